Source: an optimization exercise on an open RTL-to-GDS flow (aim: small area). Production flows keep margins and buffers that such runs may drop. At most, simulation tests tie the RTL to the original design; equivalence was not proved. Order is by start time. A run may have started before the one above it ended, and the first run may already hold edits. Not every run is shown, and edits may drop behaviour that the tests do not exercise. Only the layout flow was run in run 10; the RTL was not checked for function there. Power is estimated from default activity; no workload was simulated.

===== flow/design.v =====
`default_nettype none
package eegp_pkg;
  localparam int BAND_W   = 24;
  localparam int CFG_IDX_W = 4;
  localparam int Q_DEPTH  = 2;
  localparam logic [7:0] QUALITY_DEFAULT = 8'd200;
  localparam logic [7:0] RAW_ROW_LEN     = 8'd2;
  localparam logic [7:0] BAND_ROW_LEN    = 8'd24;
  localparam logic [7:0] SYNC_FIRST_RST  = 8'd170;
  localparam logic [7:0] SYNC_SECOND_RST = 8'd170;
  localparam logic [6:0] CODE_QUAL_RST   = 7'd2;
  localparam logic [6:0] CODE_ATTN_RST   = 7'd4;
  localparam logic [6:0] CODE_MED_RST    = 7'd5;
  localparam logic [7:0] CODE_RAW_RST    = 8'd128;
  localparam logic [7:0] CODE_BAND_RST   = 8'd131;
  localparam logic [7:0] MAX_PAYLOAD_RST = 8'd169;
  localparam logic [CFG_IDX_W-1:0] REG_SYNC_FIRST  = 4'd0;
  localparam logic [CFG_IDX_W-1:0] REG_SYNC_SECOND = 4'd1;
  localparam logic [CFG_IDX_W-1:0] REG_CODE_QUAL   = 4'd2;
  localparam logic [CFG_IDX_W-1:0] REG_CODE_ATTN   = 4'd3;
  localparam logic [CFG_IDX_W-1:0] REG_CODE_MED    = 4'd4;
  localparam logic [CFG_IDX_W-1:0] REG_CODE_RAW    = 4'd5;
  localparam logic [CFG_IDX_W-1:0] REG_CODE_BAND   = 4'd6;
  localparam logic [CFG_IDX_W-1:0] REG_MAX_PAYLOAD = 4'd7;
  localparam logic [3:0] KIND_QUALITY    = 4'd0;
  localparam logic [3:0] KIND_ATTENTION  = 4'd1;
  localparam logic [3:0] KIND_MEDITATION = 4'd2;
  localparam logic [3:0] KIND_RAW        = 4'd3;
  localparam logic [3:0] KIND_BAND0      = 4'd4;
  typedef struct packed {
    logic [7:0]  quality;
    logic [7:0]  attention;
    logic [7:0]  meditation;
    logic [15:0] raw;
    logic        raw_seen;
    logic        band_seen;
  } snap_t;
  localparam int SNAP_W = 42;   
endpackage
`default_nettype wire
`default_nettype none
import eegp_pkg::*;
module eeg_packet_parser #(
  parameter int BAND_COUNT = 8
) (
  input  wire logic                 clk,
  input  wire logic                 rst,
  input  wire logic                 cfg_valid,
  output logic                      cfg_ready,
  input  wire logic [CFG_IDX_W-1:0] cfg_index,
  input  wire logic [7:0]           cfg_data,
  input  wire logic                 push,
  output logic                      full,
  input  wire logic [7:0]           rx_byte,
  input  wire logic                 pop,
  output logic                      empty,
  output logic [3:0]                value_kind,
  output logic signed [24:0]        value_data,
  output logic                      last_value
);
  localparam logic [2:0] F_SYNC1 = 3'd0, F_SYNC2 = 3'd1, F_LEN = 3'd2, F_PAY = 3'd3, F_CHK = 3'd4;
  localparam logic [1:0] R_CODE = 2'd0, R_LEN = 2'd1, R_SINGLE = 2'd2, R_DATA = 2'd3;
  localparam logic [1:0] C_NONE = 2'd0, C_Q = 2'd1, C_A = 2'd2, C_M = 2'd3;
  localparam logic [1:0] C_RAW = 2'd1, C_BAND = 2'd2;
  assign cfg_ready = 1'b1;
  logic [7:0] sync_first, sync_second, code_raw_wave, code_band_power, max_payload;
  logic [6:0] code_quality, code_attn, code_med;
  logic [7:0] cfg_one, cfg_zero;    
  logic [7:0] cfg_en;
  assign cfg_one  = cfg_data | {8{rst}};
  assign cfg_zero = cfg_data & {8{~rst}};
  always_comb begin
    for (int k = 0; k < 8; k++) cfg_en[k] = rst || (cfg_valid && cfg_index == 4'(k));
  end
  function automatic logic [7:0] cfg_d(input logic [7:0] rst_val);
    for (int b = 0; b < 8; b++) cfg_d[b] = rst_val[b] ? cfg_one[b] : cfg_zero[b];
  endfunction
  logic [7:0] d_qual, d_attn, d_med;
  assign d_qual = cfg_d({1'b0, CODE_QUAL_RST});
  assign d_attn = cfg_d({1'b0, CODE_ATTN_RST});
  assign d_med  = cfg_d({1'b0, CODE_MED_RST});
  always_ff @(posedge clk) begin
    if (cfg_en[REG_SYNC_FIRST])  sync_first      <= cfg_d(SYNC_FIRST_RST);
    if (cfg_en[REG_SYNC_SECOND]) sync_second     <= cfg_d(SYNC_SECOND_RST);
    if (cfg_en[REG_CODE_QUAL])   code_quality    <= d_qual[6:0];
    if (cfg_en[REG_CODE_ATTN])   code_attn       <= d_attn[6:0];
    if (cfg_en[REG_CODE_MED])    code_med        <= d_med[6:0];
    if (cfg_en[REG_CODE_RAW])    code_raw_wave   <= cfg_d(CODE_RAW_RST);
    if (cfg_en[REG_CODE_BAND])   code_band_power <= cfg_d(CODE_BAND_RST);
    if (cfg_en[REG_MAX_PAYLOAD]) max_payload     <= cfg_d(MAX_PAYLOAD_RST);
  end
  logic [2:0]  frame_phase;
  logic [1:0]  row_phase, row_class;
  logic [7:0]  pay_rem, row_rem, checksum_sum;
  logic        q_full, q_push;
  logic [1:0]  q_count;
  logic        wr_ptr, rd_ptr;
  logic        accept, in_pay, in_data, band_row, last_row_byte;
  logic        pay_ge2, pay_ge3;
  assign full          = (frame_phase == F_CHK) && q_full;
  assign accept        = push && !full;
  assign in_pay        = accept && (frame_phase == F_PAY);
  assign in_data       = in_pay && (row_phase == R_DATA);
  assign band_row      = (row_class == C_BAND);
  assign last_row_byte = (row_rem == 8'd1);
  assign pay_ge2       = (pay_rem != 8'd1);
  assign pay_ge3       = pay_ge2 && (pay_rem != 8'd2);
  assign q_push        = accept && (frame_phase == F_CHK) && match_a;
  logic [7:0] cmp_a, cmp_b;
  logic       match_a, match_b, match_c;
  always_comb begin
    case (frame_phase)
      F_SYNC1: cmp_a = sync_first;
      F_SYNC2: cmp_a = sync_second;
      F_PAY:   cmp_a = rx_byte[7] ? code_raw_wave : {1'b0, code_quality};
      default: cmp_a = ~checksum_sum;
    endcase
  end
  assign cmp_b   = rx_byte[7] ? code_band_power : {1'b0, code_attn};
  assign match_a = (rx_byte == cmp_a);
  assign match_b = (rx_byte == cmp_b);
  assign match_c = (rx_byte == {1'b0, code_med});
  always_ff @(posedge clk) begin
    if (rst) begin
      frame_phase <= F_SYNC1;
    end else if (accept) begin
      case (frame_phase)
        F_SYNC1: if (match_a) frame_phase <= F_SYNC2;
        F_SYNC2: frame_phase <= match_a ? F_LEN : F_SYNC1;
        F_LEN: begin
          if (rx_byte > max_payload) frame_phase <= F_SYNC1;
          else frame_phase <= (rx_byte == 8'd0) ? F_CHK : F_PAY;
        end
        F_PAY: if (pay_rem == 8'd1) frame_phase <= F_CHK;
        default: frame_phase <= F_SYNC1;
      endcase
    end
  end
  always_ff @(posedge clk) begin
    if (accept && frame_phase == F_LEN) begin
      pay_rem      <= rx_byte;
      checksum_sum <= '0;
      row_phase    <= R_CODE;
    end else if (in_pay) begin
      pay_rem      <= pay_rem - 8'd1;
      checksum_sum <= checksum_sum + rx_byte;
      case (row_phase)
        R_CODE: begin
          row_phase <= rx_byte[7] ? R_LEN : R_SINGLE;
          if (match_a) row_class <= C_Q;
          else if (match_b) row_class <= C_A;
          else if (match_c) row_class <= C_M;
          else row_class <= C_NONE;
        end
        R_SINGLE: row_phase <= R_CODE;
        R_LEN: begin
          row_rem   <= rx_byte;
          row_phase <= (rx_byte == 8'd0) ? R_CODE : R_DATA;
          if ((row_class == C_RAW && rx_byte != RAW_ROW_LEN) ||
              (row_class == C_BAND && rx_byte != BAND_ROW_LEN)) row_class <= C_NONE;
        end
        default: begin
          row_rem <= row_rem - 8'd1;
          if (last_row_byte) row_phase <= R_CODE;
        end
      endcase
    end
  end
  logic [7:0]  p_quality, p_attention, p_meditation;
  logic [15:0] p_raw;
  logic        p_raw_seen, p_band_seen;
  logic [BAND_W-1:0] p_band [BAND_COUNT];
  always_ff @(posedge clk) begin
    if (accept && frame_phase == F_LEN) begin
      p_quality    <= QUALITY_DEFAULT;
      p_attention  <= '0;
      p_meditation <= '0;
      p_raw_seen   <= 1'b0;
      p_band_seen  <= 1'b0;
    end else if (in_pay) begin
      if (row_phase == R_SINGLE) begin
        if (row_class == C_Q) p_quality    <= rx_byte;
        if (row_class == C_A) p_attention  <= rx_byte;
        if (row_class == C_M) p_meditation <= rx_byte;
      end
      if (row_phase == R_DATA && row_class == C_RAW && last_row_byte) p_raw_seen <= 1'b1;
      if (row_phase == R_DATA && band_row && last_row_byte) p_band_seen <= 1'b1;
    end
  end
  always_ff @(posedge clk) begin
    if (in_data && row_class == C_RAW && row_rem[1:0] == 2'd2 && pay_ge2) p_raw[15:8] <= rx_byte;
    if (in_data && row_class == C_RAW && last_row_byte) p_raw[7:0] <= rx_byte;
  end
  for (genvar g = 0; g < BAND_COUNT; g++) begin : g_band
    always_ff @(posedge clk) begin
      if (in_data && band_row && row_rem[4:0] == 5'(24 - 3 * g) && pay_ge3) p_band[g][23:16] <= rx_byte;
      if (in_data && band_row && row_rem[4:0] == 5'(23 - 3 * g) && pay_ge2) p_band[g][15:8]  <= rx_byte;
      if (in_data && band_row && row_rem[4:0] == 5'(22 - 3 * g))            p_band[g][7:0]   <= rx_byte;
    end
  end
  logic [7:0]  e_quality [2], e_attention [2], e_meditation [2];
  logic [15:0] e_raw [2];
  logic        e_raw_seen [2], e_band_seen [2];
  logic [BAND_W-1:0] e_band [2][BAND_COUNT];
  logic        rd_en;
  assign q_full = q_count[1];
  assign empty  = (q_count == 2'd0);
  for (genvar e = 0; e < 2; e++) begin : g_entry
    always_ff @(posedge clk) begin
      if (q_push && wr_ptr == 1'(e)) begin
        e_quality[e]    <= p_quality;
        e_attention[e]  <= p_attention;
        e_meditation[e] <= p_meditation;
        e_raw[e]        <= p_raw;
        e_raw_seen[e]   <= p_raw_seen;
        e_band_seen[e]  <= p_band_seen;
        for (int i = 0; i < BAND_COUNT; i++) e_band[e][i] <= p_band[i];
      end
    end
  end
  always_ff @(posedge clk) begin
    if (rst) begin
      wr_ptr  <= 1'b0;
      rd_ptr  <= 1'b0;
      q_count <= '0;
    end else begin
      if (q_push) wr_ptr <= ~wr_ptr;
      if (rd_en) rd_ptr <= ~rd_ptr;
      if (q_push && !rd_en) q_count <= q_count + 2'd1;
      else if (rd_en && !q_push) q_count <= q_count - 2'd1;
    end
  end
  logic [3:0] kind;
  logic       h_raw_seen, h_band_seen;
  logic [15:0] h_raw;
  logic       take;
  assign value_kind  = kind;
  assign h_raw_seen  = e_raw_seen[rd_ptr];
  assign h_band_seen = e_band_seen[rd_ptr];
  assign h_raw       = e_raw[rd_ptr];
  assign take        = pop && !empty;
  logic [1:0]  hsel;
  logic [11:0] ksel;
  assign hsel = {rd_ptr, ~rd_ptr};
  always_comb begin
    for (int k = 0; k < 12; k++) ksel[k] = (kind == 4'(k));
  end
  always_comb begin
    value_data = '0;
    for (int e = 0; e < 2; e++) begin
      value_data |= {25{hsel[e] & ksel[0]}} & {17'd0, e_quality[e]};
      value_data |= {25{hsel[e] & ksel[1]}} & {17'd0, e_attention[e]};
      value_data |= {25{hsel[e] & ksel[2]}} & {17'd0, e_meditation[e]};
      value_data |= {25{hsel[e] & ksel[3]}} & {{9{e_raw[e][15]}}, e_raw[e]};
      for (int i = 0; i < BAND_COUNT; i++)
        value_data |= {25{hsel[e] & ksel[4+i]}} & {1'b0, e_band[e][i]};
    end
  end
  assign last_value = (kind == 4'd11) ||
                      (kind == KIND_RAW && !h_band_seen) ||
                      (kind == KIND_MEDITATION && !h_raw_seen && !h_band_seen);
  assign rd_en = take && last_value;
  always_ff @(posedge clk) begin
    if (rst) begin
      kind <= KIND_QUALITY;
    end else if (take) begin
      if (last_value) kind <= KIND_QUALITY;
      else if (kind == KIND_MEDITATION) kind <= h_raw_seen ? KIND_RAW : KIND_BAND0;
      else kind <= kind + 4'd1;
    end
  end
endmodule
`default_nettype wire

===== flow/run.sh =====
#!/bin/bash
# synth_recipe.tcl (not shown) runs the flow's synth.tcl, then flattens the netlist and writes it again
# the make line also repeats each setting of config.mk as NAME=value (left out here)
make -C /OpenROAD-flow-scripts/flow DESIGN_CONFIG=/design/flow/config.mk WORK_HOME=/design/flow/orfs CLKGATE_MAP_FILE= SYNTH_SCRIPT=/design/flow/synth_recipe.tcl finish

===== flow/config.mk =====
export PLATFORM = sky130hd
export DESIGN_NAME = eeg_packet_parser
export DESIGN_NICKNAME = eeg_packet_parser
export VERILOG_FILES = /design/flow/design.v
export SDC_FILE = /design/flow/constraint.sdc
export NUM_CORES = 4
export LEC_CHECK = 0
export CAP_MARGIN = 20
export CORE_MARGIN = 2
export CORE_UTILIZATION = 45
export CTS_BUF_LIST = sky130_fd_sc_hd__clkbuf_16
export CTS_CLUSTER_DIAMETER = 60
export CTS_CLUSTER_SIZE = 25
export PLACE_DENSITY = 0.6
export SLEW_MARGIN = 20

===== flow/constraint.sdc =====
create_clock -name core_clock -period 7.0 [get_ports {clk}]
set_input_delay 1.4000 -clock core_clock [delete_from_list [all_inputs] [get_ports {clk}]]
set_output_delay 1.4000 -clock core_clock [all_outputs]
set_load 0.01 [all_outputs]

==> out/results.ini, run 1 <==
[final_layout]
final_cell_mix=edfxtp_1, a22oi_1, nor2_1
syn2layout_area_growth_pct=10.8
drive_above_1_share_pct=9.32
layout_commonest_cell=edfxtp_1
diodes=0
nNetsFinal=1801

[setup_path]
cp_common_cell=nand4_1
cp.buffers_inverters=1
worstPathRequired_ns=5.60
cpLargestDelayFamily=simple AND/OR/NAND/NOR gates
crit_type=register to output port
path_cells=nand2b_1 > nor2_4 > a222oi_1 > nand4_1 > nor3_1 > nand4_1 > clkdlybuf4s50_1
cp_max_fo=21
cp-start-kind=register
end_kind=output port
max_stage_delay_ns=0.67
slowest_stage=dfxtp_1
arrival_ns=4.17

[routing]
vias_per_cell=5.90
drtIter0Drc=1886
dr.pass1.iters=6
wl_per_cell_um=26.9
vias=15600
drc=0
ant_nets=0
drt-total-wl_mm=71.0

[timing]
fin_skew_ns=0.0431
finalCritPeriodShare_pct=79.5
worst_pin_slew_ns=1.12
fmax_ghz=0.180
setup_viol=0
grt_setup_unrepaired=no
setup_tns_ns=0
final_max_slew_viol_count=0
post-route-min-period_ns=5.57
holdWs_ns=0.419
slew_headroom_pct=24.8
final_hold_viol_count=0

[die]
ios=58
rows=93
start_util_pct=45.7
dieArea_mm2=0.0676
dieHeight_um=260
core_mm2=0.0646
die_w_um=260

[synthesis]
synth_cells=1684
synth_warnings=9
synth_edf_count=755
ys_ff_latch=802
avgSynthCellArea_um2=17.5
synth-async-reset-ratio_pct=0
synth_cell_types=69
syn_area_mm2=0.0295
yosysSeqAreaShare_pct=80.1
synth_nets=1738
ys.flop_type=edfxtp_1

[global_route]
grt_util_all_layers_pct=21.0
grt_pass1_vias=15300
grt_antenna_before_repair=0
grt_overflow=0
grt_max_degree=93
grt_first_pass_wirelength_mm=103

[job]
maxCapViolations=0

[power_and_ir_drop]
p_clk_share_pct=35.6
power-per-cell-area_mw_per_mm2=256
p_sw_share_pct=20.7
peakVddDrop_mv=0.212
static-leakage-power_nw=10.4
seq_power_share_pct=62.6
p_switching_w=0.00173
p_int_w=0.00662
combPwrFrac_pct=1.8

[clock_tree]
tritoncts.num_buffers=47
clock_latency_ns=0.62
clockBufferDepth=3
cts_tree=built
cts_hold_buffers=0
cts_resized=0
h-tree-depth=2
cts_sinks=802
clk_pin_slew_ns=0.09
cts_root_buf=clkbuf_16
cts_setup_buffers=0

[place]
globalplace.congestion=0.818
dpl.hpwl_mm=42.7
io_buffers=56

[min_path]
min_path_type=register to register

[status]
status=no timing/DRC/antenna violations

flip-flops by register name, summed over array words and instances (netlist names), 8 cells and up:
name	count
sync_first	8
e_meditation	16
p_quality	8
code_band_power	8
p_meditation	8
row_rem	8
e_quality	16
max_payload	8
e_band	384
checksum_sum	8
e_raw	32
p_raw	16
p_band	192
code_raw_wave	8
p_attention	8
e_attention	16
sync_second	8
pay_rem	8
logic make-up after synthesis:
kind of cell	Yosys count	synth area share, %
flip-flops	802	80.1
adder cells (fa/ha/maj)	29	1.26
other	1	0.0127
AND/OR/NAND/NOR	332	5.83
multiplexers	48	1.66
XOR/XNOR	41	1.22
buffers and inverters	110	1.57
AO/OA/AOI/OAI	321	8.38
worst paths after layout:
kind	startpoint	endpoint	slack (ns)	cells past startpoint
setup / recovery	kind[2]	value_data[0]	1.43	7
hold / removal	p_band[4][4]	e_band[4][4]	0.42	0
setup reg to reg	frame_phase[2]	e_band[10][17]	3.16	8
hold reg to reg	p_band[4][4]	e_band[4][4]	0.42	0
metal layers:
metal | track usage (%) | part of all wire (%)
met1 | 29.3 | 43
met2 | 35.4 | 49
met3 | 2.88 | 6.0
met4 | 4.49 | 1.7
met5 | 0 | 0
cell type report:
class	instances	area [µm²]
clock buffer	48	1200
fill	5278	31900
clock inverter	35	333
inverter	33	124
multi-input combinational	772	5510
tap	855	1070
sequential	802	23600
timing repair buffer	91	833
worst reg2reg max path, delay by kind of cell, from the launching register on:
family          cells  cell delay (ns)
buf+inv             1             0.60
flops               1             0.58
xor+xnor            1             0.21
simple gates        5             1.90
compound gates      1             0.18
Yosys cell counts, drive strengths merged (3+ instances only):
library cell  number  area [µm²]
edfxtp           755       22700
a22oi             93         698
nor2              87         334
clkbuf            56         220
nand2             56         210
dfxtp             47         941
a221oi            42         368
mux2i             42         420
and3              39         244
a222oi            35         350
a22o              33         289
inv               33         124
nand4             32         206
nor3              32         176
a21oi             31         155
o21ai             31         155
ha                28         350
xor2              23         201
nand3             22         110
buf               21         118
nor2b             18         113
xnor2             18         158
nand2b            13        81.3
a21o               7        52.6
a2bb2oi            6        52.6
mux2               6        67.6
nor4               6        43.8
or2                6        37.5
a211oi             5        37.5
o221ai             5        43.8
o22ai              5        31.3
or3                5        31.3
a31o               4        35.0
and2               4        25.0
a31oi              3        18.8
a41o               3        30.0
nor3b              3        27.5
o21a               3        22.5
power by group through the flow:
stage | Clock, W | Combinational, W | Sequential (W)
detailed placement | 0 | 0.000155 | 0.00534
global route | 0.00318 | 0.000168 | 0.00523
global placement | 0 | 0.000152 | 0.00534
finish | 0.00297 | 0.000154 | 0.00523
floorplan | 0 | 0.0000815 | 0.00533
CTS | 0.00302 | 0.000156 | 0.00523
through the flow:
step	setup slack, ns	total power [W]	area [µm²]	utilization [%]	instances
2_1_floorplan	1.07	0.00542	29500	-	1684
3_3_place_gp	1.67	0.00549	31100	48.2	2552
3_5_place_dp	1.63	0.00549	31100	48.2	2553
4_1_cts	1.50	0.00841	32700	50.6	2636
5_1_grt	1.32	0.00858	32700	50.6	2636
6_report	1.43	0.00836	32700	50.6	2636
==> run 2, diff against run 1 <==
--- a/flow/config.mk
+++ b/flow/config.mk
@@ -7,9 +7,9 @@
 export LEC_CHECK = 0
 export CAP_MARGIN = 20
 export CORE_MARGIN = 2
-export CORE_UTILIZATION = 45
+export CORE_UTILIZATION = 60
 export CTS_BUF_LIST = sky130_fd_sc_hd__clkbuf_16
-export CTS_CLUSTER_DIAMETER = 60
-export CTS_CLUSTER_SIZE = 25
-export PLACE_DENSITY = 0.6
+export CTS_CLUSTER_DIAMETER = 70
+export CTS_CLUSTER_SIZE = 30
+export PLACE_DENSITY = 0.7
 export SLEW_MARGIN = 20
==> run 2 against run 1 <==
Global-route usage is 6.4 points higher. Routed wire length is 2.2% lower. Clock skew is 0.021 ns lower. Sequential cell count stayed put. Clock power is 11% lower. Non-clock buffer count is 2 higher. Clock-buffer cell count is 9 lower. Fmax hardly changed. Die area is 25% lower. Synthesized cell count stayed put. Via count is 0.70% higher. Critical endpoint is now value_data[19]. Largest power group unchanged.
==> out/results.ini, run 2 <==
[setup_path]
arrival_ns=4.16  ; about the same
worstPathRequired_ns=5.60  ; about the same
r2r_cells=8  ; unchanged
cp_common_cell=nand3_1
r2r-end=e_band[3][18]
cp_max_fo=19  ; -9.5%
end_kind=output port
max_stage_delay_ns=0.72  ; +0.05 ns
cpLargestDelayFamily=simple AND/OR/NAND/NOR gates
cp-start-kind=register
path_cells=nand2b_1 > nor2_2 > a221oi_1 > nand3_1 > a211oi_1 > nand3_1 > clkdlybuf4s50_1
crit_start=kind[2]
cp.buffers_inverters=1  ; unchanged
r2r_setup_slack_ns=3.12  ; -0.04 ns
slowest_stage=a211oi_1
crit_type=register to output port
r2r_start=frame_phase[2]

[synthesis]
synth_compound_area_share_pct=8.38  ; unchanged
ys.flop_type=edfxtp_1
synth_edf_count=755  ; unchanged
ys_ff_latch=802  ; unchanged
synth_top_cells_by_count=edfxtp_1, a22oi_1, nor2_1
synthMuxAreaShare_pct=1.66  ; unchanged
synth_warnings=9  ; unchanged
synth_cell_types=69  ; unchanged
synth_simple_gate_area_share_pct=5.83  ; unchanged
syn_area_mm2=0.0295  ; unchanged
yosysMostFrequentCell=edfxtp_1
yosysSeqAreaShare_pct=80.1  ; unchanged
avgSynthCellArea_um2=17.5  ; unchanged
synthAdderAreaFrac_pct=1.26  ; unchanged
synth_comb_area_leader=compound AO/OA/AOI/OAI gates
yosysTopAreaCellShare_pct=76.9  ; unchanged
synth_xor_area_share_pct=1.22  ; unchanged
yosysTopAreaCell=edfxtp_1
synth-async-reset-ratio_pct=0  ; unchanged
synthTopCellsByArea=edfxtp_1, dfxtp_1, a22oi_1
synth_cells=1684  ; unchanged
synth_nets=1738  ; unchanged

[place]
dpl.hpwl_mm=42.7  ; about the same
post_dp_cell_area_mm2=0.0309  ; -0.82%
globalplace.congestion=0.907  ; +11%
io_buffers=56  ; unchanged

[power_and_ir_drop]
power-per-cell-area_mw_per_mm2=250  ; -2.4%
p_clk_share_pct=32.9  ; -2.7 points
p_switching_w=0.00161  ; -7.1%
p_sw_share_pct=20.0  ; -0.68 points
p_total_w=0.00802  ; -4.0%
seq_power_share_pct=65.2  ; +2.6 points
combPwrFrac_pct=1.9  ; about the same
p_int_w=0.00642  ; -3.1%
static-leakage-power_nw=10.3  ; -1.3%
peakVddDrop_mv=0.157  ; -26%

[final_layout]
top_regs=e_band x384, p_band x192, e_raw x32
syn2layout_area_growth_pct=9.02
ff_latch_area_mm2=0.0236  ; unchanged
final_cell_mix=edfxtp_1, a22oi_1, nor2_1
nNetsFinal=1793  ; -0.44%
drive_above_1_share_pct=8.34  ; -0.98 points
fin_area_mm2=0.0321  ; -1.6%
multi_input_area_mm2=0.00548  ; -0.52%
largest_reg_flops=384  ; unchanged
layout_commonest_cell=edfxtp_1
fillers=3240  ; -39%
largest-register=e_band

[timing]
grt_setup_unrepaired=no
setup_tns_ns=0  ; unchanged
fin_skew_ns=0.0225  ; -0.0207 ns
setup_viol=0  ; unchanged
final_max_slew_viol_count=0  ; unchanged
final_hold_viol_count=0  ; unchanged
post-route-min-period_ns=5.56  ; -0.00350 ns
worst_pin_slew_ns=1.11  ; -0.0146 ns
slew_headroom_pct=25.8  ; +0.97 points
fmax_ghz=0.180  ; about the same
finalCritPeriodShare_pct=79.5  ; about the same

[clock_tree]
clk_pin_slew_ns=0.10  ; about the same
cts_tree=built
cts_setup_buffers=0  ; unchanged
tritoncts.num_buffers=37  ; -21%
cts_resized=0  ; unchanged
cts_hold_buffers=0  ; unchanged
h-tree-depth=2  ; unchanged
cts_root_buf=clkbuf_16
clockBufferDepth=3  ; unchanged
cts_sinks=802  ; unchanged
clock_latency_ns=0.60  ; -0.02 ns

[status]
status=no timing/DRC/antenna violations

[routing]
vias=15700  ; +0.70%
drtIter0Drc=1882  ; -0.21%
ant_nets=0  ; unchanged
wl_per_cell_um=28.6  ; +6.2%
vias_per_cell=6.46  ; +9.4%
drt-total-wl_mm=69.4  ; -2.2%
dr.pass1.iters=8  ; +2
drc=0  ; unchanged

[die]
die_w_um=226  ; -13%
core_mm2=0.0487  ; -25%
dieHeight_um=226  ; -13%
rows=81  ; -13%
ios=58  ; unchanged
dieArea_mm2=0.0509  ; -25%
start_util_pct=60.5  ; +15 points

[global_route]
grt_pass1_vias=15400  ; +0.52%
grt_max_degree=79  ; -15%
grt_overflow=0  ; unchanged
grt_antenna_before_repair=0  ; unchanged
grt_util_all_layers_pct=27.4  ; +6.4 points
grt_first_pass_wirelength_mm=99.0  ; -3.9%

[min_path]
hold_end=e_band[1][2]
min_from=p_band[1][2]
hold_depth=0  ; unchanged
min_path_type=register to register

[job]
maxCapViolations=0  ; unchanged

-- run 2: cell counts after synthesis --
Identical to the previous run, type by type.
-- run 2: power groups by stage --
| stage | Sequential, W | Combinational (W) | Clock, W |
|---|---|---|---|
| floorplan | 0.00533 | 0.0000815 | 0 |
| global placement | 0.00534 | 0.000149 | 0 |
| detailed placement | 0.00534 | 0.000154 | 0 |
| CTS | 0.00523 | 0.000154 | 0.00267 |
| global route | 0.00523 | 0.000168 | 0.00281 |
| finish | 0.00523 | 0.000155 | 0.00264 |
-- run 2: metal layers --
metal / up-vias / GRT usage, % / part of all wire, %
met1: 7947 / 36.2 / 39
li1: 6843 / - / -
met4: 0 / 11.8 / 4.3
met2: 750 / 45.5 / 49
met3: 129 / 4.44 / 7.8
met5: - / 0 / 0
-- run 2: cell type report --
cell class | instances | share of cell area [%]
well taps | 664 | 2.58
clock buffers | 39 | 3.04
multi-input cells | 772 | 17.0
inverters | 33 | 0.385
repair buffers | 93 | 2.64
flip-flops and latches | 802 | 73.5
clock inverters | 23 | 0.841
diodes | 1 | 0.00779
-- run 2: per-stage QoR --
step	util, %	cells	hold slack [ns]	setup slack, ns
2_1_floorplan	-	1684	0.421	1.07
3_3_place_gp	63.4	2364	0.422	1.85
3_5_place_dp	63.4	2364	0.429	1.77
4_1_cts	65.9	2426	0.442	1.36
5_1_grt	65.9	2426	0.451	1.41
6_report	65.9	2427	0.441	1.44
-- run 2: how the worst max path moves through the flow --
stage | end | slack [ns] | cells past startpoint
final | value_data[19] | 1.44 | 7
after global routing | value_data[9] | 1.41 | 8
after CTS | value_data[19] | 1.36 | 7
after detailed placement | e_band[2][18] | 1.77 | 10
after global placement | e_band[15][12] | 1.85 | 10
after floorplan | e_attention[1][0] | 1.07 | 7
-- run 2: logic make-up after synthesis --
| logic type | after synthesis |
|---|---|
| AO/OA/AOI/OAI | 321 |
| buffers and inverters | 110 |
| flip-flops | 802 |
| XOR/XNOR | 41 |
| adder cells (fa/ha/maj) | 29 |
| other | 1 |
| multiplexers | 48 |
| AND/OR/NAND/NOR | 332 |
==> run 3, diff against run 2 <==
--- a/flow/config.mk
+++ b/flow/config.mk
@@ -7,9 +7,9 @@
 export LEC_CHECK = 0
 export CAP_MARGIN = 20
 export CORE_MARGIN = 2
-export CORE_UTILIZATION = 60
+export CORE_UTILIZATION = 70
 export CTS_BUF_LIST = sky130_fd_sc_hd__clkbuf_16
-export CTS_CLUSTER_DIAMETER = 70
-export CTS_CLUSTER_SIZE = 30
-export PLACE_DENSITY = 0.7
+export CTS_CLUSTER_DIAMETER = 60
+export CTS_CLUSTER_SIZE = 28
+export PLACE_DENSITY = 0.8
 export SLEW_MARGIN = 20
==> run 3 against run 2 <==
Still clean. Sequential cell count is the same. Register-to-register slack lost 0.06 ns. Clock-buffer cell count up 2. Clock power about the same. Sequential power about the same. Die area decreased by 14%. Sequential share of layout area is 0.21 points higher. Area after synthesis is the same. Routed wire length is 0.29% lower. Design area down 0.29%. Via count increased by 2.8%. Synthesized cell count unchanged. Critical endpoint is now value_data[6].
==> out/results.ini, run 3 <==
[global_route]
grt_pass1_vias=15900  ; +3.6%
grt_max_degree=75  ; -5.1%
grt_util_all_layers_pct=32.0  ; +4.6 points
grt_antenna_before_repair=2  ; +2
grt_first_pass_wirelength_mm=100  ; +1.2%
grt_overflow=0  ; unchanged

[synthesis]
synth_top_cells_by_count=edfxtp_1, a22oi_1, nor2_1
synth_edf_count=755  ; unchanged
avgSynthCellArea_um2=17.5  ; unchanged
syn_area_mm2=0.0295  ; unchanged
synth_nets=1738  ; unchanged
yosysMostFrequentCell=edfxtp_1
synthTopCellsByArea=edfxtp_1, dfxtp_1, a22oi_1
yosysSeqAreaShare_pct=80.1  ; unchanged
synth_cells=1684  ; unchanged
ys.flop_type=edfxtp_1
synth-async-reset-ratio_pct=0  ; unchanged
ys_ff_latch=802  ; unchanged
yosysTopAreaCell=edfxtp_1
synth_warnings=9  ; unchanged
synth_cell_types=69  ; unchanged
yosysTopAreaCellShare_pct=76.9  ; unchanged

[clock_tree]
tritoncts.num_buffers=40  ; +8.1%
clock_latency_ns=0.59  ; about the same
cts_sinks=802  ; unchanged
cts_tree=built
cts_resized=0  ; unchanged
cts_root_buf=clkbuf_16
cts_setup_buffers=0  ; unchanged
h-tree-depth=2  ; unchanged
clk_pin_slew_ns=0.10  ; about the same
clockBufferDepth=3  ; unchanged
cts_hold_buffers=0  ; unchanged

[place]
post_dp_cell_area_mm2=0.0308  ; -0.45%
dpl.hpwl_mm=41.8  ; -2.1%
globalplace.congestion=0.860  ; -5.1%
placed_cells=2239  ; -5.3%
io_buffers=56  ; unchanged

[min_path]
min_from=p_raw[2]
min_path_type=register to register

[setup_path]
crit_type=register to output port
cpLargestDelayFamily=simple AND/OR/NAND/NOR gates
arrival_ns=4.03  ; -0.13 ns
end_kind=output port
cp-start-kind=register
cp.buffers_inverters=2  ; +1
worstPathRequired_ns=5.60  ; about the same
max_stage_delay_ns=0.70  ; -0.02 ns
r2r_start=frame_phase[0]
slowest_stage=nor3_1
path_cells=inv_1 > ha_1 > nand2b_1 > nor2_4 > a22oi_1 > nand2_1 > nor3_1 > nand4_1 > clkdlybuf4s50_1
cp_max_fo=24  ; +5
crit_start=kind[0]

[timing]
final_max_slew_viol_count=0  ; unchanged
finalCritPeriodShare_pct=77.5  ; -1.9 points
slew_headroom_pct=21.4  ; -4.4 points
final_hold_viol_count=0  ; unchanged
holdWs_ns=0.433  ; -0.00736 ns
post-route-min-period_ns=5.43  ; -0.136 ns
grt_setup_unrepaired=no
worst_pin_slew_ns=1.18  ; +0.0701 ns
setup_viol=0  ; unchanged
fmax_ghz=0.184  ; +2.5%
fin_skew_ns=0.0284  ; +0.00597 ns
setup_tns_ns=0  ; unchanged

[die]
dieArea_mm2=0.0438  ; -14%
dieHeight_um=209  ; -7.3%
ios=58  ; unchanged
core_mm2=0.0418  ; -14%
start_util_pct=70.6  ; +10 points
rows=75  ; -7.4%
die_w_um=209  ; -7.3%

[routing]
drtIter0Drc=2817  ; +50%
vias=16100  ; +2.8%
dr.pass1.iters=9  ; +1
ant_nets=0  ; unchanged
drc=0  ; unchanged
wl_per_cell_um=30.0  ; +4.9%
drt-total-wl_mm=69.2  ; -0.29%
vias_per_cell=6.98  ; +8.1%

[final_layout]
top_regs=e_band x384, p_band x192, e_raw x32
diodes=0  ; -1
fin_area_mm2=0.0320  ; -0.29%
nNetsFinal=1796  ; +0.17%
largest_reg_flops=384  ; unchanged
layout_commonest_cell=edfxtp_1
syn2layout_area_growth_pct=8.70
drive_above_1_share_pct=8.31  ; -0.033 points
stdcell_count=2308  ; -4.9%
final_cell_mix=edfxtp_1, a22oi_1, nor2_1
largest-register=e_band

[job]
maxCapViolations=0  ; unchanged

[power_and_ir_drop]
peakVddDrop_mv=0.187  ; +20%
static-leakage-power_nw=10.3  ; +0.34%
p_total_w=0.00805  ; +0.30%
power-per-cell-area_mw_per_mm2=251  ; +0.60%

[status]
status=no timing/DRC/antenna violations

==> run 3: metal layers <==
metal	wire length [µm]	part of all wire, %	global-route usage (%)
met1	24100	35	40.6
met2	34300	50	54.1
met3	7130	10	5.91
met4	3630	5.2	15.2
met5	0	0	0
==> run 3: cells by family (layout without fill, tap and decap cells) <==
family	count (synthesis)	in the layout	share of synthesized area, %
AOI/OAI and AO/OA	321	321	8.38
xor gates and xnor gates	41	41	1.22
adders and majority gates	29	29	1.26
buffers and inverters	110	195	1.57
DFF	802	802	80.1
muxes	48	48	1.66
other	1	1	0.0127
and+or+nand+nor	332	332	5.83
==> run 3: layout make-up <==
type,instances,area [µm²]
timing repair buffer,93,873
clock buffer,41,1030
fill,2224,9710
multi-input combinational,772,5470
clock inverter,28,273
tap,539,674
inverter,33,124
sequential,802,23600
==> run 3: power breakdown <==
part	internal [W]	switching, W	leakage [nW]
sequential	0.00522	0.00000960	7.25
clock	0.00117	0.00150	0.648
combinational	0.0000513	0.000102	2.44
total	0.00644	0.00161	10.3
==> run 3: through the flow <==
| stage | setup WS (ns) | util, % |
|---|---|---|
| 3_3_place_gp | 1.88 | 73.6 |
| 5_1_grt | 1.38 | 76.7 |
| 2_1_floorplan | 1.07 | - |
| 3_5_place_dp | 1.75 | 73.6 |
| 6_report | 1.57 | 76.7 |
| 4_1_cts | 1.67 | 76.7 |
==> run 3: worst paths after layout <==
path | to | slack (ns) | depth (start not counted)
worst max register to register | e_band[3][19] | 3.06 | 8
worst max-delay path | value_data[6] | 1.57 | 9
worst min-delay path | e_raw[0][2] | 0.43 | 0
worst min register to register | e_raw[0][2] | 0.43 | 0
==> run 4, diff against run 3 <==
==> flow/flow/run.sh (new file) <==
#!/bin/bash
# Own layout flow: the standard ORFS flow (standard.sh), with a leaner
# clock tree (no dummy loads, larger sink clusters of clkbuf_16) and
# single-drive buffers on the ports. Make's output goes to flow_make.log here;
# each ORFS step keeps its own log under orfs/logs/.
set -euo pipefail
cd "$(dirname "$0")/.."
CTS="-sink_clustering_enable -repair_clock_nets -dont_use_dummy_load"
CTS="$CTS -buf_list sky130_fd_sc_hd__clkbuf_16 -sink_clustering_size 30 -sink_clustering_max_diameter 70"
bash standard.sh "CTS_ARGS=$CTS" "BUFFER_PORTS_ARGS=-buffer_cell sky130_fd_sc_hd__buf_1" finish > flow_make.log 2>&1
==> flow/standard.sh (new file) <==
#!/bin/bash
# synth_recipe.tcl (not shown) runs the flow's synth.tcl, then flattens the netlist and writes it again
# the make line also repeats each setting of config.mk as NAME=value (left out here)
make -C /OpenROAD-flow-scripts/flow DESIGN_CONFIG=/design/flow/config.mk WORK_HOME=/design/flow/orfs CLKGATE_MAP_FILE= SYNTH_SCRIPT=/design/flow/synth_recipe.tcl "${@:-finish}"
==> flow/config.mk (replaced) <==
export PLATFORM = sky130hd
export DESIGN_NAME = eeg_packet_parser
export DESIGN_NICKNAME = eeg_packet_parser
export VERILOG_FILES = /design/flow/design.v
export SDC_FILE = /design/flow/constraint.sdc
export NUM_CORES = 4
export LEC_CHECK = 0
export CAP_MARGIN = 20
export CORE_MARGIN = 2
export CORE_UTILIZATION = 60
export PLACE_DENSITY = 0.7
export SLEW_MARGIN = 20
removed: flow/run.sh
==> run 4 against run 3 <==
Highest routed layer unchanged. Area after synthesis did not move. Synthesized cell count did not move. Routed wire length decreased by 2.3%. Critical path type unchanged.
==> out/results.ini, run 4 <==
[global_route]
grt_max_degree=126  ; +68%
grt_antenna_before_repair=0  ; -2
grt_util_all_layers_pct=27.0  ; -5.0 points
grt_first_pass_wirelength_mm=97.5  ; -2.7%
grt_overflow=0  ; unchanged
grt_pass1_vias=15200  ; -4.7%

[clock_tree]
cts_root_buf=clkbuf_16
clk_pin_slew_ns=0.10  ; about the same
clock_latency_ns=0.61  ; +0.02 ns
cts_resized=0  ; unchanged
cts_hold_buffers=0  ; unchanged
clockBufferDepth=3  ; unchanged
cts_tree=built
cts_sinks=802  ; unchanged
cts_setup_buffers=0  ; unchanged
h-tree-depth=2  ; unchanged
tritoncts.num_buffers=36  ; -10%

[place]
post_dp_cell_area_mm2=0.0306  ; -0.63%
dpl.hpwl_mm=41.4  ; -0.83%
globalplace.congestion=0.896  ; +4.1%
io_buffers=56  ; unchanged

[synthesis]
ys.flop_type=edfxtp_1
synth_compound_area_share_pct=8.38  ; unchanged
ys_ff_latch=802  ; unchanged
synth-async-reset-ratio_pct=0  ; unchanged
synth_edf_count=755  ; unchanged
synthMuxAreaShare_pct=1.66  ; unchanged
yosysTopAreaCell=edfxtp_1
synth_simple_gate_area_share_pct=5.83  ; unchanged
synth_top_cells_by_count=edfxtp_1, a22oi_1, nor2_1
synth_xor_area_share_pct=1.22  ; unchanged
synth_nets=1738  ; unchanged
synth_cell_types=69  ; unchanged
synthTopCellsByArea=edfxtp_1, dfxtp_1, a22oi_1
yosysTopAreaCellShare_pct=76.9  ; unchanged
synthAdderAreaFrac_pct=1.26  ; unchanged
yosysMostFrequentCell=edfxtp_1
syn_area_mm2=0.0295  ; unchanged
synth_warnings=9  ; unchanged
synth_cells=1684  ; unchanged
avgSynthCellArea_um2=17.5  ; unchanged
yosysSeqAreaShare_pct=80.1  ; unchanged
synth_comb_area_leader=compound AO/OA/AOI/OAI gates

[setup_path]
crit_start=kind[0]
r2r_start=frame_phase[0]
end_kind=output port
crit_type=register to output port
worstPathRequired_ns=5.60  ; about the same
cp-start-kind=register
arrival_ns=3.62  ; -0.41 ns
cp_max_fo=24  ; unchanged

[die]
rows=81  ; +8.0%
die_w_um=226  ; +7.9%
dieArea_mm2=0.0509  ; +16%
start_util_pct=60.5  ; -10 points
core_mm2=0.0487  ; +17%
dieHeight_um=226  ; +7.9%
ios=58  ; unchanged

[timing]
fmax_ghz=0.199  ; +8.0%
worst_pin_slew_ns=1.12  ; -0.0604 ns
post-route-min-period_ns=5.02  ; -0.404 ns
fin_skew_ns=0.0658  ; +0.0373 ns
setup_viol=0  ; unchanged
final_hold_viol_count=0  ; unchanged
slew_headroom_pct=25.1  ; +3.7 points
finalCritPeriodShare_pct=71.8  ; -5.8 points
setup_tns_ns=0  ; unchanged
final_max_slew_viol_count=0  ; unchanged
grt_setup_unrepaired=no

[routing]
wl_per_cell_um=28.2  ; -5.8%
drc=0  ; unchanged
vias_per_cell=6.49  ; -7.0%
drtIter0Drc=2144  ; -24%
drt-total-wl_mm=67.6  ; -2.3%
ant_nets=0  ; unchanged
vias=15600  ; -3.4%
dr.pass1.iters=6  ; -3

[final_layout]
largest_reg_flops=384  ; unchanged
final_cell_mix=edfxtp_1, a22oi_1, nor2_1
drive_above_1_share_pct=7.11  ; -1.2 points
nNetsFinal=1787  ; -0.50%
syn2layout_area_growth_pct=6.71
largest-register=e_band
diodes=0  ; unchanged
layout_commonest_cell=edfxtp_1
fin_area_mm2=0.0315  ; -1.8%
top_regs=e_band x384, p_band x192, e_raw x32

[min_path]
min_from=p_band[4][8]
min_path_type=register to register

[power_and_ir_drop]
power-per-cell-area_mw_per_mm2=242  ; -3.7%
peakVddDrop_mv=0.204  ; +9.0%
static-leakage-power_nw=9.99  ; -3.4%

[status]
status=no timing/DRC/antenna violations

[job]
maxCapViolations=0  ; unchanged

-- run 4: cell count changes in the layout (fill, tap and decap cells not counted), moves of 4 or more --
cell,delta
buf_1,+48
clkdlybuf4s50_1,-48
inv_1,-4
clkbuf_16,-5
clkinv_8,-4
clkbuf_2,+8
inv_6,-5
buf_4,-4
clkinv_1,-4
and3_2,+4
and3_1,-4
buf_2,-8
-- run 4: logic make-up (layout without fill, tap and decap cells) --
family,Yosys count,count (layout)
buffers and inverters,110,157
flip-flops,802,802
AO/OA/AOI/OAI,321,321
multiplexers,48,48
other,1,1
AND/OR/NAND/NOR,332,332
XOR/XNOR,41,41
adder cells (fa/ha/maj),29,29
-- run 4: final timing paths --
path	cells after the start	slack, ns	to
max reg2reg	8	3.24	e_band[15][13]
min reg2reg	0	0.41	e_band[4][8]
max	9	1.98	value_data[0]
min	0	0.41	e_band[4][8]
-- run 4: routing by layer --
metal / track usage (%) / vias to the layer above / share of wire [%]
met5: 0 / - / 0
met4: 13.5 / 0 / 5.1
met3: 2.86 / 128 / 7.9
met2: 44.4 / 769 / 49
met1: 36.3 / 7879 / 38
li1: - / 6776 / -
-- run 4: final cells by class --
cell class,count,area [µm²]
Timing Repair Buffer,88,523
Fill cell,3316,17300
Inverter,33,124
Clock buffer,36,901
Tap cell,664,831
Sequential cell,802,23600
Multi-Input combinational cell,772,5470
-- run 4: report_power, final --
part,internal [W],switching (W),total (W)
clock network,0.000928,0.00131,0.00223
registers,0.00522,0.00000965,0.00523
logic,0.0000455,0.000101,0.000147
total,0.00619,0.00142,0.00761
-- run 4: worst max-delay path, stage by stage, from the launching register on --
cell,delay [ns]
dfxtp_1,0.43
inv_1,0.12
ha_1,0.27
nand2b_1,0.34
nor2_4,0.30
a222oi_1,0.36
nand4_1,0.13
nor3_1,0.78
nand4_1,0.17
buf_1,0.18
-- run 4: per-stage QoR --
step	util [%]	total power, W	cells	hold slack (ns)	setup WS [ns]
global route	64.5	0.00781	2395	0.414	1.83
floorplan	-	0.00542	1684	0.421	1.07
CTS	64.5	0.00764	2395	0.401	1.99
finish	64.5	0.00761	2395	0.405	1.98
detailed placement	62.7	0.00548	2359	0.429	1.88
global placement	62.7	0.00548	2359	0.423	1.91
==> run 5, diff against run 4 <==
--- a/flow/design.v
+++ b/flow/design.v
@@ -201,11 +201,25 @@
   logic [7:0]  e_quality [2], e_attention [2], e_meditation [2];
   logic [15:0] e_raw [2];
   logic        e_raw_seen [2], e_band_seen [2];
-  logic [BAND_W-1:0] e_band [2][BAND_COUNT];
+  logic [BAND_W-1:0] ring [2][BAND_COUNT];
+  logic [2:0]  ring_base [2];    
+  logic [2:0]  phase;            
+  logic [2:0]  xfer_idx;         
+  logic        xfer_ent;         
+  logic        xfer_go;
+  logic [1:0]  ring_ins;
+  logic [BAND_W-1:0] xfer_word;
   logic        rd_en;
-  assign q_full = q_count[1];
-  assign empty  = (q_count == 2'd0);
+  assign q_full  = q_count[1];
+  assign empty   = (q_count == 2'd0);
+  assign xfer_go = q_push && p_band_seen;
+  always_comb begin
+    xfer_word = '0;
+    for (int i = 0; i < BAND_COUNT; i++)
+      xfer_word |= {BAND_W{xfer_idx == 3'(i)}} & p_band[i];
+  end
   for (genvar e = 0; e < 2; e++) begin : g_entry
+    assign ring_ins[e] = (xfer_go && wr_ptr == 1'(e)) || (xfer_idx != 3'd0 && xfer_ent == 1'(e));
     always_ff @(posedge clk) begin
       if (q_push && wr_ptr == 1'(e)) begin
         e_quality[e]    <= p_quality;
@@ -214,9 +228,26 @@
         e_raw[e]        <= p_raw;
         e_raw_seen[e]   <= p_raw_seen;
         e_band_seen[e]  <= p_band_seen;
-        for (int i = 0; i < BAND_COUNT; i++) e_band[e][i] <= p_band[i];
+        ring_base[e]    <= phase + 3'd1;
       end
     end
+    always_ff @(posedge clk) begin
+      ring[e][0] <= ring_ins[e] ? xfer_word : ring[e][BAND_COUNT-1];
+      for (int i = 1; i < BAND_COUNT; i++) ring[e][i] <= ring[e][i-1];
+    end
+  end
+  always_ff @(posedge clk) begin
+    if (rst) begin
+      phase    <= '0;
+      xfer_idx <= '0;
+    end else begin
+      phase <= phase + 3'd1;
+      if (xfer_go) xfer_idx <= 3'd1;
+      else if (xfer_idx != 3'd0) xfer_idx <= xfer_idx + 3'd1;
+    end
+  end
+  always_ff @(posedge clk) begin
+    if (xfer_go) xfer_ent <= wr_ptr;
   end
   always_ff @(posedge clk) begin
     if (rst) begin
@@ -234,16 +265,23 @@
   logic       h_raw_seen, h_band_seen;
   logic [15:0] h_raw;
   logic       take;
+  logic [2:0] band_idx, band_place;
   assign value_kind  = kind;
   assign h_raw_seen  = e_raw_seen[rd_ptr];
   assign h_band_seen = e_band_seen[rd_ptr];
   assign h_raw       = e_raw[rd_ptr];
   assign take        = pop && !empty;
+  assign band_idx    = {~kind[2], kind[1:0]};
+  assign band_place  = phase - ring_base[rd_ptr] - band_idx;
   logic [1:0]  hsel;
-  logic [11:0] ksel;
-  assign hsel = {rd_ptr, ~rd_ptr};
-  always_comb begin
-    for (int k = 0; k < 12; k++) ksel[k] = (kind == 4'(k));
+  logic [3:0]  ksel;
+  logic        kband;
+  logic [BAND_COUNT-1:0] psel;
+  assign hsel  = {rd_ptr, ~rd_ptr};
+  assign kband = kind[3] || kind[2];
+  always_comb begin
+    for (int k = 0; k < 4; k++) ksel[k] = (kind == 4'(k));
+    for (int i = 0; i < BAND_COUNT; i++) psel[i] = kband && (band_place == 3'(i));
   end
   always_comb begin
     value_data = '0;
@@ -253,7 +291,7 @@
       value_data |= {25{hsel[e] & ksel[2]}} & {17'd0, e_meditation[e]};
       value_data |= {25{hsel[e] & ksel[3]}} & {{9{e_raw[e][15]}}, e_raw[e]};
       for (int i = 0; i < BAND_COUNT; i++)
-        value_data |= {25{hsel[e] & ksel[4+i]}} & {1'b0, e_band[e][i]};
+        value_data |= {25{hsel[e] & psel[i]}} & {1'b0, ring[e][i]};
     end
   end
   assign last_value = (kind == 4'd11) ||
==> flow/run.sh (new file) <==
#!/bin/bash
# synth_recipe.tcl (not shown) runs the flow's synth.tcl, then flattens the netlist and writes it again
# the make line also repeats each setting of config.mk as NAME=value (left out here)
make -C /OpenROAD-flow-scripts/flow DESIGN_CONFIG=/design/flow/config.mk WORK_HOME=/design/flow/orfs CLKGATE_MAP_FILE= SYNTH_SCRIPT=/design/flow/synth_recipe.tcl finish
--- a/flow/config.mk
+++ b/flow/config.mk
@@ -8,5 +8,8 @@
 export CAP_MARGIN = 20
 export CORE_MARGIN = 2
 export CORE_UTILIZATION = 60
+export CTS_BUF_LIST = sky130_fd_sc_hd__clkbuf_16
+export CTS_CLUSTER_DIAMETER = 70
+export CTS_CLUSTER_SIZE = 30
 export PLACE_DENSITY = 0.7
 export SLEW_MARGIN = 20
removed: flow/flow/run.sh
removed: flow/standard.sh
==> run 5 against run 4 <==
Still clean on timing, DRC and antenna. Routed wire length decreased by 1.5%. Die area decreased by 2.1%. Fmax decreased by 25%. Clock power increased by 19%. Area after synthesis decreased by 2.1%. Via count increased by 11%. Largest power group unchanged.
==> out/results.ini, run 5 <==
[power_and_ir_drop]
p_switching_w=0.00229  ; +61%
p_int_w=0.00712  ; +15%
power-per-cell-area_mw_per_mm2=299  ; +24%
peakVddDrop_mv=0.190  ; -6.9%
static-leakage-power_nw=11.2  ; +12%
p_sw_share_pct=24.3  ; +5.7 points
p_clk_share_pct=28.1  ; -1.3 points
combPwrFrac_pct=7.8  ; +5.9 points
seq_power_share_pct=64.1  ; -4.6 points

[clock_tree]
cts_hold_buffers=0  ; unchanged
clock_latency_ns=0.61  ; about the same
clockBufferDepth=3  ; unchanged
cts_resized=0  ; unchanged
cts_tree=built
cts_root_buf=clkbuf_16
clk_pin_slew_ns=0.11  ; about the same
cts_sinks=815  ; +1.6%
cts_setup_buffers=0  ; unchanged
h-tree-depth=2  ; unchanged
tritoncts.num_buffers=38  ; +5.6%

[global_route]
grt_pass1_vias=17100  ; +13%
grt_antenna_before_repair=0  ; unchanged
grt_overflow=0  ; unchanged
grt_util_all_layers_pct=26.8  ; -0.21 points
grt_max_degree=51  ; -60%
grt_first_pass_wirelength_mm=101  ; +3.9%

[die]
die_w_um=223  ; -1.1%
rows=80  ; -1.2%
dieArea_mm2=0.0499  ; -2.1%
ios=58  ; unchanged
core_mm2=0.0476  ; -2.3%
dieHeight_um=223  ; -1.1%
start_util_pct=60.6  ; +0.078 points

[final_layout]
syn2layout_area_growth_pct=9.02
largest_reg_flops=384  ; unchanged
diodes=0  ; unchanged
layout_commonest_cell=dfxtp_1
drive_above_1_share_pct=10.3  ; +3.2 points
nNetsFinal=2189  ; +22%
multi_input_area_mm2=0.00825  ; +51%
largest-register=ring
ff_latch_area_mm2=0.0201  ; -15%
fin_util_pct=66.0  ; +1.5 points
top_regs=ring x384, p_band x192, e_raw x32
fillers=3452  ; +4.1%
final_cell_mix=dfxtp_1, edfxtp_1, nand2_1

[synthesis]
synthMuxAreaShare_pct=6.01  ; +4.4 points
synth_compound_area_share_pct=11.5  ; +3.1 points
synth_top_cells_by_count=dfxtp_1, edfxtp_1, nand2_1
synth_xor_area_share_pct=1.67  ; +0.45 points
synthTopCellsByArea=edfxtp_1, dfxtp_1, mux2i_1
synthAdderAreaFrac_pct=1.86  ; +0.60 points
synth_cell_types=76  ; +10%
syn_area_mm2=0.0289  ; -2.1%
synth_cells=2088  ; +24%
synth_simple_gate_area_share_pct=7.12  ; +1.3 points
yosysMostFrequentCell=dfxtp_1
synth_warnings=10  ; +1
ys.flop_type=dfxtp_1
avgSynthCellArea_um2=13.8  ; -21%
yosysTopAreaCellShare_pct=39.3  ; -38 points
synth_comb_area_leader=compound AO/OA/AOI/OAI gates
yosysTopAreaCell=edfxtp_1
synth_edf_count=378  ; -50%
ys_ff_latch=815  ; +1.6%
yosysSeqAreaShare_pct=69.7  ; -10 points
synth-async-reset-ratio_pct=0  ; unchanged
synth_nets=2154  ; +24%

[timing]
fmax_ghz=0.149  ; -25%
final_max_slew_viol_count=0  ; unchanged
setup_viol=0  ; unchanged
fin_skew_ns=0.0370  ; -0.0288 ns
grt_setup_unrepaired=no
worst_pin_slew_ns=1.07  ; -0.0461 ns
setup_tns_ns=0  ; unchanged
slew_headroom_pct=28.2  ; +3.1 points
final_hold_viol_count=0  ; unchanged
finalCritPeriodShare_pct=95.9  ; +24 points
post-route-min-period_ns=6.71  ; +1.69 ns

[job]
maxCapViolations=0  ; unchanged

[routing]
drtIter0Drc=1950  ; -9.0%
drc=0  ; unchanged
ant_nets=0  ; unchanged
dr.pass1.iters=7  ; +1
vias_per_cell=6.27  ; -3.4%
drt-total-wl_mm=66.6  ; -1.5%
wl_per_cell_um=24.1  ; -15%
vias=17300  ; +11%

[place]
dpl.hpwl_mm=42.2  ; +1.8%
io_buffers=56  ; unchanged
globalplace.congestion=0.856  ; -4.4%

[setup_path]
worstPathRequired_ns=5.60  ; about the same
arrival_ns=5.31  ; +1.69 ns
cp-start-kind=register
cp_max_fo=23  ; -4.2%
end_kind=output port
crit_type=register to output port

[status]
status=no timing/DRC/antenna violations

[min_path]
min_path_type=register to register

[run 5: changes by cell type in the layout (fill, tap and decap cells not counted), sizes merged, moves of 34 or more]
| cell | previous run | this run |
|---|---|---|
| mux2 | 6 | 61 |
| mux2i | 42 | 83 |
| a222oi | 35 | 69 |
| clkdlybuf4s50 | 0 | 53 |
| a21oi | 31 | 81 |
| edfxtp | 755 | 378 |
| nand2 | 56 | 162 |
| dfxtp | 47 | 437 |
[run 5: power groups by stage]
stage          sequential, W  clock, W  combinational (W)
6_report             0.00603   0.00265           0.000729
3_5_place_dp         0.00611         0           0.000722
5_1_grt              0.00609   0.00285           0.000785
3_3_place_gp         0.00609         0           0.000709
2_1_floorplan        0.00597         0           0.000488
4_1_cts              0.00602   0.00269           0.000726
[run 5: logic make-up (layout without fill, tap and decap cells)]
family                     Yosys count  after routing
AOI/OAI and AO/OA                  443            443
xor gates and xnor gates            47             47
adders and majority gates           41             41
buffers and inverters              152            212
DFF                                815            815
muxes                              147            147
other                                1              1
and+or+nand+nor                    442            442
[run 5: worst paths after layout]
check | startpoint | endpoint | slack [ns] | depth (start not counted)
max | kind[0] | value_data[10] | 0.29 | 13
min | ring[6][11] | ring[7][11] | 0.34 | 0
max reg2reg | frame_phase[0] | q_count[1] | 3.57 | 10
min reg2reg | ring[6][11] | ring[7][11] | 0.34 | 0
[run 5: metal layers]
metal / track usage, % / wire (µm) / vias up
met2: 41.8 / 31000 / 634
li1: - / - / 7950
met1: 38.6 / 28900 / 8639
met3: 5.00 / 4830 / 102
met5: 0 / 0 / -
met4: 7.94 / 1770 / 0
[run 5: per-stage QoR]
step / cell area [µm²] / hold WS, ns / worst slack [ns] / power (W) / std cells
after global placement: 30200 / 0.332 / 0.908 / 0.00680 / 2698
final: 31500 / 0.338 / 0.289 / 0.00941 / 2763
after CTS: 31400 / 0.337 / 0.214 / 0.00943 / 2763
after floorplan: 28900 / 0.323 / 0.246 / 0.00646 / 2088
after detailed placement: 30200 / 0.334 / 0.903 / 0.00683 / 2698
after global routing: 31500 / 0.348 / 0.0470 / 0.00973 / 2763
[run 5: cell type report]
class,instances,area share [%]
Multi-Input combinational cell,1121,26.2
Inverter,37,0.441
Clock inverter,25,0.756
Clock buffer,40,3.18
Sequential cell,815,63.9
Timing Repair Buffer,110,3.06
Tap cell,615,2.45
[run 5: critical path, cell delays in order (launching register included)]
cell	delay, ns
dfxtp_1	0.44
inv_1	0.15
fa_1	0.58
inv_1	0.05
ha_1	0.16
or2_2	0.31
fa_2	0.39
xnor2_1	0.29
xor3_4	0.64
buf_4	0.27
nor2_1	0.29
a22oi_1	0.15
o221ai_1	0.36
clkdlybuf4s50_1	0.61
==> run 6, diff against run 5 <==
==> flow/flow/run.sh (new file) <==
#!/bin/bash
# Own layout flow: the standard ORFS flow (standard.sh), with a leaner
# clock tree (no dummy loads, larger sink clusters of clkbuf_16) and
# single-drive buffers on the ports. Make's output goes to flow_make.log here;
# each ORFS step keeps its own log under orfs/logs/.
set -euo pipefail
cd "$(dirname "$0")/.."
CTS="-sink_clustering_enable -repair_clock_nets -dont_use_dummy_load"
CTS="$CTS -buf_list sky130_fd_sc_hd__clkbuf_16 -sink_clustering_size 30 -sink_clustering_max_diameter 70"
bash standard.sh "CTS_ARGS=$CTS" "BUFFER_PORTS_ARGS=-buffer_cell sky130_fd_sc_hd__buf_1" finish > flow_make.log 2>&1
==> flow/standard.sh (new file) <==
#!/bin/bash
# synth_recipe.tcl (not shown) runs the flow's synth.tcl, then flattens the netlist and writes it again
# the make line also repeats each setting of config.mk as NAME=value (left out here)
make -C /OpenROAD-flow-scripts/flow DESIGN_CONFIG=/design/flow/config.mk WORK_HOME=/design/flow/orfs CLKGATE_MAP_FILE= SYNTH_SCRIPT=/design/flow/synth_recipe.tcl "${@:-finish}"
==> flow/config.mk (replaced) <==
export PLATFORM = sky130hd
export DESIGN_NAME = eeg_packet_parser
export DESIGN_NICKNAME = eeg_packet_parser
export VERILOG_FILES = /design/flow/design.v
export SDC_FILE = /design/flow/constraint.sdc
export NUM_CORES = 4
export LEC_CHECK = 0
export CAP_MARGIN = 0
export CORE_MARGIN = 2
export CORE_UTILIZATION = 60
export PLACE_DENSITY = 0.7
export SLEW_MARGIN = 0
removed: flow/run.sh
==> run 6 against run 5 <==
Area after synthesis is the same. Sequential cell count did not move. Hold slack lost 0.030 ns. Still clean. Critical endpoint is now value_data[2].
==> out/results.ini, run 6 <==
[setup_path]
r2r_start=frame_phase[0]
end_kind=output port
cp_max_fo=24  ; +4.3%
arrival_ns=5.18  ; -0.13 ns
r2r-end=e_attention[0][4]
cp-start-kind=register
path_cells=inv_1 > fa_1 > inv_1 > ha_1 > or2_2 > fa_2 > inv_1 > or2_2 > nor2_1 > buf_4 > a22oi_1 > nand4_1 > nor2_1 > o21ai_0 > buf_1
crit_start=kind[0]
r2r_cells=8  ; -2
slowest_stage=or2_2
cp_common_cell=inv_1
worstPathRequired_ns=5.60  ; about the same
max_stage_delay_ns=0.61  ; -0.03 ns
crit_type=register to output port
r2r_setup_slack_ns=3.49  ; -0.08 ns

[global_route]
grt_util_all_layers_pct=26.6  ; -0.12 points
grt_max_degree=51  ; unchanged
grt_overflow=0  ; unchanged
grt_first_pass_wirelength_mm=101  ; -0.26%
grt_antenna_before_repair=0  ; unchanged
grt_pass1_vias=17100  ; -0.18%

[synthesis]
avgSynthCellArea_um2=13.8  ; unchanged
syn_area_mm2=0.0289  ; unchanged
yosysMostFrequentCell=dfxtp_1
synth_cell_types=76  ; unchanged
synth_warnings=10  ; unchanged
synth_nets=2154  ; unchanged
ys_ff_latch=815  ; unchanged
synthTopCellsByArea=edfxtp_1, dfxtp_1, mux2i_1
synth-async-reset-ratio_pct=0  ; unchanged
yosysTopAreaCell=edfxtp_1
yosysSeqAreaShare_pct=69.7  ; unchanged
ys.flop_type=dfxtp_1
synth_edf_count=378  ; unchanged
yosysTopAreaCellShare_pct=39.3  ; unchanged
synth_top_cells_by_count=dfxtp_1, edfxtp_1, nand2_1
synth_cells=2088  ; unchanged

[die]
dieArea_mm2=0.0499  ; unchanged
rows=80  ; unchanged
core_mm2=0.0476  ; unchanged
start_util_pct=60.6  ; unchanged
ios=58  ; unchanged
dieHeight_um=223  ; unchanged
die_w_um=223  ; unchanged

[clock_tree]
tritoncts.num_buffers=38  ; unchanged
cts_sinks=815  ; unchanged
cts_tree=built
h-tree-depth=2  ; unchanged
clk_pin_slew_ns=0.10  ; about the same
cts_setup_buffers=0  ; unchanged
cts_resized=0  ; unchanged
clock_latency_ns=0.62  ; about the same
cts_root_buf=clkbuf_16
cts_hold_buffers=0  ; unchanged
clockBufferDepth=3  ; unchanged

[timing]
setup_tns_ns=0  ; unchanged
slew_headroom_pct=27.5  ; -0.78 points
fmax_ghz=0.152  ; +1.9%
final_max_slew_viol_count=0  ; unchanged
holdWs_ns=0.308  ; -0.0303 ns
setup_viol=0  ; unchanged
worst_pin_slew_ns=1.08  ; +0.00609 ns
fin_skew_ns=0.0802  ; +0.0432 ns
post-route-min-period_ns=6.58  ; -0.127 ns
grt_setup_unrepaired=no
finalCritPeriodShare_pct=94.1  ; -1.8 points
final_hold_viol_count=0  ; unchanged

[final_layout]
syn2layout_area_growth_pct=6.65
layout_commonest_cell=dfxtp_1
ff_latch_area_mm2=0.0201  ; unchanged
largest-register=ring
nNetsFinal=2182  ; -0.32%
top_regs=ring x384, p_band x192, e_raw x32
drive_above_1_share_pct=9.46  ; -0.83 points
largest_reg_flops=384  ; unchanged
final_cell_mix=dfxtp_1, edfxtp_1, nand2_1
fillers=3525  ; +2.1%
multi_input_area_mm2=0.00822  ; -0.27%

[status]
status=no timing/DRC/antenna violations

[routing]
drtIter0Drc=1997  ; +2.4%
vias_per_cell=6.37  ; +1.5%
dr.pass1.iters=7  ; unchanged
vias=17400  ; +0.31%
wl_per_cell_um=24.3  ; +0.73%
drt-total-wl_mm=66.3  ; -0.47%
ant_nets=0  ; unchanged
drc=0  ; unchanged

[place]
globalplace.congestion=0.855  ; -0.16%
dpl.hpwl_mm=41.6  ; -1.5%
io_buffers=56  ; unchanged

[min_path]
hold_end=ring[15][16]
hold_depth=0  ; unchanged
min_path_type=register to register
min_from=ring[14][16]

[power_and_ir_drop]
peakVddDrop_mv=0.181  ; -5.1%
static-leakage-power_nw=10.9  ; -3.0%
power-per-cell-area_mw_per_mm2=295  ; -1.3%

[job]
maxCapViolations=0  ; unchanged

-- run 6: cell counts after synthesis --
Identical to the previous run, type by type.
-- run 6: routing by layer --
layer	part of all wire (%)	vias up	wire (µm)	GRT usage [%]
met5	0	-	0	0
met4	3.3	0	2180	9.29
met3	6.8	120	4490	4.00
met2	46	652	30600	42.3
met1	44	8702	28900	37.9
li1	-	7905	-	-
-- run 6: power breakdown --
part | leakage, nW | internal, W | switching, W
Sequential | 7.02 | 0.00566 | 0.000376
Combinational | 3.40 | 0.000302 | 0.000393
Clock | 0.468 | 0.000977 | 0.00138
-- run 6: worst max-delay path by stage --
stage                   endpoint
2_1_floorplan  e_attention[0][0]
3_3_place_gp       value_data[2]
3_5_place_dp       value_data[2]
4_1_cts           value_data[10]
5_1_grt           value_data[10]
6_report           value_data[2]
-- run 6: cell type report --
class                   count  area share (%)
flip-flops and latches    815            65.3
multi-input cells        1121            26.7
clock buffers              38            3.09
well taps                 615            2.50
repair buffers            103            1.90
inverters                  37           0.451
diodes                      1         0.00813
-- run 6: critical path: cells and delay by family (launching register included) --
kind	cells	cell delay [ns]
buf+inv	5	0.86
simple gates	5	1.44
fa+ha+maj	3	1.33
flops	1	0.43
compound gates	2	0.53
-- run 6: cell families (layout without fill, tap and decap cells) --
family,Yosys count,in the layout,share of synthesized area [%]
buffers and inverters,152,178,2.17
AO/OA/AOI/OAI,443,443,11.5
multiplexers,147,147,6.01
adder cells (fa/ha/maj),41,41,1.86
AND/OR/NAND/NOR,442,442,7.12
XOR/XNOR,47,47,1.67
flip-flops,815,815,69.7
other,1,2,0.0130
-- run 6: stage by stage --
stage          instances  setup slack, ns  cell area (µm²)  total power, W  util [%]
5_1_grt             2729            0.118            30800         0.00938      64.6
6_report            2730            0.416            30800         0.00908      64.6
4_1_cts             2729            0.497            30800         0.00909      64.6
3_5_place_dp        2691             1.14            29800         0.00681      62.6
3_3_place_gp        2691             1.24            29800         0.00677      62.6
2_1_floorplan       2088            0.246            28900         0.00646         -
==> run 7, diff against run 6 <==
--- a/flow/config.mk
+++ b/flow/config.mk
@@ -5,8 +5,8 @@
 export SDC_FILE = /design/flow/constraint.sdc
 export NUM_CORES = 4
 export LEC_CHECK = 0
-export CAP_MARGIN = 0
+export CAP_MARGIN = 20
 export CORE_MARGIN = 2
 export CORE_UTILIZATION = 60
 export PLACE_DENSITY = 0.7
-export SLEW_MARGIN = 0
+export SLEW_MARGIN = 20
==> run 7 against run 6 <==
Synthesized cell count stayed put. Clock power hardly changed. Critical path type unchanged. Register-to-register slack hardly changed. Sequential power hardly changed. First-iteration DRC count is 2.1% higher. Critical endpoint unchanged. Clock-buffer cell count stayed put. Fmax is 0.13% higher.
==> out/results.ini, run 7 <==
[setup_path]
cp_common_cell=inv_1
path_cells=inv_1 > fa_1 > inv_1 > ha_1 > or2_2 > fa_2 > inv_1 > or2_2 > nor2_1 > buf_4 > a22oi_1 > nand4_1 > nor2_1 > o21ai_0 > buf_1
r2r_start=frame_phase[0]
cp-start-kind=register
max_stage_delay_ns=0.61  ; about the same
worstPathRequired_ns=5.60  ; about the same
crit_start=kind[0]
r2r_setup_slack_ns=3.48  ; about the same
arrival_ns=5.18  ; about the same
end_kind=output port
crit_type=register to output port
slowest_stage=or2_2
cp_max_fo=24  ; unchanged

[synthesis]
yosysTopAreaCellShare_pct=39.3  ; unchanged
avgSynthCellArea_um2=13.8  ; unchanged
yosysTopAreaCell=edfxtp_1
syn_area_mm2=0.0289  ; unchanged
synth_edf_count=378  ; unchanged
yosysMostFrequentCell=dfxtp_1
ys_ff_latch=815  ; unchanged
synth_top_cells_by_count=dfxtp_1, edfxtp_1, nand2_1
synthTopCellsByArea=edfxtp_1, dfxtp_1, mux2i_1
synth-async-reset-ratio_pct=0  ; unchanged
yosysSeqAreaShare_pct=69.7  ; unchanged
synth_nets=2154  ; unchanged
synth_warnings=10  ; unchanged
synth_cells=2088  ; unchanged
ys.flop_type=dfxtp_1
synth_cell_types=76  ; unchanged

[place]
dpl.hpwl_mm=41.6  ; unchanged
globalplace.congestion=0.855  ; unchanged
io_buffers=56  ; unchanged

[final_layout]
layout_commonest_cell=dfxtp_1
top_regs=ring x384, p_band x192, e_raw x32
drive_above_1_share_pct=9.46  ; unchanged
largest-register=ring
nNetsFinal=2182  ; unchanged
final_cell_mix=dfxtp_1, edfxtp_1, nand2_1
largest_reg_flops=384  ; unchanged
syn2layout_area_growth_pct=6.68  ; about the same

[global_route]
grt_first_pass_wirelength_mm=101  ; unchanged
grt_max_degree=51  ; unchanged
grt_antenna_before_repair=0  ; unchanged
grt_overflow=0  ; unchanged
grt_pass1_vias=17100  ; unchanged
grt_util_all_layers_pct=26.6  ; unchanged

[timing]
grt_setup_unrepaired=no
slew_headroom_pct=30.0  ; +2.6 points
setup_tns_ns=0  ; unchanged
fmax_ghz=0.152  ; +0.13%
fin_skew_ns=0.0795  ; -0.000704 ns
final_hold_viol_count=0  ; unchanged
worst_pin_slew_ns=1.04  ; -0.0377 ns
setup_viol=0  ; unchanged
finalCritPeriodShare_pct=93.9  ; -0.12 points
post-route-min-period_ns=6.58  ; -0.00822 ns
holdWs_ns=0.309  ; +0.00165 ns
final_max_slew_viol_count=0  ; unchanged

[job]
maxCapViolations=0  ; unchanged

[die]
die_w_um=223  ; unchanged
dieArea_mm2=0.0499  ; unchanged
rows=80  ; unchanged
dieHeight_um=223  ; unchanged
start_util_pct=60.6  ; unchanged
ios=58  ; unchanged
core_mm2=0.0476  ; unchanged

[routing]
drt-total-wl_mm=66.4  ; +0.17%
wl_per_cell_um=24.3  ; +0.17%
vias_per_cell=6.35  ; -0.30%
drc=0  ; unchanged
drtIter0Drc=2038  ; +2.1%
dr.pass1.iters=7  ; unchanged
vias=17300  ; -0.30%
ant_nets=0  ; unchanged

[clock_tree]
clk_pin_slew_ns=0.10  ; about the same
cts_root_buf=clkbuf_16
cts_tree=built
cts_setup_buffers=0  ; unchanged
cts_hold_buffers=0  ; unchanged
cts_resized=0  ; unchanged
h-tree-depth=2  ; unchanged
clock_latency_ns=0.62  ; about the same
tritoncts.num_buffers=38  ; unchanged
cts_sinks=815  ; unchanged
clockBufferDepth=3  ; unchanged

[power_and_ir_drop]
power-per-cell-area_mw_per_mm2=295  ; about the same
static-leakage-power_nw=10.9  ; about the same
peakVddDrop_mv=0.183  ; +1.1%

[min_path]
min_from=ring[14][16]
min_path_type=register to register

[status]
status=no timing/DRC/antenna violations

-- run 7: cell types whose count changed in the layout (fill, tap and decap cells not counted) --
cell | previous run | this run
nor4_2 | 1 | 0
nor4_4 | 1 | 2
-- run 7: area by class of cell --
type	instances	area, µm²
inverters	37	139
multi-input cells	1121	8230
repair buffers	103	586
clock buffers	38	951
flip-flops and latches	815	20100
fillers	3522	16900
diodes	1	2.50
well taps	615	769
-- run 7: worst paths after layout --
path / to / depth (start not counted)
worst max-delay path: value_data[2] / 15
worst min-delay path: ring[15][16] / 0
worst max register to register: e_quality[0][1] / 8
worst min register to register: ring[15][16] / 0
-- run 7: routing by layer --
layer	track usage, %	up-vias	wire length, µm
met5	0	-	0
li1	-	7901	-
met4	9.29	0	2140
met2	42.3	600	30900
met1	37.9	8714	28900
met3	4.00	111	4410
-- run 7: through the flow --
step	util (%)	area, µm²	power (W)	instances	setup WS (ns)
floorplan	-	28900	0.00646	2088	0.246
global placement	62.6	29800	0.00677	2691	1.24
detailed placement	62.6	29800	0.00681	2691	1.14
CTS	64.6	30800	0.00909	2729	0.497
global route	64.6	30800	0.00938	2729	0.118
finish	64.6	30800	0.00908	2730	0.425
-- run 7: worst max-delay path, delay by kind of cell (launching register included) --
family | cells | cell delay [ns]
AOI/OAI and AO/OA | 2 | 0.53
DFF | 1 | 0.43
adders and majority gates | 3 | 1.33
buffers and inverters | 5 | 0.86
and+or+nand+nor | 5 | 1.44
-- run 7: power by group --
part	total, W	internal, W	switching [W]
sequential	0.00603	0.00566	0.000377
combinational	0.000695	0.000302	0.000394
clock	0.00236	0.000977	0.00138
-- run 7: logic make-up after synthesis --
| logic type | synth area share [%] |
|---|---|
| compound gates | 11.5 |
| xor+xnor | 1.67 |
| fa+ha+maj | 1.86 |
| buf+inv | 2.17 |
| flops | 69.7 |
| mux | 6.01 |
| other cells | 0.0130 |
| simple gates | 7.12 |
==> run 8, diff against run 7 <==
--- a/flow/design.v
+++ b/flow/design.v
@@ -58,7 +58,7 @@
   output logic signed [24:0]        value_data,
   output logic                      last_value
 );
-  localparam logic [2:0] F_SYNC1 = 3'd0, F_SYNC2 = 3'd1, F_LEN = 3'd2, F_PAY = 3'd3, F_CHK = 3'd4;
+  localparam logic [4:0] F_SYNC1 = 5'd1, F_SYNC2 = 5'd2, F_LEN = 5'd4, F_PAY = 5'd8, F_CHK = 5'd16;
   localparam logic [1:0] R_CODE = 2'd0, R_LEN = 2'd1, R_SINGLE = 2'd2, R_DATA = 2'd3;
   localparam logic [1:0] C_NONE = 2'd0, C_Q = 2'd1, C_A = 2'd2, C_M = 2'd3;
   localparam logic [1:0] C_RAW = 2'd1, C_BAND = 2'd2;
@@ -89,7 +89,7 @@
     if (cfg_en[REG_CODE_BAND])   code_band_power <= cfg_d(CODE_BAND_RST);
     if (cfg_en[REG_MAX_PAYLOAD]) max_payload     <= cfg_d(MAX_PAYLOAD_RST);
   end
-  logic [2:0]  frame_phase;
+  logic [4:0]  frame_phase;
   logic [1:0]  row_phase, row_class;
   logic [7:0]  pay_rem, row_rem, checksum_sum;
   logic        q_full, q_push;
@@ -228,7 +228,7 @@
         e_raw[e]        <= p_raw;
         e_raw_seen[e]   <= p_raw_seen;
         e_band_seen[e]  <= p_band_seen;
-        ring_base[e]    <= phase + 3'd1;
+        ring_base[e]    <= phase + 3'd5;
       end
     end
     always_ff @(posedge clk) begin
@@ -272,7 +272,7 @@
   assign h_raw       = e_raw[rd_ptr];
   assign take        = pop && !empty;
   assign band_idx    = {~kind[2], kind[1:0]};
-  assign band_place  = phase - ring_base[rd_ptr] - band_idx;
+  assign band_place  = phase - ring_base[rd_ptr] - kind[2:0];
   logic [1:0]  hsel;
   logic [3:0]  ksel;
   logic        kband;
==> run 8 against run 7 <==
Combinational power is 35% lower. Die area is 2.0% lower. Design area is 1.9% lower. Synthesized cell count is 7.6% lower. Highest routed layer unchanged.
==> out/results.ini, run 8 <==
[synthesis]
synthTopCellsByArea=edfxtp_1, dfxtp_1, a222oi_1
synth_warnings=10  ; unchanged
yosysTopAreaCellShare_pct=40.1  ; +0.80 points
yosysTopAreaCell=edfxtp_1
synth_nets=1996  ; -7.3%
synth_cells=1930  ; -7.6%
synth_cell_types=77  ; +1.3%
avgSynthCellArea_um2=14.7  ; +6.0%
synth_edf_count=378  ; unchanged
synth_top_cells_by_count=dfxtp_1, edfxtp_1, a22oi_1
yosysMostFrequentCell=dfxtp_1
ys.flop_type=dfxtp_1
ys_ff_latch=817  ; +0.25%
syn_area_mm2=0.0283  ; -2.0%
yosysSeqAreaShare_pct=71.2  ; +1.6 points
synth-async-reset-ratio_pct=0  ; unchanged

[final_layout]
final_cell_mix=dfxtp_1, edfxtp_1, a22oi_1
fillers=3376  ; -4.1%
top_regs=ring x384, p_band x192, e_raw x32
fin_util_pct=64.8  ; +0.25 points
syn2layout_area_growth_pct=6.76  ; about the same
stdcell_count=2574  ; -5.7%
largest_reg_flops=384  ; unchanged
drive_above_1_share_pct=8.80  ; -0.67 points
layout_commonest_cell=dfxtp_1
fin_area_mm2=0.0302  ; -1.9%
diodes=0  ; -1
nNetsFinal=2035  ; -6.7%
largest-register=ring

[setup_path]
r2r_setup_slack_ns=2.82  ; -0.66 ns
path_cells=inv_1 > fa_1 > inv_1 > ha_1 > or2_2 > fa_1 > xnor2_1 > xnor3_1 > nand2_1 > nor2_2 > buf_4 > a22o_1 > a221oi_1 > and3_1 > nand3_1 > buf_1
r2r_start=frame_phase[0]
worstPathRequired_ns=5.60  ; about the same
crit_type=register to output port
r2r-end=ring_base[0][0]
cp_max_fo=15  ; -38%
r2r_cells=8  ; unchanged
slowest_stage=nor2_2
arrival_ns=5.30  ; +0.12 ns
max_stage_delay_ns=0.79  ; +0.18 ns
end_kind=output port
cp-start-kind=register

[die]
ios=58  ; unchanged
dieArea_mm2=0.0489  ; -2.0%
dieHeight_um=221  ; -0.98%
start_util_pct=60.7  ; +0.18 points
core_mm2=0.0466  ; -2.3%
rows=79  ; -1.3%
die_w_um=221  ; -0.98%

[clock_tree]
cts_sinks=817  ; +0.25%
clk_pin_slew_ns=0.11  ; about the same
cts_root_buf=clkbuf_16
cts_tree=built
clockBufferDepth=3  ; unchanged
tritoncts.num_buffers=39  ; +2.6%
cts_hold_buffers=0  ; unchanged
h-tree-depth=2  ; unchanged
clock_latency_ns=0.59  ; -0.03 ns
cts_setup_buffers=0  ; unchanged
cts_resized=0  ; unchanged

[power_and_ir_drop]
static-leakage-power_nw=11.0  ; +0.97%
power-per-cell-area_mw_per_mm2=296  ; +0.26%
peakVddDrop_mv=0.290  ; +59%

[status]
status=no timing/DRC/antenna violations

[place]
placed_cells=2535  ; -5.8%
post_dp_cell_area_mm2=0.0292  ; -2.0%
dpl.hpwl_mm=41.2  ; -0.93%
io_buffers=56  ; unchanged
dpl_worst_slack_ns=0.851  ; -0.290 ns
globalplace.congestion=0.835  ; -2.3%

[global_route]
grt_antenna_before_repair=0  ; unchanged
grt_overflow=0  ; unchanged
grt_first_pass_wirelength_mm=99.8  ; -1.3%
grt_pass1_vias=16500  ; -3.2%
grt_max_degree=49  ; -3.9%
grt_util_all_layers_pct=26.5  ; -0.13 points

[timing]
final_max_slew_viol_count=0  ; unchanged
setup_viol=0  ; unchanged
finalCritPeriodShare_pct=95.7  ; +1.7 points
setup_tns_ns=0  ; unchanged
grt_setup_unrepaired=no
slew_headroom_pct=24.5  ; -5.5 points
setup_slack_ns=0.303  ; -0.121 ns
final_hold_viol_count=0  ; unchanged
fin_skew_ns=0.0830  ; +0.00352 ns
fmax_ghz=0.149  ; -1.8%
post-route-min-period_ns=6.70  ; +0.121 ns
worst_pin_slew_ns=1.13  ; +0.0910 ns

[min_path]
hold_depth=0  ; unchanged
hold_end=ring[4][5]
min_path_type=register to register
min_from=ring[3][5]

[routing]
vias=16700  ; -3.4%
wl_per_cell_um=25.6  ; +5.4%
ant_nets=0  ; unchanged
drc=0  ; unchanged
drtIter0Drc=2042  ; +0.20%
dr.pass1.iters=10  ; +3
drt-total-wl_mm=65.9  ; -0.66%
vias_per_cell=6.50  ; +2.4%

[job]
maxCapViolations=0  ; unchanged

run 8: cell types whose count changed after synthesis, moves of 12 or more:
| cell | delta |
|---|---|
| nand4_1 | +13 |
| mux2i_1 | -12 |
| nor3_1 | -19 |
| a221oi_1 | +17 |
| o211ai_1 | -14 |
| a22oi_1 | +18 |
| mux2_4 | -20 |
| mux2_1 | +20 |
| nand2_1 | -91 |
| a21oi_1 | -54 |
| o21ai_0 | -24 |
| a222oi_1 | +16 |
| a22o_1 | +26 |
run 8: power breakdown:
part / internal, W / switching [W]
sequential: 0.00570 / 0.000402
clock: 0.00100 / 0.00138
combinational: 0.000200 / 0.000250
run 8: area by class of cell:
cell class,count,area [µm²],area share (%)
Sequential cell,817,20100,66.7
Multi-Input combinational cell,979,7650,25.3
Clock buffer,39,976,3.23
Tap cell,607,759,2.52
Timing Repair Buffer,98,537,1.78
Inverter,34,128,0.423
run 8: how the worst max path moves through the flow:
stage / cells past startpoint / endpoint / start
after detailed placement: 16 / value_data[10] / kind[0]
after global routing: 16 / value_data[13] / kind[0]
after global placement: 16 / value_data[11] / kind[0]
after CTS: 16 / value_data[10] / kind[0]
after floorplan: 15 / value_data[18] / rd_ptr
final: 16 / value_data[11] / kind[0]
run 8: logic make-up after synthesis:
logic type	count (synthesis)	share of synthesized area [%]
other	1	0.0133
flip-flops	817	71.2
AO/OA/AOI/OAI	396	11.6
AND/OR/NAND/NOR	367	6.64
multiplexers	124	4.89
adder cells (fa/ha/maj)	41	1.89
buffers and inverters	134	2.06
XOR/XNOR	50	1.65
run 8: metrics by stage:
| stage | power [W] | hold WS, ns |
|---|---|---|
| after floorplan | 0.00636 | 0.330 |
| after global placement | 0.00659 | 0.333 |
| after detailed placement | 0.00663 | 0.336 |
| after CTS | 0.00894 | 0.324 |
| after global routing | 0.00922 | 0.331 |
| final | 0.00893 | 0.316 |
run 8: per-layer routing:
layer  part of all wire [%]  track usage [%]  wire [µm]  up-vias
met5                      0                0          0        -
li1                       -                -          -     7493
met1                     43             37.2      28500     8481
met2                     48             43.8      31800      652
met3                    6.5             3.64       4280      103
met4                    2.1             7.21       1390        0
run 8: critical path: cells and delay by family, from the launching register on:
kind / cells / cell delay, ns
buffers and inverters: 4 / 0.69
AO/OA/AOI/OAI: 2 / 0.19
flip-flops: 1 / 0.45
AND/OR/NAND/NOR: 5 / 1.57
adder cells (fa/ha/maj): 3 / 1.20
XOR/XNOR: 2 / 0.61
==> run 9, diff against run 8 <==
==> flow/flow/run.sh (replaced) <==
#!/bin/bash
# Own layout flow: the standard ORFS flow (standard.sh, synth_recipe.tcl)
# with three changes to how the layout is made:
#  - logic mapping in synthesis uses flow/abc_map.script, an area-oriented ABC
#    script, in place of ORFS's abc_speed.script (flip-flop mapping, flattening
#    and renaming are unchanged, so the registers are the standard ones);
#  - a leaner clock tree: no dummy loads, larger sink clusters of clkbuf_16;
#  - single-drive buffers on the ports.
# Make's output goes to flow_make.log here; each ORFS step keeps its own log
# under orfs/logs/.
set -euo pipefail
cd "$(dirname "$0")/.."
rm -rf scripts_abc
cp -r "$FLOW_HOME/scripts" scripts_abc
cp flow/abc_map.script scripts_abc/abc_speed.script
CTS="-sink_clustering_enable -repair_clock_nets -dont_use_dummy_load"
CTS="$CTS -buf_list sky130_fd_sc_hd__clkbuf_16 -sink_clustering_size 30 -sink_clustering_max_diameter 70"
bash standard.sh "SCRIPTS_DIR=$PWD/scripts_abc" "CTS_ARGS=$CTS" \
  "BUFFER_PORTS_ARGS=-buffer_cell sky130_fd_sc_hd__buf_1" finish > flow_make.log 2>&1
==> flow/flow/abc_map.script (new file) <==
strash
&get -n
&st
&dch -f
&nf -R 1000
&put
topo
stime -c
==> run 9 against run 8 <==
Critical path depth shrank 1. Die area shrank 3.9%. Setup slack gained 0.19 ns. Area after synthesis shrank 4.0%. Highest routed layer unchanged. Cell count grew 1.7%. Global-route usage grew 0.77 points.
==> out/results.ini, run 9 <==
[synthesis]
ys.flop_type=dfxtp_1
synthAdderAreaFrac_pct=1.97  ; +0.078 points
synth_warnings=10  ; unchanged
synth_xor_area_share_pct=1.48  ; -0.17 points
synth_edf_count=378  ; unchanged
ys_ff_latch=817  ; unchanged
yosysTopAreaCellShare_pct=41.8  ; +1.7 points
synth_cells=1879  ; -2.6%
synthTopCellsByArea=edfxtp_1, dfxtp_1, a222oi_1
syn_area_mm2=0.0272  ; -4.0%
synth_nets=1945  ; -2.6%
synth_compound_area_share_pct=11.9  ; +0.22 points
yosysMostFrequentCell=dfxtp_1
avgSynthCellArea_um2=14.5  ; -1.3%
synth_top_cells_by_count=dfxtp_1, edfxtp_1, nor2_1
synthMuxAreaShare_pct=1.71  ; -3.2 points
yosysTopAreaCell=edfxtp_1
yosysSeqAreaShare_pct=74.1  ; +2.9 points
synth_comb_area_leader=compound AO/OA/AOI/OAI gates
synth-async-reset-ratio_pct=0  ; unchanged
synth_simple_gate_area_share_pct=8.34  ; +1.7 points
synth_cell_types=45  ; -42%

[final_layout]
ff_latch_area_mm2=0.0201  ; unchanged
layout_commonest_cell=dfxtp_1
drive_above_1_share_pct=5.82  ; -3.0 points
final_cell_mix=dfxtp_1, edfxtp_1, nor2_1
nNetsFinal=2095  ; +2.9%
multi_input_area_mm2=0.00702  ; -8.3%
largest-register=ring
fin_area_mm2=0.0296  ; -1.9%
largest_reg_flops=384  ; unchanged
syn2layout_area_growth_pct=9.04
top_regs=ring x384, p_band x192, e_raw x32
diodes=0  ; unchanged
fillers=3199  ; -5.2%

[setup_path]
end_kind=output port
cp-start-kind=register
r2r_start=frame_phase[4]
cpLargestDelayFamily=simple AND/OR/NAND/NOR gates
r2r_setup_slack_ns=2.66  ; -0.16 ns
crit_start=kind[0]
worstPathRequired_ns=5.60  ; about the same
slowest_stage=nor2_2
r2r-end=ring[8][6]
cp.buffers_inverters=5  ; +1
arrival_ns=5.11  ; -0.19 ns
max_stage_delay_ns=0.69  ; -0.10 ns
r2r_cells=17  ; +9
path_cells=clkinv_1 > fa_1 > clkinv_1 > ha_1 > or2_0 > fa_1 > xor2_1 > nand3_1 > nor2_2 > buf_4 > buf_4 > a22oi_1 > nand4_1 > or2_0 > buf_1
cp_max_fo=14  ; -1
crit_type=register to output port

[die]
rows=77  ; -2.5%
ios=58  ; unchanged
dieArea_mm2=0.0470  ; -3.9%
dieHeight_um=217  ; -2.0%
start_util_pct=61.2  ; +0.41 points
die_w_um=217  ; -2.0%
core_mm2=0.0444  ; -4.6%

[timing]
fmax_ghz=0.154  ; +2.9%
finalCritPeriodShare_pct=93.0  ; -2.7 points
setup_slack_ns=0.493  ; +0.190 ns
final_max_slew_viol_count=0  ; unchanged
fin_skew_ns=0.0644  ; -0.0186 ns
slew_headroom_pct=26.8  ; +2.3 points
post-route-min-period_ns=6.51  ; -0.190 ns
worst_pin_slew_ns=1.10  ; -0.0342 ns
setup_tns_ns=0  ; unchanged
grt_setup_unrepaired=no
final_hold_viol_count=0  ; unchanged
setup_viol=0  ; unchanged

[min_path]
min_from=ring[5][20]
min_path_type=register to register
hold_end=ring[6][20]
hold_depth=0  ; unchanged

[clock_tree]
h-tree-depth=2  ; unchanged
clk_pin_slew_ns=0.10  ; about the same
cts_tree=built
cts_root_buf=clkbuf_16
cts_setup_buffers=0  ; unchanged
clockBufferDepth=3  ; unchanged
cts_sinks=817  ; unchanged
tritoncts.num_buffers=37  ; -5.1%
clock_latency_ns=0.60  ; about the same
cts_hold_buffers=0  ; unchanged
cts_resized=0  ; unchanged

[routing]
ant_nets=0  ; unchanged
wl_per_cell_um=24.6  ; -3.9%
drt-total-wl_mm=64.5  ; -2.2%
dr.pass1.iters=10  ; unchanged
drc=0  ; unchanged
vias_per_cell=6.42  ; -1.2%
vias=16800  ; +0.53%
drtIter0Drc=2317  ; +13%

[global_route]
grt_pass1_vias=16400  ; -0.87%
grt_first_pass_wirelength_mm=96.9  ; -2.9%
grt_max_degree=46  ; -6.1%
grt_overflow=0  ; unchanged
grt_util_all_layers_pct=27.3  ; +0.77 points
grt_antenna_before_repair=0  ; unchanged

[place]
post_dp_cell_area_mm2=0.0287  ; -1.8%
dpl_worst_slack_ns=1.15  ; +0.299 ns
dpl.hpwl_mm=40.2  ; -2.3%
io_buffers=56  ; unchanged
globalplace.congestion=0.846  ; +1.3%

[job]
maxCapViolations=0  ; unchanged

[power_and_ir_drop]
power-per-cell-area_mw_per_mm2=338  ; +14%
p_total_w=0.0100  ; +12%
peakVddDrop_mv=0.255  ; -12%
static-leakage-power_nw=10.5  ; -4.5%

[status]
status=no timing/DRC/antenna violations

-- run 9: final cells by class --
class / instances / area share [%]
flip-flops and latches: 817 / 68.0
clock buffers: 37 / 3.13
inverters: 33 / 0.418
multi-input cells: 1028 / 23.7
repair buffers: 112 / 2.25
well taps: 592 / 2.50
-- run 9: kinds of logic after synthesis --
| logic type | Yosys count |
|---|---|
| DFF | 817 |
| and+or+nand+nor | 474 |
| AOI/OAI and AO/OA | 421 |
| xor gates and xnor gates | 46 |
| muxes | 45 |
| adders and majority gates | 41 |
| buffers and inverters | 34 |
| other | 1 |
-- run 9: per-stage QoR --
| step | cells | utilization (%) | hold WS (ns) |
|---|---|---|---|
| finish | 2619 | 66.7 | 0.305 |
| global route | 2619 | 66.7 | 0.307 |
| CTS | 2619 | 66.7 | 0.304 |
| detailed placement | 2582 | 64.6 | 0.335 |
| global placement | 2582 | 64.5 | 0.332 |
| floorplan | 1879 | - | 0.330 |
-- run 9: worst max-delay path by stage --
stage	to	slack, ns	depth (start not counted)
2_1_floorplan	value_data[9]	1.13	13
3_3_place_gp	value_data[21]	1.35	15
3_5_place_dp	value_data[21]	1.15	15
4_1_cts	value_data[21]	0.52	15
5_1_grt	value_data[21]	0.20	15
6_report	value_data[21]	0.49	15
-- run 9: layer usage --
layer | share of wire, % | GRT usage [%] | vias to the layer above
met5 | 0 | 0 | -
met2 | 48 | 44.8 | 745
met3 | 8.3 | 3.48 | 106
met1 | 41 | 38.2 | 8345
li1 | - | - | 7622
met4 | 2.4 | 8.86 | 0
-- run 9: power breakdown --
| group | switching [W] | internal (W) |
|---|---|---|
| sequential | 0.000641 | 0.00619 |
| combinational | 0.000554 | 0.000313 |
| clock | 0.00135 | 0.000953 |
| total | 0.00255 | 0.00745 |
==> run 10, diff against run 9 <==
--- a/flow/design.v
+++ b/flow/design.v
@@ -210,6 +210,7 @@
   logic [1:0]  ring_ins;
   logic [BAND_W-1:0] xfer_word;
   logic        rd_en;
+  assign rd_ptr  = wr_ptr ^ (q_count == 2'd1);
   assign q_full  = q_count[1];
   assign empty   = (q_count == 2'd0);
   assign xfer_go = q_push && p_band_seen;
@@ -252,11 +253,9 @@
   always_ff @(posedge clk) begin
     if (rst) begin
       wr_ptr  <= 1'b0;
-      rd_ptr  <= 1'b0;
       q_count <= '0;
     end else begin
       if (q_push) wr_ptr <= ~wr_ptr;
-      if (rd_en) rd_ptr <= ~rd_ptr;
       if (q_push && !rd_en) q_count <= q_count + 2'd1;
       else if (rd_en && !q_push) q_count <= q_count - 2'd1;
     end
==> flow/flow/abc_map.script (replaced) <==
strash
dc2
&get -n
&st
&dch -f
&nf -R 1000
&put
topo
stime -c
==> run 10 against run 9 <==
Setup slack worse by 0.16 ns. Total power down 5.4%. First-iteration DRC count down 1.1%. Largest power group unchanged. Critical endpoint is now value_data[11].
==> out/results.ini, run 10 <==
[status]
status=no timing/DRC/antenna violations

[final_layout]
top_regs=ring x384, p_band x192, e_raw x32
fin_util_pct=66.8  ; +0.089 points
nNetsFinal=2067  ; -1.3%
fillers=3179  ; -0.63%
syn2layout_area_growth_pct=9.40
final_cell_mix=dfxtp_1, edfxtp_1, nor2_1
largest_reg_flops=384  ; unchanged
diodes=0  ; unchanged
layout_commonest_cell=dfxtp_1
largest-register=ring
drive_above_1_share_pct=6.96  ; +1.1 points

[timing]
setup_tns_ns=0  ; unchanged
slew_headroom_pct=27.3  ; +0.50 points
finalCritPeriodShare_pct=95.3  ; +2.3 points
fin_skew_ns=0.0793  ; +0.0148 ns
final_hold_viol_count=0  ; unchanged
post-route-min-period_ns=6.67  ; +0.163 ns
fmax_ghz=0.150  ; -2.4%
worst_pin_slew_ns=1.09  ; -0.0115 ns
setup_viol=0  ; unchanged
final_max_slew_viol_count=0  ; unchanged

[power_and_ir_drop]
peakVddDrop_mv=0.197  ; -23%
p_clk_share_pct=24.8  ; +1.7 points
p_switching_w=0.00242  ; -5.0%
seq_power_share_pct=64.4  ; -3.9 points
p_sw_share_pct=25.6  ; +0.11 points
power-per-cell-area_mw_per_mm2=320  ; -5.3%
static-leakage-power_nw=10.3  ; -1.5%
p_total_w=0.00946  ; -5.4%
combPwrFrac_pct=10.8  ; +2.1 points
p_int_w=0.00704  ; -5.6%

[die]
start_util_pct=61.0  ; -0.12 points
die_w_um=216  ; -0.21%
ios=58  ; unchanged
core_mm2=0.0443  ; -0.22%
dieArea_mm2=0.0468  ; -0.41%
dieHeight_um=216  ; -0.21%
rows=77  ; unchanged

[setup_path]
crit_start=q_count[1]
r2r_setup_slack_ns=2.46  ; -0.20 ns
arrival_ns=5.27  ; +0.16 ns
cp_max_fo=8  ; -6
cp-start-kind=register
end_kind=output port
worstSetupEndpoint=value_data[11]
worstPathRequired_ns=5.60  ; about the same
r2r_start=frame_phase[2]
r2r-end=ring[8][3]
crit_type=register to output port
r2r_cells=15  ; -2

[synthesis]
synthTopCellsByArea=edfxtp_1, dfxtp_1, a222oi_1
synth-async-reset-ratio_pct=0  ; unchanged
synth_top_cells_by_count=dfxtp_1, edfxtp_1, nor2_1
yosysMostFrequentCell=dfxtp_1
synth_edf_count=378  ; unchanged
synth_compound_area_share_pct=12.3  ; +0.43 points
avgSynthCellArea_um2=14.7  ; +1.7%
synth_warnings=10  ; unchanged
synth_comb_area_leader=compound AO/OA/AOI/OAI gates
yosysTopAreaCell=edfxtp_1
synth_cells=1840  ; -2.1%
ys.flop_type=dfxtp_1
synth_nets=1908  ; -1.9%
ys_ff_latch=816  ; -0.12%
yosysSeqAreaShare_pct=74.4  ; +0.24 points
syn_area_mm2=0.0270  ; -0.42%
synth_simple_gate_area_share_pct=7.76  ; -0.58 points
synth_xor_area_share_pct=1.17  ; -0.32 points
synth_cell_types=49  ; +8.9%
yosysTopAreaCellShare_pct=42.0  ; +0.18 points
synthAdderAreaFrac_pct=2.07  ; +0.10 points
synthMuxAreaShare_pct=1.69  ; -0.021 points

[routing]
vias=16900  ; +0.20%
drt-total-wl_mm=66.2  ; +2.8%
wl_per_cell_um=25.6  ; +4.0%
ant_nets=0  ; unchanged
drtIter0Drc=2292  ; -1.1%
vias_per_cell=6.51  ; +1.4%
dr.pass1.iters=9  ; -1
drc=0  ; unchanged

[place]
globalplace.congestion=0.862  ; +1.8%
dpl.hpwl_mm=40.9  ; +1.8%
io_buffers=56  ; unchanged

[clock_tree]
cts_setup_buffers=0  ; unchanged
tritoncts.num_buffers=38  ; +2.7%
cts_resized=0  ; unchanged
cts_root_buf=clkbuf_16
cts_hold_buffers=0  ; unchanged
h-tree-depth=2  ; unchanged
cts_sinks=816  ; -0.12%
cts_tree=built
clockBufferDepth=3  ; unchanged
clk_pin_slew_ns=0.11  ; about the same
clock_latency_ns=0.60  ; about the same

[global_route]
grt_util_all_layers_pct=28.3  ; +1.0 points
grt_antenna_before_repair=0  ; unchanged
grt_overflow=0  ; unchanged
grt_max_degree=46  ; unchanged
grt_first_pass_wirelength_mm=99.7  ; +2.9%
grt_pass1_vias=16700  ; +2.2%

[min_path]
min_path_type=register to register

[job]
maxCapViolations=0  ; unchanged

run 10: cell type report:
cell class	count	area, µm²	share of cell area [%]
sequential	816	20100	68.0
multi-input combinational	979	6900	23.3
clock buffer	38	951	3.21
tap	592	741	2.50
timing repair buffer	120	714	2.41
inverter	44	165	0.558
run 10: kinds of logic after synthesis:
group           count (synthesis)
compound gates                423
other cells                     1
xor+xnor                       36
simple gates                  434
flops                         816
mux                            42
fa+ha+maj                      43
buf+inv                        45
run 10: metrics by stage:
step	hold slack (ns)	setup slack [ns]	instance area (µm²)	cells
2_1_floorplan	0.330	0.440	27000	1840
3_3_place_gp	0.332	0.864	28600	2551
3_5_place_dp	0.335	0.797	28600	2551
4_1_cts	0.323	0.145	29600	2589
5_1_grt	0.313	-0.0197	29600	2589
6_report	0.317	0.329	29600	2589
run 10: metal layers:
metal,track usage (%),part of all wire [%]
met1,39.1,41
met2,46.0,48
met3,5.01,8.1
met4,9.18,2.7
met5,0,0
run 10: how the worst min path moves through the flow:
stage | from | to | slack (ns) | cells past startpoint
3_5_place_dp | ring[0][6] | ring[1][6] | 0.34 | 0
3_3_place_gp | ring[2][14] | ring[3][14] | 0.33 | 0
2_1_floorplan | ring[9][0] | ring[10][0] | 0.33 | 0
4_1_cts | ring[8][4] | ring[9][4] | 0.32 | 0
5_1_grt | ring[8][4] | ring[9][4] | 0.31 | 0
6_report | ring[8][4] | ring[9][4] | 0.32 | 0
run 10: critical path, stage by stage (launching register included):
cell      delay, ns
dfxtp_1        0.35
clkinv_1       0.12
ha_1           0.27
xnor2_2        0.15
mux2i_1        0.14
fa_1           0.52
clkinv_1       0.07
ha_1           0.17
or2_0          0.24
fa_1           0.44
xnor2_1        0.15
xnor2_1        0.28
xnor2_1        0.24
nand2_1        0.16
nor2_2         0.51
buf_4          0.29
a222oi_1       0.09
and4_1         0.22
nand3_1        0.10
buf_1          0.16
run 10: power by group through the flow:
stage / Clock, W / Combinational (W) / Sequential (W)
floorplan: 0 / 0.000643 / 0.00602
global placement: 0 / 0.000981 / 0.00615
detailed placement: 0 / 0.00100 / 0.00617
CTS: 0.00237 / 0.00101 / 0.00607
global route: 0.00252 / 0.00112 / 0.00615
finish: 0.00235 / 0.00102 / 0.00609
==> run 11, diff against run 10 <==
--- a/flow/design.v
+++ b/flow/design.v
@@ -58,7 +58,7 @@
   output logic signed [24:0]        value_data,
   output logic                      last_value
 );
-  localparam logic [4:0] F_SYNC1 = 5'd1, F_SYNC2 = 5'd2, F_LEN = 5'd4, F_PAY = 5'd8, F_CHK = 5'd16;
+  localparam int F_SYNC1 = 0, F_SYNC2 = 1, F_LEN = 2, F_PAY = 3, F_CHK = 4;
   localparam logic [1:0] R_CODE = 2'd0, R_LEN = 2'd1, R_SINGLE = 2'd2, R_DATA = 2'd3;
   localparam logic [1:0] C_NONE = 2'd0, C_Q = 2'd1, C_A = 2'd2, C_M = 2'd3;
   localparam logic [1:0] C_RAW = 2'd1, C_BAND = 2'd2;
@@ -97,24 +97,22 @@
   logic        wr_ptr, rd_ptr;
   logic        accept, in_pay, in_data, band_row, last_row_byte;
   logic        pay_ge2, pay_ge3;
-  assign full          = (frame_phase == F_CHK) && q_full;
+  assign full          = frame_phase[F_CHK] && q_full;
   assign accept        = push && !full;
-  assign in_pay        = accept && (frame_phase == F_PAY);
+  assign in_pay        = accept && frame_phase[F_PAY];
   assign in_data       = in_pay && (row_phase == R_DATA);
   assign band_row      = (row_class == C_BAND);
   assign last_row_byte = (row_rem == 8'd1);
   assign pay_ge2       = (pay_rem != 8'd1);
   assign pay_ge3       = pay_ge2 && (pay_rem != 8'd2);
-  assign q_push        = accept && (frame_phase == F_CHK) && match_a;
+  assign q_push        = accept && frame_phase[F_CHK] && match_a;
   logic [7:0] cmp_a, cmp_b;
   logic       match_a, match_b, match_c;
   always_comb begin
-    case (frame_phase)
-      F_SYNC1: cmp_a = sync_first;
-      F_SYNC2: cmp_a = sync_second;
-      F_PAY:   cmp_a = rx_byte[7] ? code_raw_wave : {1'b0, code_quality};
-      default: cmp_a = ~checksum_sum;
-    endcase
+    cmp_a = ({8{frame_phase[F_SYNC1]}} & sync_first) |
+            ({8{frame_phase[F_SYNC2]}} & sync_second) |
+            ({8{frame_phase[F_PAY]}} & (rx_byte[7] ? code_raw_wave : {1'b0, code_quality})) |
+            ({8{frame_phase[F_CHK]}} & ~checksum_sum);
   end
   assign cmp_b   = rx_byte[7] ? code_band_power : {1'b0, code_attn};
   assign match_a = (rx_byte == cmp_a);
@@ -122,22 +120,31 @@
   assign match_c = (rx_byte == {1'b0, code_med});
   always_ff @(posedge clk) begin
     if (rst) begin
-      frame_phase <= F_SYNC1;
+      frame_phase <= 5'(1 << F_SYNC1);
     end else if (accept) begin
-      case (frame_phase)
-        F_SYNC1: if (match_a) frame_phase <= F_SYNC2;
-        F_SYNC2: frame_phase <= match_a ? F_LEN : F_SYNC1;
-        F_LEN: begin
-          if (rx_byte > max_payload) frame_phase <= F_SYNC1;
-          else frame_phase <= (rx_byte == 8'd0) ? F_CHK : F_PAY;
-        end
-        F_PAY: if (pay_rem == 8'd1) frame_phase <= F_CHK;
-        default: frame_phase <= F_SYNC1;
-      endcase
+      frame_phase <= '0;
+      if (frame_phase[F_SYNC1]) begin
+        frame_phase[F_SYNC1] <= !match_a;
+        frame_phase[F_SYNC2] <= match_a;
+      end
+      if (frame_phase[F_SYNC2]) begin
+        frame_phase[F_LEN]   <= match_a;
+        frame_phase[F_SYNC1] <= !match_a;
+      end
+      if (frame_phase[F_LEN]) begin
+        if (rx_byte > max_payload) frame_phase[F_SYNC1] <= 1'b1;
+        else if (rx_byte == 8'd0) frame_phase[F_CHK] <= 1'b1;
+        else frame_phase[F_PAY] <= 1'b1;
+      end
+      if (frame_phase[F_PAY]) begin
+        frame_phase[F_PAY] <= (pay_rem != 8'd1);
+        frame_phase[F_CHK] <= (pay_rem == 8'd1);
+      end
+      if (frame_phase[F_CHK]) frame_phase[F_SYNC1] <= 1'b1;
     end
   end
   always_ff @(posedge clk) begin
-    if (accept && frame_phase == F_LEN) begin
+    if (accept && frame_phase[F_LEN]) begin
       pay_rem      <= rx_byte;
       checksum_sum <= '0;
       row_phase    <= R_CODE;
@@ -171,7 +178,7 @@
   logic        p_raw_seen, p_band_seen;
   logic [BAND_W-1:0] p_band [BAND_COUNT];
   always_ff @(posedge clk) begin
-    if (accept && frame_phase == F_LEN) begin
+    if (accept && frame_phase[F_LEN]) begin
       p_quality    <= QUALITY_DEFAULT;
       p_attention  <= '0;
       p_meditation <= '0;
==> run 11 against run 10 <==
Largest cell class unchanged. Utilization shrank 0.52 points. Synthesized cell count shrank 1.3%. Clock power about the same. Sequential cell count did not move. Fmax decreased by 0.63%. First-iteration DRC count grew 10%. Highest routed layer is now met5. Area after synthesis is 0.82% lower. Critical endpoint is now value_data[9]. Critical path type unchanged. Combinational power shrank about 30%. Hold slack better by 0.0086 ns.
==> out/results.ini, run 11 <==
[status]
status=no timing/DRC/antenna violations

[final_layout]
largest-register=ring
drive_above_1_share_pct=6.51  ; -0.45 points
top_regs=ring x384, p_band x192, e_raw x32
fillers=3150  ; -0.91%
fin_util_pct=66.3  ; -0.52 points
ff_latch_area_mm2=0.0201  ; unchanged
largest_reg_flops=384  ; unchanged
final_cell_mix=dfxtp_1, edfxtp_1, a222oi_1
nNetsFinal=2035  ; -1.5%
layout_commonest_cell=dfxtp_1
multi_input_area_mm2=0.00664  ; -3.8%
syn2layout_area_growth_pct=9.22
diodes=0  ; unchanged

[timing]
final_max_slew_viol_count=0  ; unchanged
setup_tns_ns=0  ; unchanged
fmax_ghz=0.149  ; -0.63%
worst_pin_slew_ns=1.08  ; -0.0116 ns
slew_headroom_pct=27.8  ; +0.49 points
grt_setup_unrepaired=no
setup_viol=0  ; unchanged
finalCritPeriodShare_pct=95.9  ; +0.60 points
final_hold_viol_count=0  ; unchanged
holdWs_ns=0.325  ; +0.00862 ns
fin_skew_ns=0.0861  ; +0.00680 ns
post-route-min-period_ns=6.71  ; +0.0422 ns
setup_slack_ns=0.287  ; -0.0422 ns

[die]
dieHeight_um=215  ; -0.40%
ios=58  ; unchanged
dieArea_mm2=0.0464  ; -0.81%
core_mm2=0.0442  ; -0.22%
rows=77  ; unchanged
die_w_um=215  ; -0.40%
start_util_pct=60.7  ; -0.37 points

[global_route]
grt_util_all_layers_pct=28.1  ; -0.19 points
grt_max_degree=46  ; unchanged
grt_overflow=0  ; unchanged
grt_first_pass_wirelength_mm=99.1  ; -0.64%
grt_antenna_before_repair=1  ; +1
grt_pass1_vias=16400  ; -1.9%

[setup_path]
crit_type=register to output port
end_kind=output port
cp-start-kind=register
cp_common_cell=xnor2_1
cp_max_fo=10  ; +2
worstPathRequired_ns=5.60  ; about the same
slowest_stage=fa_1
max_stage_delay_ns=0.47  ; -0.05 ns
path_cells=clkinv_1 > ha_1 > xnor2_2 > mux2i_1 > fa_1 > ha_1 > or2_0 > fa_1 > xnor2_1 > xnor2_1 > xnor2_1 > nand2_1 > nor2_4 > buf_4 > a222oi_1 > and4_1 > nand3_1 > buf_1
arrival_ns=5.31  ; +0.04 ns

[clock_tree]
h-tree-depth=2  ; unchanged
tritoncts.num_buffers=38  ; unchanged
cts_sinks=816  ; unchanged
clock_latency_ns=0.61  ; about the same
cts_root_buf=clkbuf_16
clockBufferDepth=3  ; unchanged
clk_pin_slew_ns=0.11  ; about the same
cts_hold_buffers=0  ; unchanged
cts_tree=built

[job]
maxCapViolations=0  ; unchanged

[power_and_ir_drop]
power-per-cell-area_mw_per_mm2=322  ; +0.67%
peakVddDrop_mv=0.212  ; +7.8%
static-leakage-power_nw=10.2  ; -1.3%

[routing]
drtIter0Drc=2524  ; +10%
vias_per_cell=6.50  ; -0.16%
vias=16600  ; -1.4%
dr.pass1.iters=10  ; +1
ant_nets=0  ; unchanged
wl_per_cell_um=25.5  ; -0.20%
drc=0  ; unchanged
drt-total-wl_mm=65.3  ; -1.4%

[synthesis]
avgSynthCellArea_um2=14.8  ; +0.43%
synth_cell_types=47  ; -4.1%
yosysTopAreaCell=edfxtp_1
synth_warnings=10  ; unchanged
ys_ff_latch=816  ; unchanged
synth_edf_count=378  ; unchanged
yosysMostFrequentCell=dfxtp_1
yosysSeqAreaShare_pct=75.0  ; +0.62 points
synth_cells=1817  ; -1.3%
syn_area_mm2=0.0268  ; -0.82%
synthTopCellsByArea=edfxtp_1, dfxtp_1, a222oi_1
yosysTopAreaCellShare_pct=42.3  ; +0.35 points
ys.flop_type=dfxtp_1
synth_nets=1885  ; -1.2%
synth-async-reset-ratio_pct=0  ; unchanged
synth_top_cells_by_count=dfxtp_1, edfxtp_1, a222oi_1

[place]
dpl_worst_slack_ns=0.735  ; -0.0615 ns
io_buffers=56  ; unchanged
dpl.hpwl_mm=40.5  ; -0.97%
globalplace.congestion=0.873  ; +1.3%

[min_path]
min_path_type=register to register

-- run 11: changes by cell type after synthesis, moves of 6 or more --
| cell | before | now |
|---|---|---|
| clkinv_1 | 44 | 50 |
| nor4_1 | 6 | 12 |
| o21ai_0 | 52 | 39 |
| a221oi_1 | 32 | 41 |
| and3_1 | 29 | 19 |
| mux2_1 | 29 | 7 |
| a21oi_1 | 58 | 79 |
| a222oi_1 | 141 | 148 |
| nor2_1 | 159 | 144 |
| nand3_1 | 52 | 39 |
| a22oi_1 | 71 | 54 |
| a211oi_1 | 5 | 24 |
-- run 11: critical path: cells and delay by family, from the launching register on --
| family | cells | cell delay, ns |
|---|---|---|
| mux | 1 | 0.24 |
| compound gates | 1 | 0.10 |
| simple gates | 5 | 1.19 |
| fa+ha+maj | 4 | 1.37 |
| xor+xnor | 4 | 0.85 |
| buf+inv | 3 | 0.62 |
| flops | 1 | 0.37 |
-- run 11: kinds of logic after synthesis --
group / synth area share (%)
muxes: 0.667
xor gates and xnor gates: 1.27
DFF: 75.0
other: 0.0140
adders and majority gates: 2.09
and+or+nand+nor: 7.28
buffers and inverters: 0.728
AOI/OAI and AO/OA: 13.0
-- run 11: final cells by class --
class	count	area share, %
Timing Repair Buffer	111	2.26
Multi-Input combinational cell	950	22.7
Sequential cell	816	68.7
Clock buffer	38	3.25
Tap cell	592	2.53
Inverter	50	0.641
-- run 11: repair_timing --
| action | in CTS | in global routing |
|---|---|---|
| endpoints found under the setup margin | 0 | 21 |
| setup buffers | 0 | 0 |
| resized for setup | 0 | 7 |
-- run 11: path summary, 6_finish.rpt --
| kind | cells after the start | start | slack [ns] | to |
|---|---|---|---|---|
| worst min register to register | 0 | ring[4][2] | 0.33 | ring[5][2] |
| worst max register to register | 12 | frame_phase[4] | 2.90 | ring[8][4] |
| worst min-delay path | 0 | ring[4][2] | 0.33 | ring[5][2] |
| worst max-delay path | 18 | q_count[1] | 0.29 | value_data[9] |
-- run 11: stage by stage --
| step | power (W) | instances | instance area (µm²) |
|---|---|---|---|
| floorplan | 0.00669 | 1817 | 26800 |
| detailed placement | 0.00714 | 2519 | 28300 |
| finish | 0.00943 | 2557 | 29300 |
| global placement | 0.00710 | 2519 | 28300 |
| CTS | 0.00942 | 2557 | 29300 |
| global route | 0.00976 | 2557 | 29300 |
-- run 11: where the power goes --
group	internal [W]	switching (W)	total (W)
Combinational	0.000252	0.000464	0.000717
Clock	0.000977	0.00137	0.00235
Sequential	0.00587	0.000494	0.00636
-- run 11: metal layers --
layer	track usage [%]	vias to the layer above	share of wire, %
met1	39.5	8278	42
met3	4.71	99	8.5
met5	0	-	0.020
met2	45.9	766	48
li1	-	7471	-
met4	7.86	2	2.2
==> run 12, diff against run 11 <==
--- a/flow/config.mk
+++ b/flow/config.mk
@@ -7,6 +7,6 @@
 export LEC_CHECK = 0
 export CAP_MARGIN = 20
 export CORE_MARGIN = 2
-export CORE_UTILIZATION = 60
-export PLACE_DENSITY = 0.7
+export CORE_UTILIZATION = 70
+export PLACE_DENSITY = 0.8
 export SLEW_MARGIN = 20
==> run 12 against run 11 <==
Hold slack worse by 0.035 ns. Area after synthesis stayed put. Clock skew is 0.017 ns lower. Sequential power hardly changed. Clock power is 3% lower. Combinational power is 3.2% higher. Critical path depth is 1 higher. Routed wire length is 1.4% lower. Still clean on timing, DRC and antenna. Synthesized cell count stayed put. Non-clock buffer count is 2 higher.
==> out/results.ini, run 12 <==
[place]
placed_cells=2440  ; -3.1%
post_dp_cell_area_mm2=0.0282  ; -0.34%
dpl.hpwl_mm=39.5  ; -2.6%
io_buffers=56  ; unchanged
globalplace.congestion=0.887  ; +1.6%

[timing]
setup_viol=0  ; unchanged
grt_setup_unrepaired=no
slew_headroom_pct=26.3  ; -1.5 points
fmax_ghz=0.149  ; about the same
final_hold_viol_count=0  ; unchanged
finalCritPeriodShare_pct=95.9  ; about the same
setup_tns_ns=0  ; unchanged
post-route-min-period_ns=6.71  ; +0.000747 ns
worst_pin_slew_ns=1.10  ; +0.0271 ns
final_max_slew_viol_count=0  ; unchanged
fin_skew_ns=0.0694  ; -0.0167 ns

[clock_tree]
clock_latency_ns=0.60  ; about the same
h-tree-depth=2  ; unchanged
cts_root_buf=clkbuf_16
clockBufferDepth=3  ; unchanged
cts_tree=built
clk_pin_slew_ns=0.11  ; about the same
tritoncts.num_buffers=36  ; -5.3%
cts_hold_buffers=0  ; unchanged
cts_sinks=816  ; unchanged

[final_layout]
diodes=0  ; unchanged
nNetsFinal=2035  ; unchanged
largest-register=ring
fin_area_mm2=0.0291  ; -0.59%
final_cell_mix=dfxtp_1, edfxtp_1, a222oi_1
drive_above_1_share_pct=6.36  ; -0.15 points
top_regs=ring x384, p_band x192, e_raw x32
syn2layout_area_growth_pct=8.57
layout_commonest_cell=dfxtp_1
stdcell_count=2476  ; -3.2%
largest_reg_flops=384  ; unchanged

[setup_path]
crit_type=register to output port
cp-start-kind=register
cp_max_fo=15  ; +5
arrival_ns=5.31  ; about the same
worstPathRequired_ns=5.60  ; about the same
end_kind=output port

[die]
core_mm2=0.0377  ; -15%
die_w_um=200  ; -7.3%
rows=71  ; -7.8%
start_util_pct=71.2  ; +11 points
ios=58  ; unchanged
dieArea_mm2=0.0399  ; -14%
dieHeight_um=200  ; -7.3%

[global_route]
grt_overflow=0  ; unchanged
grt_util_all_layers_pct=32.4  ; +4.3 points
grt_antenna_before_repair=1  ; unchanged
grt_max_degree=46  ; unchanged
grt_pass1_vias=16700  ; +1.7%
grt_first_pass_wirelength_mm=96.0  ; -3.1%

[synthesis]
yosysTopAreaCell=edfxtp_1
synth_edf_count=378  ; unchanged
syn_area_mm2=0.0268  ; unchanged
synth_cell_types=47  ; unchanged
synth_nets=1885  ; unchanged
synth_top_cells_by_count=dfxtp_1, edfxtp_1, a222oi_1
ys_ff_latch=816  ; unchanged
synth_warnings=10  ; unchanged
avgSynthCellArea_um2=14.8  ; unchanged
synth-async-reset-ratio_pct=0  ; unchanged
ys.flop_type=dfxtp_1
synthTopCellsByArea=edfxtp_1, dfxtp_1, a222oi_1
synth_cells=1817  ; unchanged
yosysTopAreaCellShare_pct=42.3  ; unchanged
yosysSeqAreaShare_pct=75.0  ; unchanged
yosysMostFrequentCell=dfxtp_1

[routing]
drt-total-wl_mm=64.4  ; -1.4%
vias=17000  ; +2.4%
ant_nets=0  ; unchanged
drtIter0Drc=2830  ; +12%
dr.pass1.iters=7  ; -3
wl_per_cell_um=26.0  ; +1.9%
vias_per_cell=6.87  ; +5.7%
drc=0  ; unchanged

[power_and_ir_drop]
static-leakage-power_nw=10.2  ; -0.15%
power-per-cell-area_mw_per_mm2=322  ; about the same
peakVddDrop_mv=0.264  ; +24%

[job]
maxCapViolations=0  ; unchanged

[min_path]
min_path_type=register to register

[status]
status=no timing/DRC/antenna violations

-- run 12: cell counts after synthesis --
No cell type changed its count.
-- run 12: repair_timing --
action,CTS,global route
setup endpoints to repair,0,14
setup buffers,0,0
gates resized for setup,0,2
-- run 12: final cells by class --
type	count	area, µm²
sequential	816	20100
fill	2293	8540
multi-input combinational	950	6610
clock buffer	36	901
timing repair buffer	113	673
tap	511	639
inverter	50	188
-- run 12: stage by stage --
| step | total power [W] | util (%) | hold WS (ns) | setup WS (ns) |
|---|---|---|---|---|
| after CTS | 0.00934 | 77.3 | 0.296 | 0.115 |
| final | 0.00938 | 77.3 | 0.290 | 0.286 |
| after detailed placement | 0.00715 | 74.9 | 0.337 | 0.749 |
| after global routing | 0.00968 | 77.3 | 0.302 | 0.000667 |
| after floorplan | 0.00669 | - | 0.330 | 0.465 |
| after global placement | 0.00709 | 74.9 | 0.331 | 0.925 |
-- run 12: final timing paths --
check             slack (ns)  cells past startpoint       endpoint            from
setup / recovery        0.29                     19  value_data[4]      q_count[1]
hold / removal          0.29                      0    ring[6][19]     ring[5][19]
hold reg to reg         0.29                      0    ring[6][19]     ring[5][19]
setup reg to reg        2.87                      7  p_band[1][23]  frame_phase[4]
-- run 12: worst max-delay path, stage by stage, from the launching register on --
cell and delay [ns]:
dfxtp_1 0.37, clkinv_1 0.12, ha_1 0.27, xnor2_2 0.19, mux2i_1 0.25, fa_1 0.47
ha_1 0.20, or2_0 0.25, fa_1 0.44, xnor2_1 0.15, xnor2_1 0.28, xor2_1 0.31
nand2_1 0.16, nor2_2 0.13, buf_4 0.31, a221o_1 0.21, a21oi_1 0.04, and4_1 0.22
nand3_1 0.17, buf_1 0.21
-- run 12: where the power goes --
| group | internal [W] | switching [W] | leakage [nW] |
|---|---|---|---|
| Combinational | 0.000261 | 0.000479 | 2.50 |
| Sequential | 0.00587 | 0.000500 | 7.26 |
| Clock | 0.000929 | 0.00134 | 0.444 |
| Total | 0.00706 | 0.00232 | 10.2 |
-- run 12: routing by layer --
| layer | global-route usage [%] | wire (µm) | vias up |
|---|---|---|---|
| li1 | - | - | 7464 |
| met1 | 44.1 | 24600 | 8314 |
| met2 | 52.2 | 30300 | 1080 |
| met3 | 7.53 | 7610 | 154 |
| met4 | 11.0 | 1920 | 2 |
| met5 | 0 | 13 | - |
-- run 12: kinds of logic after synthesis --
| family | share of synthesized area [%] |
|---|---|
| buffers and inverters | 0.728 |
| multiplexers | 0.667 |
| AND/OR/NAND/NOR | 7.28 |
| AO/OA/AOI/OAI | 13.0 |
| flip-flops | 75.0 |
| other | 0.0140 |
| XOR/XNOR | 1.27 |
| adder cells (fa/ha/maj) | 2.09 |
==> run 13, diff against run 12 <==
--- a/flow/flow/run.sh
+++ b/flow/flow/run.sh
@@ -14,6 +14,6 @@
 cp -r "$FLOW_HOME/scripts" scripts_abc
 cp flow/abc_map.script scripts_abc/abc_speed.script
 CTS="-sink_clustering_enable -repair_clock_nets -dont_use_dummy_load"
-CTS="$CTS -buf_list sky130_fd_sc_hd__clkbuf_16 -sink_clustering_size 30 -sink_clustering_max_diameter 70"
+CTS="$CTS -buf_list sky130_fd_sc_hd__clkbuf_16 -sink_clustering_size 33 -sink_clustering_max_diameter 80"
 bash standard.sh "SCRIPTS_DIR=$PWD/scripts_abc" "CTS_ARGS=$CTS" \
   "BUFFER_PORTS_ARGS=-buffer_cell sky130_fd_sc_hd__buf_1" finish > flow_make.log 2>&1
--- a/flow/config.mk
+++ b/flow/config.mk
@@ -7,6 +7,6 @@
 export LEC_CHECK = 0
 export CAP_MARGIN = 20
 export CORE_MARGIN = 2
-export CORE_UTILIZATION = 70
-export PLACE_DENSITY = 0.8
+export CORE_UTILIZATION = 60
+export PLACE_DENSITY = 0.7
 export SLEW_MARGIN = 20
==> run 13 against run 12 <==
Clock-buffer cell count decreased by 2. Fmax is 0.15% higher. Clock power shrank 2%. Global-route usage is 4.5 points lower. Critical path type unchanged. Sequential share of layout area fell by 0.17 points. Largest cell class unchanged. Setup slack gained 0.010 ns. Die area rose by 16%. Sequential power about the same. Non-clock buffer count decreased by 2. Routed wire length rose by 1.2%. Synthesized cell count unchanged.
==> out/results.ini, run 13 <==
[routing]
ant_nets=0  ; unchanged
drt-total-wl_mm=65.2  ; +1.2%
vias=16600  ; -2.5%
drc=0  ; unchanged
dr.pass1.iters=6  ; -1
vias_per_cell=6.49  ; -5.5%
wl_per_cell_um=25.5  ; -1.9%
drtIter0Drc=2549  ; -9.9%

[place]
globalplace.congestion=0.873  ; -1.5%
dpl_worst_slack_ns=0.735  ; -0.0133 ns
dpl.hpwl_mm=40.5  ; +2.7%
io_buffers=56  ; unchanged

[timing]
worst_pin_slew_ns=1.13  ; +0.0255 ns
setup_tns_ns=0  ; unchanged
holdWs_ns=0.315  ; +0.0247 ns
setup_slack_ns=0.297  ; +0.0100 ns
post-route-min-period_ns=6.70  ; -0.0100 ns
slew_headroom_pct=24.2  ; -2.0 points
final_max_slew_viol_count=0  ; unchanged
setup_viol=0  ; unchanged
finalCritPeriodShare_pct=95.8  ; -0.14 points
fmax_ghz=0.149  ; +0.15%
final_hold_viol_count=0  ; unchanged
fin_skew_ns=0.0470  ; -0.0224 ns
grt_setup_unrepaired=no

[setup_path]
arrival_ns=5.30  ; about the same
path_cells=clkinv_1 > ha_1 > xnor2_2 > mux2i_1 > fa_1 > clkinv_1 > ha_1 > or2_0 > fa_1 > xnor2_1 > xnor2_1 > xor2_1 > nand2_1 > nor2_2 > buf_4 > a22o_1 > a221oi_1 > and4_1 > nand3_1 > buf_1
cp.buffers_inverters=4  ; +1
cp_max_fo=24  ; +9
end_kind=output port
max_stage_delay_ns=0.53  ; +0.06 ns
slowest_stage=fa_1
cp-start-kind=register
crit_type=register to output port
worstPathRequired_ns=5.60  ; about the same
cpLargestDelayFamily=adder cells

[synthesis]
synth_edf_count=378  ; unchanged
synth_nets=1885  ; unchanged
avgSynthCellArea_um2=14.8  ; unchanged
synth-async-reset-ratio_pct=0  ; unchanged
yosysTopAreaCellShare_pct=42.3  ; unchanged
yosysTopAreaCell=edfxtp_1
yosysMostFrequentCell=dfxtp_1
synth_top_cells_by_count=dfxtp_1, edfxtp_1, a222oi_1
synth_warnings=10  ; unchanged
synthTopCellsByArea=edfxtp_1, dfxtp_1, a222oi_1
synth_cell_types=47  ; unchanged
ys_ff_latch=816  ; unchanged
yosysSeqAreaShare_pct=75.0  ; unchanged
synth_cells=1817  ; unchanged
ys.flop_type=dfxtp_1
syn_area_mm2=0.0268  ; unchanged

[final_layout]
fillers=3165  ; +38%
nNetsFinal=2031  ; -0.20%
syn2layout_area_growth_pct=8.83
top_regs=ring x384, p_band x192, e_raw x32
layout_commonest_cell=dfxtp_1
largest_reg_flops=384  ; unchanged
largest-register=ring
diodes=0  ; unchanged
drive_above_1_share_pct=6.32  ; -0.038 points
final_cell_mix=dfxtp_1, edfxtp_1, a222oi_1

[clock_tree]
clk_pin_slew_ns=0.11  ; about the same
cts_tree=built
clockBufferDepth=3  ; unchanged
clock_latency_ns=0.59  ; about the same
cts_hold_buffers=0  ; unchanged
cts_sinks=816  ; unchanged
h-tree-depth=2  ; unchanged
tritoncts.num_buffers=34  ; -5.6%
cts_root_buf=clkbuf_16

[global_route]
grt_overflow=0  ; unchanged
grt_util_all_layers_pct=28.0  ; -4.5 points
grt_first_pass_wirelength_mm=98.2  ; +2.3%
grt_max_degree=46  ; unchanged
grt_pass1_vias=16400  ; -1.9%
grt_antenna_before_repair=0  ; -1

[min_path]
min_path_type=register to register

[die]
dieArea_mm2=0.0464  ; +16%
ios=58  ; unchanged
core_mm2=0.0442  ; +17%
dieHeight_um=215  ; +7.9%
die_w_um=215  ; +7.9%
rows=77  ; +8.5%
start_util_pct=60.7  ; -11 points

[power_and_ir_drop]
power-per-cell-area_mw_per_mm2=318  ; -1.1%
peakVddDrop_mv=0.266  ; +1.0%
static-leakage-power_nw=10.2  ; -0.34%

[status]
status=no timing/DRC/antenna violations

[job]
maxCapViolations=0  ; unchanged

run 13: changes by cell type in the layout (fill, tap and decap cells not counted):
| cell | previous run | this run |
|---|---|---|
| buf_4 | 55 | 53 |
| clkbuf_16 | 36 | 34 |
| nor2_2 | 14 | 10 |
| nor2_4 | 2 | 6 |
| nor2b_1 | 23 | 22 |
| nor2b_2 | 2 | 3 |
| nor3_1 | 24 | 23 |
| nor3_2 | 0 | 1 |
| nor4_1 | 12 | 11 |
| nor4_2 | 0 | 1 |
run 13: layer usage:
layer	track usage, %	share of wire (%)
met5	0	0
met4	9.54	3.0
met3	5.61	9.2
met2	45.2	47
met1	38.2	41
run 13: cell families (layout without fill, tap and decap cells):
kind of cell / Yosys count / in the layout / synth area share [%]
other: 1 / 1 / 0.0140
adders and majority gates: 43 / 43 / 2.09
and+or+nand+nor: 406 / 406 / 7.28
xor gates and xnor gates: 39 / 39 / 1.27
AOI/OAI and AO/OA: 444 / 444 / 13.0
DFF: 816 / 816 / 75.0
buffers and inverters: 51 / 195 / 0.728
muxes: 17 / 17 / 0.667
run 13: per-stage QoR:
stage | cells | area (µm²) | utilization [%] | power [W]
2_1_floorplan | 1817 | 26800 | - | 0.00669
3_3_place_gp | 2519 | 28300 | 64.0 | 0.00710
3_5_place_dp | 2519 | 28300 | 64.0 | 0.00714
4_1_cts | 2553 | 29200 | 65.9 | 0.00930
5_1_grt | 2553 | 29200 | 66.0 | 0.00963
6_report | 2553 | 29200 | 66.0 | 0.00930
run 13: cell type report:
type	count	area (µm²)	share of cell area [%]
multi-input combinational	950	6640	22.7
inverter	50	188	0.643
clock buffer	34	851	2.91
tap	592	741	2.54
timing repair buffer	111	658	2.25
sequential	816	20100	68.9
run 13: power by group:
part           total [W]  internal [W]  switching (W)
registers        0.00636       0.00587       0.000494
clock network    0.00222      0.000881        0.00134
logic           0.000715      0.000252       0.000463
run 13: worst register-to-register path, delay by kind of cell, from the launching register on:
| family | cells | cell delay (ns) |
|---|---|---|
| flops | 1 | 0.51 |
| simple gates | 5 | 1.17 |
| buf+inv | 2 | 0.64 |
| xor+xnor | 1 | 0.17 |
| compound gates | 4 | 1.63 |
run 13: worst paths after layout:
| check | cells past startpoint | from | endpoint | slack (ns) |
|---|---|---|---|---|
| min reg2reg | 0 | ring[9][23] | ring[10][23] | 0.32 |
| min | 0 | ring[9][23] | ring[10][23] | 0.32 |
| max | 20 | q_count[1] | value_data[14] | 0.30 |
| max reg2reg | 12 | frame_phase[4] | ring[0][3] | 2.86 |
run 13: timing repair:
action,4_1_cts,5_1_grt
endpoints found under the setup margin,0,18
setup buffers,0,0
gates resized for setup,0,6
==> run 14, diff against run 13 <==
--- a/flow/design.v
+++ b/flow/design.v
@@ -271,13 +271,12 @@
   logic       h_raw_seen, h_band_seen;
   logic [15:0] h_raw;
   logic       take;
-  logic [2:0] band_idx, band_place;
+  logic [2:0] band_place;
   assign value_kind  = kind;
   assign h_raw_seen  = e_raw_seen[rd_ptr];
   assign h_band_seen = e_band_seen[rd_ptr];
   assign h_raw       = e_raw[rd_ptr];
   assign take        = pop && !empty;
-  assign band_idx    = {~kind[2], kind[1:0]};
   assign band_place  = phase - ring_base[rd_ptr] - kind[2:0];
   logic [1:0]  hsel;
   logic [3:0]  ksel;
--- a/flow/flow/run.sh
+++ b/flow/flow/run.sh
@@ -14,6 +14,6 @@
 cp -r "$FLOW_HOME/scripts" scripts_abc
 cp flow/abc_map.script scripts_abc/abc_speed.script
 CTS="-sink_clustering_enable -repair_clock_nets -dont_use_dummy_load"
-CTS="$CTS -buf_list sky130_fd_sc_hd__clkbuf_16 -sink_clustering_size 33 -sink_clustering_max_diameter 80"
+CTS="$CTS -buf_list sky130_fd_sc_hd__clkbuf_16 -sink_clustering_size 30 -sink_clustering_max_diameter 70"
 bash standard.sh "SCRIPTS_DIR=$PWD/scripts_abc" "CTS_ARGS=$CTS" \
   "BUFFER_PORTS_ARGS=-buffer_cell sky130_fd_sc_hd__buf_1" finish > flow_make.log 2>&1
--- a/flow/config.mk
+++ b/flow/config.mk
@@ -7,6 +7,6 @@
 export LEC_CHECK = 0
 export CAP_MARGIN = 20
 export CORE_MARGIN = 2
-export CORE_UTILIZATION = 60
-export PLACE_DENSITY = 0.7
+export CORE_UTILIZATION = 70
+export PLACE_DENSITY = 0.8
 export SLEW_MARGIN = 20
==> run 14 against run 13 <==
Still clean. Clock-buffer cell count up 2. Area after synthesis unchanged. Utilization up 11 points. Critical path depth down 1. Routed wire length down 1.1%. Via count up 2.6%. Synthesized cell count unchanged. Clock power up 2%. Critical endpoint is now value_data[4]. Largest power group unchanged.
==> out/results.ini, run 14 <==
[timing]
worst_pin_slew_ns=1.10  ; -0.0255 ns
setup_slack_ns=0.286  ; -0.0100 ns
setup_tns_ns=0  ; unchanged
post-route-min-period_ns=6.71  ; +0.0100 ns
fmax_ghz=0.149  ; -0.15%
fin_skew_ns=0.0694  ; +0.0224 ns
setup_viol=0  ; unchanged
final_hold_viol_count=0  ; unchanged
final_max_slew_viol_count=0  ; unchanged
grt_setup_unrepaired=no
finalCritPeriodShare_pct=95.9  ; +0.14 points
slew_headroom_pct=26.3  ; +2.0 points

[clock_tree]
tritoncts.num_buffers=36  ; +5.9%
cts_tree=built
clk_pin_slew_ns=0.11  ; about the same
cts_hold_buffers=0  ; unchanged
cts_setup_buffers=0  ; unchanged
cts_sinks=816  ; unchanged
h-tree-depth=2  ; unchanged
clockBufferDepth=3  ; unchanged
clock_latency_ns=0.60  ; about the same
cts_root_buf=clkbuf_16

[synthesis]
synth_compound_area_share_pct=13.0  ; unchanged
synth-async-reset-ratio_pct=0  ; unchanged
synth_nets=1885  ; unchanged
yosysMostFrequentCell=dfxtp_1
avgSynthCellArea_um2=14.8  ; unchanged
synthAdderAreaFrac_pct=2.09  ; unchanged
synth_comb_area_leader=compound AO/OA/AOI/OAI gates
ys.flop_type=dfxtp_1
synth_warnings=10  ; unchanged
synth_simple_gate_area_share_pct=7.28  ; unchanged
synth_xor_area_share_pct=1.27  ; unchanged
yosysTopAreaCell=edfxtp_1
ys_ff_latch=816  ; unchanged
yosysSeqAreaShare_pct=75.0  ; unchanged
synth_cells=1817  ; unchanged
yosysTopAreaCellShare_pct=42.3  ; unchanged
synth_top_cells_by_count=dfxtp_1, edfxtp_1, a222oi_1
synthMuxAreaShare_pct=0.667  ; unchanged
synthTopCellsByArea=edfxtp_1, dfxtp_1, a222oi_1
syn_area_mm2=0.0268  ; unchanged
synth_edf_count=378  ; unchanged
synth_cell_types=47  ; unchanged

[routing]
dr.pass1.iters=7  ; +1
wl_per_cell_um=26.0  ; +1.9%
drtIter0Drc=2830  ; +11%
drt-total-wl_mm=64.4  ; -1.1%
drc=0  ; unchanged
vias_per_cell=6.87  ; +5.8%
vias=17000  ; +2.6%
ant_nets=0  ; unchanged

[final_layout]
layout_commonest_cell=dfxtp_1
top_regs=ring x384, p_band x192, e_raw x32
largest-register=ring
largest_reg_flops=384  ; unchanged
stdcell_count=2476  ; -3.0%
syn2layout_area_growth_pct=8.57
final_cell_mix=dfxtp_1, edfxtp_1, a222oi_1
fin_util_pct=77.3  ; +11 points
drive_above_1_share_pct=6.36  ; +0.038 points
nNetsFinal=2035  ; +0.20%
diodes=0  ; unchanged

[global_route]
grt_antenna_before_repair=1  ; +1
grt_util_all_layers_pct=32.4  ; +4.5 points
grt_overflow=0  ; unchanged
grt_max_degree=46  ; unchanged
grt_pass1_vias=16700  ; +1.9%
grt_first_pass_wirelength_mm=96.0  ; -2.2%

[place]
dpl.hpwl_mm=39.5  ; -2.6%
dpl_worst_slack_ns=0.749  ; +0.0133 ns
io_buffers=56  ; unchanged
placed_cells=2440  ; -3.1%
globalplace.congestion=0.887  ; +1.6%

[power_and_ir_drop]
peakVddDrop_mv=0.264  ; -1.0%
p_switching_w=0.00232  ; +0.90%
power-per-cell-area_mw_per_mm2=322  ; +1.1%
p_sw_share_pct=24.7  ; about the same
combPwrFrac_pct=7.9  ; +0.2 points
static-leakage-power_nw=10.2  ; +0.34%
p_clk_share_pct=24.2  ; +0.3 points
seq_power_share_pct=67.9  ; -0.5 points
p_int_w=0.00706  ; +0.83%

[setup_path]
cp-start-kind=register
arrival_ns=5.31  ; about the same
end_kind=output port
crit_type=register to output port
worstPathRequired_ns=5.60  ; about the same
cp_max_fo=15  ; -38%

[die]
dieArea_mm2=0.0399  ; -14%
rows=71  ; -7.8%
core_mm2=0.0377  ; -15%
dieHeight_um=200  ; -7.3%
die_w_um=200  ; -7.3%
start_util_pct=71.2  ; +11 points
ios=58  ; unchanged

[min_path]
min_path_type=register to register

[job]
maxCapViolations=0  ; unchanged

[status]
status=no timing/DRC/antenna violations

-- run 14: cell types whose count changed in the layout (fill, tap and decap cells not counted) --
cell	change
nor2_2	+4
nor2_4	-4
buf_4	+2
clkbuf_16	+2
nor2b_1	+1
nor2b_2	-1
nor3_1	+1
nor3_2	-1
nor4_1	+1
nor4_2	-1
-- run 14: timing repair --
action,CTS,global route
endpoints found under the hold margin,0,0
resized for setup,0,2
setup endpoints to repair,0,14
-- run 14: cells by family (layout without fill, tap and decap cells) --
kind of cell | Yosys count | count (layout)
buffers and inverters | 51 | 199
and+or+nand+nor | 406 | 406
adders and majority gates | 43 | 43
other | 1 | 1
DFF | 816 | 816
muxes | 17 | 17
AOI/OAI and AO/OA | 444 | 444
xor gates and xnor gates | 39 | 39
-- run 14: cell type report --
cell class / count / area (µm²)
tap: 511 / 639
multi-input combinational: 950 / 6610
sequential: 816 / 20100
clock buffer: 36 / 901
inverter: 50 / 188
fill: 2293 / 8540
timing repair buffer: 113 / 673
-- run 14: critical path, stage by stage, from the launching register on --
cell and delay [ns]:
dfxtp_1 0.37, clkinv_1 0.12, ha_1 0.27, xnor2_2 0.19, mux2i_1 0.25, fa_1 0.47
ha_1 0.20, or2_0 0.25, fa_1 0.44, xnor2_1 0.15, xnor2_1 0.28, xor2_1 0.31
nand2_1 0.16, nor2_2 0.13, buf_4 0.31, a221o_1 0.21, a21oi_1 0.04, and4_1 0.22
nand3_1 0.17, buf_1 0.21
-- run 14: power groups by stage --
stage	registers, W	clock network [W]	logic (W)
3_3_place_gp	0.00639	0	0.000692
2_1_floorplan	0.00625	0	0.000433
3_5_place_dp	0.00643	0	0.000721
6_report	0.00637	0.00227	0.000740
4_1_cts	0.00634	0.00227	0.000728
5_1_grt	0.00643	0.00244	0.000811
-- run 14: per-layer routing --
metal  share of wire (%)  wire [µm]  track usage, %  vias up
met3                  12       7610            7.53      154
met4                 3.0       1920            11.0        2
li1                    -          -               -     7464
met2                  47      30300            52.2     1080
met5               0.020         13               0        -
met1                  38      24600            44.1     8314
-- run 14: worst paths after layout --
| path | start | to | slack [ns] | depth (start not counted) |
|---|---|---|---|---|
| worst max-delay path | q_count[1] | value_data[4] | 0.29 | 19 |
| worst min-delay path | ring[5][19] | ring[6][19] | 0.29 | 0 |
| worst max register to register | frame_phase[4] | p_band[1][23] | 2.87 | 7 |
| worst min register to register | ring[5][19] | ring[6][19] | 0.29 | 0 |
-- run 14: per-stage QoR --
step / hold slack [ns] / cell area [µm²] / power (W)
2_1_floorplan: 0.330 / 26800 / 0.00669
3_3_place_gp: 0.331 / 28200 / 0.00709
3_5_place_dp: 0.337 / 28200 / 0.00715
4_1_cts: 0.296 / 29100 / 0.00934
5_1_grt: 0.302 / 29100 / 0.00968
6_report: 0.290 / 29100 / 0.00938
==> run 15, diff against run 14 <==
--- a/flow/flow/run.sh
+++ b/flow/flow/run.sh
@@ -14,6 +14,6 @@
 cp -r "$FLOW_HOME/scripts" scripts_abc
 cp flow/abc_map.script scripts_abc/abc_speed.script
 CTS="-sink_clustering_enable -repair_clock_nets -dont_use_dummy_load"
-CTS="$CTS -buf_list sky130_fd_sc_hd__clkbuf_16 -sink_clustering_size 30 -sink_clustering_max_diameter 70"
+CTS="$CTS -buf_list sky130_fd_sc_hd__clkbuf_8 -sink_clustering_size 18 -sink_clustering_max_diameter 50"
 bash standard.sh "SCRIPTS_DIR=$PWD/scripts_abc" "CTS_ARGS=$CTS" \
   "BUFFER_PORTS_ARGS=-buffer_cell sky130_fd_sc_hd__buf_1" finish > flow_make.log 2>&1
==> run 15 against run 14 <==
Still clean on timing, DRC and antenna. Global-route usage decreased by 0.12 points. Sequential power barely moved. Hold slack worse by 0.0085 ns. Synthesized cell count stayed put. Largest cell class unchanged. Highest routed layer is now met4.
==> out/results.ini, run 15 <==
[status]
status=no timing/DRC/antenna violations

[synthesis]
yosysTopAreaCellShare_pct=42.3  ; unchanged
synth_cell_types=47  ; unchanged
synth_edf_count=378  ; unchanged
avgSynthCellArea_um2=14.8  ; unchanged
synth_xor_area_share_pct=1.27  ; unchanged
yosysMostFrequentCell=dfxtp_1
synthAdderAreaFrac_pct=2.09  ; unchanged
syn_area_mm2=0.0268  ; unchanged
synth-async-reset-ratio_pct=0  ; unchanged
ys.flop_type=dfxtp_1
synthMuxAreaShare_pct=0.667  ; unchanged
synth_top_cells_by_count=dfxtp_1, edfxtp_1, a222oi_1
yosysTopAreaCell=edfxtp_1
synth_warnings=10  ; unchanged
synth_comb_area_leader=compound AO/OA/AOI/OAI gates
yosysSeqAreaShare_pct=75.0  ; unchanged
synth_nets=1885  ; unchanged
synthTopCellsByArea=edfxtp_1, dfxtp_1, a222oi_1
ys_ff_latch=816  ; unchanged
synth_simple_gate_area_share_pct=7.28  ; unchanged
synth_compound_area_share_pct=13.0  ; unchanged
synth_cells=1817  ; unchanged

[final_layout]
drive_above_1_share_pct=7.50  ; +1.1 points
syn2layout_area_growth_pct=8.27
fillers=2302  ; +0.39%
largest_reg_flops=384  ; unchanged
layout_commonest_cell=dfxtp_1
diodes=0  ; unchanged
largest-register=ring
nNetsFinal=2057  ; +1.1%
final_cell_mix=dfxtp_1, edfxtp_1, a222oi_1
top_regs=ring x384, p_band x192, e_raw x32

[global_route]
grt_pass1_vias=16800  ; +0.52%
grt_overflow=0  ; unchanged
grt_max_degree=46  ; unchanged
grt_util_all_layers_pct=32.3  ; -0.12 points
grt_antenna_before_repair=1  ; unchanged
grt_use_met1_pct=44.0  ; -0.13 points
grt_first_pass_wirelength_mm=95.6  ; -0.42%
met3_usage_pct=7.34  ; -0.18 points
grt_busiest_layer=met2
grt_use_met2_pct=51.3  ; -0.84 points

[power_and_ir_drop]
static-leakage-power_nw=10.2  ; -0.16%
power-per-cell-area_mw_per_mm2=315  ; -2.0%
peakVddDrop_mv=0.241  ; -8.7%
p_total_w=0.00916  ; -2.3%

[place]
dpl.hpwl_mm=39.5  ; unchanged
globalplace.congestion=0.887  ; unchanged
dpl_worst_slack_ns=0.749  ; unchanged
io_buffers=56  ; unchanged

[die]
core_mm2=0.0377  ; unchanged
dieHeight_um=200  ; unchanged
ios=58  ; unchanged
die_w_um=200  ; unchanged
start_util_pct=71.2  ; unchanged
dieArea_mm2=0.0399  ; unchanged
rows=71  ; unchanged

[routing]
drc=0  ; unchanged
vias_per_cell=6.81  ; -0.89%
vias=17000  ; -0.012%
ant_nets=0  ; unchanged
wl_per_cell_um=25.7  ; -1.2%
drt-total-wl_mm=64.2  ; -0.27%
dr.pass1.iters=8  ; +1
drtIter0Drc=2634  ; -6.9%

[timing]
finalCritPeriodShare_pct=96.9  ; +1.0 points
slew_headroom_pct=30.5  ; +4.2 points
setup_slack_ns=0.215  ; -0.0715 ns
setup_viol=0  ; unchanged
fmax_ghz=0.147  ; -1.1%
fin_skew_ns=0.0981  ; +0.0287 ns
post-route-min-period_ns=6.78  ; +0.0715 ns
worst_pin_slew_ns=1.04  ; -0.0629 ns
final_hold_viol_count=0  ; unchanged
final_max_slew_viol_count=0  ; unchanged

[min_path]
min_path_type=register to register

[setup_path]
end_kind=output port
worstPathRequired_ns=5.60  ; about the same
cp_max_fo=24  ; +9
cp-start-kind=register
crit_type=register to output port
arrival_ns=5.38  ; +0.07 ns

[job]
maxCapViolations=0  ; unchanged

[clock_tree]
cts_tree=built
clock_latency_ns=0.71  ; +0.11 ns
tritoncts.num_buffers=56  ; +56%
cts_root_buf=clkbuf_8
cts_hold_buffers=0  ; unchanged
h-tree-depth=2  ; unchanged
clk_pin_slew_ns=0.10  ; about the same
cts_sinks=816  ; unchanged
clockBufferDepth=3  ; unchanged

[run 15: cell counts after synthesis]
Identical to the previous run, type by type.
[run 15: routing by layer]
layer / wire, µm / up-vias
li1: - / 7493
met1: 24900 / 8307
met4: 1720 / 0
met5: 0 / -
met2: 30300 / 1061
met3: 7380 / 151
[run 15: timing repair]
action / in CTS / in global routing
endpoints found under the hold margin: 0 / 0
pin swaps: 0 / 2
setup buffers: 0 / 2
endpoints found under the setup margin: 2 / 21
resized for setup: 1 / 8
cloned: 0 / 0
[run 15: cell families (layout without fill, tap and decap cells)]
kind of cell               after synthesis  after routing
muxes                                   17             17
and+or+nand+nor                        406            406
xor gates and xnor gates                39             39
adders and majority gates               43             43
AOI/OAI and AO/OA                      444            444
other                                    1              1
DFF                                    816            816
buffers and inverters                   51            221
[run 15: final cells by class]
cell class	instances	area [µm²]	share of cell area, %
Clock buffer	56	771	2.65
Inverter	50	188	0.646
Multi-Input combinational cell	950	6630	22.8
Sequential cell	816	20100	69.3
Tap cell	511	639	2.20
Timing Repair Buffer	115	703	2.42
[run 15: worst max-delay path: stages (launching register included)]
cell and delay (ns):
dfxtp_1 0.37, clkinv_1 0.13, ha_1 0.27, xnor2_2 0.19
mux2i_1 0.25, fa_1 0.49, ha_1 0.21, or2_0 0.25
fa_1 0.47, xnor2_2 0.16, xnor2_2 0.17, xnor2_1 0.31
nand2_1 0.20, nor2_2 0.12, buf_4 0.38, a22o_1 0.19
a221oi_1 0.04, and4_1 0.21, nand3_1 0.13, buf_1 0.19
[run 15: final timing paths]
| path | to | slack (ns) | cells after the start | from |
|---|---|---|---|---|
| hold / removal | ring[7][23] | 0.28 | 0 | ring[6][23] |
| setup / recovery | value_data[9] | 0.22 | 19 | q_count[1] |
| setup reg to reg | ring[8][6] | 2.97 | 13 | frame_phase[4] |
| hold reg to reg | ring[7][23] | 0.28 | 0 | ring[6][23] |
[run 15: stage by stage]
step | setup TNS, ns | hold WS (ns) | cell area (µm²) | std cells | util [%]
detailed placement | 0 | 0.337 | 28200 | 2440 | 74.9
global placement | 0 | 0.331 | 28200 | 2440 | 74.9
global route | -0.0615 | 0.291 | 29000 | 2498 | 77.1
floorplan | 0 | 0.330 | 26800 | 1817 | -
CTS | 0 | 0.283 | 29000 | 2496 | 77.0
finish | 0 | 0.282 | 29000 | 2498 | 77.1
[run 15: where the power goes]
part           switching, W  total (W)  leakage, nW  internal [W]
registers          0.000497    0.00637         7.26       0.00587
logic              0.000478   0.000740         2.52      0.000262
clock network       0.00134    0.00205        0.403      0.000716
==> run 16, diff against run 15 <==
--- a/flow/flow/run.sh
+++ b/flow/flow/run.sh
@@ -14,6 +14,6 @@
 cp -r "$FLOW_HOME/scripts" scripts_abc
 cp flow/abc_map.script scripts_abc/abc_speed.script
 CTS="-sink_clustering_enable -repair_clock_nets -dont_use_dummy_load"
-CTS="$CTS -buf_list sky130_fd_sc_hd__clkbuf_8 -sink_clustering_size 18 -sink_clustering_max_diameter 50"
+CTS="$CTS -buf_list sky130_fd_sc_hd__clkbuf_4 -sink_clustering_size 10 -sink_clustering_max_diameter 35"
 bash standard.sh "SCRIPTS_DIR=$PWD/scripts_abc" "CTS_ARGS=$CTS" \
   "BUFFER_PORTS_ARGS=-buffer_cell sky130_fd_sc_hd__buf_1" finish > flow_make.log 2>&1
==> run 16 against run 15 <==
Total power grew 0.25%. Fmax shrank 0.76%. Clock-buffer cell count grew 49. Hold slack lost 0.057 ns. Design area grew 0.28%. Cell count grew 2.1%. Combinational power is essentially flat. Sequential share of layout area shrank 0.19 points. Critical path type unchanged. Critical endpoint unchanged. Largest cell class unchanged. Largest power group unchanged.
==> out/results.ini, run 16 <==
[setup_path]
cpLargestDelayFamily=adder cells
crit_type=register to output port
worstSetupEndpoint=value_data[9]
cp_num_cells=19  ; unchanged
crit_start=q_count[1]
slowest_stage=fa_1
path_cells=clkinv_1 > ha_2 > xnor2_2 > mux2i_1 > fa_1 > ha_1 > or2_0 > fa_1 > xnor2_2 > xnor2_2 > xnor2_1 > nand2_1 > nor2_2 > buf_6 > a22o_1 > a221oi_1 > and4_1 > nand3_1 > buf_1
r2r_setup_slack_ns=2.93  ; -0.04 ns
cp-start-kind=register
r2r_cells=7  ; -6
r2r-end=p_band[1][19]
worstPathRequired_ns=5.60  ; about the same
r2r_start=frame_phase[4]
arrival_ns=5.44  ; +0.06 ns
max_stage_delay_ns=0.47  ; -0.02 ns
cp_max_fo=24  ; unchanged
cp_common_cell=xnor2_2
end_kind=output port
cp.buffers_inverters=3  ; unchanged

[die]
start_util_pct=71.2  ; unchanged
dieHeight_um=200  ; unchanged
rows=71  ; unchanged
die_w_um=200  ; unchanged
core_mm2=0.0377  ; unchanged
ios=58  ; unchanged
dieArea_mm2=0.0399  ; unchanged

[routing]
drc=0  ; unchanged
drt-total-wl_mm=64.8  ; +0.82%
met1Wirelength_mm=25.0  ; +0.36%
route.met3.wl_mm=7.31  ; -0.89%
wl_per_cell_um=25.4  ; -1.3%
vias_per_cell=6.81  ; about the same
dr.pass1.iters=10  ; +2
routed.top_layer=met4
ant_nets=0  ; unchanged
met2_length_mm=30.2  ; -0.12%
vias=17400  ; +2.2%
drtIter0Drc=2515  ; -4.5%

[place]
globalplace.congestion=0.887  ; unchanged
io_buffers=56  ; unchanged
dpl.hpwl_mm=39.5  ; unchanged
dpl_worst_slack_ns=0.749  ; unchanged
post_dp_cell_area_mm2=0.0282  ; unchanged

[global_route]
grt_util_all_layers_pct=32.6  ; +0.26 points
grt_max_degree=46  ; unchanged
grt_overflow=0  ; unchanged
grt_pass1_vias=17200  ; +2.7%
grt_first_pass_wirelength_mm=96.2  ; +0.65%
grt_antenna_before_repair=2  ; +1

[final_layout]
layout_commonest_cell=dfxtp_1
syn2layout_area_growth_pct=8.57
nNetsFinal=2106  ; +2.4%
ff_latch_area_mm2=0.0201  ; unchanged
final_cell_mix=dfxtp_1, edfxtp_1, a222oi_1
fin_area_mm2=0.0291  ; +0.28%
drive_above_1_share_pct=9.92  ; +2.4 points
largest_reg_flops=384  ; unchanged
multi_input_area_mm2=0.00664  ; +0.28%
largest-register=ring
top_regs=ring x384, p_band x192, e_raw x32
fillers=2335  ; +1.4%

[power_and_ir_drop]
p_int_w=0.00682  ; -0.42%
peakVddDrop_mv=0.166  ; -31%
combPwrFrac_pct=8.1  ; about the same
static-leakage-power_nw=10.3  ; +0.89%
p_switching_w=0.00237  ; +2.3%
power-per-cell-area_mw_per_mm2=315  ; about the same
p_clk_share_pct=22.6  ; +0.2 points
p_total_w=0.00918  ; +0.25%
seq_power_share_pct=69.3  ; -0.2 points
p_sw_share_pct=25.8  ; +0.50 points

[synthesis]
synth-async-reset-ratio_pct=0  ; unchanged
avgSynthCellArea_um2=14.8  ; unchanged
synth_simple_gate_area_share_pct=7.28  ; unchanged
synth_nets=1885  ; unchanged
ys_ff_latch=816  ; unchanged
synthTopCellsByArea=edfxtp_1, dfxtp_1, a222oi_1
synth_comb_area_leader=compound AO/OA/AOI/OAI gates
synthAdderAreaFrac_pct=2.09  ; unchanged
yosysMostFrequentCell=dfxtp_1
yosysSeqAreaShare_pct=75.0  ; unchanged
synthMuxAreaShare_pct=0.667  ; unchanged
synth_top_cells_by_count=dfxtp_1, edfxtp_1, a222oi_1
synth_edf_count=378  ; unchanged
yosysTopAreaCellShare_pct=42.3  ; unchanged
synth_compound_area_share_pct=13.0  ; unchanged
syn_area_mm2=0.0268  ; unchanged
synth_warnings=10  ; unchanged
yosysTopAreaCell=edfxtp_1
synth_cell_types=47  ; unchanged
ys.flop_type=dfxtp_1
synth_xor_area_share_pct=1.27  ; unchanged
synth_cells=1817  ; unchanged

[clock_tree]
clockBufferDepth=3  ; unchanged
cts_root_buf=clkbuf_4
h-tree-depth=3  ; +1
cts_tree=built
cts_sinks=816  ; unchanged
tritoncts.num_buffers=105  ; +88%
clock_latency_ns=0.90  ; +0.19 ns
cts_hold_buffers=0  ; unchanged
clk_pin_slew_ns=0.09  ; about the same

[timing]
setup_tns_ns=0  ; unchanged
finalCritPeriodShare_pct=97.7  ; +0.74 points
slew_headroom_pct=27.1  ; -3.4 points
fin_skew_ns=0.142  ; +0.0440 ns
setup_slack_ns=0.163  ; -0.0518 ns
final_max_slew_viol_count=0  ; unchanged
setup_viol=0  ; unchanged
holdWs_ns=0.225  ; -0.0566 ns
grt_setup_unrepaired=yes
final_hold_viol_count=0  ; unchanged
post-route-min-period_ns=6.84  ; +0.0518 ns
fmax_ghz=0.146  ; -0.76%
worst_pin_slew_ns=1.09  ; +0.0504 ns

[min_path]
hold_depth=0  ; unchanged
min_path_type=register to register
min_from=ring[8][10]

[status]
status=no timing/DRC/antenna violations

[job]
maxCapViolations=0  ; unchanged

## run 16: cell types whose count changed in the layout (fill, tap and decap cells not counted), sizes merged
cell	previous run	this run
clkbuf	64	113
diode	0	4
## run 16: routing by layer
metal  global-route usage, %  vias up
li1                        -     7643
met1                    44.0     8379
met2                    51.4     1149
met3                    7.56      207
met4                    13.8        0
met5                       0        -
## run 16: cells by family (layout without fill, tap and decap cells)
| family | after synthesis | after routing |
|---|---|---|
| buffers and inverters | 51 | 270 |
| XOR/XNOR | 39 | 39 |
| flip-flops | 816 | 816 |
| multiplexers | 17 | 17 |
| AND/OR/NAND/NOR | 406 | 406 |
| AO/OA/AOI/OAI | 444 | 444 |
| adder cells (fa/ha/maj) | 43 | 43 |
| other | 1 | 5 |
## run 16: what timing repair did
action / CTS / global route
cloned: 0 / 0
setup buffers: 0 / 2
setup endpoints to repair: 16 / 24
gates resized for setup: 2 / 21
pin swaps: 0 / 2
## run 16: power groups by stage
stage | Sequential [W] | Combinational (W) | Clock (W)
after floorplan | 0.00625 | 0.000433 | 0
after global routing | 0.00643 | 0.000808 | 0.00227
after detailed placement | 0.00643 | 0.000721 | 0
after global placement | 0.00639 | 0.000692 | 0
final | 0.00637 | 0.000739 | 0.00208
after CTS | 0.00633 | 0.000726 | 0.00209
## run 16: worst min path at each step
stage	to	slack (ns)
after global routing	ring[9][10]	0.27
after floorplan	ring[11][23]	0.33
final	ring[9][10]	0.23
after detailed placement	ring[12][2]	0.34
after global placement	ring[2][21]	0.33
after CTS	ring[9][10]	0.24
## run 16: layout make-up
class / count / area share (%)
tap: 511 / 2.20
inverter: 50 / 0.644
multi-input combinational: 950 / 22.8
clock buffer: 105 / 2.71
antenna: 4 / 0.0344
sequential: 816 / 69.1
timing repair buffer: 115 / 2.53
## run 16: stage by stage
stage               cells  utilization (%)
global route         2551             77.3
CTS                  2545             77.0
floorplan            1817                -
global placement     2440             74.9
finish               2551             77.3
detailed placement   2440             74.9
==> run 17, diff against run 16 <==
==> flow/flow/run.sh (replaced) <==
#!/bin/bash
# Own layout flow: the standard ORFS flow (standard.sh, synth_recipe.tcl)
# with three changes to how the layout is made:
#  - logic mapping in synthesis uses flow/abc_map.script, an area-oriented ABC
#    script, in place of ORFS's abc_speed.script (flip-flop mapping, flattening
#    and renaming are unchanged, so the registers are the standard ones);
#  - a leaner clock tree: no dummy loads, sink clusters of up to 18 flip-flops on clkbuf_8;
#  - single-drive buffers on the ports.
# Make's output goes to flow_make.log here; each ORFS step keeps its own log
# under orfs/logs/.
set -euo pipefail
cd "$(dirname "$0")/.."
rm -rf scripts_abc
cp -r "$FLOW_HOME/scripts" scripts_abc
cp flow/abc_map.script scripts_abc/abc_speed.script
CTS="-sink_clustering_enable -repair_clock_nets -dont_use_dummy_load"
CTS="$CTS -buf_list sky130_fd_sc_hd__clkbuf_8 -sink_clustering_size 18 -sink_clustering_max_diameter 50"
bash standard.sh "SCRIPTS_DIR=$PWD/scripts_abc" "CTS_ARGS=$CTS" \
  "BUFFER_PORTS_ARGS=-buffer_cell sky130_fd_sc_hd__buf_1" finish > flow_make.log 2>&1
==> run 17 against run 16 <==
Total power shrank 0.25%. Combinational power about the same. Highest routed layer unchanged. Still clean. Area after synthesis did not move. Clock skew decreased by 0.044 ns. Clock-buffer cell count fell by 49. Clock power about the same. Critical path depth unchanged. First-iteration DRC count increased by 4.7%. Sequential power barely moved. Via count fell by 2.1%. Utilization down 0.21 points.
==> out/results.ini, run 17 <==
[setup_path]
r2r-end=ring[8][6]
r2r_cells=13  ; +6
crit_type=register to output port
r2r_start=frame_phase[4]
cp_max_fo=24  ; unchanged
slowest_stage=fa_1
arrival_ns=5.38  ; -0.06 ns
cp_common_cell=xnor2_2
cp-start-kind=register
r2r_setup_slack_ns=2.97  ; +0.04 ns
max_stage_delay_ns=0.49  ; +0.02 ns
worstSetupEndpoint=value_data[9]
worstPathRequired_ns=5.60  ; about the same
path_cells=clkinv_1 > ha_1 > xnor2_2 > mux2i_1 > fa_1 > ha_1 > or2_0 > fa_1 > xnor2_2 > xnor2_2 > xnor2_1 > nand2_1 > nor2_2 > buf_4 > a22o_1 > a221oi_1 > and4_1 > nand3_1 > buf_1
crit_start=q_count[1]
end_kind=output port

[place]
io_buffers=56  ; unchanged
globalplace.congestion=0.887  ; unchanged
dpl.hpwl_mm=39.5  ; unchanged
dpl_worst_slack_ns=0.749  ; unchanged

[routing]
drtIter0Drc=2634  ; +4.7%
drc=0  ; unchanged
wl_per_cell_um=25.7  ; +1.3%
dr.pass1.iters=8  ; -2
ant_nets=0  ; unchanged
vias=17000  ; -2.1%
vias_per_cell=6.81  ; about the same
drt-total-wl_mm=64.2  ; -0.82%

[die]
dieHeight_um=200  ; unchanged
die_w_um=200  ; unchanged
core_mm2=0.0377  ; unchanged
ios=58  ; unchanged
dieArea_mm2=0.0399  ; unchanged
start_util_pct=71.2  ; unchanged
rows=71  ; unchanged

[synthesis]
synth_top_cells_by_count=dfxtp_1, edfxtp_1, a222oi_1
synth_cell_types=47  ; unchanged
synth_nets=1885  ; unchanged
ys_ff_latch=816  ; unchanged
synth_warnings=10  ; unchanged
yosysMostFrequentCell=dfxtp_1
ys.flop_type=dfxtp_1
yosysTopAreaCellShare_pct=42.3  ; unchanged
yosysTopAreaCell=edfxtp_1
yosysSeqAreaShare_pct=75.0  ; unchanged
avgSynthCellArea_um2=14.8  ; unchanged
synth_edf_count=378  ; unchanged
synth_cells=1817  ; unchanged
synthTopCellsByArea=edfxtp_1, dfxtp_1, a222oi_1
syn_area_mm2=0.0268  ; unchanged
synth-async-reset-ratio_pct=0  ; unchanged

[timing]
post-route-min-period_ns=6.78  ; -0.0518 ns
slew_headroom_pct=30.5  ; +3.4 points
final_max_slew_viol_count=0  ; unchanged
setup_slack_ns=0.215  ; +0.0518 ns
setup_viol=0  ; unchanged
fmax_ghz=0.147  ; +0.76%
setup_tns_ns=0  ; unchanged
worst_pin_slew_ns=1.04  ; -0.0504 ns
final_hold_viol_count=0  ; unchanged
fin_skew_ns=0.0981  ; -0.0440 ns
finalCritPeriodShare_pct=96.9  ; -0.74 points

[final_layout]
largest_reg_flops=384  ; unchanged
top_regs=ring x384, p_band x192, e_raw x32
syn2layout_area_growth_pct=8.27
multi_input_area_mm2=0.00663  ; -0.28%
largest-register=ring
fillers=2302  ; -1.4%
ff_latch_area_mm2=0.0201  ; unchanged
layout_commonest_cell=dfxtp_1
diodes=0  ; -4
drive_above_1_share_pct=7.50  ; -2.4 points
nNetsFinal=2057  ; -2.3%
final_cell_mix=dfxtp_1, edfxtp_1, a222oi_1

[global_route]
grt_max_degree=46  ; unchanged
grt_util_all_layers_pct=32.3  ; -0.26 points
grt_antenna_before_repair=1  ; -1
grt_pass1_vias=16800  ; -2.6%
grt_overflow=0  ; unchanged
grt_first_pass_wirelength_mm=95.6  ; -0.65%

[clock_tree]
clock_latency_ns=0.71  ; -0.19 ns
cts_root_buf=clkbuf_8
clockBufferDepth=3  ; unchanged
clk_pin_slew_ns=0.10  ; about the same
tritoncts.num_buffers=56  ; -47%
cts_sinks=816  ; unchanged
h-tree-depth=2  ; -1
cts_hold_buffers=0  ; unchanged
cts_tree=built

[job]
maxCapViolations=0  ; unchanged

[power_and_ir_drop]
static-leakage-power_nw=10.2  ; -0.88%
power-per-cell-area_mw_per_mm2=315  ; about the same
peakVddDrop_mv=0.241  ; +45%

[status]
status=no timing/DRC/antenna violations

[min_path]
min_path_type=register to register

-- run 17: cell counts after synthesis --
Identical to the previous run, type by type.
-- run 17: timing repair --
action,4_1_cts,5_1_grt
pin swaps,0,2
hold endpoints to repair,0,0
cloned,0,0
resized for setup,1,8
setup buffers,0,2
endpoints found under the setup margin,2,21
-- run 17: final cells by class --
cell class	count	share of cell area, %
clock buffers	56	2.65
inverters	50	0.646
multi-input cells	950	22.8
flip-flops and latches	816	69.3
well taps	511	2.20
repair buffers	115	2.42
-- run 17: worst min-delay path by stage --
stage | startpoint | endpoint | slack (ns) | cells past startpoint
floorplan | ring[10][23] | ring[11][23] | 0.33 | 0
global placement | ring[1][21] | ring[2][21] | 0.33 | 0
detailed placement | ring[11][2] | ring[12][2] | 0.34 | 0
CTS | ring[6][23] | ring[7][23] | 0.28 | 0
global route | ring[3][23] | ring[4][23] | 0.29 | 0
finish | ring[6][23] | ring[7][23] | 0.28 | 0
-- run 17: where the power goes --
part	internal, W	switching (W)	total (W)
logic	0.000262	0.000478	0.000740
registers	0.00587	0.000497	0.00637
clock network	0.000716	0.00134	0.00205
total	0.00685	0.00231	0.00916
-- run 17: logic make-up after synthesis --
| logic type | after synthesis | share of synthesized area [%] |
|---|---|---|
| XOR/XNOR | 39 | 1.27 |
| other | 1 | 0.0140 |
| AND/OR/NAND/NOR | 406 | 7.28 |
| flip-flops | 816 | 75.0 |
| multiplexers | 17 | 0.667 |
| buffers and inverters | 51 | 0.728 |
| adder cells (fa/ha/maj) | 43 | 2.09 |
| AO/OA/AOI/OAI | 444 | 13.0 |
-- run 17: per-layer routing --
metal  global-route usage [%]  vias to the layer above  part of all wire (%)
li1                         -                     7493                     -
met1                     44.0                     8307                    39
met2                     51.3                     1061                    47
met3                     7.34                      151                    11
met4                     12.5                        0                   2.7
met5                        0                        -                     0
-- run 17: worst max-delay path: cells and delay by family, from the launching register on --
kind	cells	cell delay, ns
flops	1	0.37
fa+ha+maj	4	1.44
xor+xnor	4	0.83
simple gates	5	0.91
buf+inv	3	0.70
compound gates	2	0.23
mux	1	0.25
-- run 17: stage by stage --
| stage | cells | power (W) | utilization (%) | hold slack (ns) | instance area, µm² |
|---|---|---|---|---|---|
| final | 2498 | 0.00916 | 77.1 | 0.282 | 29000 |
| after global routing | 2498 | 0.00947 | 77.1 | 0.291 | 29000 |
| after CTS | 2496 | 0.00912 | 77.0 | 0.283 | 29000 |
| after detailed placement | 2440 | 0.00715 | 74.9 | 0.337 | 28200 |
| after global placement | 2440 | 0.00709 | 74.9 | 0.331 | 28200 |
| after floorplan | 1817 | 0.00669 | - | 0.330 | 26800 |
==> run 18, diff against run 17 <==
--- a/flow/config.mk
+++ b/flow/config.mk
@@ -8,5 +8,7 @@
 export CAP_MARGIN = 20
 export CORE_MARGIN = 2
 export CORE_UTILIZATION = 70
+export GPL_ROUTABILITY_DRIVEN = 0
+export GPL_TIMING_DRIVEN = 0
 export PLACE_DENSITY = 0.8
 export SLEW_MARGIN = 20
==> run 18 against run 17 <==
Combinational power is 6.5% higher. Clock skew barely moved. First-iteration DRC count grew 1.4%. Clock-buffer cell count stayed put. Highest routed layer is now met5. Clock power about the same. Utilization is 2.0 points higher. Design area up 2.6%. Via count increased by 1.9%.
==> out/results.ini, run 18 <==
[die]
ios=58  ; unchanged
dieArea_mm2=0.0399  ; unchanged
dieHeight_um=200  ; unchanged
start_util_pct=71.2  ; unchanged
die_w_um=200  ; unchanged
rows=71  ; unchanged
core_mm2=0.0377  ; unchanged

[power_and_ir_drop]
static-leakage-power_nw=10.4  ; +2.0%
seq_power_share_pct=69.0  ; -0.5 points
p_total_w=0.00926  ; +1.1%
p_clk_share_pct=22.4  ; about the same
p_int_w=0.00689  ; +0.58%
peakVddDrop_mv=0.210  ; -13%
power-per-cell-area_mw_per_mm2=311  ; -1.5%
p_switching_w=0.00237  ; +2.6%
p_sw_share_pct=25.6  ; +0.37 points
combPwrFrac_pct=8.5  ; +0.4 points

[timing]
post-route-min-period_ns=6.91  ; +0.125 ns
grt_setup_unrepaired=yes
slew_headroom_pct=19.6  ; -11 points
setup_tns_ns=0  ; unchanged
setup_viol=0  ; unchanged
fmax_ghz=0.145  ; -1.8%
setup_slack_ns=0.0897  ; -0.125 ns
finalCritPeriodShare_pct=98.7  ; +1.8 points
final_hold_viol_count=0  ; unchanged
worst_pin_slew_ns=1.21  ; +0.166 ns
fin_skew_ns=0.0980  ; -0.0000331 ns
final_max_slew_viol_count=0  ; unchanged

[setup_path]
crit_start=q_count[1]
r2r_start=checksum_sum[1]
cp_common_cell=buf_4
worstPathRequired_ns=5.60  ; about the same
crit_type=register to output port
max_stage_delay_ns=0.57  ; +0.08 ns
path_cells=clkinvlp_4 > ha_4 > xnor2_4 > mux2i_2 > fa_1 > clkinv_1 > ha_1 > or2_1 > fa_2 > xnor2_2 > xnor2_2 > buf_4 > xor2_2 > nand2_1 > nor2_4 > buf_4 > buf_4 > nand2_1 > and4_1 > nand3_1 > buf_1
arrival_ns=5.51  ; +0.13 ns
cp-start-kind=register
end_kind=output port
slowest_stage=fa_1
cp_max_fo=7  ; -71%

[synthesis]
yosysSeqAreaShare_pct=75.0  ; unchanged
synth-async-reset-ratio_pct=0  ; unchanged
ys_ff_latch=816  ; unchanged
synth_edf_count=378  ; unchanged
yosysTopAreaCellShare_pct=42.3  ; unchanged
synth_nets=1885  ; unchanged
yosysMostFrequentCell=dfxtp_1
synthTopCellsByArea=edfxtp_1, dfxtp_1, a222oi_1
synth_cells=1817  ; unchanged
yosysTopAreaCell=edfxtp_1
synth_top_cells_by_count=dfxtp_1, edfxtp_1, a222oi_1
avgSynthCellArea_um2=14.8  ; unchanged
ys.flop_type=dfxtp_1
synth_warnings=10  ; unchanged
syn_area_mm2=0.0268  ; unchanged
synth_cell_types=47  ; unchanged

[routing]
ant_nets=0  ; unchanged
vias_per_cell=6.93  ; +1.7%
vias=17300  ; +1.9%
drt-total-wl_mm=67.8  ; +5.5%
routed.top_layer=met5
drtIter0Drc=2670  ; +1.4%
route.met3.wl_mm=7.37  ; -0.11%
met1Wirelength_mm=25.6  ; +3.1%
dr.pass1.iters=14  ; +6
drc=0  ; unchanged
met2_length_mm=32.4  ; +7.1%
wl_per_cell_um=27.1  ; +5.3%

[final_layout]
final_cell_mix=dfxtp_1, edfxtp_1, a222oi_1
fin_area_mm2=0.0298  ; +2.6%
top_regs=ring x384, p_band x192, e_raw x32
largest-register=ring
layout_commonest_cell=dfxtp_1
largest_reg_flops=384  ; unchanged
drive_above_1_share_pct=9.74  ; +2.2 points
diodes=0  ; unchanged
nNetsFinal=2062  ; +0.24%
syn2layout_area_growth_pct=11.1

[clock_tree]
cts_root_buf=clkbuf_8
clockBufferDepth=3  ; unchanged
cts_tree=built
clock_latency_ns=0.72  ; about the same
clk_pin_slew_ns=0.10  ; about the same
tritoncts.num_buffers=56  ; unchanged
cts_sinks=816  ; unchanged
h-tree-depth=2  ; unchanged

[place]
dpl.hpwl_mm=41.6  ; +5.3%
post_dp_cell_area_mm2=0.0286  ; +1.5%
dpl_worst_slack_ns=0.0825  ; -0.666 ns
io_buffers=56  ; unchanged

[status]
status=no timing/DRC/antenna violations

[global_route]
grt_overflow=0  ; unchanged
grt_util_all_layers_pct=34.3  ; +2.0 points
grt_antenna_before_repair=1  ; unchanged
grt_pass1_vias=17000  ; +1.1%
grt_first_pass_wirelength_mm=100  ; +5.1%
grt_max_degree=47  ; +2.2%

[min_path]
min_from=ring[1][19]
min_path_type=register to register

[job]
maxCapViolations=0  ; unchanged

run 18: cell counts after synthesis:
Identical to the previous run, type by type.
run 18: power by group through the flow:
stage | clock [W] | combinational (W) | sequential, W
2_1_floorplan | 0 | 0.000433 | 0.00625
3_3_place_gp | 0 | 0.000672 | 0.00638
3_5_place_dp | 0 | 0.000764 | 0.00644
4_1_cts | 0.00207 | 0.000773 | 0.00635
5_1_grt | 0.00225 | 0.000845 | 0.00646
6_report | 0.00208 | 0.000788 | 0.00639
run 18: final cells by class:
cell class	count	area, µm²
inverters	50	191
well taps	511	639
multi-input cells	950	6880
flip-flops and latches	816	20100
plain buffers	1	7.51
clock buffers	56	771
repair buffers	119	1180
fillers	2116	7870
run 18: timing repair:
action	4_1_cts	5_1_grt
hold endpoints to repair	0	0
setup buffers	24	6
pin swaps	14	14
hold buffers	0	0
endpoints found under the setup margin	24	24
gates resized for setup	10	16
run 18: cell families after synthesis:
family,Yosys count,synth area share [%]
AOI/OAI and AO/OA,444,13.0
buffers and inverters,51,0.728
DFF,816,75.0
xor gates and xnor gates,39,1.27
adders and majority gates,43,2.09
and+or+nand+nor,406,7.28
other,1,0.0140
muxes,17,0.667
run 18: worst paths after layout:
kind | end | slack (ns) | depth (start not counted)
setup / recovery | value_data[7] | 0.09 | 21
hold / removal | ring[2][19] | 0.32 | 0
setup reg to reg | ring[8][13] | 2.98 | 12
hold reg to reg | ring[2][19] | 0.32 | 0
run 18: worst max-delay path, delay by kind of cell, from the launching register on:
family / cells / cell delay, ns
and+or+nand+nor: 6 / 1.05
muxes: 1 / 0.18
xor gates and xnor gates: 4 / 0.81
adders and majority gates: 4 / 1.38
buffers and inverters: 6 / 0.98
DFF: 1 / 0.40
run 18: layer usage:
layer,vias to the layer above,track usage (%)
li1,7521,-
met1,8521,45.5
met2,1082,55.6
met3,215,8.15
met4,2,13.1
met5,-,0
run 18: metrics by stage:
stage	utilization, %	hold slack (ns)	cells
6_report	79.1	0.324	2503
5_1_grt	79.1	0.324	2503
4_1_cts	78.9	0.326	2497
3_5_place_dp	76.1	0.336	2417
3_3_place_gp	73.5	0.332	2384
2_1_floorplan	-	0.330	1817
==> run 19, diff against run 18 <==
--- a/flow/config.mk
+++ b/flow/config.mk
@@ -7,8 +7,6 @@
 export LEC_CHECK = 0
 export CAP_MARGIN = 20
 export CORE_MARGIN = 2
-export CORE_UTILIZATION = 70
-export GPL_ROUTABILITY_DRIVEN = 0
-export GPL_TIMING_DRIVEN = 0
-export PLACE_DENSITY = 0.8
+export CORE_UTILIZATION = 75
+export PLACE_DENSITY = 0.85
 export SLEW_MARGIN = 20
==> run 19 against run 18 <==
Utilization up 2.6 points. Critical endpoint is now value_data[10]. Non-clock buffer count is 12 lower. Register-to-register slack worse by 0.17 ns. Fmax rose by 0.56%. Critical path depth shrank 2. Still clean. Setup slack better by 0.039 ns. Total power shrank 0.87%. First-iteration DRC count is 0.19% lower. Largest cell class unchanged. Design area down 3.0%. Area after synthesis is the same. Highest routed layer is now met4.
==> out/results.ini, run 19 <==
[final_layout]
final_cell_mix=dfxtp_1, edfxtp_1, a222oi_1
largest-register=ring
layout_commonest_cell=dfxtp_1
diodes=0  ; unchanged
fillers=1918  ; -9.4%
largest_reg_flops=384  ; unchanged
syn2layout_area_growth_pct=7.74
stdcell_count=2440  ; -2.5%
nNetsFinal=2049  ; -0.63%
top_regs=ring x384, p_band x192, e_raw x32
fin_area_mm2=0.0289  ; -3.0%
drive_above_1_share_pct=7.12  ; -2.6 points

[synthesis]
synth_top_cells_by_count=dfxtp_1, edfxtp_1, a222oi_1
ys_ff_latch=816  ; unchanged
synth_warnings=10  ; unchanged
yosysMostFrequentCell=dfxtp_1
synth_nets=1885  ; unchanged
synth_cells=1817  ; unchanged
yosysTopAreaCellShare_pct=42.3  ; unchanged
avgSynthCellArea_um2=14.8  ; unchanged
syn_area_mm2=0.0268  ; unchanged
synth_cell_types=47  ; unchanged
synth-async-reset-ratio_pct=0  ; unchanged
yosysSeqAreaShare_pct=75.0  ; unchanged
yosysTopAreaCell=edfxtp_1
synthTopCellsByArea=edfxtp_1, dfxtp_1, a222oi_1
ys.flop_type=dfxtp_1
synth_edf_count=378  ; unchanged

[power_and_ir_drop]
peakVddDrop_mv=0.320  ; +52%
power-per-cell-area_mw_per_mm2=318  ; +2.2%
static-leakage-power_nw=10.1  ; -2.5%

[timing]
finalCritPeriodShare_pct=98.2  ; -0.55 points
fin_skew_ns=0.0905  ; -0.00754 ns
worst_pin_slew_ns=1.06  ; -0.145 ns
post-route-min-period_ns=6.87  ; -0.0387 ns
setup_slack_ns=0.128  ; +0.0387 ns
final_max_slew_viol_count=0  ; unchanged
final_hold_viol_count=0  ; unchanged
grt_setup_unrepaired=yes
fmax_ghz=0.146  ; +0.56%
slew_headroom_pct=29.0  ; +9.4 points
setup_viol=0  ; unchanged
holdWs_ns=0.310  ; -0.0141 ns

[setup_path]
r2r_cells=7  ; -5
cpLargestDelayFamily=adder cells
cp_common_cell=xnor2_2
slowest_stage=fa_1
r2r_start=frame_phase[4]
cp-start-kind=register
end_kind=output port
crit_type=register to output port
worstPathRequired_ns=5.60  ; about the same
cp_max_fo=24  ; +17
path_cells=clkinv_1 > ha_1 > xnor2_2 > mux2i_1 > fa_1 > ha_1 > or2_0 > fa_1 > xnor2_2 > xnor2_2 > xnor2_1 > nand2_1 > nor2_2 > buf_4 > a22o_1 > a221oi_1 > and4_1 > nand3_1 > buf_1
crit_start=q_count[1]
cp.buffers_inverters=3  ; -3
r2r_setup_slack_ns=2.81  ; -0.17 ns
max_stage_delay_ns=0.48  ; -0.09 ns
r2r-end=p_band[1][18]
arrival_ns=5.47  ; -0.04 ns

[global_route]
grt_overflow=0  ; unchanged
grt_pass1_vias=17300  ; +1.9%
grt_busiest_layer=met2
grt_first_pass_wirelength_mm=97.1  ; -3.3%
met3_usage_pct=7.15  ; -1.0 points
grt_use_met2_pct=54.6  ; -1.0 points
grt_max_degree=46  ; -2.1%
grt_antenna_before_repair=0  ; -1
grt_util_all_layers_pct=35.1  ; +0.81 points
grt_use_met1_pct=47.8  ; +2.3 points

[place]
placed_cells=2385  ; -1.3%
io_buffers=56  ; unchanged
post_dp_cell_area_mm2=0.0281  ; -1.9%
dpl_worst_slack_ns=0.905  ; +0.823 ns
dpl.hpwl_mm=39.9  ; -4.0%
globalplace.congestion=0.870

[min_path]
hold_depth=0  ; unchanged
min_path_type=register to register
min_from=ring[0][12]
hold_end=ring[1][12]

[clock_tree]
h-tree-depth=2  ; unchanged
clockBufferDepth=3  ; unchanged
cts_setup_buffers=0  ; -100%
clk_pin_slew_ns=0.10  ; about the same
cts_sinks=816  ; unchanged
tritoncts.num_buffers=55  ; -1.8%
cts_resized=0  ; -10
cts_root_buf=clkbuf_8
clock_latency_ns=0.71  ; about the same
cts_hold_buffers=0  ; unchanged
cts_tree=built

[die]
dieHeight_um=193  ; -3.3%
ios=58  ; unchanged
die_w_um=193  ; -3.3%
rows=69  ; -2.8%
start_util_pct=75.8  ; +4.6 points
dieArea_mm2=0.0373  ; -6.5%
core_mm2=0.0354  ; -6.0%

[status]
status=no timing/DRC/antenna violations

[routing]
vias=17300  ; +0.029%
drtIter0Drc=2665  ; -0.19%
vias_per_cell=7.11  ; +2.6%
drc=0  ; unchanged
wl_per_cell_um=26.8  ; -0.88%
drt-total-wl_mm=65.5  ; -3.4%
ant_nets=0  ; unchanged
dr.pass1.iters=9  ; -5

[job]
maxCapViolations=0  ; unchanged

-- run 19: per-layer routing --
layer,vias up,wire [µm]
met3,197,7580
met1,8475,24800
li1,7476,-
met4,0,2600
met5,-,0
met2,1198,30500
-- run 19: per-stage QoR --
| step | power, W | setup TNS (ns) | util (%) |
|---|---|---|---|
| 2_1_floorplan | 0.00669 | 0 | - |
| 3_3_place_gp | 0.00708 | 0 | 79.4 |
| 3_5_place_dp | 0.00717 | 0 | 79.4 |
| 4_1_cts | 0.00912 | 0 | 81.5 |
| 5_1_grt | 0.00944 | -0.303 | 81.7 |
| 6_report | 0.00918 | 0 | 81.7 |
-- run 19: kinds of logic after synthesis --
kind of cell | after synthesis | share of synthesized area [%]
other | 1 | 0.0140
AND/OR/NAND/NOR | 406 | 7.28
adder cells (fa/ha/maj) | 43 | 2.09
buffers and inverters | 51 | 0.728
AO/OA/AOI/OAI | 444 | 13.0
multiplexers | 17 | 0.667
XOR/XNOR | 39 | 1.27
flip-flops | 816 | 75.0
-- run 19: worst max-delay path by stage --
stage	to	slack (ns)	cells after the start
after floorplan	value_data[4]	0.47	18
final	value_data[10]	0.13	19
after CTS	value_data[8]	0.15	19
after global placement	value_data[8]	1.12	19
after detailed placement	value_data[8]	0.91	19
after global routing	value_data[14]	-0.05	19
-- run 19: final cells by class --
class | count | area, µm² | share of cell area [%]
multi-input cells | 950 | 6620 | 22.9
clock buffers | 55 | 757 | 2.62
flip-flops and latches | 816 | 20100 | 69.6
inverters | 50 | 188 | 0.649
well taps | 461 | 577 | 2.00
repair buffers | 108 | 641 | 2.22
-- run 19: report_power, final --
| part | switching (W) | total (W) | internal [W] |
|---|---|---|---|
| Sequential | 0.000525 | 0.00639 | 0.00587 |
| Clock | 0.00134 | 0.00204 | 0.000703 |
| Combinational | 0.000489 | 0.000743 | 0.000253 |
| Total | 0.00235 | 0.00918 | 0.00683 |

re-timing with driven ports:
Ports are ideal in the flow. The routed layouts listed here were re-timed in OpenROAD. Step 1 (the two cells are an assumption about what drives the block):
set clk [get_ports {clk}]
set_driving_cell -lib_cell sky130_fd_sc_hd__clkbuf_16 $clk
set_driving_cell -lib_cell sky130_fd_sc_hd__buf_2 [delete_from_list [all_inputs] $clk]
Step 2 times the ports against the registers' clock, not the clock port: input delays grow and output delays shrink by t, the midpoint of the rising clock arrivals with the driver on. Slacks: ideal / step 1 / step 2; pairs: ideal / step 1.
| run | shift t [ns] | setup slack, ns | latest minus earliest clock arrival (ns) |
|---|---|---|---|
| run 1 | 0.666 | 1.434 / 1.370 / 1.692 | 0.046 / 0.045 |
| run 2 | 0.649 | 1.438 / 1.379 / 1.700 | 0.024 / 0.024 |
| run 3 | 0.631 | 1.573 / 1.518 / 1.674 | 0.033 / 0.034 |
| run 4 | 0.629 | 1.977 / 1.923 / 1.793 | 0.067 / 0.067 |
| run 5 | 0.646 | 0.289 / 0.230 / 0.876 | 0.038 / 0.038 |
| run 6 | 0.640 | 0.416 / 0.355 / 0.995 | 0.080 / 0.080 |
| run 7 | 0.640 | 0.425 / 0.363 / 1.003 | 0.079 / 0.080 |
| run 8 | 0.622 | 0.303 / 0.246 / 0.868 | 0.110 / 0.110 |
| run 9 | 0.629 | 0.493 / 0.434 / 1.063 | 0.067 / 0.067 |
| run 10 | 0.619 | 0.329 / 0.274 / 0.893 | 0.080 / 0.080 |
| run 11 | 0.631 | 0.287 / 0.225 / 0.856 | 0.088 / 0.089 |
| run 12 | 0.619 | 0.286 / 0.228 / 0.847 | 0.073 / 0.072 |
| run 13 | 0.630 | 0.297 / 0.236 / 0.866 | 0.047 / 0.048 |
| run 14 | 0.619 | 0.286 / 0.228 / 0.847 | 0.073 / 0.072 |
| run 15 | 0.719 | 0.215 / 0.161 / 0.880 | 0.098 / 0.098 |
| run 16 | 0.877 | 0.163 / 0.115 / 0.992 | 0.148 / 0.148 |
| run 17 | 0.719 | 0.215 / 0.161 / 0.880 | 0.098 / 0.098 |
| run 18 | 0.724 | 0.090 / 0.037 / 0.761 | 0.098 / 0.098 |
| run 19 | 0.723 | 0.128 / 0.075 / 0.798 | 0.098 / 0.097 |
After both steps every run listed still meets setup and hold. The setup slack of run 4, which loses most, moves by -0.054 ns with the drivers and by -0.184 ns with both steps.
